Context: an optimization exercise on an open-source flow, tuned for small area, a short achievable clock period and few clock cycles per item. The choices shown serve that exercise and are no tape-out recipe.
Where RTL was checked, it was by simulation tests only, not by an equivalence proof against the original.
The runs stand in the order in which they began. Some may have run side by side, so a run need not build on the results above it, and the first need not be the original design.
The series may have gaps, and a smaller design here may also do less where the tests do not look.
No functional check of the RTL was part of runs 3 to 10, 18 to 20, 24 to 26 and 29.
Power figures rest on the tool's default switching activity, not on a simulated workload.

--- flow/config.mk ---
export PLATFORM = sky130hd
export DESIGN_NAME = fetch_top
export DESIGN_NICKNAME = fetch_top
export VERILOG_FILES = /design/flow/design.v
export SDC_FILE = /design/flow/constraint.sdc
export NUM_CORES = 4
export LEC_CHECK = 0
export CAP_MARGIN = 20
export CORE_MARGIN = 2
export CORE_UTILIZATION = 40
export PLACE_DENSITY = 0.6
export SLEW_MARGIN = 20
--- flow/constraint.sdc ---
create_clock -name core_clock -period 6.5 [get_ports {clk}]
set_input_delay 1.3000 -clock core_clock [delete_from_list [all_inputs] [get_ports {clk}]]
set_output_delay 1.3000 -clock core_clock [all_outputs]
set_load 0.01 [all_outputs]
--- flow/design.v ---
package nand_cpu_pkg;
    localparam int ADDR_WIDTH = 16;
    localparam int DATA_SIZE = 8;
    localparam int CACHE_BLOCK_SIZE = 64;
    localparam int MEM_TRANS_SIZE = 16;
    localparam int BLOCK_BEATS = CACHE_BLOCK_SIZE / MEM_TRANS_SIZE;  
    typedef logic [ADDR_WIDTH-1:0] addr_t;
    typedef logic [DATA_SIZE-1:0] instr_t;
    typedef logic [MEM_TRANS_SIZE-1:0] beat_t;
    typedef enum logic [1:0] {
        READY,
        REQUEST_READ,
        READING
    } cache_state_t;
endpackage
module fetch_unit (
    input logic clk,
    input logic n_rst,
    output logic lookup_valid,
    output nand_cpu_pkg::addr_t lookup_pc,
    input logic lookup_hit,
    input logic lookup_miss,
    input nand_cpu_pkg::instr_t lookup_data,
    output logic instr_valid,
    input logic instr_ready,
    output nand_cpu_pkg::instr_t instr_data,
    output nand_cpu_pkg::addr_t instr_pc,
    input logic branch_valid,
    input nand_cpu_pkg::addr_t branch_target
);
    nand_cpu_pkg::addr_t pc;
    logic active;
    logic transfer;
    assign lookup_valid = active;  
    assign lookup_pc = pc;
    assign instr_valid = lookup_hit && !lookup_miss;
    assign instr_data = lookup_data;
    assign instr_pc = pc;
    assign transfer = instr_valid && instr_ready;
    always_ff @(posedge clk) begin
        if (!n_rst) begin
            pc <= '0;
            active <= 1'b0;
        end else begin
            active <= 1'b1;
            if (branch_valid) begin
                pc <= branch_target;
            end else if (transfer) begin
                pc <= pc + 1'b1;
            end
        end
    end
endmodule
module i_cache #(
    parameter int INDEX_BITS = 4
) (
    input logic clk,
    input logic n_rst,
    input logic lookup_valid,
    input nand_cpu_pkg::addr_t lookup_pc,
    output logic lookup_hit,
    output logic lookup_miss,
    output nand_cpu_pkg::instr_t lookup_data,
    output logic mem_req,
    output logic [nand_cpu_pkg::ADDR_WIDTH-4:0] mem_addr,
    input logic mem_ack,
    input nand_cpu_pkg::beat_t mem_data
);
    localparam int OFFSET_BITS =
        $clog2(nand_cpu_pkg::CACHE_BLOCK_SIZE / nand_cpu_pkg::DATA_SIZE);
    localparam int TAG_BITS = nand_cpu_pkg::ADDR_WIDTH - INDEX_BITS - OFFSET_BITS;
    localparam int BLOCK_BITS = nand_cpu_pkg::ADDR_WIDTH - OFFSET_BITS;
    localparam int NUM_LINES = 1 << INDEX_BITS;
    localparam int COUNTER_BITS = $clog2(nand_cpu_pkg::BLOCK_BEATS);
    logic [OFFSET_BITS-1:0] offset;
    logic [INDEX_BITS-1:0] index;
    logic [TAG_BITS-1:0] tag;
    logic tag_match;
    logic start_fill;
    logic line_valid [NUM_LINES];
    logic [TAG_BITS-1:0] line_tag [NUM_LINES];
    logic [nand_cpu_pkg::CACHE_BLOCK_SIZE-1:0] line_data [NUM_LINES];
    logic [BLOCK_BITS-1:0] fill_block;
    logic [INDEX_BITS-1:0] fill_index;
    logic [TAG_BITS-1:0] fill_tag;
    logic [COUNTER_BITS-1:0] beat_count;
    logic last_beat;
    nand_cpu_pkg::cache_state_t state;
    nand_cpu_pkg::cache_state_t next_state;
    assign offset = lookup_pc[OFFSET_BITS-1:0];
    assign index = lookup_pc[OFFSET_BITS +: INDEX_BITS];
    assign tag = lookup_pc[nand_cpu_pkg::ADDR_WIDTH-1 -: TAG_BITS];
    assign fill_index = fill_block[INDEX_BITS-1:0];
    assign fill_tag = fill_block[BLOCK_BITS-1 -: TAG_BITS];
    assign tag_match = line_valid[index] && (line_tag[index] == tag);
    assign start_fill = (state == nand_cpu_pkg::READY) && lookup_valid && !tag_match;
    assign last_beat = (beat_count == COUNTER_BITS'(nand_cpu_pkg::BLOCK_BEATS - 1));
    always_comb begin
        lookup_hit = 1'b0;  
        lookup_miss = 1'b1;
        if (state == nand_cpu_pkg::READY) begin
            lookup_hit = lookup_valid && tag_match;
            lookup_miss = lookup_valid && !tag_match;
        end
    end
    assign lookup_data = line_data[index][offset * nand_cpu_pkg::DATA_SIZE +:
                                          nand_cpu_pkg::DATA_SIZE];
    assign mem_req = (state == nand_cpu_pkg::REQUEST_READ);
    assign mem_addr = fill_block;
    always_comb begin
        next_state = state;
        case (state)
            nand_cpu_pkg::READY: begin
                if (start_fill) begin
                    next_state = nand_cpu_pkg::REQUEST_READ;
                end
            end
            nand_cpu_pkg::REQUEST_READ: begin
                if (mem_ack) begin
                    next_state = nand_cpu_pkg::READING;
                end
            end
            nand_cpu_pkg::READING: begin
                if (last_beat) begin
                    next_state = nand_cpu_pkg::READY;
                end
            end
            default: begin
                next_state = nand_cpu_pkg::READY;
            end
        endcase
    end
    always_ff @(posedge clk) begin
        if (!n_rst) begin
            state <= nand_cpu_pkg::READY;
            beat_count <= '0;
            for (int i = 0; i < NUM_LINES; i++) begin
                line_valid[i] <= 1'b0;
            end
        end else begin
            state <= next_state;
            if (state == nand_cpu_pkg::REQUEST_READ) begin
                beat_count <= '0;
            end else if (state == nand_cpu_pkg::READING) begin
                beat_count <= beat_count + 1'b1;
                if (last_beat) begin
                    line_valid[fill_index] <= 1'b1;  
                end
            end
        end
    end
    always_ff @(posedge clk) begin
        if (start_fill) begin
            fill_block <= lookup_pc[nand_cpu_pkg::ADDR_WIDTH-1:OFFSET_BITS];
        end
        if (state == nand_cpu_pkg::READING) begin
            line_data[fill_index][beat_count * nand_cpu_pkg::MEM_TRANS_SIZE +:
                                  nand_cpu_pkg::MEM_TRANS_SIZE] <= mem_data;
            if (last_beat) begin
                line_tag[fill_index] <= fill_tag;
            end
        end
    end
endmodule
module fetch_top #(
    parameter int INDEX_BITS = 4
) (
    input logic clk,
    input logic n_rst,
    output logic instr_valid,
    input logic instr_ready,
    output nand_cpu_pkg::instr_t instr_data,
    output nand_cpu_pkg::addr_t instr_pc,
    input logic branch_valid,
    input nand_cpu_pkg::addr_t branch_target,
    output logic mem_req,
    output logic [12:0] mem_addr,
    input logic mem_ack,
    input logic [15:0] mem_data
);
    logic lookup_valid;
    nand_cpu_pkg::addr_t lookup_pc;
    logic lookup_hit;
    logic lookup_miss;
    nand_cpu_pkg::instr_t lookup_data;
    fetch_unit i_fetch_unit (
        .clk(clk),
        .n_rst(n_rst),
        .lookup_valid(lookup_valid),
        .lookup_pc(lookup_pc),
        .lookup_hit(lookup_hit),
        .lookup_miss(lookup_miss),
        .lookup_data(lookup_data),
        .instr_valid(instr_valid),
        .instr_ready(instr_ready),
        .instr_data(instr_data),
        .instr_pc(instr_pc),
        .branch_valid(branch_valid),
        .branch_target(branch_target)
    );
    i_cache #(
        .INDEX_BITS(INDEX_BITS)
    ) i_i_cache (
        .clk(clk),
        .n_rst(n_rst),
        .lookup_valid(lookup_valid),
        .lookup_pc(lookup_pc),
        .lookup_hit(lookup_hit),
        .lookup_miss(lookup_miss),
        .lookup_data(lookup_data),
        .mem_req(mem_req),
        .mem_addr(mem_addr),
        .mem_ack(mem_ack),
        .mem_data(mem_data)
    );
endmodule
--- flow/run.sh ---
#!/bin/bash
# synth_recipe.tcl (not shown) runs the flow's synth.tcl, then flattens the netlist and writes it again
# the make line also repeats each setting of config.mk as NAME=value (left out here)
make -C /OpenROAD-flow-scripts/flow DESIGN_CONFIG=/design/flow/config.mk WORK_HOME=/design/flow/orfs CLKGATE_MAP_FILE= SYNTH_SCRIPT=/design/flow/synth_recipe.tcl finish
==> summary.txt, run 1 <==
global-route wire length before repair 169 mm; Logic pwr share 0.062; Antenna Nets Post-Route 0; Top delay family on crit path multiplexers; drt first pass iters 9; number of setup violations in the final report 0; Root Driver clkbuf_16; Post-route DRC 0; CP endpoint kind output pin; CP Max Fanout 88; RSZ-0062 raised after global routing false; initial core utilization 0.404; ys flop type edfxtp_1; WL met3 9.32 mm; ys async rst share 0; GRT Total Usage 0.194; Tmin final 5930 ps; met2 WL 57.7 mm; Die Y 350 microns; Netlist cell types 58; maximum root-to-sink buffer count 3; vias in the first global route 23600; clock sink count 1222; Cell Chain, Critical Path buf_12 -> mux4_2 -> mux4_2 -> mux4_2 -> mux2_2 -> clkdlybuf4s50_1; Crit Path Class flop to output pin; row count 126; grt ovf 0; LEAKAGE 15.9 nW; CTS clk-pin slew, worst paths 60 ps; most common cell after layout, fill and taps aside edfxtp_1; CTS Buf Count 117; worst-margin pin slew 934 ps; Hold Worst Slack 460 ps; multi-input logic area 0.0112 sq mm; initial antenna violation count 21; Worst Path Arrival 4630 ps; f_max 0.169 GHz; core area 0.118 sq mm; Fin. Hold Viols 0; R2R setup slack 2640 ps; Iteration-0 DRC Markers 2900; post-synthesis sequential area ratio 0.759; # hold bufs at CTS 0; clock share of power 0.424; fraction of layout cells with a size suffix above 1 0.303; IO buf count 75; # Max-Cap Violations 0; Gate Count Post-Synth 2138; Syn Area/Cell 22.3 sq um; Detail Placement HPWL 65.2 mm; min-delay src i_i_cache.line_valid[6]$_DFF_P_; die area 0.122 sq mm; Seq pwr share 0.514; number of synthesized flops with an enable pin 1181; Area growth, synth to finish 15.3%; Sw Ratio 0.210; dpl cell area 0.0510 sq mm; synthesized area 0.0478 sq mm; Tcrit/Tclk final 0.912; total number of vias 23000; CP max-delay cell dfxtp_4; max-slew violations 0; GP Congestion 0.779; startpoint types flop; total power 17.0 mW; Hold Crit Depth 1; most used cell, CP mux4_2; worst path required time 5200 ps; Clock Latency Late Sink 700 ps; vias per cell 5.83; Finished Cell Area 0.0551 sq mm; post-CTS sizing 0; WL met1 47.8 mm; CTS tree built; Setup TNS 0 ps; Detailed Route WL 118 mm; Worst IR Drop VDD 0.241 mV; #FFs+latches synth 1222; wire length per cell 29.9 microns; Int Pwr 13.4 mW; IO Count 76; # H-tree levels 3; WP buf/inv 2; Inst Count DP 3721; RR Endpoint i_i_cache.fill_block[3]$_DFFE_PP_; filler cell count 9595; CP max stage delay 930 ps; post-layout net count 2346; Clock Skews 15.9 ps; post-CTS setup buffers 0; storage element area 0.0363 sq mm; Min-Delay Endpoint i_i_cache.line_valid[6]$_DFF_P_; top routing layer in use met4; Hold Crit Class flop to flop; largest net degree at the start of global routing 89; sw power 3.56 mW; Slew HR 0.377; most frequent cells in the layout 1181 x edfxtp_1, 362 x mux4_2, 117 x clkbuf_16; Power Dens Cells 308 mW/mm^2; reg2reg path depth 9; Non-Filler Instances 3943; yosys warns 2; Die X 350 microns; status no timing/DRC/antenna violations
layout make-up:
type	instances	area share
clock inverters	87	0.0196
well taps	1536	0.0349
diodes	6	0.000272
repair buffers	166	0.0282
flip-flops and latches	1222	0.659
multi-input cells	791	0.203
clock buffers	129	0.0543
inverters	6	0.000409
cell families after synthesis:
group	share of synthesized area
buffers and inverters	0.0113
flip-flops	0.759
adder cells (fa/ha/maj)	0.00131
AO/OA/AOI/OAI	0.0129
AND/OR/NAND/NOR	0.0323
multiplexers	0.182
XOR/XNOR	0.00110
per-layer routing:
layer / up-vias / track usage
li1: 9434 / -
met1: 12500 / 0.272
met5: - / 0
met3: 172 / 0.0309
met4: 0 / 0.0574
met2: 905 / 0.316
sequential cells by signal (all words and copies together) (netlist names), named ones only:
signal                cells
i_fetch_unit.active       1
i_i_cache.beat_count      2
i_i_cache.line_valid     16
i_i_cache.state           2
i_i_cache.line_data    1024
i_i_cache.fill_block     13
i_i_cache.line_tag      144
i_fetch_unit.pc          16
through the flow:
step | setup WS [ps] | util
after detailed placement | 1270 | 0.431
after CTS | 503 | 0.466
after global placement | 1290 | 0.431
after global routing | 437 | 0.466
final | 571 | 0.466
after floorplan | 2210 | -
Yosys cell counts (7+ instances only):
cell type | n | area (sq um)
and3_1 | 58 | 363
a22oi_1 | 12 | 90.1
buf_1 | 33 | 124
edfxtp_1 | 1181 | 35500
dfxtp_1 | 41 | 821
nor2_1 | 82 | 308
mux4_2 | 362 | 8150
mux2i_1 | 32 | 320
a21oi_1 | 8 | 40.0
nand3_1 | 35 | 175
nand2_1 | 29 | 109
nand4_1 | 7 | 43.8
mux2_2 | 17 | 191
nor2b_1 | 16 | 100
o21a_1 | 19 | 143
buf_2 | 23 | 115
and2_1 | 25 | 156
clkbuf_1 | 56 | 210
o211ai_1 | 7 | 52.6
how the worst max path moves through the flow:
| stage | startpoint | endpoint | slack (ps) | cells past startpoint |
|---|---|---|---|---|
| final | flop | instr_data[2] | 570 | 6 |
| after detailed placement | flop | instr_data[2] | 1270 | 6 |
| after global placement | flop | instr_data[2] | 1290 | 6 |
| after global routing | flop | instr_data[2] | 440 | 6 |
| after CTS | flop | instr_data[2] | 500 | 6 |
| after floorplan | flop | instr_data[0] | 2210 | 7 |
power by group through the flow:
stage          Clock [mW]  Sequential [mW]  Combinational [mW]
3_3_place_gp            0             8.89                1.04
4_1_cts              7.32             8.73                1.06
2_1_floorplan           0             8.82               0.695
5_1_grt              7.61             8.73                1.11
6_report             7.20             8.72                1.05
3_5_place_dp            0             8.89                1.05
Testbench counts, summed over its fixed seeds: cycles 83,374, bytes 34,829.
==> run 2: changes to the inputs <==
==> flow/design.v (replaced) <==
package nand_cpu_pkg;
    localparam int ADDR_WIDTH = 16;
    localparam int DATA_SIZE = 8;
    localparam int MEM_TRANS_SIZE = 16;
    typedef logic [ADDR_WIDTH-1:0] addr_t;
    typedef logic [DATA_SIZE-1:0] instr_t;
    typedef logic [MEM_TRANS_SIZE-1:0] beat_t;
endpackage
module fetch_top (
    input logic clk,
    input logic n_rst,
    output logic instr_valid,
    input logic instr_ready,
    output nand_cpu_pkg::instr_t instr_data,
    output nand_cpu_pkg::addr_t instr_pc,
    input logic branch_valid,
    input nand_cpu_pkg::addr_t branch_target,
    output logic mem_req,
    output logic [12:0] mem_addr,
    input logic mem_ack,
    input logic [15:0] mem_data
);
    nand_cpu_pkg::addr_t pc;      
    logic [14:0] nf;              
    logic req;                    
    logic act;                    
    logic [1:0] beat;             
    logic stale;                  
    logic [15:0] fifo [3];
    logic [1:0] rptr, wptr;       
    logic [1:0] count;            
    logic take, pop, push, issue;
    assign mem_req = req;
    assign mem_addr = nf[14:2];
    assign instr_valid = (count != 2'd0);
    assign instr_pc = pc;
    assign instr_data = pc[0] ? fifo[rptr][15:8] : fifo[rptr][7:0];
    assign take = instr_valid && instr_ready && !branch_valid;
    assign pop = take && pc[0];
    assign push = act && !stale && !branch_valid && (beat == nf[1:0]) && (count != 2'd3);
    assign issue = !req && (!act || beat == 2'd3);
    logic [1:0] wptr_inc, rptr_inc;
    assign wptr_inc = (wptr == 2'd2) ? 2'd0 : wptr + 2'd1;
    assign rptr_inc = (rptr == 2'd2) ? 2'd0 : rptr + 2'd1;
    always_ff @(posedge clk) begin
        if (!n_rst) begin
            pc <= '0;
            nf <= '0;
            req <= 1'b0;
            act <= 1'b0;
            beat <= '0;
            stale <= 1'b0;
            rptr <= '0;
            wptr <= '0;
            count <= '0;
        end else begin
            if (branch_valid) begin
                pc <= branch_target;
            end else if (take) begin
                pc <= pc + 1'b1;
            end
            if (req && mem_ack) begin
                req <= 1'b0;
                act <= 1'b1;
                beat <= '0;
            end else if (act) begin
                beat <= beat + 1'b1;
                if (beat == 2'd3) begin
                    act <= 1'b0;
                end
            end
            if (issue) begin
                req <= 1'b1;
                stale <= 1'b0;
                if (branch_valid) begin
                    nf <= branch_target[15:1];
                end else if (stale) begin
                    nf <= pc[15:1];
                end else if (push) begin
                    nf <= nf + 1'b1;
                end
            end else begin
                if (branch_valid) begin
                    stale <= 1'b1;
                end
                if (push) begin
                    nf <= nf + 1'b1;
                end
            end
            if (branch_valid) begin
                rptr <= '0;
                wptr <= '0;
                count <= '0;
            end else begin
                if (push) begin
                    wptr <= wptr_inc;
                end
                if (pop) begin
                    rptr <= rptr_inc;
                end
                count <= count + {1'b0, push} - {1'b0, pop};
            end
        end
    end
    always_ff @(posedge clk) begin
        if (push) begin
            fifo[wptr] <= mem_data;
        end
    end
endmodule
==> summary.txt, run 2 <==
status no timing/DRC/antenna violations; Syn Area/Cell 10.9 sq um; Area growth, synth to finish 22.5%; multi-input logic area 0.00182 sq mm; GRT Total Usage 0.185; most common cell in the netlist edfxtp_1; Detail Placement HPWL 7.19 mm; worst-margin pin slew 1020 ps; Die X 109 microns; Non-Filler Instances 597; CP endpoint kind flop; #FFs+latches synth 92; most common cell after layout, fill and taps aside clkdlybuf4s50_1; # diodes 0; Detailed Route WL 10.3 mm; ys flop type edfxtp_1; largest area contributor in the netlist edfxtp_1; Finished Cell Area 0.00537 sq mm; Synth top cells by count 48 x edfxtp_1, 44 x dfxtp_1, 32 x a21oi_1; filler cell count 1040; Root Driver clkbuf_8; Setup TNS 0 ps; die area 0.0118 sq mm; fraction of layout cells with a size suffix above 1 0.0810; Clock Latency Late Sink 360 ps; Netlist cell types 45; yosys warns 1; # hold bufs at CTS 0; IO buf count 75; Hold Crit Class flop to flop; Crit Path Class primary input to flop; synthesized area 0.00439 sq mm; Fin. Hold Viols 0; storage element area 0.00232 sq mm; post-layout net count 493; Cell Chain, Critical Path clkdlybuf4s50_1 -> buf_4 -> or3b_4 -> a2111o_1 -> or3_1 -> inv_1; # H-tree levels 3; R2R setup slack 3520 ps; CTS Buf Count 9; Worst Path Arrival 3950 ps; # Max-Cap Violations 0; Slew HR 0.321; worst path required time 6500 ps; Iteration-0 DRC Markers 182; Worst Setup SP branch_valid; LEAKAGE 1.79 nW; Hold Crit Depth 2; RSZ-0062 raised after global routing false; Gate Count Post-Synth 401; global-route wire length before repair 16.7 mm; core area 0.0107 sq mm; f_max 0.253 GHz; synth top area cells edfxtp_1 33%, dfxtp_1 20%, mux4_2 4.1%, o211ai_1 3.9%, a21oi_1 3.7%; vias per cell 5.51; CP max-delay cell a2111o_1; Die Y 109 microns; max-slew violations 0; CTS clk-pin slew, worst paths 100 ps; post-CTS setup buffers 0; largest net degree at the start of global routing 40; Worst IR Drop VDD 0.118 mV; Tcrit/Tclk final 0.607; initial antenna violation count 0; most frequent cells in the layout 75 x clkdlybuf4s50_1, 48 x edfxtp_1, 44 x dfxtp_1; clock sink count 92; CP max stage delay 660 ps; wire length per cell 17.3 microns; CTS tree built; maximum root-to-sink buffer count 2; row count 38; number of flip-flops in the largest register 48; Inst Count DP 581; Power Dens Cells 231 mW/mm^2; total number of vias 3292; Antenna Nets Post-Route 0; CP Max Fanout 28; min-delay src wptr[1]$_SDFFE_PP0P_; Post-route DRC 0; Tmin final 3950 ps; number of setup violations in the final report 0; top cell type's share of synthesized area 0.329; GP Congestion 0.777; Clock Skews 12.0 ps; dpl cell area 0.00514 sq mm; worst r2r src stale$_SDFFE_PP0P_; startpoint types primary input; vias in the first global route 3275; ys async rst share 0; post-CTS sizing 0; RR Endpoint fifo[0][8]$_DFFE_PP_; grt ovf 0; drt first pass iters 4; number of synthesized flops with an enable pin 48; reg2reg path depth 4; initial core utilization 0.408; Min-Delay Endpoint wptr[1]$_SDFFE_PP0P_; post-synthesis sequential area ratio 0.530; IO Count 76
run 2: worst max path at each step:
stage / to / slack, ps / depth (start not counted)
after CTS: fifo[0][3]$_DFFE_PP_ / 2550 / 6
after detailed placement: fifo[0][8]$_DFFE_PP_ / 2160 / 6
after global placement: fifo[0][10]$_DFFE_PP_ / 2220 / 6
after global routing: fifo[0][15]$_DFFE_PP_ / 2360 / 6
after floorplan: fifo[2][0]$_DFFE_PP_ / 2410 / 5
final: fifo[0][8]$_DFFE_PP_ / 2550 / 6
run 2: kinds of logic (layout without fill, tap and decap cells):
kind of cell / count (synthesis) / in the layout / synth area share
adders and majority gates: 4 / 4 / 0.0114
buffers and inverters: 49 / 105 / 0.0556
muxes: 20 / 20 / 0.0685
DFF: 92 / 92 / 0.530
AOI/OAI and AO/OA: 96 / 96 / 0.148
xor gates and xnor gates: 15 / 15 / 0.0300
and+or+nand+nor: 125 / 125 / 0.157
run 2: worst max-delay path: cells and delay by family:
family          cells  cell delay (ps)
simple gates        2              850
buf+inv             3             1120
compound gates      1              660
run 2: area by class of cell:
class	count	area share
flip-flops and latches	92	0.432
multi-input cells	260	0.340
repair buffers	79	0.145
well taps	140	0.0326
clock buffers	9	0.0231
clock inverters	7	0.0203
inverters	10	0.00699
run 2: through the flow:
step	hold WS, ps	worst slack [ps]	total power, mW	util
floorplan	445	2410	0.742	-
global placement	459	2220	0.812	0.478
detailed placement	467	2160	0.815	0.478
CTS	481	2550	1.25	0.500
global route	517	2360	1.29	0.500
finish	481	2550	1.24	0.500
run 2: where the power goes:
part | switching [mW] | internal (mW)
combinational | 0.0705 | 0.0755
sequential | 0.0261 | 0.629
clock | 0.218 | 0.222
run 2: routing by layer:
| layer | routed length [microns] | global-route usage | share of wire | up-vias |
|---|---|---|---|---|
| met1 | 4990 | 0.273 | 0.48 | 1575 |
| met5 | 0 | 0 | 0 | - |
| met2 | 4630 | 0.269 | 0.45 | 82 |
| met4 | 131 | 0.0595 | 0.013 | 0 |
| met3 | 550 | 0.0400 | 0.053 | 14 |
| li1 | - | - | - | 1621 |
Testbench counts for the RTL of run 2, summed over its fixed seeds: cycles 64,126, bytes 34,829.
==> run 3: changes to the inputs <==
--- a/flow/design.v
+++ b/flow/design.v
@@ -23,2 +23,4 @@
     nand_cpu_pkg::addr_t pc;      
+    logic out_valid;
+    nand_cpu_pkg::instr_t out_data;
     logic [14:0] nf;              
@@ -28,18 +30,23 @@
     logic stale;                  
-    logic [15:0] fifo [3];
-    logic [1:0] rptr, wptr;       
+    logic [15:0] fifo [2];
+    logic rptr, wptr;
     logic [1:0] count;            
-    logic take, pop, push, issue;
+    logic take, need, nxt0, beat_in, from_fifo, from_mem, pop, keep, push, issue;
+    nand_cpu_pkg::beat_t head;
     assign mem_req = req;
     assign mem_addr = nf[14:2];
-    assign instr_valid = (count != 2'd0);
+    assign instr_valid = out_valid;
     assign instr_pc = pc;
-    assign instr_data = pc[0] ? fifo[rptr][15:8] : fifo[rptr][7:0];
-    assign take = instr_valid && instr_ready && !branch_valid;
-    assign pop = take && pc[0];
-    assign push = act && !stale && !branch_valid && (beat == nf[1:0]) && (count != 2'd3);
+    assign instr_data = out_data;
+    assign take = out_valid && instr_ready;
+    assign need = !out_valid || instr_ready;
+    assign nxt0 = out_valid ^ pc[0];
+    assign head = fifo[rptr];
+    assign beat_in = act && !stale && (beat == nf[1:0]);
+    assign from_fifo = need && (count != 2'd0);
+    assign from_mem = need && (count == 2'd0) && beat_in;
+    assign pop = from_fifo && nxt0;
+    assign keep = beat_in && (count != 2'd2 || pop);
+    assign push = keep && !(from_mem && nxt0);
     assign issue = !req && (!act || beat == 2'd3);
-    logic [1:0] wptr_inc, rptr_inc;
-    assign wptr_inc = (wptr == 2'd2) ? 2'd0 : wptr + 2'd1;
-    assign rptr_inc = (rptr == 2'd2) ? 2'd0 : rptr + 2'd1;
     always_ff @(posedge clk) begin
@@ -47,2 +54,3 @@
             pc <= '0;
+            out_valid <= 1'b0;
             nf <= '0;
@@ -52,4 +60,4 @@
             stale <= 1'b0;
-            rptr <= '0;
-            wptr <= '0;
+            rptr <= 1'b0;
+            wptr <= 1'b0;
             count <= '0;
@@ -58,4 +66,10 @@
                 pc <= branch_target;
-            end else if (take) begin
-                pc <= pc + 1'b1;
+                out_valid <= 1'b0;
+            end else begin
+                if (take) begin
+                    pc <= pc + 1'b1;
+                end
+                if (need) begin
+                    out_valid <= from_fifo || from_mem;
+                end
             end
@@ -78,3 +92,3 @@
                     nf <= pc[15:1];
-                end else if (push) begin
+                end else if (keep) begin
                     nf <= nf + 1'b1;
@@ -85,3 +99,3 @@
                 end
-                if (push) begin
+                if (keep) begin
                     nf <= nf + 1'b1;
@@ -90,4 +104,4 @@
             if (branch_valid) begin
-                rptr <= '0;
-                wptr <= '0;
+                rptr <= 1'b0;
+                wptr <= 1'b0;
                 count <= '0;
@@ -95,6 +109,6 @@
                 if (push) begin
-                    wptr <= wptr_inc;
+                    wptr <= !wptr;
                 end
                 if (pop) begin
-                    rptr <= rptr_inc;
+                    rptr <= !rptr;
                 end
@@ -105,2 +119,9 @@
     always_ff @(posedge clk) begin
+        if (need) begin
+            if (from_fifo) begin
+                out_data <= nxt0 ? head[15:8] : head[7:0];
+            end else begin
+                out_data <= nxt0 ? mem_data[15:8] : mem_data[7:0];
+            end
+        end
         if (push) begin
--- a/flow/config.mk
+++ b/flow/config.mk
@@ -7,2 +7,3 @@
 export LEC_CHECK = 0
+export ABC_CLOCK_PERIOD_IN_PS = 2500
 export CAP_MARGIN = 20
@@ -11,2 +12,3 @@
 export PLACE_DENSITY = 0.6
+export SETUP_SLACK_MARGIN = 4
 export SLEW_MARGIN = 20
==> summary.txt, run 3 <==
startpoint types primary input; GP Congestion 0.787; Setup TNS 0 ps; largest net degree at the start of global routing 30; most frequent cells in the layout 40 x edfxtp_1, 39 x dlygate4sd2_1, 33 x clkdlybuf4s50_1; fraction of layout cells with a size suffix above 1 0.189; CTS clk-pin slew, worst paths 90 ps; Die X 107 microns; filler cell count 958; Iteration-0 DRC Markers 178; Clock Skews 12.2 ps; LEAKAGE 1.90 nW; CP max stage delay 370 ps; initial core utilization 0.410; vias in the first global route 3330; drt first pass iters 5; number of synthesized flops with an enable pin 40; worst path required time 6750 ps; WP buf/inv 2; core area 0.0103 sq mm; CP max-delay cell or3_4; # Max-Cap Violations 0; Synth top cells by count 42 x dfxtp_1, 40 x edfxtp_1, 25 x nand2_1; row count 37; CTS Buf Count 9; die area 0.0114 sq mm; Inst Count DP 574; yosys warns 1; Die Y 107 microns; dpl cell area 0.00497 sq mm; Crit Path Class primary input to flop; worst-margin pin slew 612 ps; CTS tree built; most common cell in the netlist dfxtp_1; Tcrit/Tclk final 0.405; grt ovf 0; CP endpoint kind flop; Worst Path Arrival 2880 ps; total number of vias 3427; Gate Count Post-Synth 396; Hold Crit Class flop to flop; synthesized area 0.00421 sq mm; # hold bufs at CTS 0; Antenna Nets Post-Route 0; number of setup violations in the final report 0; Area growth, synth to finish 27.3%; #FFs+latches synth 82; # H-tree levels 3; IO buf count 75; Detailed Route WL 10.8 mm; Clock Latency Late Sink 360 ps; top cell type's share of synthesized area 0.285; ys flop type dfxtp_1; RSZ-0062 raised after global routing true; total power 1.19 mW; post-synthesis sequential area ratio 0.485; largest area contributor in the netlist edfxtp_1; initial antenna violation count 0; Root Driver clkbuf_8; post-layout net count 502; Post-route DRC 0; vias per cell 5.70; post-layout util 0.522; wire length per cell 18.0 microns; Finished Cell Area 0.00536 sq mm; ys async rst share 0; CP Max Fanout 3; Slew HR 0.590; Fin. Hold Viols 0; global-route wire length before repair 17.5 mm; IO Count 76; max-slew violations 0; Netlist cell types 60; Tmin final 2630 ps; GRT Total Usage 0.195; Non-Filler Instances 601; # diodes 0; Detail Placement HPWL 7.51 mm; Cell Chain, Critical Path buf_8 -> and3b_2 -> or3_4 -> nand3b_1 -> ha_1 -> inv_2 -> ha_4 -> xor2_2 -> xnor2_1 -> nor2_1; synth top area cells edfxtp_1 29%, dfxtp_1 20%, mux4_2 4.3%, xnor2_1 3.5%, o21ai_0 2.7%; number of flip-flops in the largest register 32; Power Dens Cells 223 mW/mm^2; Syn Area/Cell 10.6 sq um; Worst IR Drop VDD 0.128 mV; f_max 0.380 GHz; Top delay family on crit path simple AND/OR/NAND/NOR gates; status no timing/DRC/antenna violations; most common cell after layout, fill and taps aside edfxtp_1; maximum root-to-sink buffer count 2; clock sink count 82
==> run 3: metal layers <==
metal  GRT usage  wire [microns]
met1       0.247            4650
met2       0.330            5460
met3      0.0480             594
met4      0.0575             124
met5           0               0
==> run 3: cell families after synthesis <==
logic type      Yosys count  share of synthesized area
xor+xnor                 19                     0.0395
fa+ha+maj                 5                     0.0149
mux                      19                     0.0689
buf+inv                  49                     0.0639
compound gates           95                      0.161
flops                    82                      0.485
simple gates            127                      0.167
==> run 3: power by group <==
group | switching [mW] | internal (mW)
clock network | 0.202 | 0.185
logic | 0.0970 | 0.0961
registers | 0.0363 | 0.578
==> run 3: layout make-up <==
type                    count  area (sq um)  area share
repair inverters            1          5.00    0.000933
multi-input cells         265          2000       0.374
well taps                 136           170      0.0317
clock inverters             7          85.1      0.0159
repair buffers             88           822       0.153
clock buffers               9           124      0.0231
inverters                  13          56.3      0.0105
flip-flops and latches     82          2100       0.391
==> run 3: timing repair <==
item                                    CTS  global route
setup buffers                            10             0
gates cloned                              0             1
gates resized for setup                 102             4
hold endpoints to repair                  0             0
pin swaps                                 8             3
endpoints found under the setup margin  118            17
==> run 3: worst reg2reg max path, stage by stage (launching register included) <==
cell and delay, ps:
dfxtp_4 420, and2b_1 290, or3_4 420, nand3b_1 120
ha_1 250, inv_2 60, ha_4 130, xor2_2 160
xnor2_1 130, nor2_1 50
==> run 3: metrics by stage <==
stage / worst slack [ps] / hold WS [ps]
global route: 3760 / 563
global placement: 2710 / 497
detailed placement: 2650 / 508
CTS: 3900 / 532
floorplan: 3500 / 481
finish: 3870 / 530
==> run 3: path summary, 6_finish.rpt <==
path	slack, ps	depth (start not counted)	startpoint	endpoint
worst max-delay path	3870	10	instr_ready	count[1]$_SDFF_PP0_
worst min-delay path	530	2	nf[14]$_SDFF_PN0_	nf[14]$_SDFF_PN0_
worst max register to register	4370	9	out_valid$_SDFFE_PP0P_	count[1]$_SDFF_PP0_
worst min register to register	530	2	nf[14]$_SDFF_PN0_	nf[14]$_SDFF_PN0_
==> run 4: changes to the inputs <==
--- a/flow/config.mk
+++ b/flow/config.mk
@@ -7,3 +7,2 @@
 export LEC_CHECK = 0
-export ABC_CLOCK_PERIOD_IN_PS = 2500
 export CAP_MARGIN = 20
@@ -12,3 +11,2 @@
 export PLACE_DENSITY = 0.6
-export SETUP_SLACK_MARGIN = 4
 export SLEW_MARGIN = 20
==> summary.txt, run 4 <==
#FFs+latches synth 82; clock sink count 82; most common cell in the netlist dfxtp_1; Slew HR 0.364; Worst Setup SP n_rst; CTS Buf Count 9; post-synthesis sequential area ratio 0.485; Seq pwr share 0.530; initial antenna violation count 0; Tcrit/Tclk final 0.525; Clock Latency Late Sink 360 ps; max-slew violations 0; die area 0.0114 sq mm; # Max-Cap Violations 0; Sw Ratio 0.287; core area 0.0103 sq mm; Antenna Nets Post-Route 0; Tmin final 3410 ps; Logic pwr share 0.173; Detail Placement HPWL 7.62 mm; # H-tree levels 3; vias per cell 5.62; largest area contributor in the netlist edfxtp_1; # diodes 0; global-route wire length before repair 17.2 mm; Place WS 2740 ps; min-delay src wptr$_SDFFE_PP0P_; CP endpoint kind flop; Die Y 107 microns; startpoint types primary input; post-layout net count 493; largest net degree at the start of global routing 30; status no timing/DRC/antenna violations; GP Congestion 0.877; yosys warns 1; synth top area cells edfxtp_1 29%, dfxtp_1 20%, mux4_2 4.3%, xnor2_1 3.5%, o21ai_0 2.7%; grt ovf 0; most frequent cells in the layout 75 x clkdlybuf4s50_1, 42 x dfxtp_1, 40 x edfxtp_1; Synth top cells by count 42 x dfxtp_1, 40 x edfxtp_1, 25 x nand2_1; Root Driver clkbuf_8; Worst Path Arrival 3680 ps; synthesized area 0.00421 sq mm; Hold Worst Slack 521 ps; number of flip-flops in the largest register 32; f_max 0.293 GHz; fraction of layout cells with a size suffix above 1 0.0789; Iteration-0 DRC Markers 189; number of setup violations in the final report 0; Syn Area/Cell 10.6 sq um; GRT Total Usage 0.194; initial core utilization 0.410; Gate Count Post-Synth 396; Fin. Hold Viols 0; post-CTS setup buffers 0; drt first pass iters 5; row count 37; post-CTS sizing 0; Hold Crit Class flop to flop; Area growth, synth to finish 21.8%; Die X 107 microns; most common cell after layout, fill and taps aside clkdlybuf4s50_1; worst r2r src beat[0]$_SDFFE_PP0P_; Clock Skews 13.2 ps; # hold bufs at CTS 0; Setup TNS 0 ps; ys flop type dfxtp_1; worst-margin pin slew 952 ps; wire length per cell 18.4 microns; worst path required time 6770 ps; Int Pwr 0.825 mW; Detailed Route WL 10.9 mm; number of synthesized flops with an enable pin 40; Power Dens Cells 225 mW/mm^2; Worst IR Drop VDD 0.106 mV; post-layout util 0.499; post-route setup slack 3090 ps; top cell type's share of synthesized area 0.285; Crit Path Class primary input to flop; clock share of power 0.297; vias in the first global route 3279; Netlist cell types 60; CP Max Fanout 25; maximum root-to-sink buffer count 2; IO Count 76; RSZ-0062 raised after global routing false; CTS tree built; total number of vias 3328; total power 1.16 mW; ys async rst share 0; LEAKAGE 1.71 nW; CTS clk-pin slew, worst paths 90 ps; Post-route DRC 0; sw power 0.332 mW; IO buf count 75
run 4: changes by cell type in the layout (fill, tap and decap cells not counted), sizes merged:
cell           delta
inv               +1
dlygate4sd2      -39
clkinvlp          -2
buf              -10
clkdlybuf4s50    +42
bufinv            -1
run 4: cell families after synthesis:
logic type	Yosys count	synth area share
buffers and inverters	49	0.0639
DFF	82	0.485
and+or+nand+nor	127	0.167
muxes	19	0.0689
adders and majority gates	5	0.0149
xor gates and xnor gates	19	0.0395
AOI/OAI and AO/OA	95	0.161
run 4: critical path: stages:
cell	delay [ps]
clkdlybuf4s50_1	1090
inv_1	450
a31oi_1	260
buf_4	270
o311ai_0	200
o221ai_1	110
run 4: area by class of cell:
cell class,instances,area (sq um)
multi-input combinational,265,1910
clock buffer,10,128
sequential,82,2040
clock inverter,6,48.8
tap,136,170
timing repair buffer,80,786
fill,995,5140
inverter,13,48.8
run 4: metrics by stage:
step	cells	instance area (sq um)
finish	592	5130
global route	592	5130
CTS	592	5130
detailed placement	576	4960
global placement	575	4950
floorplan	396	4210
run 4: final timing paths:
kind,to,slack [ps],cells past startpoint
max,nf[9]$_SDFF_PN0_,3090,6
min reg2reg,wptr$_SDFFE_PP0P_,520,2
min,wptr$_SDFFE_PP0P_,520,2
max reg2reg,count[1]$_SDFF_PP0_,3770,9
run 4: layer usage:
layer | vias to the layer above | global-route usage | wire length, microns
met3 | 12 | 0.0450 | 510
met4 | 0 | 0.0519 | 150
met5 | - | 0 | 0
met2 | 103 | 0.330 | 5480
li1 | 1620 | - | -
met1 | 1593 | 0.249 | 4720
run 4: power by group through the flow:
stage               logic [mW]  registers (mW)  clock network, mW
floorplan                0.112           0.620                  0
global placement         0.198           0.624                  0
detailed placement       0.200           0.625                  0
CTS                      0.201           0.613              0.354
global route             0.217           0.619              0.377
finish                   0.200           0.613              0.343
==> run 5: changes to the inputs <==
==> flow/flow/run.sh (new file) <==
#!/bin/bash
# The standard layout, with the smallest buffer (buf_1) on every input and
# output port instead of the one buffer_ports picks by default.
set -euo pipefail
export BUFFER_PORTS_ARGS="-buffer_cell sky130_fd_sc_hd__buf_1"
bash standard.sh > standard_flow.log 2>&1
==> flow/standard.sh (new file) <==
#!/bin/bash
# synth_recipe.tcl (not shown) runs the flow's synth.tcl, then flattens the netlist and writes it again
# the make line also repeats each setting of config.mk as NAME=value (left out here)
make -C /OpenROAD-flow-scripts/flow DESIGN_CONFIG=/design/flow/config.mk WORK_HOME=/design/flow/orfs CLKGATE_MAP_FILE= SYNTH_SCRIPT=/design/flow/synth_recipe.tcl "${@:-finish}"
--- a/flow/config.mk
+++ b/flow/config.mk
@@ -7,2 +7,3 @@
 export LEC_CHECK = 0
+export ABC_CLOCK_PERIOD_IN_PS = 2500
 export CAP_MARGIN = 20
@@ -11,2 +12,3 @@
 export PLACE_DENSITY = 0.6
+export SETUP_SLACK_MARGIN = 4
 export SLEW_MARGIN = 20
removed: flow/run.sh
==> summary.txt, run 5 <==
grt met2 use 0.331; ys flop type dfxtp_1; grt ovf 0; initial antenna violation count 0; GP Congestion 0.872; largest area contributor in the netlist edfxtp_1; met1 usage 0.243; # H-tree levels 3; top cell type's share of synthesized area 0.285; CTS clk-pin slew, worst paths 90 ps; Non-Filler Instances 607; reg2reg path depth 10; total number of vias 3410; max-slew violations 0; Tmin final 2670 ps; Netlist cell types 60; LEAKAGE 1.62 nW; Worst Path Arrival 2920 ps; Setup TNS 0 ps; ys async rst share 0; Detail Placement HPWL 7.47 mm; initial core utilization 0.410; most common cell after layout, fill and taps aside buf_1; worst-margin pin slew 817 ps; row count 37; drt first pass iters 4; IO buf count 75; # Max-Cap Violations 0; Antenna Nets Post-Route 0; Detailed Route WL 10.6 mm; Worst IR Drop VDD 0.108 mV; Clock Skews 11.1 ps; Post-route DRC 0; core area 0.0103 sq mm; number of flip-flops in the largest register 32; maximum root-to-sink buffer count 2; RR Endpoint count[1]$_SDFF_PP0_; wire length per cell 17.5 microns; yosys warns 1; die area 0.0114 sq mm; IO Count 76; Global Route met3 Usage 0.0426; vias per cell 5.62; Clock Latency Late Sink 360 ps; startpoint types primary input; # hold bufs at CTS 0; clock sink count 82; Crit Path Class primary input to flop; Die Y 107 microns; largest net degree at the start of global routing 30; global-route wire length before repair 17.0 mm; Area growth, synth to finish 17.7%; Min-Delay Endpoint rptr$_SDFFE_PP0P_; Syn Area/Cell 10.6 sq um; #FFs+latches synth 82; multi-input logic area 0.00201 sq mm; fraction of layout cells with a size suffix above 1 0.146; Hold Crit Class flop to flop; GRT busiest layer met2; Hold Crit Depth 2; number of synthesized flops with an enable pin 40; filler cell count 981; Synth top cells by count 42 x dfxtp_1, 40 x edfxtp_1, 25 x nand2_1; post-layout net count 508; synth top area cells edfxtp_1 29%, dfxtp_1 20%, mux4_2 4.3%, xnor2_1 3.5%, o21ai_0 2.7%; f_max 0.375 GHz; min-delay src rptr$_SDFFE_PP0P_; number of setup violations in the final report 0; Slew HR 0.454; most frequent cells in the layout 73 x buf_1, 42 x dfxtp_1, 40 x edfxtp_1; Power Dens Cells 235 mW/mm^2; # diodes 0; vias in the first global route 3344; synthesized area 0.00421 sq mm; Iteration-0 DRC Markers 189; Inst Count DP 575; status no timing/DRC/antenna violations; Fin. Hold Viols 0; CTS tree built; Root Driver clkbuf_8; Tcrit/Tclk final 0.411; storage element area 0.00204 sq mm; Die X 107 microns; GRT Total Usage 0.190; worst path required time 6750 ps; CTS Buf Count 9; post-synthesis sequential area ratio 0.485; worst r2r src out_valid$_SDFFE_PP0P_; Gate Count Post-Synth 396; CP Max Fanout 4; CP endpoint kind flop; R2R setup slack 4160 ps; most common cell in the netlist dfxtp_1; RSZ-0062 raised after global routing true
-- run 5: how the worst max path moves through the flow --
| stage | startpoint | end | cells past startpoint |
|---|---|---|---|
| floorplan | instr_ready | count[1]$_SDFF_PP0_ | 10 |
| finish | instr_ready | count[1]$_SDFF_PP0_ | 12 |
| CTS | instr_ready | count[1]$_SDFF_PP0_ | 11 |
| global route | instr_ready | count[1]$_SDFF_PP0_ | 12 |
| detailed placement | instr_ready | fifo[0][12]$_DFFE_PP_ | 5 |
| global placement | instr_ready | fifo[0][4]$_DFFE_PP_ | 5 |
-- run 5: cells by family (layout without fill, tap and decap cells) --
kind of cell             Yosys count  in the layout  share of synthesized area
AO/OA/AOI/OAI                     95             95                      0.161
XOR/XNOR                          19             19                     0.0395
adder cells (fa/ha/maj)            5              5                     0.0149
buffers and inverters             49            124                     0.0639
flip-flops                        82             82                      0.485
multiplexers                      19             19                     0.0689
AND/OR/NAND/NOR                  127            127                      0.167
-- run 5: layout make-up --
type                            instances  area share
Timing Repair Buffer                   95      0.0977
Clock inverter                          7      0.0154
Tap cell                              136      0.0343
Clock buffer                            9      0.0250
Multi-Input combinational cell        265       0.405
Inverter                               13      0.0106
Sequential cell                        82       0.412
-- run 5: routing by layer --
layer	part of all wire	vias up
met5	0	-
met3	0.055	10
met2	0.50	105
met1	0.44	1642
met4	0.010	0
li1	-	1653
-- run 5: what timing repair did --
item                       in CTS  in global routing
pin swaps                       8                  5
resized for setup              17                  9
setup endpoints to repair      75                 23
setup buffers                  10                  6
-- run 5: through the flow --
stage | hold slack (ps) | util | power [mW] | instance area, sq um | worst slack [ps]
4_1_cts | 529 | 0.474 | 1.17 | 4870 | 3810
6_report | 527 | 0.482 | 1.16 | 4960 | 3830
5_1_grt | 566 | 0.482 | 1.22 | 4960 | 3780
2_1_floorplan | 481 | - | 0.733 | 4240 | 3500
3_3_place_gp | 496 | 0.439 | 0.779 | 4510 | 3130
3_5_place_dp | 505 | 0.439 | 0.783 | 4510 | 3070
-- run 5: power breakdown --
part | switching (mW) | internal (mW) | total [mW]
Sequential | 0.0363 | 0.576 | 0.613
Clock | 0.200 | 0.180 | 0.380
Combinational | 0.0983 | 0.0731 | 0.171
Total | 0.334 | 0.830 | 1.16
-- run 5: worst max-delay path: stages --
cell	delay, ps
buf_8	100
and3b_2	210
buf_6	120
o21ai_2	100
nand3b_1	110
buf_6	140
ha_4	260
inv_2	40
ha_4	150
xor2_2	170
xnor2_1	160
nor2_1	50
==> run 6: changes to the inputs <==
--- a/flow/design.v
+++ b/flow/design.v
@@ -32,4 +32,5 @@
     logic rptr, wptr;
-    logic [1:0] count;            
-    logic take, need, nxt0, beat_in, from_fifo, from_mem, pop, keep, push, issue;
+    logic ne;                     
+    logic full;                   
+    logic need, nxt0, beat_in, pop, keep, push, push_need, issue, restart;
     nand_cpu_pkg::beat_t head;
@@ -40,3 +41,2 @@
     assign instr_data = out_data;
-    assign take = out_valid && instr_ready;
     assign need = !out_valid || instr_ready;
@@ -45,8 +45,8 @@
     assign beat_in = act && !stale && (beat == nf[1:0]);
-    assign from_fifo = need && (count != 2'd0);
-    assign from_mem = need && (count == 2'd0) && beat_in;
-    assign pop = from_fifo && nxt0;
-    assign keep = beat_in && (count != 2'd2 || pop);
-    assign push = keep && !(from_mem && nxt0);
+    assign pop = need && ne && nxt0;
+    assign keep = beat_in && (!full || pop);
+    assign push_need = ne ? (!full || nxt0) : !nxt0;
+    assign push = beat_in && (need ? push_need : !full);
     assign issue = !req && (!act || beat == 2'd3);
+    assign restart = issue && (branch_valid || stale);
     always_ff @(posedge clk) begin
@@ -62,15 +62,9 @@
             wptr <= 1'b0;
-            count <= '0;
+            ne <= 1'b0;
+            full <= 1'b0;
         end else begin
-            if (branch_valid) begin
-                pc <= branch_target;
-                out_valid <= 1'b0;
-            end else begin
-                if (take) begin
-                    pc <= pc + 1'b1;
-                end
-                if (need) begin
-                    out_valid <= from_fifo || from_mem;
-                end
+            if (branch_valid || (out_valid && instr_ready)) begin
+                pc <= branch_valid ? branch_target : pc + 1'b1;
             end
+            out_valid <= !branch_valid && ((out_valid && !instr_ready) || ne || beat_in);
             if (req && mem_ack) begin
@@ -87,17 +81,7 @@
                 req <= 1'b1;
-                stale <= 1'b0;
-                if (branch_valid) begin
-                    nf <= branch_target[15:1];
-                end else if (stale) begin
-                    nf <= pc[15:1];
-                end else if (keep) begin
-                    nf <= nf + 1'b1;
-                end
-            end else begin
-                if (branch_valid) begin
-                    stale <= 1'b1;
-                end
-                if (keep) begin
-                    nf <= nf + 1'b1;
-                end
+            end
+            stale <= !issue && (stale || branch_valid);
+            if (restart || keep) begin
+                nf <= !restart ? nf + 1'b1 :
+                      branch_valid ? branch_target[15:1] : pc[15:1];
             end
@@ -106,3 +90,4 @@
                 wptr <= 1'b0;
-                count <= '0;
+                ne <= 1'b0;
+                full <= 1'b0;
             end else begin
@@ -114,3 +99,6 @@
                 end
-                count <= count + {1'b0, push} - {1'b0, pop};
+                if (push != pop) begin
+                    ne <= push || full;
+                    full <= push && ne;
+                end
             end
@@ -120,3 +108,3 @@
         if (need) begin
-            if (from_fifo) begin
+            if (ne) begin
                 out_data <= nxt0 ? head[15:8] : head[7:0];
==> flow/run.sh (new file) <==
#!/bin/bash
# synth_recipe.tcl (not shown) runs the flow's synth.tcl, then flattens the netlist and writes it again
# the make line also repeats each setting of config.mk as NAME=value (left out here)
make -C /OpenROAD-flow-scripts/flow DESIGN_CONFIG=/design/flow/config.mk WORK_HOME=/design/flow/orfs CLKGATE_MAP_FILE= SYNTH_SCRIPT=/design/flow/synth_recipe.tcl finish
removed: flow/flow/run.sh
removed: flow/standard.sh
==> summary.txt, run 6 <==
Area growth, synth to finish 31.4%; initial antenna violation count 0; Place WS 2840 ps; multi-input logic area 0.00201 sq mm; number of synthesized flops with an enable pin 40; worst-margin pin slew 928 ps; LEAKAGE 1.97 nW; Tcrit/Tclk final 0.374; storage element area 0.00209 sq mm; Cell Chain, Critical Path dlymetal6s2s_1 -> buf_12 -> inv_1 -> nand2_1 -> a311oi_1; CP endpoint kind flop; f_max 0.411 GHz; Syn Area/Cell 10.1 sq um; Gate Count Post-Synth 414; CTS Buf Count 9; largest area contributor in the netlist edfxtp_1; RSZ-0062 raised after global routing false; die area 0.0113 sq mm; fraction of layout cells with a size suffix above 1 0.197; status no timing/DRC/antenna violations; ys flop type dfxtp_1; clock sink count 82; vias in the first global route 3677; Tmin final 2430 ps; IO Count 76; vias per cell 5.89; Iteration-0 DRC Markers 303; # Max-Cap Violations 0; RR Endpoint nf[2]$_SDFFE_PN0P_; GRT Total Usage 0.211; largest net degree at the start of global routing 32; Setup TNS 0 ps; Detailed Route WL 11.8 mm; most frequent cells in the layout 40 x edfxtp_1, 39 x dlygate4sd2_1, 36 x nand2_1; dpl cell area 0.00499 sq mm; Detail Placement HPWL 7.47 mm; Crit Path Class primary input to flop; yosys warns 1; post-route setup slack 4070 ps; # diodes 0; CP max stage delay 530 ps; # hold bufs at CTS 0; Power Dens Cells 228 mW/mm^2; filler cell count 949; Synth top cells by count 42 x dfxtp_1, 40 x edfxtp_1, 37 x nand2_1; Slew HR 0.377; IO buf count 75; synthesized area 0.00418 sq mm; most common cell in the netlist dfxtp_1; Netlist cell types 49; worst r2r src ne$_SDFFE_PP0P_; synth top area cells edfxtp_1 29%, dfxtp_1 20%, mux4_2 4.3%, nand2_1 3.3%, o21ai_0 2.8%; Antenna Nets Post-Route 0; # H-tree levels 3; wire length per cell 18.9 microns; Post-route DRC 0; post-layout net count 527; CTS tree built; maximum root-to-sink buffer count 2; Top delay family on crit path buffers and inverters; min-delay src rptr$_SDFFE_PP0P_; GP Congestion 0.846; worst path required time 6770 ps; core area 0.0102 sq mm; reg2reg path depth 5; Clock Latency Late Sink 360 ps; Die Y 106 microns; R2R setup slack 4200 ps; Clock Skews 8.15 ps; Hold Crit Depth 2; ys async rst share 0; number of setup violations in the final report 0; initial core utilization 0.409; WP buf/inv 3; startpoint types primary input; top cell type's share of synthesized area 0.287; Worst IR Drop VDD 0.172 mV; Hold Crit Class flop to flop; number of flip-flops in the largest register 32; Finished Cell Area 0.00550 sq mm; Worst Path Arrival 2700 ps; global-route wire length before repair 18.8 mm; row count 37; drt first pass iters 5; post-synthesis sequential area ratio 0.488; total number of vias 3696; grt ovf 0; CP max-delay cell inv_1; most common cell after layout, fill and taps aside edfxtp_1; #FFs+latches synth 82; Root Driver clkbuf_8; Fin. Hold Viols 0; CTS clk-pin slew, worst paths 90 ps; max-slew violations 0; Die X 106 microns; CP Max Fanout 24
run 6: power by group:
| group | switching, mW | internal (mW) | leakage, nW |
|---|---|---|---|
| sequential | 0.0340 | 0.576 | 0.731 |
| clock | 0.206 | 0.232 | 0.115 |
| combinational | 0.105 | 0.100 | 1.12 |
run 6: what timing repair did:
item                                   4_1_cts  5_1_grt
resized for setup                           91       10
endpoints found under the hold margin        0        0
setup buffers                               13        0
cloned                                       3        2
setup endpoints to repair                  103       66
pin swaps                                    1        2
run 6: worst max path at each step:
stage                  from  slack, ps  cells after the start              endpoint
6_report       branch_valid       4070                      5       ne$_SDFFE_PP0P_
3_3_place_gp   branch_valid       2880                      6   nf[13]$_SDFFE_PN0P_
2_1_floorplan   instr_ready       3920                      5  fifo[0][0]$_DFFE_PP_
5_1_grt        branch_valid       4020                      5       ne$_SDFFE_PP0P_
3_5_place_dp   branch_valid       2840                      6   nf[13]$_SDFFE_PN0P_
4_1_cts        branch_valid       3820                      6   nf[13]$_SDFFE_PN0P_
run 6: logic make-up (layout without fill, tap and decap cells):
logic type               after synthesis  after routing  share of synthesized area
AO/OA/AOI/OAI                        105            106                      0.168
adder cells (fa/ha/maj)                3              3                    0.00897
XOR/XNOR                              17             17                     0.0356
multiplexers                          21             21                     0.0766
flip-flops                            82             82                      0.488
AND/OR/NAND/NOR                      136            137                      0.165
buffers and inverters                 50            126                     0.0580
run 6: worst register-to-register path, cell delays in order, from the launching register on:
cell	delay (ps)
dfxtp_1	560
clkinv_1	550
o31ai_1	450
buf_4	240
a31oi_1	100
o311a_1	290
run 6: area by class of cell:
class	count	area share
inverters	14	0.0116
multi-input cells	284	0.366
repair buffers	95	0.167
clock buffers	10	0.0250
clock inverters	6	0.0175
flip-flops and latches	82	0.381
well taps	136	0.0309
repair inverters	1	0.00137
run 6: per-layer routing:
layer,up-vias,global-route usage,part of all wire
li1,1732,-,-
met1,1781,0.267,0.43
met2,162,0.361,0.49
met3,21,0.0374,0.057
met4,0,0.0789,0.021
met5,-,0,0
run 6: per-stage QoR:
| stage | hold WS [ps] | utilization | power (mW) | std cells |
|---|---|---|---|---|
| finish | 516 | 0.537 | 1.25 | 628 |
| global route | 545 | 0.537 | 1.30 | 628 |
| CTS | 517 | 0.530 | 1.25 | 626 |
| detailed placement | 498 | 0.488 | 0.819 | 594 |
| global placement | 493 | 0.488 | 0.816 | 594 |
| floorplan | 472 | - | 0.726 | 414 |
==> run 7: changes to the inputs <==
==> flow/flow/run.sh (new file) <==
#!/bin/bash
# The standard layout, with the smallest buffer (buf_1) on every input and
# output port instead of the one buffer_ports picks by default.
set -euo pipefail
export BUFFER_PORTS_ARGS="-buffer_cell sky130_fd_sc_hd__buf_1"
bash standard.sh > standard_flow.log 2>&1
==> flow/standard.sh (new file) <==
#!/bin/bash
# synth_recipe.tcl (not shown) runs the flow's synth.tcl, then flattens the netlist and writes it again
# the make line also repeats each setting of config.mk as NAME=value (left out here)
make -C /OpenROAD-flow-scripts/flow DESIGN_CONFIG=/design/flow/config.mk WORK_HOME=/design/flow/orfs CLKGATE_MAP_FILE= SYNTH_SCRIPT=/design/flow/synth_recipe.tcl "${@:-finish}"
--- a/flow/config.mk
+++ b/flow/config.mk
@@ -12,3 +12,3 @@
 export PLACE_DENSITY = 0.6
-export SETUP_SLACK_MARGIN = 4
+export SETUP_SLACK_MARGIN = 4.5
 export SLEW_MARGIN = 20
removed: flow/run.sh
==> summary.txt, run 7 <==
Die Y 106 microns; top routing layer in use met4; most frequent cells in the layout 49 x buf_4, 42 x buf_6, 40 x edfxtp_1; initial core utilization 0.409; CTS tree built; initial antenna violation count 0; global-route wire length before repair 20.3 mm; CP max-delay cell and2b_4; worst r2r src pc[0]$_SDFFE_PN0P_; maximum root-to-sink buffer count 2; # H-tree levels 3; synthesized area 0.00418 sq mm; worst path required time 6580 ps; Die X 106 microns; reg2reg path depth 6; synth top area cells edfxtp_1 29%, dfxtp_1 20%, mux4_2 4.3%, nand2_1 3.3%, o21ai_0 2.8%; row count 37; worst-margin pin slew 748 ps; IO Count 76; Cell Chain, Critical Path buf_8 -> and2b_4 -> inv_8 -> nand2_4 -> o221a_4 -> nor2b_4 -> buf_6 -> buf_12; startpoint types primary input; Clock Latency Late Sink 360 ps; CTS Buf Count 9; GRT Total Usage 0.232; Iteration-0 DRC Markers 304; Post-route DRC 0; min-delay src wptr$_SDFFE_PP0P_; WL met1 5.39 mm; Slew HR 0.497; number of setup violations in the final report 0; number of flip-flops in the largest register 32; # Max-Cap Violations 0; Clock Skews 13.8 ps; CP max stage delay 300 ps; Tcrit/Tclk final 0.364; ys async rst share 0; #FFs+latches synth 82; R2R setup slack 4340 ps; # diodes 0; total number of vias 3989; wire length per cell 19.7 microns; Syn Area/Cell 10.1 sq um; Detail Placement HPWL 7.30 mm; clock sink count 82; largest area contributor in the netlist edfxtp_1; Hold Crit Depth 2; number of synthesized flops with an enable pin 40; Fin. Hold Viols 0; Hold Crit Class flop to flop; post-layout net count 580; WL met3 809 microns; CP endpoint kind flop; vias per cell 5.86; Antenna Nets Post-Route 0; post-synthesis sequential area ratio 0.488; f_max 0.423 GHz; met2 WL 6.92 mm; grt ovf 0; top cell type's share of synthesized area 0.287; Worst Setup SP instr_ready; Root Driver clkbuf_8; CP Max Fanout 8; Detailed Route WL 13.4 mm; GP Congestion 0.834; Synth top cells by count 42 x dfxtp_1, 40 x edfxtp_1, 37 x nand2_1; Hold Worst Slack 557 ps; core area 0.0102 sq mm; Setup TNS 0 ps; yosys warns 1; status no timing/DRC/antenna violations; Worst Path Arrival 2440 ps; multi-input logic area 0.00231 sq mm; Area growth, synth to finish 47.0%; vias in the first global route 3841; ys flop type dfxtp_1; Tmin final 2370 ps; RSZ-0062 raised after global routing true; filler cell count 869; CTS clk-pin slew, worst paths 80 ps; most common cell in the netlist dfxtp_1; Worst IR Drop VDD 0.107 mV; Gate Count Post-Synth 414; drt first pass iters 5; Power Dens Cells 198 mW/mm^2; storage element area 0.00214 sq mm; Crit Path Class primary input to flop; Netlist cell types 49; most common cell after layout, fill and taps aside buf_4; LEAKAGE 2.23 nW; max-slew violations 0; largest net degree at the start of global routing 31; IO buf count 75; fraction of layout cells with a size suffix above 1 0.428; die area 0.0113 sq mm
==> run 7: cell counts after synthesis <==
Identical to the previous run, type by type.
==> run 7: cell families (layout without fill, tap and decap cells) <==
logic type                 count (synthesis)  count (layout)  share of synthesized area
buffers and inverters                     50             178                     0.0580
xor gates and xnor gates                  17              17                     0.0356
and+or+nand+nor                          136             138                      0.165
DFF                                       82              82                      0.488
AOI/OAI and AO/OA                        105             106                      0.168
muxes                                     21              21                     0.0766
adders and majority gates                  3               3                    0.00897
==> run 7: where the power goes <==
part	switching, mW	leakage, nW	internal [mW]
clock network	0.204	0.0759	0.140
registers	0.0214	0.738	0.573
logic	0.143	1.41	0.133
==> run 7: cell type report <==
type	instances	area share
Clock buffer	9	0.0201
Clock inverter	7	0.00834
Inverter	14	0.0112
Multi-Input combinational cell	285	0.376
Sequential cell	82	0.348
Tap cell	136	0.0277
Timing Repair Buffer	146	0.207
Timing Repair inverter	2	0.00244
==> run 7: routing by layer <==
metal,global-route usage,up-vias
met4,0.0752,0
met2,0.407,161
met3,0.0509,29
met1,0.284,1953
li1,-,1846
met5,0,-
==> run 7: final timing paths <==
| check | to |
|---|---|
| worst min-delay path | wptr$_SDFFE_PP0P_ |
| worst max-delay path | fifo[0][5]$_DFFE_PP_ |
| worst min register to register | wptr$_SDFFE_PP0P_ |
| worst max register to register | pc[13]$_SDFFE_PN0P_ |
==> run 7: critical path, delay by kind of cell <==
family                 cells  cell delay, ps
AO/OA/AOI/OAI              1             190
AND/OR/NAND/NOR            3             560
buffers and inverters      4             390
==> run 7: timing repair <==
item,in CTS,in global routing
cloned,7,1
setup buffers,58,5
resized for setup,174,35
setup endpoints to repair,106,101
pin swaps,16,17
hold buffers,0,0
==> run 7: through the flow <==
| stage | std cells | instance area, sq um | setup slack (ps) | util | total power, mW |
|---|---|---|---|---|---|
| 3_5_place_dp | 594 | 4590 | 3160 | 0.449 | 0.779 |
| 2_1_floorplan | 414 | 4330 | 3920 | - | 0.730 |
| 3_3_place_gp | 594 | 4590 | 3170 | 0.449 | 0.775 |
| 4_1_cts | 675 | 5920 | 4180 | 0.578 | 1.20 |
| 5_1_grt | 681 | 6150 | 4130 | 0.601 | 1.27 |
| 6_report | 681 | 6150 | 4130 | 0.601 | 1.22 |
==> run 8: changes to the inputs <==
--- a/flow/config.mk
+++ b/flow/config.mk
@@ -12,3 +12,3 @@
 export PLACE_DENSITY = 0.6
-export SETUP_SLACK_MARGIN = 4.5
+export SETUP_SLACK_MARGIN = 5.0
 export SLEW_MARGIN = 20
==> summary.txt, run 8 <==
most common cell in the netlist dfxtp_1; largest net degree at the start of global routing 20; f_max 0.431 GHz; CP endpoint kind flop; Synth top cells by count 42 x dfxtp_1, 40 x edfxtp_1, 37 x nand2_1; CTS Buf Count 9; Clock Latency Late Sink 360 ps; core area 0.0102 sq mm; yosys warns 1; Worst Path Arrival 2400 ps; wire length per cell 20.2 microns; Detailed Route WL 14.1 mm; vias in the first global route 4059; #FFs+latches synth 82; Setup TNS 0 ps; ys flop type dfxtp_1; GRT Total Usage 0.247; WL met1 5.49 mm; top cell type's share of synthesized area 0.287; simple-gate share of the synthesized area 0.165; Detail Placement HPWL 7.57 mm; clock sink count 82; Compound-Gate Fraction of Synth Area 0.168; row count 37; Clock Skews 11.7 ps; post-route setup slack 4180 ps; XOR/XNOR Fraction of Synth Area 0.0356; LEAKAGE 2.41 nW; worst-margin pin slew 988 ps; drt first pass iters 5; die area 0.0113 sq mm; Die X 106 microns; Tmin final 2320 ps; top routing layer in use met4; status no timing/DRC/antenna violations; Netlist cell types 49; ys async rst share 0; Gate Count Post-Synth 414; Die Y 106 microns; initial antenna violation count 0; total number of vias 4159; met2 WL 7.39 mm; CTS tree built; post-synthesis sequential area ratio 0.488; most common cell after layout, fill and taps aside buf_4; most frequent cells in the layout 60 x buf_4, 44 x buf_6, 40 x edfxtp_1; Worst IR Drop VDD 0.143 mV; Post-route DRC 0; CP Max Fanout 8; vias per cell 5.94; # Max-Cap Violations 0; # diodes 0; number of setup violations in the final report 0; IO buf count 75; IO Count 76; Slew HR 0.335; number of synthesized flops with an enable pin 40; startpoint types primary input; initial core utilization 0.409; mux cell area share after synthesis 0.0766; number of flip-flops in the largest register 32; synthesized area 0.00418 sq mm; CTS clk-pin slew, worst paths 90 ps; Iteration-0 DRC Markers 259; Fin. Hold Viols 0; Crit Path Class primary input to flop; Hold Crit Class flop to flop; grt ovf 0; global-route wire length before repair 21.5 mm; Area growth, synth to finish 55.5%; Syn Area/Cell 10.1 sq um; Antenna Nets Post-Route 0; RSZ-0062 raised after global routing true; synth top area cells edfxtp_1 29%, dfxtp_1 20%, mux4_2 4.3%, nand2_1 3.3%, o21ai_0 2.8%; R2R setup slack 4350 ps; GP Congestion 0.816; worst path required time 6580 ps; post-layout net count 599; # H-tree levels 3; max-slew violations 0; Tcrit/Tclk final 0.357; Adder-Cell Fraction of Synth Area 0.00897; largest family of logic cells by synthesized area compound AO/OA/AOI/OAI gates; largest area contributor in the netlist edfxtp_1; Power Dens Cells 193 mW/mm^2; Root Driver clkbuf_8; WL met3 831 microns; Place WS 3100 ps; maximum root-to-sink buffer count 2; fraction of layout cells with a size suffix above 1 0.472
-- run 8: changes by cell type in the layout (fill, tap and decap cells not counted), moves of 3 or more --
cell        change
buf_4          +11
clkinvlp_4      -5
nor3_2          -4
buf_8           +7
nand2_1         -3
nor2_2          +7
a21oi_1         -3
o31ai_1         +3
a21oi_2         +3
dfxtp_4         +3
nor2_1          -7
-- run 8: cell type report --
class | instances | area, sq um
Timing Repair inverter | 2 | 17.5
Tap cell | 136 | 170
Clock buffer | 9 | 124
Timing Repair Buffer | 164 | 1490
Clock inverter | 7 | 53.8
Multi-Input combinational cell | 286 | 2410
Inverter | 14 | 87.6
Fill cell | 788 | 3730
Sequential cell | 82 | 2150
-- run 8: timing repair --
| action | 4_1_cts | 5_1_grt |
|---|---|---|
| gates resized for setup | 144 | 57 |
| pin swaps | 24 | 17 |
| setup endpoints to repair | 129 | 129 |
| hold buffers | 0 | 0 |
| cloned | 10 | 1 |
| setup buffers | 62 | 17 |
-- run 8: worst paths after layout --
kind / from / end / cells after the start
hold reg to reg: nf[1]$_SDFFE_PN0P_ / nf[1]$_SDFFE_PN0P_ / 2
setup reg to reg: nf[0]$_SDFFE_PN0P_ / nf[10]$_SDFFE_PN0P_ / 5
setup / recovery: instr_ready / fifo[0][3]$_DFFE_PP_ / 7
hold / removal: nf[1]$_SDFFE_PN0P_ / nf[1]$_SDFFE_PN0P_ / 2
-- run 8: report_power, final --
| part | total [mW] | switching, mW | internal [mW] |
|---|---|---|---|
| Combinational | 0.311 | 0.155 | 0.155 |
| Clock | 0.347 | 0.206 | 0.141 |
| Sequential | 0.596 | 0.0232 | 0.573 |
| Total | 1.25 | 0.385 | 0.869 |
-- run 8: logic make-up (layout without fill, tap and decap cells) --
logic type | count (synthesis) | in the layout
fa+ha+maj | 3 | 3
buf+inv | 50 | 196
flops | 82 | 82
xor+xnor | 17 | 17
mux | 21 | 21
simple gates | 136 | 139
compound gates | 105 | 106
-- run 8: critical path: stages --
cell and delay (ps):
buf_8 90, and2b_4 310, inv_8 60, nand2_4 60, o221a_4 180, nor2b_4 210
clkbuf_16 190
-- run 8: through the flow --
| step | utilization | hold WS (ps) | instance area, sq um | cells | power [mW] |
|---|---|---|---|---|---|
| global placement | 0.465 | 485 | 4760 | 594 | 0.782 |
| floorplan | - | 472 | 4640 | 414 | 0.746 |
| detailed placement | 0.466 | 499 | 4760 | 594 | 0.785 |
| finish | 0.636 | 574 | 6500 | 700 | 1.25 |
| CTS | 0.600 | 522 | 6140 | 682 | 1.23 |
| global route | 0.636 | 614 | 6500 | 700 | 1.30 |
-- run 8: layer usage --
metal  up-vias  GRT usage
met2       188      0.444
met1      2046      0.302
li1       1888          -
met5         -          0
met4         0     0.0789
met3        37     0.0399
==> run 9: changes to the inputs <==
--- a/flow/config.mk
+++ b/flow/config.mk
@@ -12,3 +12,3 @@
 export PLACE_DENSITY = 0.6
-export SETUP_SLACK_MARGIN = 5.0
+export SETUP_SLACK_MARGIN = 3.5
 export SLEW_MARGIN = 20
==> summary.txt, run 9 <==
worst-margin pin slew 987 ps; CP max stage delay 530 ps; drt first pass iters 4; Min-Delay Endpoint rptr$_SDFFE_PP0P_; vias per cell 5.61; Fin. Hold Viols 0; yosys warns 1; R2R setup slack 4120 ps; Antenna Nets Post-Route 0; initial antenna violation count 0; CTS tree built; Iteration-0 DRC Markers 248; Gate Count Post-Synth 414; CP endpoint kind flop; Cell Chain, Critical Path buf_1 -> and2b_1 -> inv_1 -> a31oi_1 -> buf_4 -> or4_1 -> o311a_1; # diodes 0; vias in the first global route 3301; reg2reg path depth 4; Area growth, synth to finish 12.9%; maximum root-to-sink buffer count 2; ys async rst share 0; Power Dens Cells 245 mW/mm^2; total number of vias 3436; Finished Cell Area 0.00472 sq mm; Tmin final 2860 ps; row count 37; core area 0.0102 sq mm; filler cell count 983; largest net degree at the start of global routing 32; Syn Area/Cell 10.1 sq um; CP max-delay cell or4_1; initial core utilization 0.409; most common cell after layout, fill and taps aside buf_1; Inst Count DP 596; IO buf count 75; most frequent cells in the layout 75 x buf_1, 42 x dfxtp_1, 40 x edfxtp_1; max-slew violations 0; number of setup violations in the final report 0; CTS clk-pin slew, worst paths 90 ps; worst path required time 6760 ps; fraction of layout cells with a size suffix above 1 0.0966; startpoint types primary input; f_max 0.349 GHz; Detail Placement HPWL 7.48 mm; Netlist cell types 49; grt ovf 0; Non-Filler Instances 612; Tcrit/Tclk final 0.440; Detailed Route WL 10.5 mm; top cell type's share of synthesized area 0.287; status no timing/DRC/antenna violations; largest area contributor in the netlist edfxtp_1; Hold Crit Depth 2; CTS Buf Count 9; number of flip-flops in the largest register 32; die area 0.0113 sq mm; IO Count 76; worst r2r src pc[0]$_SDFFE_PN0P_; dpl cell area 0.00451 sq mm; min-delay src rptr$_SDFFE_PP0P_; GRT Total Usage 0.194; LEAKAGE 1.51 nW; global-route wire length before repair 17.0 mm; Crit Path Class primary input to flop; most common cell in the netlist dfxtp_1; Die Y 106 microns; Root Driver clkbuf_8; Die X 106 microns; Post-route DRC 0; synthesized area 0.00418 sq mm; Worst Path Arrival 3120 ps; Worst IR Drop VDD 0.108 mV; Clock Latency Late Sink 360 ps; synth top area cells edfxtp_1 29%, dfxtp_1 20%, mux4_2 4.3%, nand2_1 3.3%, o21ai_0 2.8%; number of synthesized flops with an enable pin 40; Hold Crit Class flop to flop; RSZ-0062 raised after global routing false; # H-tree levels 3; Slew HR 0.336; post-synthesis sequential area ratio 0.488; clock sink count 82; Clock Skews 10.4 ps; wire length per cell 17.1 microns; ys flop type dfxtp_1; # Max-Cap Violations 0; #FFs+latches synth 82; post-layout util 0.462; Worst Setup SP instr_ready; Setup TNS 0 ps; RR Endpoint fifo[1][8]$_DFFE_PP_; post-layout net count 511; CP Max Fanout 17; total power 1.16 mW; GP Congestion 0.846; Synth top cells by count 42 x dfxtp_1, 40 x edfxtp_1, 37 x nand2_1
[run 9: cell types whose count changed in the layout (fill, tap and decap cells not counted), moves of 6 or more]
cell,delta
buf_1,+41
buf_12,-6
buf_4,-53
buf_6,-44
buf_8,-8
clkbuf_2,-7
dfxtp_1,+32
dfxtp_2,-6
dfxtp_4,-26
nor2_1,+10
nor2_2,-9
nor3_1,+6
[run 9: layout make-up]
type,count,area (sq um),share of cell area
clock buffer,9,124,0.0262
clock inverter,7,81.3,0.0172
tap,136,170,0.0360
sequential,82,2040,0.432
multi-input combinational,282,1920,0.406
inverter,14,52.6,0.0111
timing repair buffer,82,334,0.0707
[run 9: critical path, delay by kind of cell]
family	cells	cell delay, ps
AOI/OAI and AO/OA	2	310
and+or+nand+nor	2	770
buffers and inverters	3	740
[run 9: report_power, final]
| part | leakage, nW | switching [mW] | internal, mW |
|---|---|---|---|
| Clock | 0.107 | 0.206 | 0.185 |
| Combinational | 0.679 | 0.0946 | 0.0633 |
| Sequential | 0.721 | 0.0321 | 0.574 |
[run 9: cell families after synthesis]
kind of cell    share of synthesized area
simple gates                        0.165
compound gates                      0.168
flops                               0.488
buf+inv                            0.0580
mux                                0.0766
xor+xnor                           0.0356
fa+ha+maj                         0.00897
[run 9: repair_timing]
action / in CTS / in global routing
hold buffers: 0 / 0
setup buffers: 0 / 0
resized for setup: 2 / 1
hold endpoints to repair: 0 / 0
endpoints found under the setup margin: 32 / 3
[run 9: per-stage QoR]
| step | setup WS (ps) | hold slack (ps) |
|---|---|---|
| finish | 3640 | 516 |
| detailed placement | 3070 | 490 |
| global placement | 3110 | 487 |
| CTS | 3530 | 514 |
| floorplan | 3570 | 463 |
| global route | 3510 | 528 |
[run 9: how the worst max path moves through the flow]
| stage | depth (start not counted) | slack, ps | to |
|---|---|---|---|
| detailed placement | 6 | 3070 | fifo[1][14]$_DFFE_PP_ |
| floorplan | 5 | 3570 | fifo[0][0]$_DFFE_PP_ |
| global route | 7 | 3510 | nf[5]$_SDFFE_PN0P_ |
| finish | 7 | 3640 | nf[5]$_SDFFE_PN0P_ |
| global placement | 6 | 3110 | fifo[0][14]$_DFFE_PP_ |
| CTS | 6 | 3530 | nf[13]$_SDFFE_PN0P_ |
[run 9: layer usage]
layer,up-vias,wire length (microns),share of wire,track usage
met5,-,0,0,0
met4,0,121,0.012,0.0630
met3,8,471,0.045,0.0423
met2,77,5250,0.50,0.327
met1,1656,4640,0.44,0.249
li1,1695,-,-,-
==> run 10: changes to the inputs <==
--- a/flow/config.mk
+++ b/flow/config.mk
@@ -12,3 +12,3 @@
 export PLACE_DENSITY = 0.6
-export SETUP_SLACK_MARGIN = 3.5
+export SETUP_SLACK_MARGIN = 4.0
 export SLEW_MARGIN = 20
==> summary.txt, run 10 <==
CTS tree built; # H-tree levels 3; CTS clk-pin slew, worst paths 90 ps; Iteration-0 DRC Markers 198; maximum root-to-sink buffer count 2; ys flop type dfxtp_1; Worst Path Arrival 2720 ps; simple-gate share of the synthesized area 0.165; RR Endpoint fifo[0][13]$_DFFE_PP_; fraction of layout cells with a size suffix above 1 0.117; Crit Path Class primary input to flop; worst path required time 6770 ps; Hold Crit Class flop to flop; #FFs+latches synth 82; # diodes 0; largest family of logic cells by synthesized area compound AO/OA/AOI/OAI gates; storage element area 0.00204 sq mm; post-route setup slack 4050 ps; filler cell count 988; ys async rst share 0; grt ovf 0; core area 0.0102 sq mm; Detailed Route WL 10.6 mm; Tcrit/Tclk final 0.377; multi-input logic area 0.00198 sq mm; Post-route DRC 0; # Max-Cap Violations 0; die area 0.0113 sq mm; startpoint types primary input; Compound-Gate Fraction of Synth Area 0.168; R2R setup slack 4200 ps; Worst IR Drop VDD 0.142 mV; IO buf count 75; vias per cell 5.65; XOR/XNOR Fraction of Synth Area 0.0356; IO Count 76; largest net degree at the start of global routing 32; RSZ-0062 raised after global routing true; Cell Chain, Critical Path buf_1 -> and2b_4 -> inv_8 -> a31oi_2 -> buf_4 -> nor3_1 -> a311oi_1; Die Y 106 microns; initial antenna violation count 0; crit path capture nf[13]$_SDFFE_PN0P_; largest area contributor in the netlist edfxtp_1; Detail Placement HPWL 7.38 mm; Adder-Cell Fraction of Synth Area 0.00897; most common cell after layout, fill and taps aside buf_1; clock sink count 82; worst-margin pin slew 1010 ps; post-layout net count 514; synthesized area 0.00418 sq mm; reg2reg path depth 5; synth top area cells edfxtp_1 29%, dfxtp_1 20%, mux4_2 4.3%, nand2_1 3.3%, o21ai_0 2.8%; Top delay family on crit path compound AO/OA/AOI/OAI gates; Gate Count Post-Synth 414; Die X 106 microns; CTS Buf Count 9; Antenna Nets Post-Route 0; worst r2r src pc[0]$_SDFFE_PN0P_; drt first pass iters 4; CP Max Fanout 14; top cell type's share of synthesized area 0.287; number of setup violations in the final report 0; number of flip-flops in the largest register 32; Clock Skews 11.5 ps; Place WS 3160 ps; mux cell area share after synthesis 0.0766; most common cell in the netlist dfxtp_1; Netlist cell types 49; Worst Setup SP instr_ready; CP max-delay cell a31oi_2; initial core utilization 0.409; CP max stage delay 390 ps; CP endpoint kind flop; GRT Total Usage 0.190; max-slew violations 0; Hold Crit Depth 2; number of synthesized flops with an enable pin 40; post-synthesis sequential area ratio 0.488; Slew HR 0.320; Clock Latency Late Sink 360 ps; Fin. Hold Viols 0; GP Congestion 0.839; Synth top cells by count 42 x dfxtp_1, 40 x edfxtp_1, 37 x nand2_1; Setup TNS 0 ps; LEAKAGE 1.54 nW; Crit path depth 7; most frequent cells in the layout 75 x buf_1, 42 x dfxtp_1, 40 x edfxtp_1; Root Driver clkbuf_8; total number of vias 3472; Syn Area/Cell 10.1 sq um; vias in the first global route 3428; # hold bufs at CTS 0; Area growth, synth to finish 16.0%; yosys warns 1; Power Dens Cells 248 mW/mm^2; status no timing/DRC/antenna violations; WP buf/inv 3; global-route wire length before repair 16.8 mm; row count 37; f_max 0.408 GHz; wire length per cell 17.3 microns; Tmin final 2450 ps
## run 10: cell count changes in the layout (fill, tap and decap cells not counted), sizes merged
cell / change
a31oi: +1
buf: +2
bufinv: +1
clkbuf: +1
clkinvlp: +1
inv: -3
## run 10: metrics by stage
stage / util / area (sq um) / hold slack [ps] / power (mW) / std cells
floorplan: - / 4220 / 472 / 0.726 / 414
global placement: 0.442 / 4520 / 493 / 0.773 / 594
detailed placement: 0.442 / 4520 / 494 / 0.776 / 594
CTS: 0.472 / 4830 / 520 / 1.21 / 614
global route: 0.475 / 4850 / 561 / 1.26 / 615
finish: 0.475 / 4850 / 522 / 1.20 / 615
## run 10: final cells by class
class                   count  area share
clock buffers              10      0.0284
well taps                 136      0.0351
inverters                  14      0.0124
clock inverters             6      0.0198
multi-input cells         283       0.409
flip-flops and latches     82       0.421
repair buffers             84      0.0753
## run 10: per-layer routing
| layer | vias to the layer above | routed length, microns | GRT usage |
|---|---|---|---|
| li1 | 1691 | - | - |
| met1 | 1652 | 4590 | 0.232 |
| met2 | 114 | 5250 | 0.320 |
| met3 | 15 | 548 | 0.0527 |
| met4 | 0 | 228 | 0.0677 |
| met5 | - | 0 | 0 |
## run 10: worst min-delay path by stage
stage,from,to,slack (ps)
5_1_grt,pc[14]$_SDFFE_PN0P_,pc[15]$_SDFFE_PN0P_,560
2_1_floorplan,rptr$_SDFFE_PP0P_,flop,470
3_3_place_gp,rptr$_SDFFE_PP0P_,flop,490
4_1_cts,rptr$_SDFFE_PP0P_,flop,520
3_5_place_dp,rptr$_SDFFE_PP0P_,flop,490
6_report,rptr$_SDFFE_PP0P_,flop,520
## run 10: kinds of logic (layout without fill, tap and decap cells)
kind of cell / after synthesis / after routing
muxes: 21 / 21
adders and majority gates: 3 / 3
DFF: 82 / 82
buffers and inverters: 50 / 114
AOI/OAI and AO/OA: 105 / 106
and+or+nand+nor: 136 / 136
xor gates and xnor gates: 17 / 17
## run 10: timing repair
action,CTS,global route
pin swaps,1,1
endpoints found under the setup margin,47,9
resized for setup,6,5
setup buffers,4,0
endpoints found under the hold margin,0,0
cloned,0,1
## run 10: power breakdown
| group | switching (mW) | leakage, nW | internal, mW |
|---|---|---|---|
| clock network | 0.202 | 0.115 | 0.232 |
| registers | 0.0326 | 0.721 | 0.574 |
| logic | 0.0970 | 0.703 | 0.0658 |
## run 10: tightest hold or removal path, cell delays in order, from the launching register on
cell	delay [ps]
dfxtp_1	330
xor2_1	80
nor2_1	80
==> run 11: changes to the inputs <==
--- a/flow/design.v
+++ b/flow/design.v
@@ -31,3 +31,3 @@
     logic [15:0] fifo [2];
-    logic rptr, wptr;
+    logic rptr, wptr;             
     logic ne;                     
@@ -36,2 +36,3 @@
     nand_cpu_pkg::beat_t head;
+    nand_cpu_pkg::addr_t pc_next;
     assign mem_req = req;
@@ -41,2 +42,4 @@
     assign instr_data = out_data;
+    assign pc_next = branch_valid ? branch_target :
+                     (out_valid && instr_ready) ? pc + 1'b1 : pc;
     assign need = !out_valid || instr_ready;
@@ -44,2 +47,3 @@
     assign head = fifo[rptr];
+    assign wptr = rptr ^ (ne && !full);
     assign beat_in = act && !stale && (beat == nf[1:0]);
@@ -55,9 +59,5 @@
             out_valid <= 1'b0;
-            nf <= '0;
             req <= 1'b0;
             act <= 1'b0;
-            beat <= '0;
-            stale <= 1'b0;
-            rptr <= 1'b0;
-            wptr <= 1'b0;
+            stale <= 1'b1;
             ne <= 1'b0;
@@ -65,5 +65,3 @@
         end else begin
-            if (branch_valid || (out_valid && instr_ready)) begin
-                pc <= branch_valid ? branch_target : pc + 1'b1;
-            end
+            pc <= pc_next;
             out_valid <= !branch_valid && ((out_valid && !instr_ready) || ne || beat_in);
@@ -72,8 +70,4 @@
                 act <= 1'b1;
-                beat <= '0;
-            end else if (act) begin
-                beat <= beat + 1'b1;
-                if (beat == 2'd3) begin
-                    act <= 1'b0;
-                end
+            end else if (act && beat == 2'd3) begin
+                act <= 1'b0;
             end
@@ -83,22 +77,8 @@
             stale <= !issue && (stale || branch_valid);
-            if (restart || keep) begin
-                nf <= !restart ? nf + 1'b1 :
-                      branch_valid ? branch_target[15:1] : pc[15:1];
-            end
             if (branch_valid) begin
-                rptr <= 1'b0;
-                wptr <= 1'b0;
                 ne <= 1'b0;
                 full <= 1'b0;
-            end else begin
-                if (push) begin
-                    wptr <= !wptr;
-                end
-                if (pop) begin
-                    rptr <= !rptr;
-                end
-                if (push != pop) begin
-                    ne <= push || full;
-                    full <= push && ne;
-                end
+            end else if (push != pop) begin
+                ne <= push || full;
+                full <= push && ne;
             end
@@ -107,2 +87,13 @@
     always_ff @(posedge clk) begin
+        if (act) begin
+            beat <= beat + 1'b1;
+        end else begin
+            beat <= '0;
+        end
+        if (restart || keep) begin
+            nf <= restart ? pc_next[15:1] : nf + 1'b1;
+        end
+        if (pop) begin
+            rptr <= !rptr;
+        end
         if (need) begin
--- a/flow/config.mk
+++ b/flow/config.mk
@@ -7,3 +7,3 @@
 export LEC_CHECK = 0
-export ABC_CLOCK_PERIOD_IN_PS = 2500
+export ABC_CLOCK_PERIOD_IN_PS = 2000
 export CAP_MARGIN = 20
==> summary.txt, run 11 <==
status no timing/DRC/antenna violations; # diodes 0; most frequent cells in the layout 73 x buf_1, 56 x edfxtp_1, 26 x nand2_1; #FFs+latches synth 81; Post-route DRC 0; reg2reg path depth 5; Crit Path Class flop to output pin; # Max-Cap Violations 0; Top delay family on crit path flip-flops; synth top area cells edfxtp_1 42%, dfxtp_1 12%, mux2i_1 4.5%, xor2_1 3.5%, mux4_1 3.3%; yosys warns 1; CTS Buf Count 9; drt first pass iters 4; Synth top cells by count 56 x edfxtp_1, 26 x nand2_1, 25 x dfxtp_1; total number of vias 2719; Netlist cell types 45; post-layout net count 443; most common cell in the netlist edfxtp_1; synthesized area 0.00401 sq mm; Fin. Hold Viols 0; Syn Area/Cell 11.9 sq um; ys async rst share 0; clock sink count 81; largest net degree at the start of global routing 27; largest area contributor in the netlist edfxtp_1; number of setup violations in the final report 0; f_max 0.413 GHz; Worst Path Arrival 1120 ps; initial antenna violation count 0; Die Y 104 microns; GP Congestion 0.795; worst path required time 5200 ps; number of flip-flops in the largest register 32; core area 0.00973 sq mm; worst-margin pin slew 843 ps; Power Dens Cells 252 mW/mm^2; Cell Chain, Critical Path buf_1; Worst IR Drop VDD 0.114 mV; IO Count 76; RSZ-0062 raised after global routing false; Root Driver clkbuf_8; number of synthesized flops with an enable pin 56; wire length per cell 15.3 microns; CTS clk-pin slew, worst paths 80 ps; GRT Total Usage 0.159; Tmin final 2420 ps; maximum root-to-sink buffer count 2; Area growth, synth to finish 15.2%; Tcrit/Tclk final 0.372; Gate Count Post-Synth 336; Setup TNS 0 ps; WP buf/inv 1; vias in the first global route 2645; ys flop type edfxtp_1; initial core utilization 0.412; vias per cell 5.03; Hold Crit Class flop to flop; CP endpoint kind output pin; Hold Crit Depth 1; global-route wire length before repair 13.5 mm; row count 36; LEAKAGE 1.65 nW; CP max-delay cell dfxtp_1; Detailed Route WL 8.29 mm; Iteration-0 DRC Markers 192; most common cell after layout, fill and taps aside buf_1; max-slew violations 0; grt ovf 0; Clock Skews 16.3 ps; CTS tree built; startpoint types flop; fraction of layout cells with a size suffix above 1 0.123; IO buf count 75; Detail Placement HPWL 5.99 mm; Slew HR 0.437; CP max stage delay 540 ps; Clock Latency Late Sink 360 ps; post-synthesis sequential area ratio 0.544; Hold Worst Slack 476 ps; Antenna Nets Post-Route 0; die area 0.0108 sq mm; CP Max Fanout 6; Die X 104 microns; Crit path depth 1; # H-tree levels 3; top cell type's share of synthesized area 0.420
[run 11: changes by cell type after synthesis, moves of 12 or more]
cell	delta
edfxtp_1	+16
o21ai_0	-14
dfxtp_1	-17
mux2i_1	+13
a31oi_1	-12
[run 11: what timing repair did]
| action | CTS | global route |
|---|---|---|
| setup endpoints to repair | 55 | 15 |
| gates resized for setup | 3 | 1 |
| hold buffers | 0 | 0 |
| pin swaps | 2 | 0 |
| setup buffers | 5 | 0 |
[run 11: cell type report]
| class | instances | area, sq um |
|---|---|---|
| Tap cell | 133 | 166 |
| Timing Repair Buffer | 82 | 353 |
| Clock buffer | 10 | 138 |
| Multi-Input combinational cell | 220 | 1670 |
| Clock inverter | 6 | 72.6 |
| Inverter | 9 | 33.8 |
| Sequential cell | 81 | 2180 |
| Fill cell | 951 | 5110 |
[run 11: cell families (layout without fill, tap and decap cells)]
kind of cell,after synthesis,after routing,share of synthesized area
simple gates,109,109,0.153
xor+xnor,29,29,0.0681
fa+ha+maj,3,3,0.00937
compound gates,51,51,0.0734
mux,28,28,0.100
flops,81,81,0.544
buf+inv,35,107,0.0512
[run 11: path summary, 6_finish.rpt]
| kind | to | slack, ps | startpoint |
|---|---|---|---|
| setup / recovery | instr_pc[0] | 4080 | pc[0]$_SDFFE_PN0P_ |
| setup reg to reg | nf[3]$_DFFE_PP_ | 4180 | pc[0]$_SDFFE_PN0P_ |
| hold / removal | beat[0]$_SDFF_PN0_ | 480 | beat[0]$_SDFF_PN0_ |
| hold reg to reg | beat[0]$_SDFF_PN0_ | 480 | beat[0]$_SDFF_PN0_ |
[run 11: through the flow]
step | setup WS [ps] | total power, mW | util | area [sq um] | instances
6_report | 4080 | 1.17 | 0.475 | 4620 | 541
5_1_grt | 4000 | 1.22 | 0.475 | 4620 | 541
4_1_cts | 4050 | 1.18 | 0.474 | 4610 | 541
3_5_place_dp | 3140 | 0.795 | 0.447 | 4350 | 520
3_3_place_gp | 3220 | 0.793 | 0.447 | 4350 | 520
2_1_floorplan | 3790 | 0.758 | - | 4060 | 336
[run 11: metal layers]
| layer | up-vias | share of wire | GRT usage |
|---|---|---|---|
| met5 | - | 0 | 0 |
| met3 | 9 | 0.055 | 0.0495 |
| met2 | 64 | 0.46 | 0.253 |
| met1 | 1298 | 0.47 | 0.213 |
| met4 | 0 | 0.010 | 0.0376 |
| li1 | 1348 | - | - |
[run 11: where the power goes]
part           total [mW]  leakage [nW]  switching, mW  internal (mW)
sequential          0.628         0.736         0.0351          0.593
clock               0.382         0.103          0.190          0.192
combinational       0.155         0.810         0.0882         0.0672
Testbench counts for the RTL of run 11, summed over its fixed seeds: cycles 64,126, bytes 34,829.
==> run 12: changes to the inputs <==
--- a/flow/config.mk
+++ b/flow/config.mk
@@ -7,3 +7,4 @@
 export LEC_CHECK = 0
-export ABC_CLOCK_PERIOD_IN_PS = 2000
+export ABC_AREA = 1
+export ABC_CLOCK_PERIOD_IN_PS = 2500
 export CAP_MARGIN = 20
==> summary.txt, run 12 <==
top cell type's share of synthesized area 0.414; Synth top cells by count 161 x nand2_1, 56 x edfxtp_1, 44 x nand3_1; synth top area cells edfxtp_1 41%, nand2_1 15%, dfxtp_1 12%, nand3_1 5.4%, inv_1 3.4%; Area growth, synth to finish 16.5%; CP max stage delay 540 ps; Post-route DRC 0; WL met3 586 microns; Tmin final 2400 ps; # H-tree levels 3; Hold Crit Depth 2; row count 36; WL met1 4.64 mm; f_max 0.416 GHz; number of flip-flops in the largest register 32; CTS tree built; GP Congestion 0.887; Clock Skews 7.73 ps; total number of vias 3440; Syn Area/Cell 8.48 sq um; Power Dens Cells 256 mW/mm^2; status no timing/DRC/antenna violations; top routing layer in use met4; Root Driver clkbuf_8; Setup TNS 0 ps; Crit Path Class flop to output pin; most common cell in the netlist nand2_1; reg2reg path depth 7; CTS Buf Count 9; CTS clk-pin slew, worst paths 90 ps; post-layout net count 591; # hold bufs at CTS 0; worst-margin pin slew 796 ps; ys flop type edfxtp_1; wire length per cell 14.2 microns; largest net degree at the start of global routing 25; post-synthesis sequential area ratio 0.537; IO buf count 75; Top delay family on crit path flip-flops; Hold Worst Slack 459 ps; Fin. Hold Viols 0; IO Count 76; Gate Count Post-Synth 479; met2 WL 4.42 mm; Place WS 2340 ps; Die X 105 microns; Worst IR Drop VDD 0.0921 mV; Crit path depth 1; maximum root-to-sink buffer count 2; worst path required time 5200 ps; # diodes 0; vias in the first global route 3194; CP Max Fanout 5; WP buf/inv 1; Detailed Route WL 9.80 mm; RSZ-0062 raised after global routing false; synthesized area 0.00406 sq mm; Iteration-0 DRC Markers 164; drt first pass iters 5; Detail Placement HPWL 6.84 mm; Tcrit/Tclk final 0.370; GRT Total Usage 0.184; ys async rst share 0; Slew HR 0.469; LEAKAGE 1.85 nW; number of setup violations in the final report 0; post-layout util 0.482; Die Y 105 microns; most frequent cells in the layout 157 x nand2_1, 74 x buf_1, 56 x edfxtp_1; startpoint types flop; vias per cell 4.99; Netlist cell types 31; global-route wire length before repair 15.8 mm; Cell Chain, Critical Path buf_1; core area 0.00982 sq mm; grt ovf 0; filler cell count 980; post-route setup slack 4100 ps; die area 0.0110 sq mm; # Max-Cap Violations 0; yosys warns 1; fraction of layout cells with a size suffix above 1 0.0881; largest area contributor in the netlist edfxtp_1; Hold Crit Class flop to flop; CP endpoint kind output pin; initial core utilization 0.414; CP max-delay cell dfxtp_1; clock sink count 81; #FFs+latches synth 81; Worst Path Arrival 1100 ps; number of synthesized flops with an enable pin 56; initial antenna violation count 0; Clock Latency Late Sink 360 ps; most common cell after layout, fill and taps aside nand2_1; Antenna Nets Post-Route 0; max-slew violations 0
[run 12: what timing repair did]
action	CTS	global route
gates resized for setup	6	4
pin swaps	3	0
setup buffers	10	0
gates cloned	1	0
setup endpoints to repair	67	23
[run 12: cell families after synthesis]
kind of cell / count (synthesis) / share of synthesized area
XOR/XNOR: 16 / 0.0364
buffers and inverters: 65 / 0.0736
flip-flops: 81 / 0.537
AND/OR/NAND/NOR: 262 / 0.269
adder cells (fa/ha/maj): 3 / 0.00924
AO/OA/AOI/OAI: 52 / 0.0746
[run 12: report_power, final]
part / internal [mW] / leakage (nW) / switching (mW)
Clock: 0.162 / 0.0959 / 0.196
Combinational: 0.0780 / 1.02 / 0.130
Sequential: 0.603 / 0.739 / 0.0417
[run 12: metal layers]
layer | up-vias | global-route usage
li1 | 1721 | -
met2 | 106 | 0.284
met1 | 1599 | 0.250
met4 | 0 | 0.0667
met5 | - | 0
met3 | 14 | 0.0449
[run 12: path summary, 6_finish.rpt]
kind	end	start	slack (ps)
max	instr_valid	out_valid$_SDFF_PN0_	4100
min	beat[1]$_SDFF_PN0_	act$_SDFFE_PN0P_	460
min reg2reg	beat[1]$_SDFF_PN0_	act$_SDFFE_PN0P_	460
max reg2reg	fifo[1][5]$_DFFE_PP_	out_valid$_SDFF_PN0_	4250
[run 12: cell type report]
class	count	area, sq um	area share
clock buffer	11	151	0.0320
tap	133	166	0.0352
timing repair buffer	86	380	0.0804
inverter	39	154	0.0325
sequential	81	2180	0.461
clock inverter	5	38.8	0.00820
timing repair inverter	1	5.00	0.00106
multi-input combinational	333	1650	0.350
[run 12: metrics by stage]
stage               power [mW]  cell area (sq um)  std cells
global placement         0.847               4400        662
global route              1.28               4730        689
floorplan                0.807               4100        479
detailed placement       0.851               4400        662
CTS                       1.22               4720        689
finish                    1.21               4730        689
==> run 13: changes to the inputs <==
--- a/flow/config.mk
+++ b/flow/config.mk
@@ -7,4 +7,3 @@
 export LEC_CHECK = 0
-export ABC_AREA = 1
-export ABC_CLOCK_PERIOD_IN_PS = 2500
+export ABC_CLOCK_PERIOD_IN_PS = 5000
 export CAP_MARGIN = 20
==> summary.txt, run 13 <==
IO Count 76; Tmin final 2420 ps; Hold Crit Class flop to flop; number of setup violations in the final report 0; LEAKAGE 1.65 nW; Non-Filler Instances 541; initial core utilization 0.412; most common cell in the netlist edfxtp_1; CTS clk-pin slew, worst paths 80 ps; Slew HR 0.437; Netlist cell types 45; post-route setup slack 4080 ps; vias per cell 5.03; core area 0.00973 sq mm; Tcrit/Tclk final 0.372; CTS tree built; max-slew violations 0; fraction of layout cells with a size suffix above 1 0.123; GRT busiest layer met2; Post-route DRC 0; GP Congestion 0.795; most common cell after layout, fill and taps aside buf_1; Synth top cells by count 56 x edfxtp_1, 26 x nand2_1, 25 x dfxtp_1; Antenna Nets Post-Route 0; Power Dens Cells 252 mW/mm^2; # diodes 0; Detailed Route WL 8.29 mm; Worst IR Drop VDD 0.114 mV; Die Y 104 microns; met1 usage 0.213; CP max-delay cell dfxtp_1; grt ovf 0; Hold Crit Depth 1; Global Route met3 Usage 0.0495; number of synthesized flops with an enable pin 56; CTS Buf Count 9; Top delay family on crit path flip-flops; largest area contributor in the netlist edfxtp_1; Syn Area/Cell 11.9 sq um; Die X 104 microns; Clock Skews 16.3 ps; total power 1.17 mW; IO buf count 75; RSZ-0062 raised after global routing false; total number of vias 2719; min-delay src beat[0]$_SDFF_PN0_; Iteration-0 DRC Markers 192; f_max 0.413 GHz; ys flop type edfxtp_1; status no timing/DRC/antenna violations; Min-Delay Endpoint beat[0]$_SDFF_PN0_; # hold bufs at CTS 0; yosys warns 1; Worst Path Arrival 1120 ps; clock sink count 81; post-layout util 0.475; CP Max Fanout 6; Fin. Hold Viols 0; worst-margin pin slew 843 ps; #FFs+latches synth 81; CP endpoint kind output pin; grt met2 use 0.253; Detail Placement HPWL 5.99 mm; GRT Total Usage 0.159; reg2reg path depth 5; CP max stage delay 540 ps; Crit Path Class flop to output pin; Area growth, synth to finish 15.2%; Hold Worst Slack 476 ps; Gate Count Post-Synth 336; Clock Latency Late Sink 360 ps; post-layout net count 443; Place WS 3140 ps; initial antenna violation count 0; die area 0.0108 sq mm; Root Driver clkbuf_8; # H-tree levels 3; worst r2r src pc[0]$_SDFFE_PN0P_; global-route wire length before repair 13.5 mm; largest net degree at the start of global routing 27; # Max-Cap Violations 0; post-synthesis sequential area ratio 0.544; row count 36; startpoint types flop; Finished Cell Area 0.00462 sq mm; dpl cell area 0.00435 sq mm; top cell type's share of synthesized area 0.420; ys async rst share 0; wire length per cell 15.3 microns; maximum root-to-sink buffer count 2; synthesized area 0.00401 sq mm; most frequent cells in the layout 73 x buf_1, 56 x edfxtp_1, 26 x nand2_1; WP buf/inv 1; R2R setup slack 4180 ps; number of flip-flops in the largest register 32; synth top area cells edfxtp_1 42%, dfxtp_1 12%, mux2i_1 4.5%, xor2_1 3.5%, mux4_1 3.3%; Setup TNS 0 ps; RR Endpoint nf[3]$_DFFE_PP_; Cell Chain, Critical Path buf_1; drt first pass iters 4; Inst Count DP 520; worst path required time 5200 ps; vias in the first global route 2645
-- run 13: how the worst max path moves through the flow --
stage	startpoint	to	slack, ps	cells past startpoint
global route	pc[0]$_SDFFE_PN0P_	fifo[1][11]$_DFFE_PP_	4000	5
detailed placement	instr_ready	fifo[0][5]$_DFFE_PP_	3140	5
global placement	instr_ready	fifo[0][6]$_DFFE_PP_	3220	5
CTS	pc[0]$_SDFFE_PN0P_	instr_pc[0]	4050	1
finish	pc[0]$_SDFFE_PN0P_	instr_pc[0]	4080	1
floorplan	instr_ready	fifo[0][0]$_DFFE_PP_	3790	5
-- run 13: layout make-up --
class,count,area [sq um]
flip-flops and latches,81,2180
well taps,133,166
multi-input cells,220,1670
repair buffers,82,353
inverters,9,33.8
clock inverters,6,72.6
fillers,951,5110
clock buffers,10,138
-- run 13: kinds of logic after synthesis --
logic type	Yosys count	synth area share
XOR/XNOR	29	0.0681
AND/OR/NAND/NOR	109	0.153
flip-flops	81	0.544
AO/OA/AOI/OAI	51	0.0734
buffers and inverters	35	0.0512
adder cells (fa/ha/maj)	3	0.00937
multiplexers	28	0.100
-- run 13: repair_timing --
item,in CTS,in global routing
gates resized for setup,3,1
setup buffers,5,0
pin swaps,2,0
endpoints found under the hold margin,0,0
endpoints found under the setup margin,55,15
-- run 13: metal layers --
metal / vias up / wire length, microns
met5: - / 0
met4: 0 / 83
met3: 9 / 454
met2: 64 / 3830
met1: 1298 / 3930
li1: 1348 / -
-- run 13: report_power, final --
group	switching [mW]	total (mW)	leakage (nW)	internal, mW
clock	0.190	0.382	0.103	0.192
combinational	0.0882	0.155	0.810	0.0672
sequential	0.0351	0.628	0.736	0.593
==> run 14: changes to the inputs <==
--- a/flow/config.mk
+++ b/flow/config.mk
@@ -7,3 +7,3 @@
 export LEC_CHECK = 0
-export ABC_CLOCK_PERIOD_IN_PS = 5000
+export ABC_CLOCK_PERIOD_IN_PS = 2500
 export CAP_MARGIN = 20
==> summary.txt, run 14 <==
Clock Skews 16.3 ps; CP Max Fanout 6; GP Congestion 0.795; Syn Area/Cell 11.9 sq um; Clock Latency Late Sink 360 ps; Adder-Cell Fraction of Synth Area 0.00937; most common cell in the netlist edfxtp_1; Compound-Gate Fraction of Synth Area 0.0734; row count 36; clock share of power 0.328; number of flip-flops in the largest register 32; # Max-Cap Violations 0; synthesized area 0.00401 sq mm; total power 1.17 mW; post-layout net count 443; Fin. Hold Viols 0; Die X 104 microns; most common cell after layout, fill and taps aside buf_1; vias in the first global route 2645; Post-route DRC 0; yosys warns 1; largest family of logic cells by synthesized area simple AND/OR/NAND/NOR gates; simple-gate share of the synthesized area 0.153; RSZ-0062 raised after global routing false; post-synthesis sequential area ratio 0.544; core area 0.00973 sq mm; CP endpoint kind output pin; IO buf count 75; #FFs+latches synth 81; Int Pwr 0.852 mW; Worst Path Arrival 1120 ps; CTS tree built; CTS Buf Count 9; Tmin final 2420 ps; Root Driver clkbuf_8; # hold bufs at CTS 0; CTS clk-pin slew, worst paths 80 ps; ys flop type edfxtp_1; Slew HR 0.437; Seq pwr share 0.539; startpoint types flop; Setup TNS 0 ps; Die Y 104 microns; f_max 0.413 GHz; total number of vias 2719; largest area contributor in the netlist edfxtp_1; Synth top cells by count 56 x edfxtp_1, 26 x nand2_1, 25 x dfxtp_1; Logic pwr share 0.133; XOR/XNOR Fraction of Synth Area 0.0681; wire length per cell 15.3 microns; Top delay family on crit path flip-flops; global-route wire length before repair 13.5 mm; maximum root-to-sink buffer count 2; GRT Total Usage 0.159; worst-margin pin slew 843 ps; drt first pass iters 4; CP max-delay cell dfxtp_1; Power Dens Cells 252 mW/mm^2; initial core utilization 0.412; number of setup violations in the final report 0; filler cell count 951; synth top area cells edfxtp_1 42%, dfxtp_1 12%, mux2i_1 4.5%, xor2_1 3.5%, mux4_1 3.3%; Inst Count DP 520; grt ovf 0; most frequent cells in the layout 73 x buf_1, 56 x edfxtp_1, 26 x nand2_1; Antenna Nets Post-Route 0; Area growth, synth to finish 15.2%; clock sink count 81; Iteration-0 DRC Markers 192; WP buf/inv 1; post-layout util 0.475; # diodes 0; Sw Ratio 0.269; ys async rst share 0; max-slew violations 0; sw power 0.314 mW; Hold Crit Class flop to flop; top cell type's share of synthesized area 0.420; Worst IR Drop VDD 0.114 mV; Tcrit/Tclk final 0.372; Gate Count Post-Synth 336; die area 0.0108 sq mm; Cell Chain, Critical Path buf_1; IO Count 76; LEAKAGE 1.65 nW; vias per cell 5.03; # H-tree levels 3; Non-Filler Instances 541; Crit Path Class flop to output pin; number of synthesized flops with an enable pin 56; Detail Placement HPWL 5.99 mm; fraction of layout cells with a size suffix above 1 0.123; Place WS 3140 ps; post-route setup slack 4080 ps; mux cell area share after synthesis 0.100; CP max stage delay 540 ps; Detailed Route WL 8.29 mm; Netlist cell types 45; status no timing/DRC/antenna violations; largest net degree at the start of global routing 27; initial antenna violation count 0; worst path required time 5200 ps
run 14: cell counts after synthesis:
No cell type changed its count.
run 14: cell families (layout without fill, tap and decap cells):
group | Yosys count | after routing
compound gates | 51 | 51
xor+xnor | 29 | 29
fa+ha+maj | 3 | 3
buf+inv | 35 | 107
flops | 81 | 81
mux | 28 | 28
simple gates | 109 | 109
run 14: worst paths after layout:
| kind | end | slack [ps] | from | cells after the start |
|---|---|---|---|---|
| setup / recovery | instr_pc[0] | 4080 | pc[0]$_SDFFE_PN0P_ | 1 |
| hold reg to reg | beat[0]$_SDFF_PN0_ | 480 | beat[0]$_SDFF_PN0_ | 1 |
| hold / removal | beat[0]$_SDFF_PN0_ | 480 | beat[0]$_SDFF_PN0_ | 1 |
| setup reg to reg | nf[3]$_DFFE_PP_ | 4180 | pc[0]$_SDFFE_PN0P_ | 5 |
run 14: repair_timing:
item,CTS,global route
pin swaps,2,0
gates resized for setup,3,1
setup endpoints to repair,55,15
setup buffers,5,0
hold endpoints to repair,0,0
run 14: layout make-up:
| type | count | area, sq um | area share |
|---|---|---|---|
| Clock buffer | 10 | 138 | 0.0298 |
| Clock inverter | 6 | 72.6 | 0.0157 |
| Timing Repair Buffer | 82 | 353 | 0.0764 |
| Inverter | 9 | 33.8 | 0.00732 |
| Multi-Input combinational cell | 220 | 1670 | 0.362 |
| Sequential cell | 81 | 2180 | 0.473 |
| Tap cell | 133 | 166 | 0.0360 |
run 14: per-stage QoR:
step	hold slack, ps	cell area, sq um
finish	476	4620
global route	493	4620
CTS	483	4610
detailed placement	467	4350
global placement	449	4350
floorplan	437	4060
run 14: per-layer routing:
metal | track usage | up-vias | wire (microns)
met5 | 0 | - | 0
met4 | 0.0376 | 0 | 83
met3 | 0.0495 | 9 | 454
met2 | 0.253 | 64 | 3830
met1 | 0.213 | 1298 | 3930
li1 | - | 1348 | -
run 14: power groups by stage:
| stage | Clock (mW) | Combinational (mW) | Sequential [mW] |
|---|---|---|---|
| after CTS | 0.392 | 0.157 | 0.628 |
| after floorplan | 0 | 0.122 | 0.636 |
| after global routing | 0.415 | 0.175 | 0.633 |
| after global placement | 0 | 0.154 | 0.639 |
| after detailed placement | 0 | 0.155 | 0.640 |
| final | 0.382 | 0.155 | 0.628 |
==> run 15: changes to the inputs <==
--- a/flow/config.mk
+++ b/flow/config.mk
@@ -7,3 +7,2 @@
 export LEC_CHECK = 0
-export ABC_CLOCK_PERIOD_IN_PS = 2500
 export CAP_MARGIN = 20
==> summary.txt, run 15 <==
die area 0.0108 sq mm; worst-margin pin slew 843 ps; post-layout util 0.475; dpl cell area 0.00435 sq mm; ys async rst share 0; WP buf/inv 1; vias in the first global route 2645; synth top area cells edfxtp_1 42%, dfxtp_1 12%, mux2i_1 4.5%, xor2_1 3.5%, mux4_1 3.3%; storage element area 0.00218 sq mm; Finished Cell Area 0.00462 sq mm; row count 36; wire length per cell 15.3 microns; # diodes 0; number of synthesized flops with an enable pin 56; Clock Skews 16.3 ps; filler cell count 951; Worst IR Drop VDD 0.114 mV; most common cell in the netlist edfxtp_1; maximum root-to-sink buffer count 2; drt first pass iters 4; Detailed Route WL 8.29 mm; Synth top cells by count 56 x edfxtp_1, 26 x nand2_1, 25 x dfxtp_1; f_max 0.413 GHz; ys flop type edfxtp_1; GRT Total Usage 0.159; max-slew violations 0; status no timing/DRC/antenna violations; Tcrit/Tclk final 0.372; RSZ-0062 raised after global routing false; Worst Path Arrival 1120 ps; Netlist cell types 45; CP max stage delay 540 ps; IO Count 76; core area 0.00973 sq mm; Post-route DRC 0; startpoint types flop; most frequent cells in the layout 73 x buf_1, 56 x edfxtp_1, 26 x nand2_1; Syn Area/Cell 11.9 sq um; Crit Path Class flop to output pin; largest area contributor in the netlist edfxtp_1; top cell type's share of synthesized area 0.420; clock sink count 81; number of setup violations in the final report 0; Detail Placement HPWL 5.99 mm; initial core utilization 0.412; Hold Worst Slack 476 ps; Area growth, synth to finish 15.2%; initial antenna violation count 0; Cell Chain, Critical Path buf_1; number of flip-flops in the largest register 32; Antenna Nets Post-Route 0; Setup TNS 0 ps; Clock Latency Late Sink 360 ps; yosys warns 1; most common cell after layout, fill and taps aside buf_1; Power Dens Cells 252 mW/mm^2; Root Driver clkbuf_8; Die X 104 microns; largest net degree at the start of global routing 27; CTS tree built; #FFs+latches synth 81; Tmin final 2420 ps; Fin. Hold Viols 0; Top delay family on crit path flip-flops; Gate Count Post-Synth 336; post-synthesis sequential area ratio 0.544; GP Congestion 0.795; worst path required time 5200 ps; global-route wire length before repair 13.5 mm; post-layout net count 443; vias per cell 5.03; LEAKAGE 1.65 nW; grt ovf 0; # hold bufs at CTS 0; multi-input logic area 0.00167 sq mm; CTS clk-pin slew, worst paths 80 ps; Slew HR 0.437; Iteration-0 DRC Markers 192; synthesized area 0.00401 sq mm; # Max-Cap Violations 0; total power 1.17 mW; CP Max Fanout 6; IO buf count 75; fraction of layout cells with a size suffix above 1 0.123; total number of vias 2719; Hold Crit Class flop to flop; CP endpoint kind output pin; CTS Buf Count 9; # H-tree levels 3; Die Y 104 microns; CP max-delay cell dfxtp_1
## run 15: cell counts after synthesis
No cell type changed its count.
## run 15: area by class of cell
| cell class | count | share of cell area |
|---|---|---|
| flip-flops and latches | 81 | 0.473 |
| multi-input cells | 220 | 0.362 |
| repair buffers | 82 | 0.0764 |
| well taps | 133 | 0.0360 |
| clock buffers | 10 | 0.0298 |
| clock inverters | 6 | 0.0157 |
| inverters | 9 | 0.00732 |
## run 15: stage by stage
| stage | cells | setup slack, ps |
|---|---|---|
| after floorplan | 336 | 3790 |
| after global placement | 520 | 3220 |
| after detailed placement | 520 | 3140 |
| after CTS | 541 | 4050 |
| after global routing | 541 | 4000 |
| final | 541 | 4080 |
## run 15: what timing repair did
action	in CTS	in global routing
pin swaps	2	0
setup buffers	5	0
resized for setup	3	1
endpoints found under the setup margin	55	15
hold endpoints to repair	0	0
## run 15: cells by family after synthesis
| family | synth area share |
|---|---|
| adder cells (fa/ha/maj) | 0.00937 |
| XOR/XNOR | 0.0681 |
| AO/OA/AOI/OAI | 0.0734 |
| flip-flops | 0.544 |
| multiplexers | 0.100 |
| buffers and inverters | 0.0512 |
| AND/OR/NAND/NOR | 0.153 |
## run 15: final timing paths
check | startpoint | to | slack (ps) | cells past startpoint
worst min register to register | beat[0]$_SDFF_PN0_ | beat[0]$_SDFF_PN0_ | 480 | 1
worst max register to register | pc[0]$_SDFFE_PN0P_ | nf[3]$_DFFE_PP_ | 4180 | 5
worst max-delay path | pc[0]$_SDFFE_PN0P_ | instr_pc[0] | 4080 | 1
worst min-delay path | beat[0]$_SDFF_PN0_ | beat[0]$_SDFF_PN0_ | 480 | 1
## run 15: power by group
part | internal, mW | total [mW] | switching, mW
Combinational | 0.0672 | 0.155 | 0.0882
Sequential | 0.593 | 0.628 | 0.0351
Clock | 0.192 | 0.382 | 0.190
Total | 0.852 | 1.17 | 0.314
## run 15: routing by layer
metal,up-vias,global-route usage,part of all wire
li1,1348,-,-
met1,1298,0.213,0.47
met2,64,0.253,0.46
met3,9,0.0495,0.055
met4,0,0.0376,0.010
met5,-,0,0
==> run 16: changes to the inputs <==
--- a/flow/config.mk
+++ b/flow/config.mk
@@ -7,6 +7,7 @@
 export LEC_CHECK = 0
+export ABC_CLOCK_PERIOD_IN_PS = 2500
 export CAP_MARGIN = 20
 export CORE_MARGIN = 2
-export CORE_UTILIZATION = 40
-export PLACE_DENSITY = 0.6
+export CORE_UTILIZATION = 65
+export PLACE_DENSITY = 0.8
 export SETUP_SLACK_MARGIN = 4.0
==> summary.txt, run 16 <==
status no timing/DRC/antenna violations; Area growth, synth to finish 13.9%; storage element area 0.00218 sq mm; worst path required time 6560 ps; die area 0.00681 sq mm; #FFs+latches synth 81; synthesized area 0.00401 sq mm; vias in the first global route 2587; CP Max Fanout 16; GP Congestion 0.823; Setup TNS 0 ps; most common cell after layout, fill and taps aside buf_1; Cell Chain, Critical Path buf_2 -> nand2b_4 -> buf_4 -> o21ai_1 -> a21oi_1 -> nor3_4 -> buf_12; synth top area cells edfxtp_1 42%, dfxtp_1 12%, mux2i_1 4.5%, xor2_1 3.5%, mux4_1 3.3%; most common cell in the netlist edfxtp_1; Die X 82.5 microns; Tmin final 2440 ps; Root Driver clkbuf_8; number of flip-flops in the largest register 32; Syn Area/Cell 11.9 sq um; Worst IR Drop VDD 0.237 mV; CP endpoint kind flop; Post-route DRC 0; most frequent cells in the layout 73 x buf_1, 56 x edfxtp_1, 26 x nand2_1; multi-input logic area 0.00168 sq mm; Netlist cell types 45; Slew HR 0.412; top cell type's share of synthesized area 0.420; dpl cell area 0.00427 sq mm; yosys warns 1; Clock Latency Late Sink 360 ps; ys async rst share 0; # diodes 0; Clock Skews 12.8 ps; filler cell count 410; drt first pass iters 4; # H-tree levels 3; maximum root-to-sink buffer count 2; RSZ-0062 raised after global routing false; Finished Cell Area 0.00457 sq mm; total power 1.11 mW; clock sink count 81; Synth top cells by count 56 x edfxtp_1, 26 x nand2_1, 25 x dfxtp_1; # hold bufs at CTS 0; f_max 0.409 GHz; fraction of layout cells with a size suffix above 1 0.135; Detailed Route WL 8.52 mm; ys flop type edfxtp_1; LEAKAGE 1.67 nW; CP max stage delay 250 ps; IO Count 76; initial antenna violation count 0; Crit Path Class primary input to flop; Die Y 82.5 microns; post-synthesis sequential area ratio 0.544; Detail Placement HPWL 5.95 mm; Hold Crit Class flop to flop; Iteration-0 DRC Markers 187; max-slew violations 0; wire length per cell 17.3 microns; Tcrit/Tclk final 0.376; largest net degree at the start of global routing 27; vias per cell 5.85; largest area contributor in the netlist edfxtp_1; worst-margin pin slew 881 ps; number of synthesized flops with an enable pin 56; row count 28; Gate Count Post-Synth 336; CTS tree built; grt ovf 0; initial core utilization 0.673; Worst Path Arrival 2510 ps; CP max-delay cell nor3_4; GRT Total Usage 0.258; core area 0.00596 sq mm; Antenna Nets Post-Route 0; Power Dens Cells 244 mW/mm^2; total number of vias 2870; CTS clk-pin slew, worst paths 70 ps; startpoint types primary input; global-route wire length before repair 12.7 mm; CTS Buf Count 9; Fin. Hold Viols 0; number of setup violations in the final report 0; post-layout net count 451; IO buf count 75; # Max-Cap Violations 0
## run 16: cell counts after synthesis
No cell type changed its count.
## run 16: cells by family after synthesis
kind of cell | count (synthesis) | share of synthesized area
XOR/XNOR | 29 | 0.0681
adder cells (fa/ha/maj) | 3 | 0.00937
AND/OR/NAND/NOR | 109 | 0.153
AO/OA/AOI/OAI | 51 | 0.0734
multiplexers | 28 | 0.100
flip-flops | 81 | 0.544
buffers and inverters | 35 | 0.0512
## run 16: path summary, 6_finish.rpt
path,slack [ps],startpoint,endpoint,depth (start not counted)
max,4060,instr_ready,fifo[0][0]$_DFFE_PP_,7
min reg2reg,470,beat[0]$_SDFF_PN0_,beat[0]$_SDFF_PN0_,1
max reg2reg,4370,pc[0]$_SDFFE_PN0P_,nf[11]$_DFFE_PP_,6
min,470,beat[0]$_SDFF_PN0_,beat[0]$_SDFF_PN0_,1
## run 16: timing repair
action                                  in CTS  in global routing
endpoints found under the setup margin      61                 33
gates cloned                                 0                  1
pin swaps                                    4                  2
gates resized for setup                      3                  1
setup buffers                                9                  4
## run 16: critical path: cells and delay by family
family	cells	cell delay, ps
buffers and inverters	3	480
and+or+nand+nor	2	420
AOI/OAI and AO/OA	2	300
## run 16: area by class of cell
cell class                      count  share of cell area
Sequential cell                    81               0.478
Multi-Input combinational cell    221               0.367
Timing Repair Buffer               89              0.0888
Clock buffer                       10              0.0280
Tap cell                           75              0.0206
Clock inverter                      6             0.00987
Inverter                            9             0.00740
## run 16: stage by stage
stage | hold WS, ps | instances | setup slack, ps | util
after floorplan | 437 | 336 | 3790 | -
after global placement | 449 | 461 | 3280 | 0.717
after detailed placement | 463 | 461 | 3130 | 0.717
after CTS | 482 | 486 | 4060 | 0.760
after global routing | 497 | 491 | 4000 | 0.767
final | 475 | 491 | 4060 | 0.767
## run 16: power by group
group / switching [mW] / leakage (nW) / total, mW / internal, mW
Combinational: 0.0908 / 0.850 / 0.161 / 0.0699
Clock: 0.184 / 0.0801 / 0.324 / 0.139
Sequential: 0.0348 / 0.736 / 0.628 / 0.593
## run 16: layer usage
metal | share of wire | track usage | vias up | wire length [microns]
li1 | - | - | 1370 | -
met1 | 0.45 | 0.359 | 1381 | 3870
met2 | 0.47 | 0.405 | 106 | 4020
met3 | 0.051 | 0.0413 | 13 | 437
met4 | 0.023 | 0.113 | 0 | 192
met5 | 0 | 0 | - | 0
==> run 17: changes to the inputs <==
--- a/flow/config.mk
+++ b/flow/config.mk
@@ -10,5 +10,5 @@
 export CORE_MARGIN = 2
-export CORE_UTILIZATION = 65
-export PLACE_DENSITY = 0.8
-export SETUP_SLACK_MARGIN = 4.0
+export CORE_UTILIZATION = 40
+export PLACE_DENSITY = 0.6
+export SETUP_SLACK_MARGIN = 4.4
 export SLEW_MARGIN = 20
==> summary.txt, run 17 <==
status no timing/DRC/antenna violations; grt ovf 0; core area 0.00973 sq mm; Cell Chain, Critical Path buf_12 -> nand2b_4 -> buf_6 -> and2_4 -> a31oi_4 -> nor3_4 -> buf_6 -> buf_16; # H-tree levels 3; post-layout net count 517; synth top area cells edfxtp_1 42%, dfxtp_1 12%, mux2i_1 4.5%, xor2_1 3.5%, mux4_1 3.3%; maximum root-to-sink buffer count 2; most common cell in the netlist edfxtp_1; ys flop type edfxtp_1; Hold Crit Class flop to flop; Detailed Route WL 9.72 mm; total number of vias 3044; number of setup violations in the final report 0; max-slew violations 0; Syn Area/Cell 11.9 sq um; worst r2r src pc[0]$_SDFFE_PN0P_; Tcrit/Tclk final 0.360; min-delay src beat[0]$_SDFF_PN0_; Fin. Hold Viols 0; GRT Total Usage 0.184; worst path required time 6580 ps; Non-Filler Instances 614; ys async rst share 0; CP Max Fanout 7; # Max-Cap Violations 0; Worst IR Drop VDD 0.116 mV; GP Congestion 0.773; wire length per cell 15.8 microns; vias per cell 4.96; drt first pass iters 4; Die X 104 microns; # diodes 0; Min-Delay Endpoint beat[0]$_SDFF_PN0_; CTS Buf Count 9; IO Count 76; filler cell count 817; row count 36; clock sink count 81; vias in the first global route 3028; Iteration-0 DRC Markers 194; Crit Path Class primary input to flop; Antenna Nets Post-Route 0; Hold Crit Depth 1; Detail Placement HPWL 5.99 mm; RR Endpoint nf[11]$_DFFE_PP_; yosys warns 1; Root Driver clkbuf_8; synthesized area 0.00401 sq mm; number of synthesized flops with an enable pin 56; initial core utilization 0.412; number of flip-flops in the largest register 32; Area growth, synth to finish 39.9%; global-route wire length before repair 15.5 mm; worst-margin pin slew 923 ps; reg2reg path depth 8; startpoint types primary input; CP max stage delay 260 ps; RSZ-0062 raised after global routing true; Netlist cell types 45; total power 1.29 mW; largest area contributor in the netlist edfxtp_1; Slew HR 0.384; Setup TNS 0 ps; top cell type's share of synthesized area 0.420; IO buf count 75; Tmin final 2340 ps; initial antenna violation count 0; Synth top cells by count 56 x edfxtp_1, 26 x nand2_1, 25 x dfxtp_1; Die Y 104 microns; #FFs+latches synth 81; CP endpoint kind flop; Inst Count DP 519; Post-route DRC 0; CTS clk-pin slew, worst paths 80 ps; f_max 0.428 GHz; R2R setup slack 4350 ps; post-synthesis sequential area ratio 0.544; Gate Count Post-Synth 336; Power Dens Cells 230 mW/mm^2; most frequent cells in the layout 66 x buf_4, 56 x edfxtp_1, 38 x buf_1; CP max-delay cell nor3_4; fraction of layout cells with a size suffix above 1 0.401; Clock Latency Late Sink 360 ps; largest net degree at the start of global routing 26; Worst Path Arrival 2420 ps; LEAKAGE 2.24 nW; # hold bufs at CTS 0; CTS tree built; most used cell, CP buf_6; most common cell after layout, fill and taps aside buf_4; Clock Skews 10.1 ps; die area 0.0108 sq mm
==> run 17: cell counts after synthesis <==
No cell type changed its count.
==> run 17: worst max-delay path, delay by kind of cell <==
family,cells,cell delay (ps)
buffers and inverters,4,440
and+or+nand+nor,3,580
AOI/OAI and AO/OA,1,100
==> run 17: area by class of cell <==
cell class,count,area (sq um),share of cell area
clock buffers,9,124,0.0221
clock inverters,6,92.6,0.0165
inverters,9,36.3,0.00647
multi-input cells,222,1830,0.327
flip-flops and latches,81,2220,0.397
well taps,133,166,0.0297
repair buffers,154,1130,0.202
==> run 17: worst max-delay path by stage <==
stage                            from                     to  slack [ps]  depth (start not counted)
after floorplan           instr_ready   fifo[0][0]$_DFFE_PP_        3790                          5
after global placement    instr_ready  fifo[0][13]$_DFFE_PP_        3210                          5
after detailed placement  instr_ready  fifo[1][12]$_DFFE_PP_        3130                          6
after CTS                 instr_ready  fifo[0][15]$_DFFE_PP_        4160                          8
after global routing      instr_ready   fifo[0][5]$_DFFE_PP_        4150                          8
final                     instr_ready  fifo[0][15]$_DFFE_PP_        4160                          8
==> run 17: power by group <==
group          total (mW)  internal, mW  switching (mW)
registers           0.614         0.592          0.0224
logic               0.267         0.140           0.126
clock network       0.408         0.216           0.192
==> run 17: stage by stage <==
step           cell area [sq um]  worst slack, ps  utilization  hold WS (ps)
2_1_floorplan               4120             3790            -           437
3_3_place_gp                4390             3210        0.451           453
3_5_place_dp                4390             3130        0.451           465
4_1_cts                     5390             4160        0.554           476
5_1_grt                     5610             4150        0.576           504
6_report                    5610             4160        0.576           473
==> run 17: kinds of logic after synthesis <==
logic type                 synth area share
and+or+nand+nor                       0.153
DFF                                   0.544
AOI/OAI and AO/OA                    0.0734
buffers and inverters                0.0512
xor gates and xnor gates             0.0681
muxes                                 0.100
adders and majority gates           0.00937
==> run 17: metal layers <==
metal / global-route usage / part of all wire
met1: 0.246 / 0.47
met5: 0 / 0
met4: 0.0521 / 0.0080
met3: 0.0520 / 0.050
met2: 0.293 / 0.47
==> run 17: repair_timing <==
action	4_1_cts	5_1_grt
pin swaps	10	20
gates cloned	3	0
setup buffers	60	17
endpoints found under the setup margin	122	105
gates resized for setup	90	30
==> run 18: changes to the inputs <==
--- a/flow/design.v
+++ b/flow/design.v
@@ -31,5 +31,6 @@
     logic [15:0] fifo [2];
-    logic rptr, wptr;             
+    logic rptr, wptr;
     logic ne;                     
     logic full;                   
+    logic [1:0] cnt;              
     logic need, nxt0, beat_in, pop, keep, push, push_need, issue, restart;
@@ -46,4 +47,8 @@
     assign nxt0 = out_valid ^ pc[0];
+    assign rptr = pc[1] ^ (out_valid && pc[0]);
+    assign wptr = nf[0];
     assign head = fifo[rptr];
-    assign wptr = rptr ^ (ne && !full);
+    assign cnt = nf[1:0] - {pc[2] ^ (out_valid && pc[1] && pc[0]), rptr};
+    assign ne = !stale && (cnt != 2'd0);
+    assign full = !stale && cnt[1];
     assign beat_in = act && !stale && (beat == nf[1:0]);
@@ -62,4 +67,2 @@
             stale <= 1'b1;
-            ne <= 1'b0;
-            full <= 1'b0;
         end else begin
@@ -77,9 +80,2 @@
             stale <= !issue && (stale || branch_valid);
-            if (branch_valid) begin
-                ne <= 1'b0;
-                full <= 1'b0;
-            end else if (push != pop) begin
-                ne <= push || full;
-                full <= push && ne;
-            end
         end
@@ -94,5 +90,2 @@
             nf <= restart ? pc_next[15:1] : nf + 1'b1;
-        end
-        if (pop) begin
-            rptr <= !rptr;
         end
--- a/flow/config.mk
+++ b/flow/config.mk
@@ -12,3 +12,3 @@
 export PLACE_DENSITY = 0.6
-export SETUP_SLACK_MARGIN = 4.4
+export SETUP_SLACK_MARGIN = 4.0
 export SLEW_MARGIN = 20
==> summary.txt, run 18 <==
status no timing/DRC/antenna violations; ys async rst share 0; Post-route DRC 0; initial antenna violation count 0; LEAKAGE 1.57 nW; global-route wire length before repair 13.1 mm; most common cell in the netlist edfxtp_1; # H-tree levels 3; R2R setup slack 4200 ps; initial core utilization 0.414; Worst IR Drop VDD 0.107 mV; worst-margin pin slew 701 ps; total number of vias 2601; number of flip-flops in the largest register 32; GRT Total Usage 0.169; number of synthesized flops with an enable pin 55; fraction of layout cells with a size suffix above 1 0.165; top cell type's share of synthesized area 0.430; post-layout net count 430; Hold Worst Slack 479 ps; Tcrit/Tclk final 0.377; vias per cell 4.98; post-synthesis sequential area ratio 0.545; most common cell after layout, fill and taps aside buf_1; Detail Placement HPWL 5.82 mm; number of setup violations in the final report 0; Crit Path Class primary input to flop; Synth top cells by count 55 x edfxtp_1, 29 x nand2_1, 22 x dfxtp_1, 22 x mux2i_1, 22 x nor2_1; most frequent cells in the layout 73 x buf_1, 55 x edfxtp_1, 29 x nand2_1; Hold Crit Class flop to flop; Area growth, synth to finish 18.3%; filler cell count 861; synth top area cells edfxtp_1 43%, dfxtp_1 11%, mux2i_1 5.7%, mux4_2 4.7%, xor2_1 3.6%; grt ovf 0; drt first pass iters 4; Finished Cell Area 0.00454 sq mm; GP Congestion 0.787; Die X 102 microns; Root Driver clkbuf_8; # diodes 0; wire length per cell 15.8 microns; die area 0.0104 sq mm; worst path required time 6620 ps; Iteration-0 DRC Markers 109; Tmin final 2450 ps; Detailed Route WL 8.25 mm; Slew HR 0.529; Worst Path Arrival 2570 ps; CP endpoint kind flop; startpoint types primary input; largest area contributor in the netlist edfxtp_1; # Max-Cap Violations 0; dpl cell area 0.00423 sq mm; Netlist cell types 52; Setup TNS 0 ps; maximum root-to-sink buffer count 2; synthesized area 0.00384 sq mm; clock sink count 77; CTS tree built; CTS Buf Count 9; max-slew violations 0; f_max 0.408 GHz; largest net degree at the start of global routing 19; Syn Area/Cell 12.3 sq um; core area 0.00928 sq mm; # hold bufs at CTS 0; ys flop type edfxtp_1; Clock Skews 10.0 ps; Power Dens Cells 262 mW/mm^2; yosys warns 1; Die Y 102 microns; Clock Latency Late Sink 360 ps; vias in the first global route 2581; CP Max Fanout 15; Antenna Nets Post-Route 0; RSZ-0062 raised after global routing false; row count 35; IO Count 76; Gate Count Post-Synth 313; Fin. Hold Viols 0; IO buf count 75; CTS clk-pin slew, worst paths 90 ps; #FFs+latches synth 77
==> run 18: final timing paths <==
check / end / depth (start not counted) / start
max: nf[11]$_DFFE_PP_ / 7 / instr_ready
min reg2reg: beat[0]$_SDFF_PN0_ / 1 / beat[0]$_SDFF_PN0_
min: beat[0]$_SDFF_PN0_ / 1 / beat[0]$_SDFF_PN0_
max reg2reg: nf[11]$_DFFE_PP_ / 6 / out_valid$_SDFF_PN0_
==> run 18: layout make-up <==
class,instances,area (sq um),area share
Clock buffer,9,124,0.0273
Clock inverter,7,65.1,0.0143
Inverter,8,35.0,0.00771
Multi-Input combinational cell,208,1680,0.371
Sequential cell,77,2100,0.462
Tap cell,129,161,0.0355
Timing Repair Buffer,84,377,0.0829
==> run 18: what timing repair did <==
item | in CTS | in global routing
setup endpoints to repair | 71 | 37
gates resized for setup | 7 | 4
setup buffers | 8 | 0
pin swaps | 5 | 3
==> run 18: critical path: stages <==
cell,delay [ps]
buf_2,150
nand2b_4,170
nand2_1,110
or3b_4,410
a21oi_4,170
o21ai_4,80
buf_12,170
==> run 18: cell families (layout without fill, tap and decap cells) <==
family | after synthesis | after routing | share of synthesized area
and+or+nand+nor | 102 | 102 | 0.147
DFF | 77 | 77 | 0.545
AOI/OAI and AO/OA | 37 | 37 | 0.0583
muxes | 33 | 33 | 0.113
xor gates and xnor gates | 31 | 31 | 0.0776
buffers and inverters | 28 | 108 | 0.0427
adders and majority gates | 5 | 5 | 0.0163
==> run 18: where the power goes <==
part / internal (mW) / total [mW] / switching, mW
registers: 0.576 / 0.617 / 0.0406
logic: 0.0963 / 0.223 / 0.127
clock network: 0.149 / 0.352 / 0.204
==> run 18: per-stage QoR <==
stage	utilization	cells	setup WS [ps]	total power, mW
finish	0.489	522	4050	1.19
global route	0.489	522	4000	1.25
CTS	0.488	522	4050	1.20
detailed placement	0.456	498	2870	0.841
global placement	0.456	498	2940	0.838
floorplan	-	313	3610	0.789
==> run 18: per-layer routing <==
layer / vias up / track usage / wire length [microns]
li1: 1287 / - / -
met1: 1241 / 0.234 / 3950
met2: 62 / 0.252 / 3700
met3: 11 / 0.0513 / 492
met4: 0 / 0.0595 / 107
met5: - / 0 / 0
==> run 19: changes to the inputs <==
--- a/flow/config.mk
+++ b/flow/config.mk
@@ -12,3 +12,3 @@
 export PLACE_DENSITY = 0.6
-export SETUP_SLACK_MARGIN = 4.0
+export SETUP_SLACK_MARGIN = 4.2
 export SLEW_MARGIN = 20
==> summary.txt, run 19 <==
status no timing/DRC/antenna violations; drt first pass iters 4; Die X 102 microns; Worst Setup SP instr_ready; simple-gate share of the synthesized area 0.147; clock sink count 77; worst path required time 6600 ps; # Max-Cap Violations 0; CP endpoint kind flop; # H-tree levels 3; vias in the first global route 2655; Detail Placement HPWL 5.92 mm; Synth top cells by count 55 x edfxtp_1, 29 x nand2_1, 22 x dfxtp_1, 22 x mux2i_1, 22 x nor2_1; GRT Total Usage 0.170; Clock Latency Late Sink 350 ps; Antenna Nets Post-Route 0; largest area contributor in the netlist edfxtp_1; Clock Skews 15.0 ps; worst-margin pin slew 488 ps; RSZ-0062 raised after global routing true; Crit Path Class primary input to flop; mux cell area share after synthesis 0.113; Root Driver clkbuf_8; Seq pwr share 0.502; core area 0.00928 sq mm; CTS clk-pin slew, worst paths 70 ps; Worst IR Drop VDD 0.156 mV; largest family of logic cells by synthesized area simple AND/OR/NAND/NOR gates; vias per cell 5.02; sw power 0.352 mW; f_max 0.425 GHz; Detailed Route WL 8.55 mm; post-layout net count 454; max-slew violations 0; Hold Worst Slack 467 ps; number of flip-flops in the largest register 32; ys flop type edfxtp_1; post-synthesis sequential area ratio 0.545; Hold Crit Class flop to flop; XOR/XNOR Fraction of Synth Area 0.0775; largest net degree at the start of global routing 19; Die Y 102 microns; Power Dens Cells 253 mW/mm^2; Sw Ratio 0.288; Post-route DRC 0; clock share of power 0.291; Iteration-0 DRC Markers 81; synthesized area 0.00384 sq mm; CP max-delay cell or3b_4; CP Max Fanout 15; most frequent cells in the layout 70 x buf_1, 55 x edfxtp_1, 29 x buf_4; CP max stage delay 390 ps; R2R setup slack 4330 ps; # diodes 0; startpoint types primary input; most common cell after layout, fill and taps aside buf_1; maximum root-to-sink buffer count 2; CTS Buf Count 9; grt ovf 0; row count 35; Int Pwr 0.871 mW; Syn Area/Cell 12.3 sq um; fraction of layout cells with a size suffix above 1 0.257; Tcrit/Tclk final 0.362; Area growth, synth to finish 26.1%; # hold bufs at CTS 0; total number of vias 2741; Logic pwr share 0.207; CTS tree built; wire length per cell 15.7 microns; yosys warns 1; IO Count 76; reg2reg path depth 9; synth top area cells edfxtp_1 43%, dfxtp_1 11%, mux2i_1 5.7%, mux4_2 4.7%, xor2_1 3.6%; ys async rst share 0; Cell Chain, Critical Path buf_8 -> nand2b_4 -> nand2_2 -> or3b_4 -> a21oi_4 -> o21ai_4 -> buf_12; dpl cell area 0.00424 sq mm; IO buf count 75; initial antenna violation count 0; Tmin final 2350 ps; Finished Cell Area 0.00484 sq mm; LEAKAGE 1.74 nW; number of synthesized flops with an enable pin 55; Worst Path Arrival 2460 ps; Gate Count Post-Synth 313; global-route wire length before repair 13.4 mm; most common cell in the netlist edfxtp_1; Netlist cell types 52; crit path capture nf[1]$_DFFE_PP_; Slew HR 0.674; Fin. Hold Viols 0; worst r2r src pc[0]$_SDFFE_PN0P_; Adder-Cell Fraction of Synth Area 0.0163; Setup TNS 0 ps; initial core utilization 0.414; GP Congestion 0.791; die area 0.0104 sq mm; Compound-Gate Fraction of Synth Area 0.0583; RR Endpoint fifo[1][13]$_DFFE_PP_; top cell type's share of synthesized area 0.430; #FFs+latches synth 77; number of setup violations in the final report 0
run 19: cell counts after synthesis:
Identical to the previous run, type by type.
run 19: final cells by class:
cell class              count  area [sq um]
clock inverters             6          63.8
multi-input cells         208          1760
repair buffers            108           584
well taps                 129           161
clock buffers              10           128
flip-flops and latches     77          2110
fillers                   842          4440
inverters                   8          37.5
run 19: what timing repair did:
item                                    in CTS  in global routing
cloned                                       1                  0
endpoints found under the setup margin      88                 68
gates resized for setup                     27                 16
pin swaps                                    8                  9
setup buffers                               16                 15
run 19: worst min-delay path by stage:
stage	start	to	slack [ps]	depth (start not counted)
floorplan	beat[0]$_SDFF_PN0_	beat[0]$_SDFF_PN0_	440	1
global placement	beat[0]$_SDFF_PN0_	beat[0]$_SDFF_PN0_	450	1
detailed placement	beat[0]$_SDFF_PN0_	beat[0]$_SDFF_PN0_	450	1
CTS	beat[0]$_SDFF_PN0_	beat[0]$_SDFF_PN0_	470	1
global route	beat[0]$_SDFF_PN0_	beat[0]$_SDFF_PN0_	490	1
finish	beat[0]$_SDFF_PN0_	beat[0]$_SDFF_PN0_	470	1
run 19: per-stage QoR:
stage               utilization  power, mW  cells  setup slack (ps)
finish                    0.522       1.22    546              4150
global route              0.522       1.28    546              4120
CTS                       0.503       1.21    531              4110
detailed placement        0.457      0.838    498              2910
global placement          0.457      0.837    498              3040
floorplan                     -      0.789    313              3610
run 19: power by group through the flow:
stage                     clock [mW]  sequential [mW]  combinational (mW)
after floorplan                    0            0.628               0.161
after global placement             0            0.628               0.209
after detailed placement           0            0.628               0.210
after CTS                      0.365            0.616               0.229
after global routing           0.385            0.619               0.281
final                          0.356            0.613               0.253
run 19: critical path, delay by kind of cell:
kind,cells,cell delay (ps)
AND/OR/NAND/NOR,3,650
AO/OA/AOI/OAI,2,240
buffers and inverters,2,270
run 19: cells by family (layout without fill, tap and decap cells):
family,count (synthesis),count (layout)
AO/OA/AOI/OAI,37,37
XOR/XNOR,31,31
adder cells (fa/ha/maj),5,5
buffers and inverters,28,132
flip-flops,77,77
multiplexers,33,33
AND/OR/NAND/NOR,102,102
run 19: metal layers:
metal / part of all wire / GRT usage / vias up
li1: - / - / 1340
met1: 0.47 / 0.241 / 1305
met2: 0.46 / 0.258 / 84
met3: 0.052 / 0.0410 / 12
met4: 0.013 / 0.0544 / 0
met5: 0 / 0 / -
==> run 20: changes to the inputs <==
--- a/flow/config.mk
+++ b/flow/config.mk
@@ -12,3 +12,3 @@
 export PLACE_DENSITY = 0.6
-export SETUP_SLACK_MARGIN = 4.2
+export SETUP_SLACK_MARGIN = 4.1
 export SLEW_MARGIN = 20
==> summary.txt, run 20 <==
LEAKAGE 1.65 nW; most frequent cells in the layout 73 x buf_1, 55 x edfxtp_1, 28 x nand2_1; Setup TNS 0 ps; storage element area 0.00210 sq mm; # Max-Cap Violations 0; worst path required time 6550 ps; filler cell count 856; Netlist cell types 52; ys async rst share 0; Sw Ratio 0.287; synth top area cells edfxtp_1 43%, dfxtp_1 11%, mux2i_1 5.7%, mux4_2 4.7%, xor2_1 3.6%; post-layout net count 437; number of synthesized flops with an enable pin 55; clock sink count 77; vias in the first global route 2556; Logic pwr share 0.193; # H-tree levels 3; core area 0.00928 sq mm; Finished Cell Area 0.00471 sq mm; Clock Skews 13.3 ps; min-delay src beat[0]$_SDFF_PN0_; # diodes 0; f_max 0.418 GHz; die area 0.0104 sq mm; Fin. Hold Viols 0; drt first pass iters 4; Min-Delay Endpoint beat[0]$_SDFF_PN0_; clock share of power 0.292; CTS clk-pin slew, worst paths 70 ps; Place WS 2890 ps; Worst IR Drop VDD 0.148 mV; sw power 0.344 mW; CTS Buf Count 9; Area growth, synth to finish 22.5%; post-layout util 0.507; total number of vias 2690; fraction of layout cells with a size suffix above 1 0.193; ys flop type edfxtp_1; grt ovf 0; multi-input logic area 0.00173 sq mm; Die X 102 microns; #FFs+latches synth 77; RSZ-0062 raised after global routing true; wire length per cell 16.2 microns; Clock Latency Late Sink 340 ps; Seq pwr share 0.516; most common cell after layout, fill and taps aside buf_1; top cell type's share of synthesized area 0.430; Tcrit/Tclk final 0.368; Detail Placement HPWL 6.03 mm; Die Y 102 microns; max-slew violations 0; initial antenna violation count 0; worst r2r src pc[0]$_SDFFE_PN0P_; IO Count 76; Worst Path Arrival 2440 ps; vias per cell 5.09; number of setup violations in the final report 0; RR Endpoint fifo[0][15]$_DFFE_PP_; Detailed Route WL 8.58 mm; R2R setup slack 4200 ps; Hold Worst Slack 469 ps; global-route wire length before repair 13.3 mm; initial core utilization 0.414; worst-margin pin slew 521 ps; Root Driver clkbuf_8; GP Congestion 0.802; Hold Crit Depth 1; Post-route DRC 0; Power Dens Cells 255 mW/mm^2; Iteration-0 DRC Markers 96; GRT Total Usage 0.172; largest net degree at the start of global routing 19; Crit Path Class primary input to flop; yosys warns 1; reg2reg path depth 10; IO buf count 75; Int Pwr 0.855 mW; Syn Area/Cell 12.3 sq um; largest area contributor in the netlist edfxtp_1; Gate Count Post-Synth 313; number of flip-flops in the largest register 32; Antenna Nets Post-Route 0; CP endpoint kind flop; row count 35; startpoint types primary input; CP Max Fanout 10; synthesized area 0.00384 sq mm; dpl cell area 0.00423 sq mm; Slew HR 0.650; post-synthesis sequential area ratio 0.545; post-route setup slack 4110 ps; CTS tree built; maximum root-to-sink buffer count 2; most common cell in the netlist edfxtp_1; status no timing/DRC/antenna violations; Synth top cells by count 55 x edfxtp_1, 29 x nand2_1, 22 x dfxtp_1, 22 x mux2i_1, 22 x nor2_1; Tmin final 2390 ps; Hold Crit Class flop to flop
## run 20: power groups by stage
stage	combinational [mW]	sequential, mW	clock (mW)
floorplan	0.161	0.628	0
global placement	0.209	0.629	0
detailed placement	0.211	0.630	0
CTS	0.227	0.619	0.361
global route	0.255	0.625	0.384
finish	0.231	0.618	0.350
## run 20: cell families (layout without fill, tap and decap cells)
group | Yosys count | after routing | share of synthesized area
compound gates | 37 | 37 | 0.0583
fa+ha+maj | 5 | 5 | 0.0163
buf+inv | 28 | 115 | 0.0427
mux | 33 | 33 | 0.113
simple gates | 102 | 102 | 0.147
flops | 77 | 77 | 0.545
xor+xnor | 31 | 31 | 0.0776
## run 20: metrics by stage
| stage | total power [mW] | cells |
|---|---|---|
| 2_1_floorplan | 0.789 | 313 |
| 3_3_place_gp | 0.838 | 498 |
| 3_5_place_dp | 0.841 | 498 |
| 4_1_cts | 1.21 | 527 |
| 5_1_grt | 1.26 | 529 |
| 6_report | 1.20 | 529 |
## run 20: how the worst max path moves through the flow
stage	startpoint	endpoint	slack (ps)	cells past startpoint
after floorplan	instr_ready	fifo[1][0]$_DFFE_PP_	3610	5
after global placement	branch_valid	nf[4]$_DFFE_PP_	2980	5
after detailed placement	branch_valid	nf[4]$_DFFE_PP_	2890	5
after CTS	instr_ready	fifo[1][3]$_DFFE_PP_	4070	7
after global routing	instr_ready	nf[13]$_DFFE_PP_	4070	7
final	instr_ready	fifo[0][15]$_DFFE_PP_	4110	8
## run 20: timing repair
item	in CTS	in global routing
hold buffers	0	0
pin swaps	9	4
setup buffers	12	2
endpoints found under the setup margin	74	55
gates resized for setup	17	11
gates cloned	1	0
## run 20: cell type report
type	instances	share of cell area
timing repair buffer	91	0.103
sequential	77	0.447
inverter	8	0.00744
multi-input combinational	208	0.367
clock inverter	6	0.0136
clock buffer	10	0.0271
tap	129	0.0343
## run 20: metal layers
metal | global-route usage | vias up | part of all wire
met5 | 0 | - | 0
li1 | - | 1306 | -
met2 | 0.256 | 59 | 0.46
met1 | 0.252 | 1316 | 0.49
met3 | 0.0356 | 9 | 0.037
met4 | 0.0564 | 0 | 0.010
## run 20: critical path, stage by stage
cell and delay (ps):
buf_8 80, nand2b_4 160, a21oi_2 60, mux2i_1 160
a211oi_2 80, buf_4 180, nor4_4 200, buf_6 210
==> run 21: changes to the inputs <==
--- a/flow/design.v
+++ b/flow/design.v
@@ -31,6 +31,5 @@
     logic [15:0] fifo [2];
-    logic rptr, wptr;
+    logic rptr, wptr;             
     logic ne;                     
     logic full;                   
-    logic [1:0] cnt;              
     logic need, nxt0, beat_in, pop, keep, push, push_need, issue, restart;
@@ -47,8 +46,4 @@
     assign nxt0 = out_valid ^ pc[0];
-    assign rptr = pc[1] ^ (out_valid && pc[0]);
-    assign wptr = nf[0];
     assign head = fifo[rptr];
-    assign cnt = nf[1:0] - {pc[2] ^ (out_valid && pc[1] && pc[0]), rptr};
-    assign ne = !stale && (cnt != 2'd0);
-    assign full = !stale && cnt[1];
+    assign wptr = rptr ^ (ne && !full);
     assign beat_in = act && !stale && (beat == nf[1:0]);
@@ -67,2 +62,4 @@
             stale <= 1'b1;
+            ne <= 1'b0;
+            full <= 1'b0;
         end else begin
@@ -80,2 +77,9 @@
             stale <= !issue && (stale || branch_valid);
+            if (branch_valid) begin
+                ne <= 1'b0;
+                full <= 1'b0;
+            end else if (push != pop) begin
+                ne <= push || full;
+                full <= push && ne;
+            end
         end
@@ -90,2 +94,5 @@
             nf <= restart ? pc_next[15:1] : nf + 1'b1;
+        end
+        if (pop) begin
+            rptr <= !rptr;
         end
--- a/flow/config.mk
+++ b/flow/config.mk
@@ -12,3 +12,3 @@
 export PLACE_DENSITY = 0.6
-export SETUP_SLACK_MARGIN = 4.1
+export SETUP_SLACK_MARGIN = 4.3
 export SLEW_MARGIN = 20
==> summary.txt, run 21 <==
status no timing/DRC/antenna violations; vias in the first global route 3005; RSZ-0062 raised after global routing true; Die X 104 microns; Worst Path Arrival 2400 ps; total number of vias 3023; synthesized area 0.00401 sq mm; most common cell after layout, fill and taps aside edfxtp_1; IO buf count 75; CP endpoint kind flop; startpoint types primary input; Gate Count Post-Synth 336; post-layout net count 494; Slew HR 0.354; worst-margin pin slew 967 ps; GP Congestion 0.762; initial antenna violation count 0; largest area contributor in the netlist edfxtp_1; max-slew violations 0; most common cell in the netlist edfxtp_1; yosys warns 1; # diodes 0; Iteration-0 DRC Markers 214; initial core utilization 0.412; Post-route DRC 0; drt first pass iters 4; worst path required time 6580 ps; largest net degree at the start of global routing 26; number of flip-flops in the largest register 32; Tmin final 2320 ps; LEAKAGE 2.11 nW; top cell type's share of synthesized area 0.420; f_max 0.430 GHz; die area 0.0108 sq mm; fraction of layout cells with a size suffix above 1 0.362; # hold bufs at CTS 0; ys flop type edfxtp_1; number of synthesized flops with an enable pin 56; row count 36; R2R setup slack 4260 ps; post-synthesis sequential area ratio 0.544; core area 0.00973 sq mm; Crit Path Class primary input to flop; maximum root-to-sink buffer count 2; # H-tree levels 3; Synth top cells by count 56 x edfxtp_1, 26 x nand2_1, 25 x dfxtp_1; Detail Placement HPWL 5.96 mm; CTS Buf Count 9; #FFs+latches synth 81; Root Driver clkbuf_8; global-route wire length before repair 15.5 mm; Worst IR Drop VDD 0.153 mV; total power 1.23 mW; Hold Crit Class flop to flop; sw power 0.339 mW; # Max-Cap Violations 0; Netlist cell types 45; CP Max Fanout 8; clock share of power 0.305; IO Count 76; Syn Area/Cell 11.9 sq um; Die Y 104 microns; Logic pwr share 0.195; Antenna Nets Post-Route 0; Clock Skews 13.8 ps; Seq pwr share 0.500; Area growth, synth to finish 32.5%; wire length per cell 16.5 microns; GRT Total Usage 0.183; grt ovf 0; Int Pwr 0.893 mW; Setup TNS 0 ps; Sw Ratio 0.275; ys async rst share 0; vias per cell 5.11; Tcrit/Tclk final 0.357; number of setup violations in the final report 0; Clock Latency Late Sink 360 ps; clock sink count 81; Detailed Route WL 9.79 mm; synth top area cells edfxtp_1 42%, dfxtp_1 12%, mux2i_1 4.5%, xor2_1 3.5%, mux4_1 3.3%; filler cell count 832; CTS clk-pin slew, worst paths 90 ps; most frequent cells in the layout 56 x edfxtp_1, 46 x buf_4, 38 x buf_1; Fin. Hold Viols 0; Power Dens Cells 232 mW/mm^2; CTS tree built
## run 21: cell type report
class | instances | area [sq um] | share of cell area
flip-flops and latches | 81 | 2230 | 0.420
multi-input cells | 222 | 1790 | 0.337
repair buffers | 131 | 885 | 0.167
well taps | 133 | 166 | 0.0313
clock buffers | 9 | 124 | 0.0233
clock inverters | 7 | 73.8 | 0.0139
inverters | 9 | 36.3 | 0.00683
## run 21: critical path, stage by stage
cell	delay [ps]
buf_12	80
nand2b_4	170
and2_4	190
buf_6	110
a31oi_4	90
nor3_4	180
buf_6	150
buf_16	120
## run 21: power groups by stage
stage	Sequential, mW	Clock [mW]	Combinational (mW)
global placement	0.641	0	0.155
detailed placement	0.642	0	0.157
global route	0.619	0.409	0.262
floorplan	0.636	0	0.127
finish	0.616	0.375	0.241
CTS	0.618	0.386	0.210
## run 21: layer usage
| metal | part of all wire | GRT usage | routed length, microns | vias to the layer above |
|---|---|---|---|---|
| li1 | - | - | - | 1459 |
| met1 | 0.44 | 0.235 | 4300 | 1461 |
| met2 | 0.50 | 0.300 | 4870 | 82 |
| met3 | 0.045 | 0.0495 | 444 | 21 |
| met4 | 0.018 | 0.0627 | 179 | 0 |
| met5 | 0 | 0 | 0 | - |
## run 21: path summary, 6_finish.rpt
| path | cells past startpoint | endpoint | start |
|---|---|---|---|
| setup / recovery | 8 | fifo[0][8]$_DFFE_PP_ | instr_ready |
| hold / removal | 1 | beat[0]$_SDFF_PN0_ | beat[0]$_SDFF_PN0_ |
| setup reg to reg | 7 | fifo[0][8]$_DFFE_PP_ | out_valid$_SDFF_PN0_ |
| hold reg to reg | 1 | beat[0]$_SDFF_PN0_ | beat[0]$_SDFF_PN0_ |
## run 21: repair_timing
| action | CTS | global route |
|---|---|---|
| resized for setup | 64 | 33 |
| endpoints found under the setup margin | 110 | 94 |
| setup buffers | 32 | 22 |
| cloned | 4 | 0 |
| pin swaps | 5 | 6 |
## run 21: cells by family after synthesis
| logic type | count (synthesis) | share of synthesized area |
|---|---|---|
| XOR/XNOR | 29 | 0.0681 |
| AO/OA/AOI/OAI | 51 | 0.0734 |
| AND/OR/NAND/NOR | 109 | 0.153 |
| adder cells (fa/ha/maj) | 3 | 0.00937 |
| buffers and inverters | 35 | 0.0512 |
| flip-flops | 81 | 0.544 |
| multiplexers | 28 | 0.100 |
## run 21: through the flow
| stage | hold WS [ps] | worst slack (ps) | cell area, sq um | utilization | cells |
|---|---|---|---|---|---|
| 2_1_floorplan | 437 | 3790 | 4100 | - | 336 |
| 3_3_place_gp | 459 | 2900 | 4370 | 0.449 | 518 |
| 3_5_place_dp | 457 | 2860 | 4370 | 0.449 | 518 |
| 5_1_grt | 513 | 4170 | 5310 | 0.546 | 592 |
| 4_1_cts | 470 | 4240 | 5050 | 0.519 | 570 |
| 6_report | 469 | 4180 | 5310 | 0.546 | 592 |
Testbench counts for the RTL of run 21, summed over its fixed seeds: cycles 64,126, bytes 34,829.
==> run 22: changes to the inputs <==
--- a/flow/config.mk
+++ b/flow/config.mk
@@ -12,3 +12,3 @@
 export PLACE_DENSITY = 0.6
-export SETUP_SLACK_MARGIN = 4.3
+export SETUP_SLACK_MARGIN = 4.2
 export SLEW_MARGIN = 20
==> summary.txt, run 22 <==
status no timing/DRC/antenna violations; ys flop type edfxtp_1; #FFs+latches synth 81; LEAKAGE 1.77 nW; post-synthesis sequential area ratio 0.544; largest net degree at the start of global routing 28; Seq pwr share 0.542; most frequent cells in the layout 71 x buf_1, 56 x edfxtp_1, 26 x nand2_1; reg2reg path depth 4; Gate Count Post-Synth 336; Clock Skews 15.7 ps; Global Route met3 Usage 0.0414; Power Dens Cells 240 mW/mm^2; startpoint types primary input; # Max-Cap Violations 0; worst-margin pin slew 896 ps; CTS Buf Count 9; Finished Cell Area 0.00480 sq mm; number of flip-flops in the largest register 32; Antenna Nets Post-Route 0; initial antenna violation count 0; GRT Total Usage 0.164; Area growth, synth to finish 19.7%; IO buf count 75; Post-route DRC 0; global-route wire length before repair 13.8 mm; drt first pass iters 6; Cell Chain, Critical Path buf_4 -> nor2_1 -> nor3_2 -> buf_6 -> mux2_2; Detailed Route WL 8.84 mm; post-layout util 0.493; Tcrit/Tclk final 0.350; grt met2 use 0.247; die area 0.0108 sq mm; Worst Path Arrival 2380 ps; clock sink count 81; Die X 104 microns; CTS tree built; RR Endpoint fifo[0][6]$_DFFE_PP_; worst r2r src ne$_SDFFE_PP0P_; Slew HR 0.402; max-slew violations 0; Sw Ratio 0.286; synthesized area 0.00401 sq mm; Worst IR Drop VDD 0.107 mV; CP max stage delay 330 ps; Die Y 104 microns; largest area contributor in the netlist edfxtp_1; Setup TNS 0 ps; Detail Placement HPWL 5.95 mm; Synth top cells by count 56 x edfxtp_1, 26 x nand2_1, 25 x dfxtp_1; total number of vias 2875; Int Pwr 0.822 mW; sw power 0.330 mW; GRT busiest layer met2; IO Count 76; f_max 0.440 GHz; Logic pwr share 0.163; post-layout net count 464; R2R setup slack 4530 ps; Syn Area/Cell 11.9 sq um; wire length per cell 15.7 microns; vias per cell 5.12; Root Driver clkbuf_8; yosys warns 1; clock share of power 0.295; fraction of layout cells with a size suffix above 1 0.196; worst path required time 6610 ps; Clock Latency Late Sink 360 ps; Hold Crit Class flop to flop; number of synthesized flops with an enable pin 56; crit path capture nf[1]$_DFFE_PP_; # H-tree levels 3; number of setup violations in the final report 0; Fin. Hold Viols 0; synth top area cells edfxtp_1 42%, dfxtp_1 12%, mux2i_1 4.5%, xor2_1 3.5%, mux4_1 3.3%; most common cell in the netlist edfxtp_1; CTS clk-pin slew, worst paths 80 ps; # hold bufs at CTS 0; Crit Path Class primary input to flop; most common cell after layout, fill and taps aside buf_1; Iteration-0 DRC Markers 158; # diodes 0; row count 36; vias in the first global route 2710; top cell type's share of synthesized area 0.420; Tmin final 2270 ps; CP endpoint kind flop; dpl cell area 0.00434 sq mm; Netlist cell types 45; Worst Setup SP branch_valid; RSZ-0062 raised after global routing true; CP max-delay cell mux2_2; core area 0.00973 sq mm; initial core utilization 0.412; CP Max Fanout 16; ys async rst share 0; grt ovf 0; met1 usage 0.230; maximum root-to-sink buffer count 2; GP Congestion 0.806
## run 22: cell count changes in the layout (fill, tap and decap cells not counted), sizes merged, moves of 2 or more
cell      delta
buf          -8
clkbuf      -20
clkinvlp     +2
inv          -2
## run 22: per-stage QoR
step	power (mW)	setup WS [ps]	hold slack [ps]	cells
3_5_place_dp	0.795	3090	462	519
2_1_floorplan	0.758	3790	437	336
5_1_grt	1.20	4120	508	562
6_report	1.15	4230	480	562
3_3_place_gp	0.791	3230	448	519
4_1_cts	1.14	4200	482	548
## run 22: cell type report
| cell class | count | area (sq um) |
|---|---|---|
| fillers | 922 | 4930 |
| flip-flops and latches | 81 | 2200 |
| multi-input cells | 221 | 1690 |
| repair buffers | 102 | 528 |
| well taps | 133 | 166 |
| clock buffers | 9 | 124 |
| clock inverters | 7 | 53.8 |
| inverters | 9 | 33.8 |
## run 22: metal layers
metal / part of all wire / up-vias
met3: 0.042 / 8
met1: 0.49 / 1405
li1: - / 1401
met5: 0 / -
met2: 0.46 / 61
met4: 0.011 / 0
## run 22: worst min-delay path by stage
stage | startpoint | endpoint | slack (ps) | cells past startpoint
after floorplan | beat[0]$_SDFF_PN0_ | beat[0]$_SDFF_PN0_ | 440 | 1
after global placement | beat[0]$_SDFF_PN0_ | beat[0]$_SDFF_PN0_ | 450 | 1
after detailed placement | beat[0]$_SDFF_PN0_ | beat[0]$_SDFF_PN0_ | 460 | 1
after CTS | beat[0]$_SDFF_PN0_ | beat[0]$_SDFF_PN0_ | 480 | 1
after global routing | beat[0]$_SDFF_PN0_ | beat[0]$_SDFF_PN0_ | 510 | 1
final | beat[0]$_SDFF_PN0_ | beat[0]$_SDFF_PN0_ | 480 | 1
## run 22: power groups by stage
stage	clock network, mW	registers [mW]	logic (mW)
after floorplan	0	0.636	0.122
final	0.340	0.624	0.188
after CTS	0.348	0.626	0.165
after detailed placement	0	0.640	0.154
after global routing	0.368	0.629	0.207
after global placement	0	0.639	0.152
## run 22: critical path, delay by kind of cell
kind          cells  cell delay (ps)
buf+inv           2              380
mux               1              330
simple gates      2              370
## run 22: timing repair
action	CTS	global route
gates resized for setup	16	12
gates cloned	1	1
setup endpoints to repair	77	68
setup buffers	12	13
pin swaps	3	4
## run 22: cells by family after synthesis
family                   share of synthesized area
AO/OA/AOI/OAI                               0.0734
XOR/XNOR                                    0.0681
adder cells (fa/ha/maj)                    0.00937
multiplexers                                 0.100
flip-flops                                   0.544
AND/OR/NAND/NOR                              0.153
buffers and inverters                       0.0512
==> run 23: changes to the inputs <==
--- a/flow/config.mk
+++ b/flow/config.mk
@@ -11,2 +11,4 @@
 export CORE_UTILIZATION = 40
+export CTS_CLUSTER_DIAMETER = 100
+export CTS_CLUSTER_SIZE = 30
 export PLACE_DENSITY = 0.6
==> summary.txt, run 23 <==
most frequent cells in the layout 71 x buf_1, 56 x edfxtp_1, 26 x nand2_1; worst path required time 6610 ps; Area growth, synth to finish 19.7%; #FFs+latches synth 81; yosys warns 1; GP Congestion 0.806; min-delay src beat[0]$_SDFF_PN0_; Tmin final 2270 ps; reg2reg path depth 4; largest area contributor in the netlist edfxtp_1; die area 0.0108 sq mm; ys flop type edfxtp_1; number of setup violations in the final report 0; dpl cell area 0.00434 sq mm; CP endpoint kind flop; Worst IR Drop VDD 0.107 mV; # hold bufs at CTS 0; Detailed Route WL 8.84 mm; Power Dens Cells 240 mW/mm^2; LEAKAGE 1.77 nW; Post-route DRC 0; # H-tree levels 3; most common cell in the netlist edfxtp_1; post-route setup slack 4230 ps; row count 36; top cell type's share of synthesized area 0.420; CTS clk-pin slew, worst paths 80 ps; initial antenna violation count 0; Syn Area/Cell 11.9 sq um; Netlist cell types 45; number of flip-flops in the largest register 32; f_max 0.440 GHz; Inst Count DP 519; Finished Cell Area 0.00480 sq mm; Gate Count Post-Synth 336; # diodes 0; RR Endpoint fifo[0][6]$_DFFE_PP_; Hold Crit Depth 1; RSZ-0062 raised after global routing true; initial core utilization 0.412; max-slew violations 0; Synth top cells by count 56 x edfxtp_1, 26 x nand2_1, 25 x dfxtp_1; vias in the first global route 2710; # Max-Cap Violations 0; Detail Placement HPWL 5.95 mm; global-route wire length before repair 13.8 mm; Worst Path Arrival 2380 ps; Tcrit/Tclk final 0.350; synth top area cells edfxtp_1 42%, dfxtp_1 12%, mux2i_1 4.5%, xor2_1 3.5%, mux4_1 3.3%; Clock Skews 15.7 ps; Place WS 3090 ps; Non-Filler Instances 562; number of synthesized flops with an enable pin 56; CTS tree built; synthesized area 0.00401 sq mm; worst-margin pin slew 896 ps; wire length per cell 15.7 microns; largest net degree at the start of global routing 28; core area 0.00973 sq mm; IO Count 76; Root Driver clkbuf_8; worst r2r src ne$_SDFFE_PP0P_; Slew HR 0.402; CTS Buf Count 9; startpoint types primary input; Die Y 104 microns; post-layout net count 464; total number of vias 2875; post-synthesis sequential area ratio 0.544; Iteration-0 DRC Markers 158; GRT Total Usage 0.164; CP Max Fanout 16; Setup TNS 0 ps; most common cell after layout, fill and taps aside buf_1; Hold Crit Class flop to flop; Crit Path Class primary input to flop; fraction of layout cells with a size suffix above 1 0.196; Fin. Hold Viols 0; filler cell count 922; maximum root-to-sink buffer count 2; IO buf count 75; Die X 104 microns; Clock Latency Late Sink 360 ps; R2R setup slack 4530 ps; ys async rst share 0; clock sink count 81; status no timing/DRC/antenna violations; vias per cell 5.12; drt first pass iters 6; Min-Delay Endpoint beat[0]$_SDFF_PN0_; Antenna Nets Post-Route 0; grt ovf 0
run 23: cell counts after synthesis:
No cell type changed its count.
run 23: worst max path at each step:
stage                 start                    to  slack, ps
2_1_floorplan   instr_ready  fifo[0][0]$_DFFE_PP_       3790
3_3_place_gp    instr_ready  fifo[0][3]$_DFFE_PP_       3230
3_5_place_dp    instr_ready  fifo[1][3]$_DFFE_PP_       3090
4_1_cts         instr_ready      nf[11]$_DFFE_PP_       4200
5_1_grt         instr_ready      nf[11]$_DFFE_PP_       4120
6_report       branch_valid       nf[1]$_DFFE_PP_       4230
run 23: area by class of cell:
| type | count | area [sq um] | share of cell area |
|---|---|---|---|
| clock buffer | 9 | 124 | 0.0258 |
| multi-input combinational | 221 | 1690 | 0.353 |
| timing repair buffer | 102 | 528 | 0.110 |
| sequential | 81 | 2200 | 0.458 |
| tap | 133 | 166 | 0.0347 |
| clock inverter | 7 | 53.8 | 0.0112 |
| inverter | 9 | 33.8 | 0.00704 |
run 23: worst max-delay path, stage by stage:
cell and delay (ps):
buf_4 190, nor2_1 90, nor3_2 280, buf_6 190, mux2_2 330
run 23: logic make-up (layout without fill, tap and decap cells):
group	count (synthesis)	count (layout)	synth area share
AND/OR/NAND/NOR	109	110	0.153
flip-flops	81	81	0.544
AO/OA/AOI/OAI	51	51	0.0734
buffers and inverters	35	127	0.0512
XOR/XNOR	29	29	0.0681
multiplexers	28	28	0.100
adder cells (fa/ha/maj)	3	3	0.00937
run 23: where the power goes:
group / total, mW / internal, mW / switching (mW)
clock network: 0.340 / 0.142 / 0.198
registers: 0.624 / 0.593 / 0.0313
logic: 0.188 / 0.0877 / 0.100
run 23: routing by layer:
layer  GRT usage  part of all wire  vias to the layer above
li1            -                 -                     1401
met1       0.230              0.49                     1405
met2       0.247              0.46                       61
met3      0.0414             0.042                        8
met4      0.0579             0.011                        0
met5           0                 0                        -
run 23: through the flow:
stage / total power [mW] / hold WS (ps) / util
finish: 1.15 / 480 / 0.493
global route: 1.20 / 508 / 0.493
CTS: 1.14 / 482 / 0.478
detailed placement: 0.795 / 462 / 0.446
global placement: 0.791 / 448 / 0.446
floorplan: 0.758 / 437 / -
run 23: what timing repair did:
action,in CTS,in global routing
endpoints found under the setup margin,77,68
pin swaps,3,4
setup buffers,12,13
gates cloned,1,1
resized for setup,16,12
==> run 24: changes to the inputs <==
--- a/flow/design.v
+++ b/flow/design.v
@@ -31,3 +31,3 @@
     logic [15:0] fifo [2];
-    logic rptr, wptr;             
+    logic rptr, wptr;
     logic ne;                     
@@ -46,4 +46,5 @@
     assign nxt0 = out_valid ^ pc[0];
+    assign rptr = pc[1] ^ (out_valid && pc[0]);
+    assign wptr = nf[0];
     assign head = fifo[rptr];
-    assign wptr = rptr ^ (ne && !full);
     assign beat_in = act && !stale && (beat == nf[1:0]);
@@ -95,5 +96,2 @@
         end
-        if (pop) begin
-            rptr <= !rptr;
-        end
         if (need) begin
--- a/flow/config.mk
+++ b/flow/config.mk
@@ -11,4 +11,2 @@
 export CORE_UTILIZATION = 40
-export CTS_CLUSTER_DIAMETER = 100
-export CTS_CLUSTER_SIZE = 30
 export PLACE_DENSITY = 0.6
==> summary.txt, run 24 <==
status no timing/DRC/antenna violations; Die Y 102 microns; Detailed Route WL 8.46 mm; Worst Setup SP instr_ready; number of synthesized flops with an enable pin 55; # Max-Cap Violations 0; largest net degree at the start of global routing 24; CP endpoint kind flop; CP max stage delay 300 ps; Tmin final 2280 ps; filler cell count 873; f_max 0.438 GHz; initial antenna violation count 0; Hold Crit Class flop to flop; CTS tree built; Post-route DRC 0; Netlist cell types 47; largest area contributor in the netlist edfxtp_1; global-route wire length before repair 13.3 mm; max-slew violations 0; Tcrit/Tclk final 0.352; Slew HR 0.456; fraction of layout cells with a size suffix above 1 0.229; synth top area cells edfxtp_1 43%, dfxtp_1 12%, mux2i_1 5.5%, mux4_2 4.7%, xnor2_1 3.2%; post-synthesis sequential area ratio 0.554; Top delay family on crit path simple AND/OR/NAND/NOR gates; Clock Latency Late Sink 360 ps; CP Max Fanout 8; Syn Area/Cell 11.9 sq um; vias in the first global route 2659; Worst IR Drop VDD 0.107 mV; worst path required time 6580 ps; Setup TNS 0 ps; Synth top cells by count 55 x edfxtp_1, 30 x nand2_1, 28 x nor2_1; Area growth, synth to finish 24.3%; initial core utilization 0.415; wire length per cell 15.4 microns; dpl cell area 0.00424 sq mm; worst r2r src nf[0]$_DFFE_PP_; worst-margin pin slew 815 ps; most common cell after layout, fill and taps aside buf_1; total number of vias 2756; ys async rst share 0; Die X 102 microns; vias per cell 5.03; most common cell in the netlist edfxtp_1; # diodes 0; Gate Count Post-Synth 323; IO buf count 75; # H-tree levels 3; top cell type's share of synthesized area 0.429; clock sink count 79; LEAKAGE 1.68 nW; Fin. Hold Viols 0; GP Congestion 0.772; Cell Chain, Critical Path buf_12 -> and2b_4 -> inv_8 -> nand2_4 -> o21ai_4 -> nor3_4 -> buf_6 -> buf_16; GRT Total Usage 0.170; #FFs+latches synth 79; CTS clk-pin slew, worst paths 90 ps; WP buf/inv 4; row count 35; Power Dens Cells 250 mW/mm^2; yosys warns 1; post-layout net count 455; maximum root-to-sink buffer count 2; IO Count 76; synthesized area 0.00385 sq mm; number of flip-flops in the largest register 32; min-delay src beat[0]$_SDFF_PN0_; drt first pass iters 4; CP max-delay cell and2b_4; Iteration-0 DRC Markers 255; Clock Skews 13.6 ps; startpoint types primary input; Antenna Nets Post-Route 0; core area 0.00928 sq mm; grt ovf 0; die area 0.0104 sq mm; Finished Cell Area 0.00479 sq mm; ys flop type edfxtp_1; CTS Buf Count 9; Crit Path Class primary input to flop; Root Driver clkbuf_8; most frequent cells in the layout 71 x buf_1, 55 x edfxtp_1, 28 x nor2_1; Detail Placement HPWL 5.70 mm; number of setup violations in the final report 0; Worst Path Arrival 2360 ps; RSZ-0062 raised after global routing true
==> run 24: changes by cell type in the layout (fill, tap and decap cells not counted), moves of 3 or more <==
cell	change
nor2_1	+11
nor2b_1	-7
mux2i_1	+3
mux4_2	+5
mux4_1	-5
inv_1	-3
a21oi_1	-3
dfxtp_1	-3
nand2b_1	-3
a31oi_1	-5
==> run 24: stage by stage <==
| step | total power [mW] | setup WS, ps | std cells | utilization | hold slack [ps] |
|---|---|---|---|---|---|
| floorplan | 0.749 | 3810 | 323 | - | 437 |
| global placement | 0.785 | 3280 | 505 | 0.457 | 451 |
| detailed placement | 0.788 | 3240 | 505 | 0.457 | 461 |
| CTS | 1.19 | 4160 | 538 | 0.501 | 480 |
| global route | 1.25 | 4150 | 548 | 0.515 | 490 |
| finish | 1.20 | 4220 | 548 | 0.515 | 473 |
==> run 24: path summary, 6_finish.rpt <==
path	to	cells after the start	slack, ps
setup / recovery	fifo[0][4]$_DFFE_PP_	8	4220
hold / removal	beat[0]$_SDFF_PN0_	1	470
setup reg to reg	fifo[0][4]$_DFFE_PP_	5	4480
hold reg to reg	beat[0]$_SDFF_PN0_	1	470
==> run 24: logic make-up after synthesis <==
logic type,Yosys count,synth area share
and+or+nand+nor,110,0.151
DFF,79,0.554
AOI/OAI and AO/OA,41,0.0614
muxes,31,0.107
xor gates and xnor gates,29,0.0709
buffers and inverters,29,0.0426
adders and majority gates,4,0.0130
==> run 24: final cells by class <==
type,count,area (sq um),area share
flip-flops and latches,79,2150,0.450
multi-input cells,216,1690,0.352
repair buffers,101,537,0.112
well taps,129,161,0.0337
clock buffers,9,124,0.0259
clock inverters,7,86.3,0.0180
inverters,7,38.8,0.00810
==> run 24: repair_timing <==
action | 4_1_cts | 5_1_grt
pin swaps | 3 | 3
hold buffers | 0 | 0
endpoints found under the hold margin | 0 | 0
setup endpoints to repair | 83 | 39
setup buffers | 15 | 10
gates cloned | 2 | 0
resized for setup | 16 | 21
==> run 24: routing by layer <==
metal / global-route usage / wire length (microns)
met3: 0.0342 / 402
met1: 0.253 / 4130
met4: 0.0626 / 70
met2: 0.246 / 3860
met5: 0 / 0
==> run 24: power breakdown <==
group	switching (mW)	internal, mW
logic	0.107	0.0931
registers	0.0299	0.579
clock network	0.202	0.186
total	0.338	0.859
==> run 25: changes to the inputs <==
--- a/flow/design.v
+++ b/flow/design.v
@@ -34,2 +34,3 @@
     logic full;                   
+    logic [1:0] cnt;              
     logic need, nxt0, beat_in, pop, keep, push, push_need, issue, restart;
@@ -49,2 +50,5 @@
     assign head = fifo[rptr];
+    assign cnt = nf[1:0] - {pc[2] ^ (out_valid && pc[1] && pc[0]), rptr};
+    assign ne = !stale && (cnt != 2'd0);
+    assign full = !stale && cnt[1];
     assign beat_in = act && !stale && (beat == nf[1:0]);
@@ -63,4 +67,2 @@
             stale <= 1'b1;
-            ne <= 1'b0;
-            full <= 1'b0;
         end else begin
@@ -78,9 +80,2 @@
             stale <= !issue && (stale || branch_valid);
-            if (branch_valid) begin
-                ne <= 1'b0;
-                full <= 1'b0;
-            end else if (push != pop) begin
-                ne <= push || full;
-                full <= push && ne;
-            end
         end
@@ -94,3 +89,4 @@
         if (restart || keep) begin
-            nf <= restart ? pc_next[15:1] : nf + 1'b1;
+            nf <= !restart ? nf + 1'b1 :
+                  branch_valid ? branch_target[15:1] : pc[15:1];
         end
==> summary.txt, run 25 <==
post-synthesis sequential area ratio 0.528; # diodes 0; IO Count 76; Worst IR Drop VDD 0.180 mV; top cell type's share of synthesized area 0.417; Clock Latency Late Sink 350 ps; CTS Buf Count 9; number of setup violations in the final report 0; Worst Setup SP instr_ready; Antenna Nets Post-Route 0; Hold Crit Class flop to flop; Worst Path Arrival 2460 ps; RR Endpoint fifo[0][3]$_DFFE_PP_; Die Y 103 microns; Tmin final 2400 ps; Fin. Hold Viols 0; total power 1.32 mW; Sw Ratio 0.290; worst-margin pin slew 454 ps; # Max-Cap Violations 0; CTS clk-pin slew, worst paths 90 ps; clock share of power 0.316; Logic pwr share 0.222; Tcrit/Tclk final 0.369; Synth top cells by count 55 x edfxtp_1, 22 x dfxtp_1, 20 x xnor2_1; synthesized area 0.00396 sq mm; Die X 103 microns; Netlist cell types 49; #FFs+latches synth 77; Root Driver clkbuf_8; startpoint types primary input; Slew HR 0.694; worst r2r src pc[0]$_SDFFE_PN0P_; Crit Path Class primary input to flop; Iteration-0 DRC Markers 159; core area 0.00968 sq mm; Power Dens Cells 261 mW/mm^2; IO buf count 75; yosys warns 1; largest net degree at the start of global routing 20; Detailed Route WL 9.43 mm; fraction of layout cells with a size suffix above 1 0.264; initial antenna violation count 0; Gate Count Post-Synth 329; # H-tree levels 3; sw power 0.385 mW; filler cell count 861; CP Max Fanout 16; number of synthesized flops with an enable pin 55; die area 0.0107 sq mm; Setup TNS 0 ps; Post-route DRC 0; Seq pwr share 0.462; f_max 0.417 GHz; drt first pass iters 4; RSZ-0062 raised after global routing true; initial core utilization 0.409; R2R setup slack 4180 ps; Hold Worst Slack 474 ps; row count 36; Int Pwr 0.939 mW; most common cell after layout, fill and taps aside buf_1; post-layout util 0.524; worst path required time 6560 ps; synth top area cells edfxtp_1 42%, dfxtp_1 11%, mux2_2 4.6%, xnor2_1 4.4%, mux4_1 3.3%; reg2reg path depth 9; Syn Area/Cell 12.0 sq um; GRT Total Usage 0.181; grt ovf 0; CP endpoint kind flop; wire length per cell 16.7 microns; ys flop type edfxtp_1; Area growth, synth to finish 28.3%; ys async rst share 0; LEAKAGE 1.78 nW; Non-Filler Instances 565; GP Congestion 0.777; Clock Skews 9.68 ps; clock sink count 77; CTS tree built; max-slew violations 0; total number of vias 2925; status no timing/DRC/antenna violations; vias per cell 5.18; Inst Count DP 513; most frequent cells in the layout 70 x buf_1, 55 x edfxtp_1, 29 x buf_4; vias in the first global route 2737; global-route wire length before repair 14.4 mm; number of flip-flops in the largest register 32; crit path capture fifo[0][3]$_DFFE_PP_; Detail Placement HPWL 6.24 mm; largest area contributor in the netlist edfxtp_1; most common cell in the netlist edfxtp_1; post-layout net count 469; maximum root-to-sink buffer count 2
==> run 25: cell types whose count changed in the layout (fill, tap and decap cells not counted), moves of 8 or more <==
cell | previous run | this run
mux2_2 | 2 | 16
mux2i_1 | 19 | 9
nand2_1 | 27 | 18
nor2_1 | 28 | 11
o21ai_1 | 9 | 0
xor2_1 | 14 | 6
==> run 25: per-layer routing <==
| layer | part of all wire | up-vias | wire length [microns] | GRT usage |
|---|---|---|---|---|
| li1 | - | 1439 | - | - |
| met1 | 0.48 | 1422 | 4570 | 0.266 |
| met2 | 0.47 | 62 | 4450 | 0.266 |
| met3 | 0.039 | 2 | 364 | 0.0410 |
| met4 | 0.0045 | 0 | 42 | 0.0577 |
| met5 | 0 | - | 0 | 0 |
==> run 25: worst min path at each step <==
stage,to,cells after the start,from
final,beat[0]$_SDFF_PN0_,1,beat[0]$_SDFF_PN0_
after global routing,beat[0]$_SDFF_PN0_,1,beat[0]$_SDFF_PN0_
after CTS,beat[0]$_SDFF_PN0_,1,beat[0]$_SDFF_PN0_
after detailed placement,beat[0]$_SDFF_PN0_,1,beat[0]$_SDFF_PN0_
after global placement,beat[0]$_SDFF_PN0_,1,beat[0]$_SDFF_PN0_
after floorplan,beat[0]$_SDFF_PN0_,1,beat[0]$_SDFF_PN0_
==> run 25: repair_timing <==
item,CTS,global route
setup buffers,16,17
setup endpoints to repair,81,66
gates cloned,3,0
pin swaps,7,3
resized for setup,28,14
hold buffers,0,0
==> run 25: stage by stage <==
step                      instance area [sq um]  setup WS (ps)
final                                      5080           4100
after global routing                       5080           4090
after CTS                                  4910           4140
after detailed placement                   4370           3180
after global placement                     4370           3240
after floorplan                            4070           3750
==> run 25: cells by family (layout without fill, tap and decap cells) <==
group                      Yosys count  in the layout  share of synthesized area
buffers and inverters               33            136                     0.0446
xor gates and xnor gates            27             27                     0.0616
and+or+nand+nor                     98             98                      0.134
AOI/OAI and AO/OA                   56             56                     0.0967
muxes                               33             33                      0.119
adders and majority gates            5              5                     0.0158
DFF                                 77             77                      0.528
==> run 25: layout make-up <==
type | count | area (sq um) | area share
sequential | 77 | 2120 | 0.417
multi-input combinational | 219 | 1850 | 0.365
timing repair buffer | 112 | 678 | 0.134
tap | 133 | 166 | 0.0328
clock buffer | 9 | 124 | 0.0244
clock inverter | 7 | 105 | 0.0207
inverter | 7 | 30.0 | 0.00591
timing repair inverter | 1 | 5.00 | 0.000986
==> run 25: power by group through the flow <==
stage               clock network (mW)  registers (mW)  logic, mW
detailed placement                   0           0.634      0.228
global route                     0.447           0.617      0.322
CTS                              0.427           0.618      0.264
floorplan                            0           0.630      0.177
global placement                     0           0.633      0.224
finish                           0.419           0.611      0.294
==> run 25: critical path, stage by stage <==
cell and delay [ps]:
buf_8 70, nand2b_4 150, o21a_1 170, o311ai_4 130
buf_4 180, a211oi_4 270, buf_12 200
==> run 26: changes to the inputs <==
--- a/flow/design.v
+++ b/flow/design.v
@@ -31,6 +31,5 @@
     logic [15:0] fifo [2];
-    logic rptr, wptr;
+    logic rptr, wptr;             
     logic ne;                     
     logic full;                   
-    logic [1:0] cnt;              
     logic need, nxt0, beat_in, pop, keep, push, push_need, issue, restart;
@@ -43,12 +42,23 @@
     assign instr_data = out_data;
+    nand_cpu_pkg::addr_t pc_inc;
+    logic [14:0] nf_inc;
+    always_comb begin
+        logic c;
+        c = 1'b1;
+        for (int i = 0; i < 16; i++) begin
+            pc_inc[i] = pc[i] ^ c;
+            c = c & pc[i];
+        end
+        c = 1'b1;
+        for (int i = 0; i < 15; i++) begin
+            nf_inc[i] = nf[i] ^ c;
+            c = c & nf[i];
+        end
+    end
     assign pc_next = branch_valid ? branch_target :
-                     (out_valid && instr_ready) ? pc + 1'b1 : pc;
+                     (out_valid && instr_ready) ? pc_inc : pc;
     assign need = !out_valid || instr_ready;
     assign nxt0 = out_valid ^ pc[0];
-    assign rptr = pc[1] ^ (out_valid && pc[0]);
-    assign wptr = nf[0];
     assign head = fifo[rptr];
-    assign cnt = nf[1:0] - {pc[2] ^ (out_valid && pc[1] && pc[0]), rptr};
-    assign ne = !stale && (cnt != 2'd0);
-    assign full = !stale && cnt[1];
+    assign wptr = rptr ^ (ne && !full);
     assign beat_in = act && !stale && (beat == nf[1:0]);
@@ -67,2 +77,4 @@
             stale <= 1'b1;
+            ne <= 1'b0;
+            full <= 1'b0;
         end else begin
@@ -80,2 +92,9 @@
             stale <= !issue && (stale || branch_valid);
+            if (branch_valid) begin
+                ne <= 1'b0;
+                full <= 1'b0;
+            end else if (push != pop) begin
+                ne <= push || full;
+                full <= push && ne;
+            end
         end
@@ -89,4 +108,6 @@
         if (restart || keep) begin
-            nf <= !restart ? nf + 1'b1 :
-                  branch_valid ? branch_target[15:1] : pc[15:1];
+            nf <= restart ? pc_next[15:1] : nf_inc;
+        end
+        if (pop) begin
+            rptr <= !rptr;
         end
==> summary.txt, run 26 <==
Tcrit/Tclk final 0.498; #FFs+latches synth 81; yosys warns 1; synthesized area 0.00392 sq mm; initial antenna violation count 0; mux cell area share after synthesis 0.0718; CP endpoint kind flop; Min-Delay Endpoint beat[0]$_SDFF_PN0_; # hold bufs at CTS 0; XOR/XNOR Fraction of Synth Area 0.0198; initial core utilization 0.407; CTS tree built; CTS clk-pin slew, worst paths 80 ps; worst-margin pin slew 642 ps; die area 0.0106 sq mm; Crit Path Class flop to flop; Die X 103 microns; startpoint types flop; total power 1.09 mW; Post-route DRC 0; dpl cell area 0.00445 sq mm; Die Y 103 microns; number of synthesized flops with an enable pin 56; grt ovf 0; ys async rst share 0; Root Driver clkbuf_8; most common cell in the netlist edfxtp_1; wire length per cell 14.9 microns; Syn Area/Cell 12.0 sq um; largest family of logic cells by synthesized area simple AND/OR/NAND/NOR gates; IO buf count 75; Worst IR Drop VDD 0.131 mV; Netlist cell types 39; post-route setup slack 3260 ps; status no timing/DRC/antenna violations; Antenna Nets Post-Route 0; Inst Count DP 507; clock sink count 81; Detailed Route WL 8.12 mm; Hold Crit Depth 1; Tmin final 3240 ps; core area 0.00964 sq mm; Worst Path Arrival 3340 ps; vias in the first global route 2576; Non-Filler Instances 543; post-layout net count 470; row count 36; Synth top cells by count 56 x edfxtp_1, 40 x nand2_1, 31 x a21oi_1; worst path required time 6600 ps; IO Count 76; RR Endpoint nf[14]$_DFFE_PP_; Slew HR 0.572; reg2reg path depth 19; Finished Cell Area 0.00497 sq mm; most frequent cells in the layout 70 x buf_1, 56 x edfxtp_1, 38 x nand2_1; top cell type's share of synthesized area 0.429; Detail Placement HPWL 5.36 mm; Iteration-0 DRC Markers 154; drt first pass iters 4; Setup TNS 0 ps; Gate Count Post-Synth 328; maximum root-to-sink buffer count 2; # diodes 0; Compound-Gate Fraction of Synth Area 0.0919; max-slew violations 0; Hold Crit Class flop to flop; fraction of layout cells with a size suffix above 1 0.285; f_max 0.309 GHz; most common cell after layout, fill and taps aside buf_1; global-route wire length before repair 12.7 mm; Area growth, synth to finish 26.6%; Adder-Cell Fraction of Synth Area 0.0893; Clock Latency Late Sink 350 ps; RSZ-0062 raised after global routing true; # H-tree levels 3; GRT Total Usage 0.160; Fin. Hold Viols 0; vias per cell 4.94; CP Max Fanout 2; total number of vias 2680; post-synthesis sequential area ratio 0.556; R2R setup slack 3260 ps; synth top area cells edfxtp_1 43%, dfxtp_1 13%, ha_1 8.9%, mux4_2 4.6%, a21oi_1 4.0%; simple-gate share of the synthesized area 0.118; Clock Skews 11.0 ps; CTS Buf Count 9; Place WS 2800 ps; LEAKAGE 1.73 nW; worst r2r src pc[1]$_SDFF_PN0_; # Max-Cap Violations 0; number of flip-flops in the largest register 32; Power Dens Cells 220 mW/mm^2; ys flop type edfxtp_1; number of setup violations in the final report 0; min-delay src beat[0]$_SDFF_PN0_; largest area contributor in the netlist edfxtp_1; largest net degree at the start of global routing 34; GP Congestion 0.732
-- run 26: area by class of cell --
class	instances	area, sq um
Timing Repair Buffer	97	513
Sequential cell	81	2200
Clock inverter	5	33.8
Tap cell	133	166
Inverter	4	15.0
Clock buffer	11	131
Fill cell	890	4670
Multi-Input combinational cell	212	1910
-- run 26: layer usage --
| metal | global-route usage | vias up | part of all wire |
|---|---|---|---|
| li1 | - | 1342 | - |
| met1 | 0.214 | 1271 | 0.47 |
| met2 | 0.251 | 61 | 0.48 |
| met3 | 0.0420 | 6 | 0.046 |
| met4 | 0.0597 | 0 | 0.0090 |
| met5 | 0 | - | 0 |
-- run 26: cell families after synthesis --
| group | count (synthesis) |
|---|---|
| buffers and inverters | 36 |
| adder cells (fa/ha/maj) | 28 |
| flip-flops | 81 |
| XOR/XNOR | 8 |
| multiplexers | 18 |
| AND/OR/NAND/NOR | 91 |
| AO/OA/AOI/OAI | 66 |
-- run 26: timing repair --
action / 4_1_cts / 5_1_grt
endpoints found under the hold margin: 0 / 0
endpoints found under the setup margin: 92 / 73
gates cloned: 1 / 1
setup buffers: 7 / 11
gates resized for setup: 22 / 31
pin swaps: 5 / 2
-- run 26: worst max path at each step --
stage / to / from / slack, ps
2_1_floorplan: nf[14]$_DFFE_PP_ / pc[0]$_SDFFE_PN0P_ / 3330
3_3_place_gp: fifo[0][8]$_DFFE_PP_ / instr_ready / 2890
3_5_place_dp: fifo[0][8]$_DFFE_PP_ / instr_ready / 2800
4_1_cts: nf[14]$_DFFE_PP_ / nf[0]$_DFFE_PP_ / 3250
5_1_grt: nf[14]$_DFFE_PP_ / pc[0]$_SDFFE_PN0P_ / 3150
6_report: nf[14]$_DFFE_PP_ / pc[1]$_SDFF_PN0_ / 3260
-- run 26: report_power, final --
part           total (mW)  switching (mW)  internal (mW)
Combinational       0.159          0.0913         0.0682
Sequential          0.613          0.0217          0.591
Clock               0.318           0.180          0.138
Total                1.09           0.293          0.798
-- run 26: per-stage QoR --
stage           util  hold slack, ps
6_report       0.515             465
3_5_place_dp   0.462             456
5_1_grt        0.515             498
3_3_place_gp   0.462             448
4_1_cts        0.493             475
2_1_floorplan      -             437
-- run 26: critical path, stage by stage, from the launching register on --
cell     delay [ps]
dfxtp_4         360
ha_4            160
ha_4            160
ha_4            150
ha_4            150
ha_4            150
ha_4            150
ha_4            150
ha_4            150
ha_4            150
ha_4            150
ha_4            160
ha_4            150
ha_4            160
ha_4            160
nand3_4          50
xor2_1          140
nor2_1           60
a21oi_2         140
o21ai_1          70
==> run 27: changes to the inputs <==
--- a/flow/design.v
+++ b/flow/design.v
@@ -42,19 +42,4 @@
     assign instr_data = out_data;
-    nand_cpu_pkg::addr_t pc_inc;
-    logic [14:0] nf_inc;
-    always_comb begin
-        logic c;
-        c = 1'b1;
-        for (int i = 0; i < 16; i++) begin
-            pc_inc[i] = pc[i] ^ c;
-            c = c & pc[i];
-        end
-        c = 1'b1;
-        for (int i = 0; i < 15; i++) begin
-            nf_inc[i] = nf[i] ^ c;
-            c = c & nf[i];
-        end
-    end
     assign pc_next = branch_valid ? branch_target :
-                     (out_valid && instr_ready) ? pc_inc : pc;
+                     (out_valid && instr_ready) ? pc + 1'b1 : pc;
     assign need = !out_valid || instr_ready;
@@ -108,3 +93,3 @@
         if (restart || keep) begin
-            nf <= restart ? pc_next[15:1] : nf_inc;
+            nf <= restart ? pc_next[15:1] : nf + 1'b1;
         end
--- a/flow/config.mk
+++ b/flow/config.mk
@@ -11,2 +11,3 @@
 export CORE_UTILIZATION = 40
+export CTS_BUF_LIST = sky130_fd_sc_hd__clkbuf_16
 export PLACE_DENSITY = 0.6
==> summary.txt, run 27 <==
drt first pass iters 4; row count 36; Hold Worst Slack 474 ps; Top delay family on crit path simple AND/OR/NAND/NOR gates; status no timing/DRC/antenna violations; post-synthesis sequential area ratio 0.544; Die X 104 microns; Detail Placement HPWL 5.95 mm; # Max-Cap Violations 0; Synth top cells by count 56 x edfxtp_1, 26 x nand2_1, 25 x dfxtp_1; most common cell after layout, fill and taps aside buf_1; largest area contributor in the netlist edfxtp_1; Crit path depth 6; Worst IR Drop VDD 0.164 mV; synthesized area 0.00401 sq mm; Gate Count Post-Synth 336; number of synthesized flops with an enable pin 56; Hold Crit Class flop to flop; CP max stage delay 300 ps; reg2reg path depth 4; Tcrit/Tclk final 0.354; min-delay src beat[0]$_SDFF_PN0_; Worst Setup SP instr_ready; Netlist cell types 45; clock share of power 0.370; # H-tree levels 3; Logic pwr share 0.140; most common cell in the netlist edfxtp_1; yosys warns 1; Die Y 104 microns; WP buf/inv 1; Int Pwr 0.939 mW; vias in the first global route 2684; Iteration-0 DRC Markers 143; largest net degree at the start of global routing 28; Seq pwr share 0.490; Fin. Hold Viols 0; Hold Crit Depth 1; Post-route DRC 0; Tmin final 2300 ps; die area 0.0108 sq mm; CP max-delay cell nor3_1; Root Driver clkbuf_16; # diodes 0; CP Max Fanout 4; fraction of layout cells with a size suffix above 1 0.193; worst-margin pin slew 941 ps; core area 0.00973 sq mm; IO Count 76; number of flip-flops in the largest register 32; CTS tree built; GP Congestion 0.806; filler cell count 909; top cell type's share of synthesized area 0.420; startpoint types primary input; clock sink count 81; CTS Buf Count 9; Setup TNS 0 ps; Area growth, synth to finish 22.5%; CP endpoint kind flop; sw power 0.344 mW; Sw Ratio 0.268; post-layout net count 465; CTS clk-pin slew, worst paths 60 ps; GRT Total Usage 0.162; Detailed Route WL 8.90 mm; global-route wire length before repair 13.7 mm; wire length per cell 15.8 microns; multi-input logic area 0.00171 sq mm; IO buf count 75; Clock Skews 7.20 ps; RSZ-0062 raised after global routing true; storage element area 0.00219 sq mm; Slew HR 0.371; initial antenna violation count 0; Worst Path Arrival 2370 ps; grt ovf 0; synth top area cells edfxtp_1 42%, dfxtp_1 12%, mux2i_1 4.5%, xor2_1 3.5%, mux4_1 3.3%; ys flop type edfxtp_1; Antenna Nets Post-Route 0; Power Dens Cells 261 mW/mm^2; worst path required time 6570 ps; vias per cell 5.12; Crit Path Class primary input to flop; maximum root-to-sink buffer count 2; total number of vias 2880; most frequent cells in the layout 71 x buf_1, 56 x edfxtp_1, 26 x nand2_1; Syn Area/Cell 11.9 sq um; initial core utilization 0.412; ys async rst share 0; #FFs+latches synth 81; Cell Chain, Critical Path buf_8 -> nand4_1 -> nor2_1 -> a21oi_1 -> nor3_1 -> o22ai_1; Clock Latency Late Sink 330 ps; number of setup violations in the final report 0; LEAKAGE 1.82 nW; f_max 0.435 GHz; worst r2r src ne$_SDFFE_PP0P_; max-slew violations 0
==> run 27: area by class of cell <==
cell class,instances,share of cell area
multi-input cells,221,0.348
repair buffers,103,0.106
clock buffers,9,0.0459
clock inverters,7,0.0110
inverters,9,0.00739
well taps,133,0.0339
flip-flops and latches,81,0.447
==> run 27: repair_timing <==
action / in CTS / in global routing
hold buffers: 0 / 0
cloned: 1 / 1
pin swaps: 7 / 5
gates resized for setup: 17 / 13
hold endpoints to repair: 0 / 0
endpoints found under the setup margin: 74 / 54
setup buffers: 10 / 16
==> run 27: per-stage QoR <==
step                      cells  cell area (sq um)  total power [mW]  utilization  worst slack [ps]
after floorplan             336               4060             0.758            -              3790
after global placement      519               4340             0.791        0.446              3230
after detailed placement    519               4340             0.795        0.446              3090
after CTS                   546               4750              1.27        0.488              4160
after global routing        563               4910              1.33        0.505              4090
final                       563               4910              1.28        0.505              4200
==> run 27: cell families after synthesis <==
kind of cell	Yosys count	synth area share
buffers and inverters	35	0.0512
and+or+nand+nor	109	0.153
AOI/OAI and AO/OA	51	0.0734
adders and majority gates	3	0.00937
xor gates and xnor gates	29	0.0681
DFF	81	0.544
muxes	28	0.100
==> run 27: worst paths after layout <==
| kind | endpoint | slack, ps |
|---|---|---|
| worst min register to register | beat[0]$_SDFF_PN0_ | 470 |
| worst max-delay path | nf[13]$_DFFE_PP_ | 4200 |
| worst min-delay path | beat[0]$_SDFF_PN0_ | 470 |
| worst max register to register | fifo[0][4]$_DFFE_PP_ | 4480 |
==> run 27: metal layers <==
| layer | track usage | up-vias | wire, microns |
|---|---|---|---|
| met3 | 0.0370 | 9 | 376 |
| li1 | - | 1403 | - |
| met4 | 0.0550 | 0 | 102 |
| met2 | 0.245 | 76 | 4030 |
| met5 | 0 | - | 0 |
| met1 | 0.230 | 1392 | 4390 |
==> run 27: worst register-to-register path: stages (launching register included) <==
cell and delay [ps]:
dfxtp_1 940, o21ai_0 330, a31oi_4 260, nor3_4 70, buf_4 180
==> run 27: power groups by stage <==
| stage | combinational, mW | sequential, mW | clock (mW) |
|---|---|---|---|
| final | 0.180 | 0.628 | 0.475 |
| after global routing | 0.198 | 0.633 | 0.503 |
| after detailed placement | 0.154 | 0.640 | 0 |
| after floorplan | 0.122 | 0.636 | 0 |
| after CTS | 0.161 | 0.629 | 0.485 |
| after global placement | 0.152 | 0.639 | 0 |
Testbench counts for the RTL of run 27, summed over its fixed seeds: cycles 64,126, bytes 34,829.
==> run 28: changes to the inputs <==
==> flow/flow/run.sh (replaced) <==
#!/bin/bash
# The standard layout, with the smallest buffer (buf_1) on every input and
# output port, and the buffers abc inserted removed before placement.
set -euo pipefail
export BUFFER_PORTS_ARGS="-buffer_cell sky130_fd_sc_hd__buf_1"
export REMOVE_ABC_BUFFERS=1
bash standard.sh > standard_flow.log 2>&1
--- a/flow/config.mk
+++ b/flow/config.mk
@@ -11,3 +11,2 @@
 export CORE_UTILIZATION = 40
-export CTS_BUF_LIST = sky130_fd_sc_hd__clkbuf_16
 export PLACE_DENSITY = 0.6
==> summary.txt, run 28 <==
RSZ-0062 raised after global routing true; post-synthesis sequential area ratio 0.544; synth top area cells edfxtp_1 42%, dfxtp_1 12%, mux2i_1 4.5%, xor2_1 3.5%, mux4_1 3.3%; filler cell count 906; vias in the first global route 2581; GP Congestion 0.776; most common cell after layout, fill and taps aside buf_1; Setup TNS 0 ps; wire length per cell 15.7 microns; CTS Buf Count 9; CTS clk-pin slew, worst paths 80 ps; # Max-Cap Violations 0; clock share of power 0.305; Crit path depth 7; core area 0.00973 sq mm; Slew HR 0.408; most common cell in the netlist edfxtp_1; max-slew violations 0; Tmin final 2300 ps; CP max stage delay 220 ps; initial core utilization 0.412; ys flop type edfxtp_1; Sw Ratio 0.269; #FFs+latches synth 81; number of setup violations in the final report 0; Fin. Hold Viols 0; number of flip-flops in the largest register 32; CP endpoint kind flop; top cell type's share of synthesized area 0.420; clock sink count 81; Gate Count Post-Synth 336; Inst Count DP 521; Die Y 104 microns; ys async rst share 0; Synth top cells by count 56 x edfxtp_1, 26 x nand2_1, 25 x dfxtp_1; die area 0.0108 sq mm; reg2reg path depth 6; Die X 104 microns; Hold Crit Class flop to flop; grt ovf 0; Area growth, synth to finish 20.0%; total number of vias 2822; yosys warns 1; Netlist cell types 45; worst-margin pin slew 886 ps; # H-tree levels 3; storage element area 0.00220 sq mm; Place WS 2870 ps; Cell Chain, Critical Path buf_12 -> nand2b_4 -> buf_6 -> o21ai_4 -> a21oi_1 -> nor3_2 -> buf_6; f_max 0.435 GHz; CTS tree built; Detail Placement HPWL 5.84 mm; RR Endpoint nf[11]$_DFFE_PP_; Antenna Nets Post-Route 0; global-route wire length before repair 13.5 mm; largest area contributor in the netlist edfxtp_1; Non-Filler Instances 559; dpl cell area 0.00432 sq mm; Int Pwr 0.852 mW; Top delay family on crit path buffers and inverters; worst path required time 6550 ps; worst r2r src pc[0]$_SDFFE_PN0P_; Crit Path Class primary input to flop; IO buf count 75; CP max-delay cell buf_6; row count 36; Root Driver clkbuf_8; post-layout net count 461; multi-input logic area 0.00171 sq mm; synthesized area 0.00401 sq mm; post-route setup slack 4200 ps; IO Count 76; GRT Total Usage 0.162; Hold Worst Slack 479 ps; drt first pass iters 4; # diodes 0; most frequent cells in the layout 72 x buf_1, 56 x edfxtp_1, 26 x nand2_1; Power Dens Cells 242 mW/mm^2; Seq pwr share 0.535; Detailed Route WL 8.78 mm; Clock Skews 11.0 ps; Syn Area/Cell 11.9 sq um; Tcrit/Tclk final 0.354; vias per cell 5.05; Finished Cell Area 0.00481 sq mm; largest net degree at the start of global routing 28; CP Max Fanout 16; Iteration-0 DRC Markers 167; fraction of layout cells with a size suffix above 1 0.190; R2R setup slack 4510 ps; post-layout util 0.494; sw power 0.314 mW; Clock Latency Late Sink 350 ps; total power 1.17 mW; startpoint types primary input; number of synthesized flops with an enable pin 56; initial antenna violation count 0; LEAKAGE 1.73 nW; Worst IR Drop VDD 0.138 mV; Worst Setup SP instr_ready; Worst Path Arrival 2350 ps; most used cell, CP buf_6; crit path capture fifo[0][13]$_DFFE_PP_; Post-route DRC 0; maximum root-to-sink buffer count 2; Logic pwr share 0.160; WP buf/inv 3; status no timing/DRC/antenna violations
==> run 28: cell counts after synthesis <==
Identical to the previous run, type by type.
==> run 28: cell families (layout without fill, tap and decap cells) <==
kind of cell | Yosys count | count (layout) | share of synthesized area
simple gates | 109 | 110 | 0.153
flops | 81 | 81 | 0.544
compound gates | 51 | 51 | 0.0734
mux | 28 | 28 | 0.100
fa+ha+maj | 3 | 3 | 0.00937
xor+xnor | 29 | 29 | 0.0681
buf+inv | 35 | 124 | 0.0512
==> run 28: final cells by class <==
class / instances / share of cell area
sequential: 81 / 0.457
clock buffer: 13 / 0.0354
clock inverter: 3 / 0.00468
inverter: 9 / 0.00755
multi-input combinational: 221 / 0.355
tap: 133 / 0.0346
timing repair buffer: 99 / 0.106
==> run 28: power by group through the flow <==
stage               Combinational (mW)  Clock [mW]  Sequential, mW
finish                           0.187       0.355           0.624
global route                     0.207       0.385           0.628
CTS                              0.172       0.365           0.624
detailed placement               0.153           0           0.639
global placement                 0.152           0           0.639
floorplan                       0.0856           0           0.645
==> run 28: how the worst min path moves through the flow <==
stage                       start            endpoint  slack, ps  depth (start not counted)
2_1_floorplan  beat[0]$_SDFF_PN0_  beat[0]$_SDFF_PN0_        440                          1
5_1_grt        beat[0]$_SDFF_PN0_  beat[0]$_SDFF_PN0_        500                          1
4_1_cts        beat[0]$_SDFF_PN0_  beat[0]$_SDFF_PN0_        480                          1
3_3_place_gp   beat[0]$_SDFF_PN0_  beat[0]$_SDFF_PN0_        450                          1
3_5_place_dp   beat[0]$_SDFF_PN0_  beat[0]$_SDFF_PN0_        460                          1
6_report       beat[0]$_SDFF_PN0_  beat[0]$_SDFF_PN0_        480                          1
==> run 28: what timing repair did <==
item                                    CTS  global route
pin swaps                                 2             5
hold buffers                              0             0
endpoints found under the setup margin   76            64
gates cloned                              2             1
hold endpoints to repair                  0             0
resized for setup                        31            14
setup buffers                             8            11
==> run 28: routing by layer <==
metal  GRT usage  share of wire  wire [microns]  vias to the layer above
met5           0              0               0                        -
met4      0.0618          0.012             102                        0
met3      0.0357          0.056             496                        8
met2       0.223           0.44            3880                       75
met1       0.246           0.49            4310                     1353
li1            -              -               -                     1386
==> run 29: changes to the inputs <==
--- a/flow/design.v
+++ b/flow/design.v
@@ -36,3 +36,3 @@
     nand_cpu_pkg::beat_t head;
-    nand_cpu_pkg::addr_t pc_next;
+    nand_cpu_pkg::addr_t pc_next, pc_hold;
     assign mem_req = req;
@@ -42,4 +42,4 @@
     assign instr_data = out_data;
-    assign pc_next = branch_valid ? branch_target :
-                     (out_valid && instr_ready) ? pc + 1'b1 : pc;
+    assign pc_hold = branch_valid ? branch_target : pc;
+    assign pc_next = (out_valid && instr_ready && !branch_valid) ? pc + 1'b1 : pc_hold;
     assign need = !out_valid || instr_ready;
@@ -93,3 +93,3 @@
         if (restart || keep) begin
-            nf <= restart ? pc_next[15:1] : nf + 1'b1;
+            nf <= restart ? pc_hold[15:1] : nf + 1'b1;
         end
==> flow/flow/run.sh (replaced) <==
#!/bin/bash
# The standard layout, with the smallest buffer (buf_1) on every input and
# output port instead of the one buffer_ports picks by default.
set -euo pipefail
export BUFFER_PORTS_ARGS="-buffer_cell sky130_fd_sc_hd__buf_1"
bash standard.sh > standard_flow.log 2>&1
==> summary.txt, run 29 <==
CTS tree built; Inst Count DP 563; number of setup violations in the final report 0; die area 0.0111 sq mm; fraction of layout cells with a size suffix above 1 0.181; most common cell after layout, fill and taps aside buf_1; global-route wire length before repair 15.1 mm; post-synthesis sequential area ratio 0.530; total power 1.26 mW; ys async rst share 0; Die X 105 microns; Detail Placement HPWL 6.41 mm; most frequent cells in the layout 71 x buf_1, 56 x edfxtp_1, 40 x nand2_1; Finished Cell Area 0.00503 sq mm; # diodes 0; Worst Path Arrival 960 ps; number of synthesized flops with an enable pin 56; max-slew violations 0; Non-Filler Instances 601; GP Congestion 0.829; maximum root-to-sink buffer count 2; Netlist cell types 47; CTS clk-pin slew, worst paths 90 ps; post-layout util 0.496; drt first pass iters 5; Tcrit/Tclk final 0.348; # hold bufs at CTS 0; CP max stage delay 430 ps; row count 37; # H-tree levels 3; Root Driver clkbuf_8; synth top area cells edfxtp_1 41%, dfxtp_1 12%, mux2i_1 5.6%, xnor2_1 4.5%, nand2_1 3.7%; #FFs+latches synth 81; worst-margin pin slew 848 ps; synthesized area 0.00412 sq mm; Top delay family on crit path flip-flops; most common cell in the netlist edfxtp_1; ys flop type edfxtp_1; CP endpoint kind output pin; LEAKAGE 1.73 nW; Antenna Nets Post-Route 0; Iteration-0 DRC Markers 136; dpl cell area 0.00449 sq mm; Post-route DRC 0; Power Dens Cells 252 mW/mm^2; RSZ-0062 raised after global routing true; CP Max Fanout 6; Hold Crit Class flop to flop; GRT Total Usage 0.175; Worst IR Drop VDD 0.0893 mV; Die Y 105 microns; Fin. Hold Viols 0; CTS Buf Count 9; Syn Area/Cell 10.8 sq um; worst path required time 5200 ps; Cell Chain, Critical Path buf_1; Crit Path Class flop to output pin; largest area contributor in the netlist edfxtp_1; initial antenna violation count 0; Clock Skews 14.3 ps; clock sink count 81; vias per cell 5.18; core area 0.0101 sq mm; initial core utilization 0.406; Detailed Route WL 9.70 mm; wire length per cell 16.1 microns; # Max-Cap Violations 0; yosys warns 1; number of flip-flops in the largest register 32; Tmin final 2260 ps; largest net degree at the start of global routing 35; Gate Count Post-Synth 380; Synth top cells by count 56 x edfxtp_1, 41 x nand2_1, 25 x dfxtp_1; vias in the first global route 2929; top cell type's share of synthesized area 0.408; status no timing/DRC/antenna violations; grt ovf 0; post-layout net count 500; total number of vias 3114; startpoint types flop; Slew HR 0.431; CP max-delay cell dfxtp_2; f_max 0.442 GHz; Area growth, synth to finish 22.1%; IO buf count 75; Clock Latency Late Sink 350 ps; IO Count 76; Setup TNS 0 ps; WP buf/inv 1
run 29: through the flow:
stage | hold slack [ps] | setup slack (ps)
6_report | 472 | 4240
5_1_grt | 512 | 4170
4_1_cts | 476 | 4200
3_5_place_dp | 455 | 3560
3_3_place_gp | 447 | 3610
2_1_floorplan | 437 | 4050
run 29: area by class of cell:
class	instances	area, sq um
tap	136	170
clock buffer	9	124
timing repair buffer	98	538
inverter	7	28.8
fill	945	5110
sequential	81	2210
clock inverter	7	109
multi-input combinational	263	1850
run 29: logic make-up (layout without fill, tap and decap cells):
logic type      count (synthesis)  after routing  share of synthesized area
simple gates                  124            126                      0.155
flops                          81             81                      0.530
compound gates                 72             72                      0.111
buf+inv                        38            121                     0.0489
mux                            32             32                     0.0805
xor+xnor                       30             30                     0.0656
fa+ha+maj                       3              3                    0.00912
run 29: metal layers:
metal | GRT usage | routed length (microns) | up-vias
met3 | 0.0371 | 484 | 17
met5 | 0 | 0 | -
met4 | 0.0552 | 127 | 0
li1 | - | - | 1553
met2 | 0.254 | 4310 | 89
met1 | 0.259 | 4780 | 1455
run 29: where the power goes:
group | switching [mW] | internal [mW] | total [mW]
clock | 0.201 | 0.225 | 0.427
combinational | 0.118 | 0.0980 | 0.216
sequential | 0.0299 | 0.593 | 0.623
run 29: path summary, 6_finish.rpt:
| path | start | to | slack (ps) | cells after the start |
|---|---|---|---|---|
| hold reg to reg | beat[0]$_SDFF_PN0_ | beat[0]$_SDFF_PN0_ | 470 | 1 |
| setup reg to reg | out_valid$_SDFF_PN0_ | fifo[0][1]$_DFFE_PP_ | 4320 | 5 |
| setup / recovery | pc[5]$_SDFF_PN0_ | instr_pc[5] | 4240 | 1 |
| hold / removal | beat[0]$_SDFF_PN0_ | beat[0]$_SDFF_PN0_ | 470 | 1 |
run 29: timing repair:
| action | in CTS | in global routing |
|---|---|---|
| setup buffers | 10 | 8 |
| resized for setup | 17 | 20 |
| pin swaps | 4 | 3 |
| gates cloned | 2 | 2 |
| setup endpoints to repair | 67 | 40 |

port drivers added, routing unchanged:
The flow's constraints put no driver on any port. The routed layouts listed below were extracted and timed again, unchanged, in two steps.
Step 1: set_driving_cell puts a clkbuf_16 on clk and a buf_2 on each other input, an assumption about the parent block.
Step 2 adds t to the input delays and takes it off the output delays; t is the mean of the earliest and latest rising clock arrival at the registers after step 1. Input paths then give back, and output paths get back, about the clock's delay inside the block.
a / b / c = ideal / step 1 / step 2; a / b = the first two.
run | shift t [ns] | setup slack, ns | worst hold slack (ns)
run 1 | 0.768 | 0.571 / 0.499 / 1.266 | 0.460 / 0.460 / 0.460
run 2 | 0.393 | 2.552 / 2.562 / 2.170 | 0.481 / 0.481 / 0.481
run 3 | 0.382 | 3.868 / 3.846 / 3.464 | 0.530 / 0.530 / 0.530
run 4 | 0.387 | 3.088 / 3.098 / 2.711 | 0.521 / 0.521 / 0.521
run 5 | 0.384 | 3.830 / 3.807 / 3.424 | 0.527 / 0.527 / 0.527
run 6 | 0.388 | 4.066 / 4.064 / 3.694 | 0.516 / 0.516 / 0.516
run 7 | 0.390 | 4.134 / 4.127 / 3.737 | 0.557 / 0.557 / 0.557
run 8 | 0.386 | 4.179 / 4.165 / 3.779 | 0.574 / 0.574 / 0.574
run 9 | 0.394 | 3.637 / 3.636 / 3.242 | 0.516 / 0.516 / 0.516
run 10 | 0.389 | 4.049 / 4.048 / 3.662 | 0.522 / 0.522 / 0.522
run 11 | 0.378 | 4.080 / 4.050 / 3.737 | 0.476 / 0.476 / 0.476
run 12 | 0.394 | 4.096 / 4.062 / 3.747 | 0.459 / 0.459 / 0.459
run 13 | 0.378 | 4.080 / 4.050 / 3.737 | 0.476 / 0.476 / 0.476
run 14 | 0.378 | 4.080 / 4.050 / 3.737 | 0.476 / 0.476 / 0.476
run 15 | 0.378 | 4.080 / 4.050 / 3.737 | 0.476 / 0.476 / 0.476
run 16 | 0.382 | 4.058 / 4.067 / 3.685 | 0.475 / 0.475 / 0.475
run 17 | 0.386 | 4.162 / 4.109 / 3.723 | 0.473 / 0.473 / 0.473
run 18 | 0.388 | 4.050 / 4.038 / 3.669 | 0.479 / 0.479 / 0.479
run 19 | 0.371 | 4.146 / 4.123 / 3.752 | 0.467 / 0.467 / 0.467
run 20 | 0.370 | 4.109 / 4.087 / 3.717 | 0.469 / 0.469 / 0.469
run 21 | 0.382 | 4.177 / 4.139 / 3.757 | 0.469 / 0.469 / 0.469
run 22 | 0.386 | 4.228 / 4.195 / 3.834 | 0.480 / 0.480 / 0.480
run 23 | 0.386 | 4.228 / 4.195 / 3.834 | 0.480 / 0.480 / 0.480
run 24 | 0.381 | 4.215 / 4.196 / 3.817 | 0.473 / 0.473 / 0.473
run 25 | 0.379 | 4.103 / 4.071 / 3.692 | 0.474 / 0.474 / 0.474
run 26 | 0.377 | 3.262 / 3.262 / 3.262 | 0.465 / 0.465 / 0.465
run 27 | 0.368 | 4.201 / 4.186 / 3.817 | 0.474 / 0.474 / 0.474
run 28 | 0.382 | 4.200 / 4.175 / 3.794 | 0.479 / 0.479 / 0.479
run 29 | 0.380 | 4.236 / 4.202 / 3.824 | 0.472 / 0.472 / 0.472
After both steps setup and hold are still met in every run listed. For run 17, which loses most, drivers alone change the setup slack by -0.053 ns; drivers and shift together by -0.439 ns.
